Context: an optimization exercise on an open-source flow, tuned for small area, a short achievable clock period and few clock cycles per item. The choices shown serve that exercise and are no tape-out recipe.
Function was checked by simulation only, so behaviour that the tests miss may differ from the original.
Order is by start time. A run may have started before the one above it ended, and the first run may already hold edits.
Some runs may be left out. An edit can pass the tests and still lose a function that they never use.
Power is estimated from default activity; no workload was simulated.

--- design/flow/design.v ---
package ups_pkg;
  localparam int MAX_VOICES = 5;
  localparam int PHASE_BITS = 32;
  localparam int VOICE_W    = $clog2(MAX_VOICES);
  localparam int CNT_W      = $clog2(MAX_VOICES + 1);
  localparam int SUM_W      = PHASE_BITS + 8;
  localparam int DIV_CNT_W  = $clog2(SUM_W);
  localparam int OUT_W      = 16;
  localparam int OUT_SHIFT  = PHASE_BITS - (OUT_W - 1);
  localparam int RECIP_FRAC = 16;
  localparam int CFG_IDX_W  = 3;
  localparam int CFG_DATA_W = 32;
  localparam int COUNT_W    = 3;
  localparam logic [PHASE_BITS-1:0] BLEP_WIDTH_RST = PHASE_BITS'(39370533);
  localparam logic [31:0]           BLEP_RECIP_RST = 32'd7149335;
  localparam logic [COUNT_W-1:0]    VOICE_COUNT_RST = COUNT_W'(1);
  localparam logic [PHASE_BITS-1:0] INCREMENT_RST  = PHASE_BITS'(39370533);
  typedef enum logic [CFG_IDX_W-1:0] {
    REG_BLEP_WIDTH  = 3'd0,
    REG_BLEP_RECIP  = 3'd1,
    REG_VOICE_COUNT = 3'd2,
    REG_INC_ZERO    = 3'd3,
    REG_INC_ONE     = 3'd4,
    REG_INC_TWO     = 3'd5,
    REG_INC_THREE   = 3'd6,
    REG_INC_FOUR    = 3'd7
  } cfg_reg_t;
endpackage
import ups_pkg::*;
module unison_polyblep_saw_oscillator (
  input  logic                         clk,
  input  logic                         rst,
  input  logic                         in_valid,
  output logic                         in_ready,
  input  logic                         restart,
  output logic                         out_valid,
  input  logic                         out_ready,
  output logic signed [OUT_W-1:0]      sample_out,
  input  logic                         cfg_valid,
  output logic                         cfg_ready,
  input  logic        [CFG_IDX_W-1:0]  cfg_index,
  input  logic        [CFG_DATA_W-1:0] cfg_data
);
  typedef enum logic [2:0] {
    S_IDLE,
    S_LOAD,
    S_SQUARE,
    S_ACC,
    S_PREP,
    S_DIV,
    S_DONE
  } state_t;
  state_t state;
  logic [PHASE_BITS-1:0]   blep_width;
  logic [31:0]             blep_recip;
  logic [COUNT_W-1:0]      voice_count;
  logic [PHASE_BITS-1:0]   increment [MAX_VOICES];
  logic [PHASE_BITS-1:0]   phase [MAX_VOICES];
  logic [VOICE_W-1:0]      voice;
  logic [CNT_W-1:0]        n_eff;
  logic                    near_zero;
  logic                    near_one;
  logic [2*PHASE_BITS-1:0] prod;
  logic [PHASE_BITS-1:0]   t_pos;
  logic signed [SUM_W-1:0] sum;
  logic [SUM_W-1:0]        div_quo;
  logic [CNT_W-1:0]        div_rem;
  logic [DIV_CNT_W-1:0]    div_cnt;
  logic                    div_sign;
  logic [PHASE_BITS-1:0]   p_cur;
  logic                    lt_width;
  logic [PHASE_BITS:0]     end_sum;
  logic                    gt_one;
  logic [PHASE_BITS-1:0]   win_dist;
  logic [PHASE_BITS-1:0]   t_clamp;
  logic [PHASE_BITS-1:0]   mul_a;
  logic [PHASE_BITS-1:0]   mul_b;
  logic [2*PHASE_BITS-1:0] mul_p;
  logic signed [SUM_W-1:0] p2_x;
  logic signed [SUM_W-1:0] t2_x;
  logic signed [SUM_W-1:0] tt_x;
  logic signed [SUM_W-1:0] one_x;
  logic signed [SUM_W-1:0] voice_val;
  logic [CNT_W:0]          rem_sh;
  logic                    rem_ge;
  logic [CNT_W:0]          rem_sub;
  logic signed [SUM_W-1:0] avg;
  logic signed [SUM_W-1:0] rounded;
  logic signed [SUM_W-1:0] shifted;
  logic signed [OUT_W-1:0] sat;
  logic [CNT_W-1:0]        n_sel;
  logic [VOICE_W-1:0]      inc_sel;
  assign in_ready  = (state == S_IDLE);
  assign cfg_ready = 1'b1;
  assign p_cur    = phase[voice];
  assign lt_width = (p_cur < blep_width);
  assign end_sum  = {1'b0, p_cur} + {1'b0, blep_width};
  assign gt_one   = (end_sum > {1'b1, {PHASE_BITS{1'b0}}});
  assign win_dist = lt_width ? p_cur : (~p_cur + PHASE_BITS'(1));
  assign t_clamp = (|prod[2*PHASE_BITS-1:PHASE_BITS+RECIP_FRAC]) ? {PHASE_BITS{1'b1}}
                 : prod[PHASE_BITS+RECIP_FRAC-1:RECIP_FRAC];
  assign mul_a = (state == S_LOAD) ? win_dist : t_clamp;
  assign mul_b = (state == S_LOAD) ? PHASE_BITS'(blep_recip) : t_clamp;
  assign mul_p = mul_a * mul_b;
  assign p2_x  = SUM_W'({p_cur, 1'b0});
  assign t2_x  = SUM_W'(prod[2*PHASE_BITS-1:PHASE_BITS]);
  assign tt_x  = SUM_W'({t_pos, 1'b0});
  assign one_x = SUM_W'({1'b1, {PHASE_BITS{1'b0}}});
  always_comb begin
    if (near_zero) begin
      voice_val = p2_x - tt_x + t2_x;
    end else if (near_one) begin
      voice_val = p2_x - (one_x <<< 1) - t2_x + tt_x;
    end else begin
      voice_val = p2_x - one_x;
    end
  end
  assign rem_sh  = {div_rem, div_quo[SUM_W-1]};
  assign rem_ge  = (rem_sh >= {1'b0, n_eff});
  assign rem_sub = rem_sh - {1'b0, n_eff};
  assign avg     = div_sign ? -$signed(div_quo) : $signed(div_quo);
  assign rounded = avg + (SUM_W'(1) <<< (OUT_SHIFT - 1));
  assign shifted = rounded >>> OUT_SHIFT;
  always_comb begin
    if (shifted > SUM_W'(2**(OUT_W-1) - 1)) begin
      sat = {1'b0, {(OUT_W-1){1'b1}}};
    end else if (shifted < -(SUM_W'(2**(OUT_W-1)))) begin
      sat = {1'b1, {(OUT_W-1){1'b0}}};
    end else begin
      sat = shifted[OUT_W-1:0];
    end
  end
  always_comb begin
    if (voice_count == '0) begin
      n_sel = CNT_W'(1);
    end else if (CNT_W'(voice_count) > CNT_W'(MAX_VOICES)) begin
      n_sel = CNT_W'(MAX_VOICES);
    end else begin
      n_sel = CNT_W'(voice_count);
    end
  end
  assign inc_sel = VOICE_W'(cfg_index - REG_INC_ZERO);
  always_ff @(posedge clk) begin
    if (rst) begin
      state       <= S_IDLE;
      out_valid   <= 1'b0;
      blep_width  <= BLEP_WIDTH_RST;
      blep_recip  <= BLEP_RECIP_RST;
      voice_count <= VOICE_COUNT_RST;
      for (int i = 0; i < MAX_VOICES; i++) begin
        increment[i] <= INCREMENT_RST;
        phase[i]     <= '0;
      end
    end else begin
      if (cfg_valid && cfg_ready) begin
        case (cfg_index)
          REG_BLEP_WIDTH:  blep_width  <= cfg_data[PHASE_BITS-1:0];
          REG_BLEP_RECIP:  blep_recip  <= cfg_data[31:0];
          REG_VOICE_COUNT: voice_count <= cfg_data[COUNT_W-1:0];
          default: begin
            if (cfg_index >= REG_INC_ZERO && cfg_index <= REG_INC_FOUR &&
                (int'(cfg_index) - int'(REG_INC_ZERO)) < MAX_VOICES) begin
              increment[inc_sel] <= cfg_data[PHASE_BITS-1:0];
            end
          end
        endcase
      end
      if (out_valid && out_ready && state != S_DONE) begin
        out_valid <= 1'b0;
      end
      case (state)
        S_IDLE: begin
          if (in_valid) begin
            if (restart) begin
              for (int i = 0; i < MAX_VOICES; i++) begin
                phase[i] <= '0;
              end
            end
            n_eff <= n_sel;
            voice <= '0;
            sum   <= '0;
            state <= S_LOAD;
          end
        end
        S_LOAD: begin
          near_zero <= lt_width;
          near_one  <= !lt_width && gt_one;
          prod      <= mul_p;
          state     <= S_SQUARE;
        end
        S_SQUARE: begin
          t_pos <= t_clamp;
          prod  <= mul_p;
          state <= S_ACC;
        end
        S_ACC: begin
          sum          <= sum + voice_val;
          phase[voice] <= p_cur + increment[voice];
          if (CNT_W'(voice) == n_eff - CNT_W'(1)) begin
            state <= S_PREP;
          end else begin
            voice <= voice + VOICE_W'(1);
            state <= S_LOAD;
          end
        end
        S_PREP: begin
          div_sign <= sum[SUM_W-1];
          div_quo  <= sum[SUM_W-1] ? $unsigned(-sum) : $unsigned(sum);
          div_rem  <= '0;
          div_cnt  <= DIV_CNT_W'(SUM_W - 1);
          state    <= S_DIV;
        end
        S_DIV: begin
          div_rem <= rem_ge ? rem_sub[CNT_W-1:0] : rem_sh[CNT_W-1:0];
          div_quo <= {div_quo[SUM_W-2:0], rem_ge};
          if (div_cnt == '0) begin
            state <= S_DONE;
          end else begin
            div_cnt <= div_cnt - DIV_CNT_W'(1);
          end
        end
        S_DONE: begin
          if (!out_valid || out_ready) begin
            sample_out <= sat;
            out_valid  <= 1'b1;
            state      <= S_IDLE;
          end
        end
        default: state <= S_IDLE;
      endcase
    end
  end
endmodule
--- design/flow/run.sh ---
#!/bin/bash
# synth_recipe.tcl (not shown) runs the flow's synth.tcl, then flattens the netlist and writes it again
# the make line also repeats each setting of config.mk as NAME=value (left out here)
make -C /OpenROAD-flow-scripts/flow DESIGN_CONFIG=/design/flow/config.mk WORK_HOME=/design/flow/orfs CLKGATE_MAP_FILE= SYNTH_SCRIPT=/design/flow/synth_recipe.tcl finish
--- design/flow/config.mk ---
export PLATFORM = sky130hd
export DESIGN_NAME = unison_polyblep_saw_oscillator
export DESIGN_NICKNAME = unison_polyblep_saw_oscillator
export VERILOG_FILES = /design/flow/design.v
export SDC_FILE = /design/flow/constraint.sdc
export NUM_CORES = 4
export LEC_CHECK = 0
export CAP_MARGIN = 20
export CORE_MARGIN = 2
export CORE_UTILIZATION = 40
export PLACE_DENSITY = 0.6
export SLEW_MARGIN = 20
--- design/flow/constraint.sdc ---
create_clock -name core_clock -period 12.5 [get_ports {clk}]
set_input_delay 2.5000 -clock core_clock [delete_from_list [all_inputs] [get_ports {clk}]]
set_output_delay 2.5000 -clock core_clock [all_outputs]
set_load 0.01 [all_outputs]
==> flow_summary_export.csv, run 1 <==
group,metric,value,unit
place,io_buf_count,58,
sta,layout_min_cycle_time,12210,ps
final_layout,regArea,22690,um^2
sta,number_of_setup_violations_in_the_final_report,0,
grt,grt_overflow,0,
cts,max-clock-path-buffers,3,
sta,slew_headroom,0.2386,
cts,tritoncts_clock_tree,"built",
synthesis,seq_area_frac_synth,0.2878,
drt,finalWirelength,275600,um
critical_path,cp_slowest_cell,"sky130_fd_sc_hd__fa_1",
synthesis,postSynthRegisterBits,780,
synthesis,synth_edf_count,706,
drt,postRouteAntennaNets,0,
grt,via_count_of_the_first_global_routing_pass,60944,
worst_hold_path,worstHoldPathCells,2,
critical_path,cp.required,12950,ps
grt,grt_first_pass_wirelength,404700,um
cts,cts_sinks,780,
final_layout,multiInputGateArea,50570,um^2
grt,grt_util_all_layers,0.2745,
drt,drt_first_pass_iters,5,
synthesis,synthCells,8031,
floorplanning,design.portCount,60,
sta,timing.fmax,0.08189,GHz
critical_path,arrival,12660,ps
critical_path,reg_to_reg_endpoint,"prod[50]",
critical_path,worst_r2r_path_depth,40,
critical_path,reg2reg_setup_slack,290,ps
cts,cts_made_buffers,81,
grt,antenna_violations_before_repair,7,
sta,hold_violations,0,
floorplanning,placement_rows,162,
floorplanning,die_area,200600,um^2
cts,clk_root_buffer_cell,"sky130_fd_sc_hd__clkbuf_16",
place,globalplace.congestion,0.9901,
synthesis,syn_nets,9511,
final_layout,final-instance-count-excl-fill,10773,
sta,min_period_over_period,0.9770,
synthesis,synth_cell_type_count,89,
critical_path,worst_setup_path_end_kind,"register",
place,dp_cell_count,10610,
run,cap_violations,0,
cts,cts-htree-levels,3,
final_layout,antenna_cells,0,
sta,final-max-slew-violation-count,0,
synthesis,dominantRegCellSynth,"sky130_fd_sc_hd__edfxtp_1",
critical_path,endpoint,"prod[50]",
drt,vias_per_cell,5.610,
synthesis,ys_warn_count,1,
synthesis,postSynth.asyncResetShare,0,
floorplanning,core_region_area,195400,um^2
critical_path,critPathMaxFanout,21,
synthesis,synth_area_per_cell,9.813,um^2
final_layout,fillCellCount,18746,
cts,clk_latency,710,ps
cts,cts.reportedPaths.clkPinSlew,70,ps
floorplanning,floorplan.die.width,447.9,um
final_layout,flow.area_growth_from_synthesis,9.955,%
critical_path,critical_path.startpoint_type,"register",
synthesis,syn_area,78810,um^2
outcome,status,"complete, no violations",
sta,fin_skew,63.41,ps
floorplanning,die_h,447.9,um
critical_path,critical_path.max_stage_delay,660,ps
cts,cts.hold.buffers_added,0,
drt,drcViolationCount,0,
sta,worst_pin_slew,1141,ps
final_layout,final_layout_size_suffix_gt1_frac,0.09179,
final_layout,num-nets-final,9562,
floorplanning,floorplan.initialDensity,0.4033,
drt,avgRoutedWirePerCell,25.58,um
critical_path,critPathKind,"register to register",
drt,drt_iter0_markers,6083,
critical_path,path_common_cell,"sky130_fd_sc_hd__fa_1",
grt,grt_start_max_net_pins,73,
place,post-dp-hpwl,215200,um
worst_hold_path,min_path_type,"register to register",
drt,vias_after_detailed_routing,60437,
-- stage by stage --
step                  util  hold slack [ps]  TNS, ps  area, um^2  setup slack [ps]
floorplan                -            424.4        0       78810             268.1
global placement    0.4279            448.2    -1614       83620            -287.2
detailed placement  0.4281            448.9    -4934       83660            -500.4
CTS                 0.4420            459.0        0       86370             75.09
global route        0.4435            488.3   -2.272       86650            -1.548
finish              0.4435            460.9        0       86650             287.8
-- synth_stat cells (46+ instances only) --
library cell | count | share of area
sky130_fd_sc_hd__mux4_2 | 128 | 0.037
sky130_fd_sc_hd__xor2_1 | 110 | 0.012
sky130_fd_sc_hd__clkbuf_1 | 338 | 0.016
sky130_fd_sc_hd__a21o_1 | 138 | 0.013
sky130_fd_sc_hd__fa_1 | 933 | 0.24
sky130_fd_sc_hd__o21a_1 | 54 | 0.0051
sky130_fd_sc_hd__and2_1 | 121 | 0.0096
sky130_fd_sc_hd__nand3_1 | 66 | 0.0042
sky130_fd_sc_hd__nand2_1 | 757 | 0.036
sky130_fd_sc_hd__edfxtp_1 | 706 | 0.27
sky130_fd_sc_hd__or3_1 | 102 | 0.0081
sky130_fd_sc_hd__a211oi_1 | 47 | 0.0045
sky130_fd_sc_hd__a21oi_1 | 316 | 0.020
sky130_fd_sc_hd__ha_1 | 506 | 0.080
sky130_fd_sc_hd__xnor2_1 | 183 | 0.020
sky130_fd_sc_hd__nand2b_1 | 64 | 0.0051
sky130_fd_sc_hd__nor2_1 | 1099 | 0.052
sky130_fd_sc_hd__o21ai_0 | 250 | 0.016
sky130_fd_sc_hd__nor2b_1 | 46 | 0.0037
sky130_fd_sc_hd__nor3_1 | 95 | 0.0060
sky130_fd_sc_hd__dfxtp_1 | 74 | 0.019
sky130_fd_sc_hd__inv_1 | 1174 | 0.056
sky130_fd_sc_hd__or2_2 | 71 | 0.0056
-- state kept, by name, summed over array words and instances, names as in the netlist, 6 cells and up, named ones only --
register,flops
increment,256
prod,48
blep_width,32
blep_recip,32
sum,40
phase,256
t_pos,32
div_cnt,6
div_quo,40
sample_out,16
-- cell families (layout without fill, tap and decap cells) --
logic type                 count (synthesis)  count (layout)  share of synthesized area
and+or+nand+nor                         2608            2608                     0.1476
AOI/OAI and AO/OA                       1136            1136                    0.09206
adders and majority gates               1439            1439                     0.3174
DFF                                      780             780                     0.2878
muxes                                    211             211                    0.04773
xor gates and xnor gates                 293             293                    0.03256
other                                      1               1                 0.00004759
buffers and inverters                   1563            1681                    0.07484
-- layer usage --
layer / vias up / wire length, um / track usage
met5: - / 11 / 0
met4: 2 / 13340 / 0.1097
met3: 520 / 25110 / 0.05237
met2: 2739 / 119700 / 0.4187
met1: 30521 / 117400 / 0.3844
li1: 26655 / - / -
-- worst max-delay path: cells and delay by family, from the launching register on --
family          cells  cell delay (ps)
fa+ha+maj          10             4810
compound gates     10             2280
simple gates        8             1550
buf+inv             8             1350
mux                 2             1140
flops               1              470
xor+xnor            2              280
-- worst min path at each step --
stage	endpoint	startpoint	slack, ps
6_report	blep_recip[15]	blep_recip[15]	460
5_1_grt	blep_recip[27]	blep_recip[27]	490
4_1_cts	blep_recip[27]	blep_recip[27]	460
3_5_place_dp	blep_recip[27]	blep_recip[27]	450
3_3_place_gp	blep_recip[20]	blep_recip[20]	450
2_1_floorplan	div_sign	sum[39]	420
-- timing repair --
item	CTS	global route
endpoints found under the hold margin	0	0
pin swaps	0	3
gates resized for setup	7	36
endpoints found under the setup margin	24	37
setup buffers	0	11
gates cloned	0	1
-- layout make-up --
class,count,share of cell area
multi-input combinational,5688,0.5836
sequential,780,0.2619
inverter,1176,0.05094
tap,2624,0.03789
timing repair buffer,355,0.03470
clock buffer,105,0.02527
clock inverter,45,0.005718
-- cells in the final DEF, fill, tap and decap left out, drive strengths merged, types with 44 or more instances in the layout --
master         count
a211oi            47
a21o             138
a21oi            317
and2             121
buf              296
clkbuf           107
clkdlybuf4s50     57
dfxtp             74
edfxtp           706
fa               933
ha               506
inv             1177
mux2i             45
mux4             128
nand2            757
nand2b            64
nand3             67
nand4             44
nor2            1099
nor2b             46
nor3              96
o21a              54
o21ai            262
or2               73
or3              102
xnor2            183
xor2             110
Testbench counts, summed over its fixed seeds: cycles 243,008, samples 4,608.
Power of run 1 is left out: the tool's default activity adds up to more than one toggle a clock period on the data nets, which glitch-free logic cannot reach.
==> run 2: changes to the inputs <==
==> design/flow/design.v (replaced) <==
package ups_pkg;
  localparam int MAX_VOICES = 5;
  localparam int PHASE_BITS = 32;
  localparam int VOICE_W    = $clog2(MAX_VOICES);
  localparam int CNT_W      = $clog2(MAX_VOICES + 1);
  localparam int SUM_W      = PHASE_BITS + 8;
  localparam int DIV_CNT_W  = $clog2(SUM_W);
  localparam int OUT_W      = 16;
  localparam int OUT_SHIFT  = PHASE_BITS - (OUT_W - 1);
  localparam int RECIP_FRAC = 16;
  localparam int CFG_IDX_W  = 3;
  localparam int CFG_DATA_W = 32;
  localparam int COUNT_W    = 3;
  localparam logic [PHASE_BITS-1:0] BLEP_WIDTH_RST = PHASE_BITS'(39370533);
  localparam logic [31:0]           BLEP_RECIP_RST = 32'd7149335;
  localparam logic [COUNT_W-1:0]    VOICE_COUNT_RST = COUNT_W'(1);
  localparam logic [PHASE_BITS-1:0] INCREMENT_RST  = PHASE_BITS'(39370533);
  typedef enum logic [CFG_IDX_W-1:0] {
    REG_BLEP_WIDTH  = 3'd0,
    REG_BLEP_RECIP  = 3'd1,
    REG_VOICE_COUNT = 3'd2,
    REG_INC_ZERO    = 3'd3,
    REG_INC_ONE     = 3'd4,
    REG_INC_TWO     = 3'd5,
    REG_INC_THREE   = 3'd6,
    REG_INC_FOUR    = 3'd7
  } cfg_reg_t;
endpackage
import ups_pkg::*;
module unison_polyblep_saw_oscillator (
  input  logic                         clk,
  input  logic                         rst,
  input  logic                         in_valid,
  output logic                         in_ready,
  input  logic                         restart,
  output logic                         out_valid,
  input  logic                         out_ready,
  output logic signed [OUT_W-1:0]      sample_out,
  input  logic                         cfg_valid,
  output logic                         cfg_ready,
  input  logic        [CFG_IDX_W-1:0]  cfg_index,
  input  logic        [CFG_DATA_W-1:0] cfg_data
);
  localparam int NV = MAX_VOICES;
  localparam int YW = 37;                  
  localparam int XW = 32 + YW;             
  localparam int GAW = 52;                 
  localparam int GBW = 49;                 
  function automatic logic [XW-1:0] booth_k();
    logic [XW-1:0] k;
    k = '0;
    for (int i = 0; i < 17; i++) k = k - (XW'(1) << (33 + 2*i));
    booth_k = k;
  endfunction
  localparam logic [XW-1:0] BOOTH_K = booth_k();
  function automatic logic [XW-1:0] booth_rows(input logic [31:0] a, input logic [31:0] b,
                                               input int lo, input int hi);
    logic [34:0]   bx;
    logic [XW-1:0] s;
    logic [2:0]    g;
    logic [32:0]   m;
    logic          ng;
    logic [33:0]   pp;
    bx = {2'b00, b, 1'b0};
    s  = '0;
    for (int i = lo; i <= hi; i++) begin
      g = bx[2*i +: 3];
      case (g)
        3'b001, 3'b010, 3'b101, 3'b110: m = {1'b0, a};
        3'b011, 3'b100:                 m = {a, 1'b0};
        default:                        m = '0;
      endcase
      ng = g[2] & ~(g[1] & g[0]);
      pp = ng ? ~{1'b0, m} : {1'b0, m};
      s  = s + (XW'({~pp[33], pp[32:0]}) << (2*i)) + (XW'(ng) << (2*i));
    end
    booth_rows = s;
  endfunction
  function automatic logic lt32(input logic [31:0] a, input logic [31:0] b);
    logic [31:0] l, e;
    l = ~a & b;
    e = ~(a ^ b);
    for (int w = 1; w < 32; w = w * 2) begin
      for (int i = 0; i < 32; i = i + 2 * w) begin
        l[i] = l[i+w] | (e[i+w] & l[i]);
        e[i] = e[i+w] & e[i];
      end
    end
    lt32 = l[0];
  endfunction
  function automatic logic [3:0] div_step(input logic [2:0] r, input logic b,
                                          input logic [5:1] n);
    logic q, r2, r1, r0;
    q  = (n[1] & b) | (n[2] & r[0]) | (n[3] & (r[1] | (r[0] & b))) | (n[4] & r[1]) |
         (n[5] & (r[2] | (r[1] & (r[0] | b))));
    r2 = n[5] & ((r[1] & ~r[0] & ~b) | (r[2] & b));
    r1 = (n[3] & ((r[0] & ~b) | (r[1] & b))) | (n[4] & r[0]) |
         (n[5] & ((r[0] & (~r[1] | b)) | (r[2] & ~b)));
    r0 = (n[2] & b) | (n[3] & ((~r[1] & ~r[0] & b) | (r[1] & ~b))) | (n[4] & b) |
         (n[5] & ((~r[2] & ~r[1] & b) | (((r[1] & r[0]) | r[2]) & ~b)));
    div_step = {q, r2, r1, r0};
  endfunction
  logic [31:0]   blep_width;
  logic [31:0]   blep_recip;
  logic [31:0]   increment [NV];
  logic [NV-1:0] act;                      
  logic [2:0]    nv;                       
  logic [5:1]    n1h;                      
  logic [31:0] phase [NV];
  logic [1:0]  qn;
  logic [1:0]  qr;
  logic          fv;                       
  logic [NV-1:0] pend;                     
  logic [31:0]   op_a;                     
  logic          op_no;                    
  logic [NV-1:0] op_v;                     
  logic [31:0]   tq0, tq1;                 
  logic          tq0_no, tq1_no;
  logic [1:0]    tq_n;
  logic          last_p;                   
  logic          bv, bsq, bno;             
  logic [GAW-1:0] ga;
  logic [GBW-1:0] gb;
  logic [YW-1:0] acc;                      
  logic          s2v, s3v;
  logic [YW-1:0] zs;                       
  logic [9:0]    y3;                       
  logic [2:0]    r3;                       
  logic [5:0]    q3;                       
  logic          neg3, big3;               
  assign in_ready  = (qn != 2'd2);
  assign cfg_ready = 1'b1;
  logic accept, head, head_rs;
  assign accept  = in_valid & in_ready;
  assign head    = (qn != 2'd0);
  assign head_rs = qr[0];
  logic s3_move, s2_move, s2_free;
  assign s3_move = s3v & (~out_valid | out_ready);
  assign s2_move = s2v & (~s3v | s3_move);
  assign s2_free = ~s2v | s2_move;
  logic eng_idle, ready_int, complete, load_flags, sel_new;
  assign eng_idle   = (pend == '0) & (tq_n == 2'd0) & ~bv;
  assign ready_int  = head & fv & (head_rs | eng_idle);
  assign complete   = ready_int & s2_free;
  assign load_flags = complete | ~fv;
  assign sel_new    = ready_int | ~fv;
  logic [31:0]   p_new [NV];
  logic [31:0]   neg_w;
  logic [NV-1:0] nz_c, no_c, win_c;
  assign neg_w = -blep_width;
  always_comb begin
    for (int v = 0; v < NV; v++) begin
      p_new[v] = ((ready_int & head_rs) ? 32'd0 : phase[v]) +
                 ((ready_int & act[v]) ? increment[v] : 32'd0);
      nz_c[v]  = act[v] & lt32(p_new[v], blep_width);
      no_c[v]  = act[v] & ~nz_c[v] & (blep_width != '0) & lt32(neg_w, p_new[v]);
    end
    win_c = nz_c | no_c;
  end
  logic eng_on, can_s, can_p, iss_s, iss_p, b_pos;
  assign eng_on = head & ~head_rs & fv;
  assign can_s  = (tq_n != 2'd0);
  assign can_p  = (pend != '0);
  assign b_pos  = bv & ~bsq;
  assign iss_s  = eng_on & can_s & (last_p | ~can_p);
  assign iss_p  = eng_on & ~iss_s & can_p & ((tq_n == 2'd0) | ((tq_n == 2'd1) & ~b_pos));
  logic [NV-1:0] nxt_mask, nxt_v;
  logic [31:0]   nxt_a;
  logic          nxt_no;
  always_comb begin
    nxt_mask = sel_new ? win_c : (pend & ~op_v);
    nxt_v    = nxt_mask & (~nxt_mask + NV'(1));
    nxt_a    = '0;
    nxt_no   = 1'b0;
    for (int v = 0; v < NV; v++) begin
      if (nxt_v[v]) begin
        nxt_a  = nz_c[v] ? p_new[v] : ~p_new[v];
        nxt_no = ~nz_c[v];
      end
    end
  end
  logic [31:0]   m_a, m_b;
  logic [32:0]   m_c;
  logic [XW-1:0] ga_full, gb_full;
  assign m_a = iss_s ? tq0 : op_a;
  assign m_b = iss_s ? tq0 : blep_recip;
  assign m_c = iss_s ? {tq0, 1'b1} : (op_no ? {1'b0, blep_recip} : 33'd0);
  assign ga_full = XW'(m_c) + booth_rows(m_a, m_b, 0, 8);
  assign gb_full = booth_rows(m_a, m_b, 9, 16);
  logic [XW-1:0] m_x;
  logic [31:0]   t_clamp;
  assign m_x = XW'(ga) + (XW'(gb) << 18) + BOOTH_K +
               (bsq ? {acc ^ {YW{bno}}, 32'd0} : XW'(0));
  assign t_clamp = (|m_x[63:48]) ? 32'hFFFF_FFFF : m_x[47:16];
  logic [YW-1:0] z_new;
  always_comb begin
    if (head_rs) z_new = ((blep_width != '0) ? YW'({nv, 32'd0}) : '0) + YW'({nv, 16'd0});
    else         z_new = (act[0] ? YW'({phase[0], 1'b0}) : '0) +
                         (act[1] ? YW'({phase[1], 1'b0}) : '0) +
                         (act[2] ? YW'({phase[2], 1'b0}) : '0) +
                         (act[3] ? YW'({phase[3], 1'b0}) : '0) +
                         (act[4] ? YW'({phase[4], 1'b0}) : '0) +
                         acc + YW'({nv, 16'd0});
  end
  logic        sneg, cin;
  logic [19:0] y;
  logic [2:0]  r2;
  logic [5:0]  q2;
  always_comb begin
    logic signed [4:0] zt;
    zt = $signed(zs[YW-1:32]);
    if (zt < $signed({2'b00, nv}))       sneg = 1'b1;
    else if (zt > $signed({2'b00, nv}))  sneg = 1'b0;
    else                                 sneg = (zs[31:19] == '0) && (zs[18:16] < nv);
    cin = sneg && (&zs[16:3]) && ({1'b0, zs[2:0]} >= 4'd9 - {1'b0, nv});
    y   = zs[YW-1:17] + 20'(cin);
    r2  = y[18:16];
    for (int i = 15; i >= 10; i--) begin
      {q2[i-10], r2} = div_step(r2, y[i], n1h);
    end
  end
  logic [2:0]  r4;
  logic [9:0]  q4;
  logic [15:0] smp;
  always_comb begin
    r4 = r3;
    for (int i = 9; i >= 0; i--) begin
      {q4[i], r4} = div_step(r4, y3[i], n1h);
    end
    if (neg3)      smp = 16'h8000;
    else if (big3) smp = 16'h7FFF;
    else           smp = {~q3[5], q3[4:0], q4};
  end
  always_ff @(posedge clk) begin
    if (rst) begin
      blep_width <= BLEP_WIDTH_RST;
      blep_recip <= BLEP_RECIP_RST;
      act        <= 5'b00001;
      nv         <= 3'd1;
      n1h        <= 5'b00001;
      for (int v = 0; v < NV; v++) begin
        increment[v] <= INCREMENT_RST;
        phase[v]     <= '0;
      end
      qn        <= '0;
      fv        <= 1'b0;
      pend      <= '0;
      tq_n      <= '0;
      bv        <= 1'b0;
      s2v       <= 1'b0;
      s3v       <= 1'b0;
      out_valid <= 1'b0;
    end else begin
      if (cfg_valid) begin
        case (cfg_index)
          3'd0: blep_width <= cfg_data;
          3'd1: blep_recip <= cfg_data;
          3'd2: begin
            case (cfg_data[2:0])
              3'd0, 3'd1: begin nv <= 3'd1; n1h <= 5'b00001; act <= 5'b00001; end
              3'd2:       begin nv <= 3'd2; n1h <= 5'b00010; act <= 5'b00011; end
              3'd3:       begin nv <= 3'd3; n1h <= 5'b00100; act <= 5'b00111; end
              3'd4:       begin nv <= 3'd4; n1h <= 5'b01000; act <= 5'b01111; end
              default:    begin nv <= 3'd5; n1h <= 5'b10000; act <= 5'b11111; end
            endcase
          end
          default: increment[cfg_index - 3'd3] <= cfg_data;
        endcase
      end
      fv <= ~cfg_valid;
      case ({accept, complete})
        2'b10:   qn <= qn + 2'd1;
        2'b01:   qn <= qn - 2'd1;
        default: ;
      endcase
      if (complete) begin
        for (int v = 0; v < NV; v++) phase[v] <= p_new[v];
      end
      bv <= iss_s | iss_p;
      case ({bv & ~bsq, iss_s})
        2'b10:   tq_n <= tq_n + 2'd1;
        2'b01:   tq_n <= tq_n - 2'd1;
        default: ;
      endcase
      if (load_flags) pend <= win_c;
      else if (iss_p) pend <= pend & ~op_v;
      if (complete)     s2v <= 1'b1;
      else if (s2_move) s2v <= 1'b0;
      if (s2_move)      s3v <= 1'b1;
      else if (s3_move) s3v <= 1'b0;
      if (s3_move)        out_valid <= 1'b1;
      else if (out_ready) out_valid <= 1'b0;
    end
  end
  always_ff @(posedge clk) begin
    case ({accept, complete})
      2'b10: if (qn == 2'd0) qr[0] <= restart; else qr[1] <= restart;
      2'b01: qr[0] <= qr[1];
      2'b11: begin
        if (qn == 2'd1) qr[0] <= restart;
        else begin qr[0] <= qr[1]; qr[1] <= restart; end
      end
      default: ;
    endcase
    ga  <= ga_full[GAW-1:0];
    gb  <= gb_full[GBW+17:18];
    bsq <= iss_s;
    bno <= iss_s ? tq0_no : op_no;
    if (iss_p) last_p <= 1'b1;
    else if (iss_s) last_p <= 1'b0;
    case ({bv & ~bsq, iss_s})
      2'b10: begin
        if (tq_n == 2'd0) begin tq0 <= ~t_clamp; tq0_no <= bno; end
        else              begin tq1 <= ~t_clamp; tq1_no <= bno; end
      end
      2'b01: begin
        tq0 <= tq1; tq0_no <= tq1_no;
      end
      2'b11: begin
        if (tq_n == 2'd1) begin tq0 <= ~t_clamp; tq0_no <= bno; end
        else begin
          tq0 <= tq1; tq0_no <= tq1_no;
          tq1 <= ~t_clamp; tq1_no <= bno;
        end
      end
      default: ;
    endcase
    if (bv & bsq) acc <= m_x[XW-1:32] ^ {YW{bno}};
    if (load_flags) begin
      acc    <= '0;
      last_p <= 1'b0;
    end
    if (load_flags | iss_p) begin
      op_a  <= nxt_a;
      op_no <= nxt_no;
      op_v  <= nxt_v;
    end
    if (complete) zs <= z_new;
    if (s2_move) begin
      y3   <= y[9:0];
      r3   <= r2;
      q3   <= q2;
      neg3 <= y[19];
      big3 <= (y[19:16] >= {1'b0, nv});
    end
    if (s3_move) sample_out <= smp;
  end
endmodule
--- a/design/flow/config.mk
+++ b/design/flow/config.mk
@@ -9,4 +9,5 @@
 export CORE_MARGIN = 2
 export CORE_UTILIZATION = 40
 export PLACE_DENSITY = 0.6
+export SETUP_SLACK_MARGIN = 5
 export SLEW_MARGIN = 20
==> run 2 against run 1 <==
  * Die area grew 9.0%
  * Synthesized area grew 9.1%
  * Routed wire length grew 42%
  * Core utilization grew 4.6 points
  * Register-to-register slack gained 2900 ps
  * Non-clock buffer count grew 455
  * Count of clock-buffer cells in the layout grew 14
  * Synthesized cell count grew 27%
  * Hold slack lost 3.1 ps
==> flow_summary_export.csv, run 2 <==
group,metric,value,unit
outcome,status,"complete, no violations",
synthesis,synth_area_leaders,"sky130_fd_sc_hd__fa_1 (14%), sky130_fd_sc_hd__ha_1 (13%), sky130_fd_sc_hd__edfxtp_1 (12%)",
cts,cts_made_buffers,91,
floorplanning,floorplan.initialDensity,0.4014,
drt,postRouteAntennaNets,0,
synthesis,synth_edf_count,340,
cts,tritoncts_clock_tree,"built",
final_layout,flow.area_growth_from_synthesis,21.89,%
synthesis,synthCells,10164,
cts,cts.reportedPaths.clkPinSlew,60,ps
final_layout,biggestRegsByFlops,"increment: 160 flops, phase: 160 flops, gb: 49 flops",
floorplanning,die_h,467.6,um
critical_path,arrival,9850,ps
synthesis,synth_area_leader_cell,"sky130_fd_sc_hd__fa_1",
critical_path,cp_slowest_cell,"sky130_fd_sc_hd__or4_4",
critical_path,worst_setup_path_end_kind,"register",
floorplanning,design.portCount,60,
grt,grt_first_pass_wirelength,557800,um
synthesis,synth_comb_area_leader,"adder cells",
final_layout,layout.cells.most_common,"sky130_fd_sc_hd__ha_1",
synthesis,ys_warn_count,3,
final_layout,final_cell_mix,"sky130_fd_sc_hd__ha_1 (868), sky130_fd_sc_hd__nand2_1 (847), sky130_fd_sc_hd__xnor2_1 (836), sky130_fd_sc_hd__inv_1 (810), sky130_fd_sc_hd__nor2_1 (707)",
synthesis,postSynth.asyncResetShare,0,
synthesis,postSynthRegisterBits,713,
critical_path,critPathMaxFanout,22,
run,cap_violations,0,
drt,drt_first_pass_iters,7,
sta,slew_headroom,0.1587,
grt,grt_util_all_layers,0.3480,
sta,timing.fmax,0.1076,GHz
sta,min_period_over_period,0.7434,
grt,via_count_of_the_first_global_routing_pass,78059,
sta,final-max-slew-violation-count,0,
critical_path,cp.required,13060,ps
sta,number_of_setup_violations_in_the_final_report,0,
synthesis,seq_area_frac_synth,0.2056,
sta,hold_violations,0,
sta,rsz_0062_raised_after_global_routing,"yes",
final_layout,num-nets-final,11979,
drt,drcViolationCount,0,
grt,antenna_violations_before_repair,19,
synthesis,synth_xor_xnor_area_share,0.1079,
drt,vias_per_cell,6.127,
cts,cts-htree-levels,3,
synthesis,synth_area_per_cell,8.459,um^2
worst_hold_path,min_path_type,"register to register",
critical_path,critical_path.max_stage_delay,580,ps
synthesis,synth-compound-area-share,0.1823,
cts,cts_sinks,713,
floorplanning,core_region_area,214200,um^2
floorplanning,placement_rows,170,
synthesis,synth_cell_type_count,104,
drt,avgRoutedWirePerCell,29.32,um
final_layout,multiInputGateArea,68220,um^2
place,io_buf_count,58,
cts,clk_root_buffer_cell,"sky130_fd_sc_hd__clkbuf_16",
floorplanning,die_area,218700,um^2
synthesis,synth.top_cells.by_count,"sky130_fd_sc_hd__ha_1 (919), sky130_fd_sc_hd__nand2_1 (883), sky130_fd_sc_hd__xnor2_1 (868)",
sta,fin_skew,99.32,ps
floorplanning,floorplan.die.width,467.6,um
final_layout,fillCellCount,19985,
synthesis,synth_top_area_frac,0.1381,
final_layout,regArea,17700,um^2
synthesis,syn_nets,11717,
grt,grt_overflow,0,
synthesis,mux_cell_area_share_after_synthesis,0.0009750,
synthesis,area_share_of_fa_ha_maj_cells_after_synthesis,0.2718,
synthesis,post-synth-top-count-cell,"sky130_fd_sc_hd__ha_1",
drt,finalWirelength,391600,um
synthesis,syn_area,85980,um^2
drt,vias_after_detailed_routing,81826,
final_layout,final_layout_size_suffix_gt1_frac,0.1655,
synthesis,dominantRegCellSynth,"sky130_fd_sc_hd__dfxtp_1",
synthesis,yosys.area_share.simple,0.1664,
sta,setup-tns-final,0,ps
place,globalplace.congestion,1.020,
place,post-dp-hpwl,280000,um
critical_path,critical_path.startpoint_type,"register",
cts,clk_latency,790,ps
critical_path,critPathKind,"register to register",
cts,max-clock-path-buffers,3,
critical_path,path_common_cell,"sky130_fd_sc_hd__fa_1",
sta,layout_min_cycle_time,9292,ps
grt,grt_start_max_net_pins,86,
sta,worst_pin_slew,1258,ps
drt,drt_iter0_markers,10456,
==> run 2: changes by cell type after synthesis, sizes merged, moves of 139 or more <==
| cell | previous run | this run |
|---|---|---|
| o22ai | 16 | 241 |
| xnor2 | 183 | 868 |
| inv | 1174 | 825 |
| nor2 | 1099 | 759 |
| a221oi | 10 | 198 |
| dfxtp | 74 | 373 |
| a21oi | 317 | 852 |
| and2 | 121 | 410 |
| clkbuf | 338 | 590 |
| fa | 933 | 593 |
| edfxtp | 706 | 340 |
| and3 | 28 | 167 |
| ha | 506 | 919 |
==> run 2: logic make-up (layout without fill, tap and decap cells) <==
family,Yosys count,count (layout)
simple gates,2973,2982
compound gates,2415,2418
fa+ha+maj,1512,1512
buf+inv,1483,1810
xor+xnor,1059,1061
flops,713,713
mux,8,8
other cells,1,12
==> run 2: critical path: cells and delay by family, from the launching register on <==
family	cells	cell delay, ps
adder cells (fa/ha/maj)	6	2750
AO/OA/AOI/OAI	14	2660
AND/OR/NAND/NOR	8	2510
buffers and inverters	5	590
flip-flops	1	330
multiplexers	1	230
==> run 2: repair_timing <==
item                       in CTS  in global routing
hold buffers                    0                  0
pin swaps                     238                137
setup endpoints to repair     172                147
gates resized for setup       832                234
setup buffers                 352                 91
gates cloned                   53                  6
==> run 2: worst paths after layout <==
| kind | depth (start not counted) | from | slack, ps | endpoint |
|---|---|---|---|---|
| max reg2reg | 34 | pend[1] | 3210 | ga[51] |
| min | 2 | phase[0][1] | 460 | phase[0][1] |
| max | 34 | pend[1] | 3210 | ga[51] |
| min reg2reg | 2 | phase[0][1] | 460 | phase[0][1] |
==> run 2: cell type report <==
class	instances	share of cell area
clock inverter	53	0.007510
inverter	828	0.02993
clock buffer	119	0.02378
antenna	11	0.0002627
timing repair buffer	810	0.08475
tap	2838	0.03388
multi-input combinational	7982	0.6510
sequential	713	0.1689
==> run 2: through the flow <==
stage          std cells  area, um^2  utilization  setup slack [ps]  hold slack, ps
6_report           13354      104800       0.4893              3208           457.8
5_1_grt            13344      104800       0.4891              3049           474.6
4_1_cts            13245      102700       0.4796              3436           457.0
3_5_place_dp       12668       91030       0.4250              1804           442.8
3_3_place_gp       12668       91020       0.4249              1913           443.6
2_1_floorplan      10164       87380            -              4227           406.4
==> run 2: per-layer routing <==
layer  track usage  vias up  share of wire
li1              -    35720              -
met1        0.4572    40343           0.40
met2        0.5148     4640           0.42
met3       0.09274     1111           0.11
met4        0.1972       12          0.069
met5             0        -        0.00067
Testbench counts for the RTL of run 2, summed over its fixed seeds: cycles 10,890, samples 4,608.
Power of run 2 is left out for the same reason.
==> run 3: changes to the inputs <==
--- a/design/flow/config.mk
+++ b/design/flow/config.mk
@@ -9,5 +9,4 @@
 export CORE_MARGIN = 2
 export CORE_UTILIZATION = 40
 export PLACE_DENSITY = 0.6
-export SETUP_SLACK_MARGIN = 5
 export SLEW_MARGIN = 20
==> run 3 against run 2 <==
  * Design area fell by 11%
  * Hold slack got worse by 10 ps
  * Worst setup slack got worse by 2200 ps
  * Largest cell class unchanged
  * Global-route usage fell by 3.0 points
  * Critical path type unchanged
==> flow_summary_export.csv, run 3 <==
group,metric,value,unit
final_layout,flow.area_growth_from_synthesis,8.893,%
critical_path,critPathMaxFanout,25,
drt,postRouteAntennaNets,0,
floorplanning,core_region_area,214200,um^2
synthesis,post-synth-top-count-cell,"sky130_fd_sc_hd__ha_1",
floorplanning,die_area,218700,um^2
cts,cts.repair.resized,0,
floorplanning,die_h,467.6,um
cts,post-cts-setup-buffer-count,0,
cts,cts.hold.buffers_added,0,
cts,cts_made_buffers,92,
synthesis,ys_warn_count,3,
sta,fin_skew,69.96,ps
synthesis,postSynthRegisterBits,713,
grt,globalRouteMet2Util,0.4837,
final_layout,layout.cells.most_common,"sky130_fd_sc_hd__ha_1",
sta,setup-tns-final,0,ps
final_layout,final_cell_mix,"sky130_fd_sc_hd__ha_1 (919), sky130_fd_sc_hd__nand2_1 (879), sky130_fd_sc_hd__xnor2_1 (859), sky130_fd_sc_hd__inv_1 (824), sky130_fd_sc_hd__a21oi_1 (804)",
critical_path,arrival,11900,ps
synthesis,syn_nets,11717,
final_layout,final_layout_size_suffix_gt1_frac,0.06073,
grt,antenna_violations_before_repair,10,
critical_path,crit_buf_inv,5,
sta,final-max-slew-violation-count,0,
final_layout,num-nets-final,11485,
synthesis,synth_area_per_cell,8.459,um^2
floorplanning,placement_rows,170,
floorplanning,floorplan.die.width,467.6,um
cts,cts.reportedPaths.clkPinSlew,60,ps
grt,grt_overflow,0,
grt,grt_first_pass_wirelength,514700,um
synthesis,postSynth.asyncResetShare,0,
grt,globalRouteMet3Util,0.06758,
grt,gr-max-usage-layer,"met2",
sta,number_of_setup_violations_in_the_final_report,0,
grt,grt_start_max_net_pins,175,
final_layout,finalCoreUtilization,0.4371,
cts,clk_root_buffer_cell,"sky130_fd_sc_hd__clkbuf_16",
worst_hold_path,min_path_type,"register to register",
sta,hold_violations,0,
critical_path,worst_setup_path_end_kind,"register",
synthesis,synth_area_leaders,"sky130_fd_sc_hd__fa_1 (14%), sky130_fd_sc_hd__ha_1 (13%), sky130_fd_sc_hd__edfxtp_1 (12%)",
drt,drt_first_pass_iters,7,
final_layout,biggestRegsByFlops,"increment: 160 flops, phase: 160 flops, gb: 49 flops",
critical_path,critical_path.max_stage_delay,930,ps
synthesis,synth_cell_type_count,104,
sta,hold_slack,447.7,ps
synthesis,syn_area,85980,um^2
run,cap_violations,0,
sta,timing.fmax,0.08730,GHz
critical_path,cp_top_family,"compound AO/OA/AOI/OAI gates",
sta,worst_pin_slew,1209,ps
sta,layout_min_cycle_time,11460,ps
drt,vias_after_detailed_routing,77097,
critical_path,path_common_cell,"sky130_fd_sc_hd__a21oi_1",
floorplanning,floorplan.initialDensity,0.4014,
floorplanning,design.portCount,60,
cts,tritoncts_clock_tree,"built",
drt,vias_per_cell,5.998,
final_layout,multiInputGateArea,63550,um^2
final_layout,fillCellCount,21081,
grt,via_count_of_the_first_global_routing_pass,74958,
sta,slew_headroom,0.1915,
final_layout,regArea,17690,um^2
synthesis,synth_top_area_frac,0.1381,
critical_path,critPathKind,"register to register",
sta,min_period_over_period,0.9164,
critical_path,cp_slowest_cell,"sky130_fd_sc_hd__a2111oi_0",
synthesis,synth.top_cells.by_count,"sky130_fd_sc_hd__ha_1 (919), sky130_fd_sc_hd__nand2_1 (883), sky130_fd_sc_hd__xnor2_1 (868)",
cts,max-clock-path-buffers,3,
synthesis,synth_area_leader_cell,"sky130_fd_sc_hd__fa_1",
cts,cts_sinks,713,
critical_path,cp.required,12940,ps
drt,avgRoutedWirePerCell,27.55,um
synthesis,seq_area_frac_synth,0.2056,
sta,rsz_0062_raised_after_global_routing,"no",
grt,grt_util_all_layers,0.3182,
place,globalplace.congestion,1.028,
final_layout,design_area,93620,um^2
synthesis,dominantRegCellSynth,"sky130_fd_sc_hd__dfxtp_1",
cts,clk_latency,770,ps
drt,drcViolationCount,0,
synthesis,synth_edf_count,340,
synthesis,synthCells,10164,
critical_path,critical_path.startpoint_type,"register",
outcome,status,"complete, no violations",
place,post-dp-hpwl,273200,um
grt,global_route.usage.met1,0.4280,
drt,finalWirelength,354100,um
place,placement.cell_area,90640,um^2
place,io_buf_count,58,
drt,drt_iter0_markers,8392,
cts,cts-htree-levels,3,
run 3: cell counts after synthesis:
Identical to the previous run, type by type.
run 3: path summary, 6_finish.rpt:
path | startpoint | endpoint | slack [ps] | cells past startpoint
setup / recovery | pend[0] | op_a[20] | 1040 | 40
hold / removal | tq0_no | bno | 450 | 1
setup reg to reg | pend[0] | op_a[20] | 1040 | 40
hold reg to reg | tq0_no | bno | 450 | 1
run 3: per-layer routing:
layer	part of all wire	up-vias	routed length (um)
met1	0.42	37883	147700
met5	0	-	0
met2	0.43	3750	152300
met4	0.056	0	19900
li1	-	34701	-
met3	0.097	763	34190
run 3: kinds of logic after synthesis:
kind of cell,Yosys count,synth area share
simple gates,2973,0.1664
fa+ha+maj,1512,0.2718
other cells,1,0.00004362
buf+inv,1483,0.06502
mux,8,0.0009750
xor+xnor,1059,0.1079
compound gates,2415,0.1823
flops,713,0.2056
run 3: cell type report:
class | count | share of cell area
clock buffer | 112 | 0.02573
inverter | 828 | 0.03325
multi-input combinational | 7968 | 0.6788
clock inverter | 61 | 0.005693
timing repair buffer | 329 | 0.02951
tap | 2838 | 0.03793
sequential | 713 | 0.1889
antenna | 5 | 0.0001336
run 3: per-stage QoR:
stage,worst slack [ps],cells
after global placement,1613,12672
after floorplan,3308,10164
final,1045,12854
after detailed placement,1399,12675
after CTS,1331,12848
after global routing,414.2,12851
Power of run 3 is not shown: the default activity estimate is doubtful for this run.
==> run 4: changes to the inputs <==
--- a/design/flow/design.v
+++ b/design/flow/design.v
@@ -44,8 +44,6 @@
   localparam int NV = MAX_VOICES;
   localparam int YW = 37;                  
   localparam int XW = 32 + YW;             
-  localparam int GAW = 52;                 
-  localparam int GBW = 49;                 
   function automatic logic [XW-1:0] booth_k();
     logic [XW-1:0] k;
     k = '0;
@@ -53,29 +51,6 @@
     booth_k = k;
   endfunction
   localparam logic [XW-1:0] BOOTH_K = booth_k();
-  function automatic logic [XW-1:0] booth_rows(input logic [31:0] a, input logic [31:0] b,
-                                               input int lo, input int hi);
-    logic [34:0]   bx;
-    logic [XW-1:0] s;
-    logic [2:0]    g;
-    logic [32:0]   m;
-    logic          ng;
-    logic [33:0]   pp;
-    bx = {2'b00, b, 1'b0};
-    s  = '0;
-    for (int i = lo; i <= hi; i++) begin
-      g = bx[2*i +: 3];
-      case (g)
-        3'b001, 3'b010, 3'b101, 3'b110: m = {1'b0, a};
-        3'b011, 3'b100:                 m = {a, 1'b0};
-        default:                        m = '0;
-      endcase
-      ng = g[2] & ~(g[1] & g[0]);
-      pp = ng ? ~{1'b0, m} : {1'b0, m};
-      s  = s + (XW'({~pp[33], pp[32:0]}) << (2*i)) + (XW'(ng) << (2*i));
-    end
-    booth_rows = s;
-  endfunction
   function automatic logic lt32(input logic [31:0] a, input logic [31:0] b);
     logic [31:0] l, e;
     l = ~a & b;
@@ -110,17 +85,16 @@
   logic [1:0]  qn;
   logic [1:0]  qr;
   logic          fv;                       
+  logic [NV-1:0] fnz;                      
   logic [NV-1:0] pend;                     
-  logic [31:0]   op_a;                     
-  logic          op_no;                    
-  logic [NV-1:0] op_v;                     
+  logic          last_p;                   
+  logic          mv, msq, mno;             
+  logic [31:0]   ma, mb;                   
+  logic          bv, bsq, bno;             
+  logic [XW-1:0] gs, gc;                   
   logic [31:0]   tq0, tq1;                 
   logic          tq0_no, tq1_no;
   logic [1:0]    tq_n;
-  logic          last_p;                   
-  logic          bv, bsq, bno;             
-  logic [GAW-1:0] ga;
-  logic [GBW-1:0] gb;
   logic [YW-1:0] acc;                      
   logic          s2v, s3v;
   logic [YW-1:0] zs;                       
@@ -138,12 +112,11 @@
   assign s3_move = s3v & (~out_valid | out_ready);
   assign s2_move = s2v & (~s3v | s3_move);
   assign s2_free = ~s2v | s2_move;
-  logic eng_idle, ready_int, complete, load_flags, sel_new;
-  assign eng_idle   = (pend == '0) & (tq_n == 2'd0) & ~bv;
+  logic eng_idle, ready_int, complete, load_flags;
+  assign eng_idle   = (pend == '0) & (tq_n == 2'd0) & ~mv & ~bv;
   assign ready_int  = head & fv & (head_rs | eng_idle);
   assign complete   = ready_int & s2_free;
   assign load_flags = complete | ~fv;
-  assign sel_new    = ready_int | ~fv;
   logic [31:0]   p_new [NV];
   logic [31:0]   neg_w;
   logic [NV-1:0] nz_c, no_c, win_c;
@@ -157,41 +130,120 @@
     end
     win_c = nz_c | no_c;
   end
-  logic eng_on, can_s, can_p, iss_s, iss_p, b_pos;
-  assign eng_on = head & ~head_rs & fv;
-  assign can_s  = (tq_n != 2'd0);
-  assign can_p  = (pend != '0);
-  assign b_pos  = bv & ~bsq;
-  assign iss_s  = eng_on & can_s & (last_p | ~can_p);
-  assign iss_p  = eng_on & ~iss_s & can_p & ((tq_n == 2'd0) | ((tq_n == 2'd1) & ~b_pos));
-  logic [NV-1:0] nxt_mask, nxt_v;
-  logic [31:0]   nxt_a;
-  logic          nxt_no;
+  logic [NV-1:0] new_v, cur_v;
+  logic [31:0]   new_a, cur_a;
+  logic          new_no, cur_no;
   always_comb begin
-    nxt_mask = sel_new ? win_c : (pend & ~op_v);
-    nxt_v    = nxt_mask & (~nxt_mask + NV'(1));
-    nxt_a    = '0;
-    nxt_no   = 1'b0;
+    new_v  = win_c & (~win_c + NV'(1));
+    cur_v  = pend & (~pend + NV'(1));
+    new_a  = '0;
+    new_no = 1'b0;
+    cur_a  = '0;
+    cur_no = 1'b0;
     for (int v = 0; v < NV; v++) begin
-      if (nxt_v[v]) begin
-        nxt_a  = nz_c[v] ? p_new[v] : ~p_new[v];
-        nxt_no = ~nz_c[v];
+      if (new_v[v]) begin
+        new_a  = nz_c[v] ? p_new[v] : ~p_new[v];
+        new_no = ~nz_c[v];
+      end
+      if (cur_v[v]) begin
+        cur_a  = fnz[v] ? phase[v] : ~phase[v];
+        cur_no = ~fnz[v];
       end
     end
   end
-  logic [31:0]   m_a, m_b;
-  logic [32:0]   m_c;
-  logic [XW-1:0] ga_full, gb_full;
-  assign m_a = iss_s ? tq0 : op_a;
-  assign m_b = iss_s ? tq0 : blep_recip;
-  assign m_c = iss_s ? {tq0, 1'b1} : (op_no ? {1'b0, blep_recip} : 33'd0);
-  assign ga_full = XW'(m_c) + booth_rows(m_a, m_b, 0, 8);
-  assign gb_full = booth_rows(m_a, m_b, 9, 16);
+  logic [XW-1:0] ma_r [19];
+  logic [XW-1:0] ma_s, ma_c;
+  always_comb begin
+    logic [34:0] bx;
+    logic [2:0]  g;
+    logic [32:0] m;
+    logic        ng;
+    logic [33:0] pp;
+    logic [XW-1:0] corr;
+    bx   = {2'b00, mb, 1'b0};
+    corr = '0;
+    for (int i = 0; i < 17; i++) begin
+      g = bx[2*i +: 3];
+      case (g)
+        3'b001, 3'b010, 3'b101, 3'b110: m = {1'b0, ma};
+        3'b011, 3'b100:                 m = {ma, 1'b0};
+        default:                        m = '0;
+      endcase
+      ng = g[2] & ~(g[1] & g[0]);
+      pp = ng ? ~{1'b0, m} : {1'b0, m};
+      ma_r[i] = XW'({~pp[33], pp[32:0]}) << (2*i);
+      corr[2*i] = ng;
+    end
+    ma_r[17] = corr;
+    ma_r[18] = msq ? XW'({ma, 1'b1}) : (mno ? XW'(blep_recip) : XW'(0));
+  end
+  logic [68:0] ma_l0_0s, ma_l0_0c;
+  logic [68:0] ma_l0_1s, ma_l0_1c;
+  logic [68:0] ma_l0_2s, ma_l0_2c;
+  logic [68:0] ma_l0_3s, ma_l0_3c;
+  logic [68:0] ma_l0_4s, ma_l0_4c;
+  logic [68:0] ma_l0_5s, ma_l0_5c;
+  logic [68:0] ma_l1_0s, ma_l1_0c;
+  logic [68:0] ma_l1_1s, ma_l1_1c;
+  logic [68:0] ma_l1_2s, ma_l1_2c;
+  logic [68:0] ma_l1_3s, ma_l1_3c;
+  logic [68:0] ma_l2_0s, ma_l2_0c;
+  logic [68:0] ma_l2_1s, ma_l2_1c;
+  logic [68:0] ma_l2_2s, ma_l2_2c;
+  logic [68:0] ma_l3_0s, ma_l3_0c;
+  logic [68:0] ma_l3_1s, ma_l3_1c;
+  logic [68:0] ma_l4_0s, ma_l4_0c;
+  logic [68:0] ma_l5_0s, ma_l5_0c;
+  assign ma_l0_0s = ma_r[0] ^ ma_r[1] ^ ma_r[2];
+  assign ma_l0_0c = ((ma_r[0] & ma_r[1]) | (ma_r[0] & ma_r[2]) | (ma_r[1] & ma_r[2])) << 1;
+  assign ma_l0_1s = ma_r[3] ^ ma_r[4] ^ ma_r[5];
+  assign ma_l0_1c = ((ma_r[3] & ma_r[4]) | (ma_r[3] & ma_r[5]) | (ma_r[4] & ma_r[5])) << 1;
+  assign ma_l0_2s = ma_r[6] ^ ma_r[7] ^ ma_r[8];
+  assign ma_l0_2c = ((ma_r[6] & ma_r[7]) | (ma_r[6] & ma_r[8]) | (ma_r[7] & ma_r[8])) << 1;
+  assign ma_l0_3s = ma_r[9] ^ ma_r[10] ^ ma_r[11];
+  assign ma_l0_3c = ((ma_r[9] & ma_r[10]) | (ma_r[9] & ma_r[11]) | (ma_r[10] & ma_r[11])) << 1;
+  assign ma_l0_4s = ma_r[12] ^ ma_r[13] ^ ma_r[14];
+  assign ma_l0_4c = ((ma_r[12] & ma_r[13]) | (ma_r[12] & ma_r[14]) | (ma_r[13] & ma_r[14])) << 1;
+  assign ma_l0_5s = ma_r[15] ^ ma_r[16] ^ ma_r[17];
+  assign ma_l0_5c = ((ma_r[15] & ma_r[16]) | (ma_r[15] & ma_r[17]) | (ma_r[16] & ma_r[17])) << 1;
+  assign ma_l1_0s = ma_l0_0s ^ ma_l0_0c ^ ma_l0_1s;
+  assign ma_l1_0c = ((ma_l0_0s & ma_l0_0c) | (ma_l0_0s & ma_l0_1s) | (ma_l0_0c & ma_l0_1s)) << 1;
+  assign ma_l1_1s = ma_l0_1c ^ ma_l0_2s ^ ma_l0_2c;
+  assign ma_l1_1c = ((ma_l0_1c & ma_l0_2s) | (ma_l0_1c & ma_l0_2c) | (ma_l0_2s & ma_l0_2c)) << 1;
+  assign ma_l1_2s = ma_l0_3s ^ ma_l0_3c ^ ma_l0_4s;
+  assign ma_l1_2c = ((ma_l0_3s & ma_l0_3c) | (ma_l0_3s & ma_l0_4s) | (ma_l0_3c & ma_l0_4s)) << 1;
+  assign ma_l1_3s = ma_l0_4c ^ ma_l0_5s ^ ma_l0_5c;
+  assign ma_l1_3c = ((ma_l0_4c & ma_l0_5s) | (ma_l0_4c & ma_l0_5c) | (ma_l0_5s & ma_l0_5c)) << 1;
+  assign ma_l2_0s = ma_l1_0s ^ ma_l1_0c ^ ma_l1_1s;
+  assign ma_l2_0c = ((ma_l1_0s & ma_l1_0c) | (ma_l1_0s & ma_l1_1s) | (ma_l1_0c & ma_l1_1s)) << 1;
+  assign ma_l2_1s = ma_l1_1c ^ ma_l1_2s ^ ma_l1_2c;
+  assign ma_l2_1c = ((ma_l1_1c & ma_l1_2s) | (ma_l1_1c & ma_l1_2c) | (ma_l1_2s & ma_l1_2c)) << 1;
+  assign ma_l2_2s = ma_l1_3s ^ ma_l1_3c ^ ma_r[18];
+  assign ma_l2_2c = ((ma_l1_3s & ma_l1_3c) | (ma_l1_3s & ma_r[18]) | (ma_l1_3c & ma_r[18])) << 1;
+  assign ma_l3_0s = ma_l2_0s ^ ma_l2_0c ^ ma_l2_1s;
+  assign ma_l3_0c = ((ma_l2_0s & ma_l2_0c) | (ma_l2_0s & ma_l2_1s) | (ma_l2_0c & ma_l2_1s)) << 1;
+  assign ma_l3_1s = ma_l2_1c ^ ma_l2_2s ^ ma_l2_2c;
+  assign ma_l3_1c = ((ma_l2_1c & ma_l2_2s) | (ma_l2_1c & ma_l2_2c) | (ma_l2_2s & ma_l2_2c)) << 1;
+  assign ma_l4_0s = ma_l3_0s ^ ma_l3_0c ^ ma_l3_1s;
+  assign ma_l4_0c = ((ma_l3_0s & ma_l3_0c) | (ma_l3_0s & ma_l3_1s) | (ma_l3_0c & ma_l3_1s)) << 1;
+  assign ma_l5_0s = ma_l4_0s ^ ma_l4_0c ^ ma_l3_1c;
+  assign ma_l5_0c = ((ma_l4_0s & ma_l4_0c) | (ma_l4_0s & ma_l3_1c) | (ma_l4_0c & ma_l3_1c)) << 1;
+  assign ma_s = ma_l5_0s;
+  assign ma_c = ma_l5_0c;
   logic [XW-1:0] m_x;
   logic [31:0]   t_clamp;
-  assign m_x = XW'(ga) + (XW'(gb) << 18) + BOOTH_K +
-               (bsq ? {acc ^ {YW{bno}}, 32'd0} : XW'(0));
+  assign m_x = gs + gc + BOOTH_K + (bsq ? {acc ^ {YW{bno}}, 32'd0} : XW'(0));
   assign t_clamp = (|m_x[63:48]) ? 32'hFFFF_FFFF : m_x[47:16];
+  logic b_pos, s_avail, p_avail, pick_s, pick_p, tq_pop, tq_push;
+  logic [1:0] outst;
+  assign b_pos   = bv & ~bsq;
+  assign s_avail = (tq_n != 2'd0) | b_pos;
+  assign p_avail = (pend != '0);
+  assign outst   = tq_n + 2'(b_pos) + 2'(mv & ~msq);
+  assign pick_s  = s_avail & (last_p | ~p_avail);
+  assign pick_p  = ~pick_s & p_avail & (outst < 2'd2);
+  assign tq_pop  = ~load_flags & pick_s & (tq_n != 2'd0);
+  assign tq_push = ~load_flags & b_pos & ~(pick_s & (tq_n == 2'd0));
   logic [YW-1:0] z_new;
   always_comb begin
     if (head_rs) z_new = ((blep_width != '0) ? YW'({nv, 32'd0}) : '0) + YW'({nv, 16'd0});
@@ -245,8 +297,9 @@
       qn        <= '0;
       fv        <= 1'b0;
       pend      <= '0;
-      tq_n      <= '0;
+      mv        <= 1'b0;
       bv        <= 1'b0;
+      tq_n      <= '0;
       s2v       <= 1'b0;
       s3v       <= 1'b0;
       out_valid <= 1'b0;
@@ -276,14 +329,17 @@
       if (complete) begin
         for (int v = 0; v < NV; v++) phase[v] <= p_new[v];
       end
-      bv <= iss_s | iss_p;
-      case ({bv & ~bsq, iss_s})
-        2'b10:   tq_n <= tq_n + 2'd1;
-        2'b01:   tq_n <= tq_n - 2'd1;
-        default: ;
-      endcase
-      if (load_flags) pend <= win_c;
-      else if (iss_p) pend <= pend & ~op_v;
+      if (load_flags) begin
+        pend <= win_c & ~new_v;
+        mv   <= (win_c != '0);
+        bv   <= 1'b0;
+        tq_n <= '0;
+      end else begin
+        if (pick_p) pend <= pend & ~cur_v;
+        mv <= pick_s | pick_p;
+        bv <= mv;
+        tq_n <= tq_n + 2'(tq_push) - 2'(tq_pop);
+      end
       if (complete)     s2v <= 1'b1;
       else if (s2_move) s2v <= 1'b0;
       if (s2_move)      s3v <= 1'b1;
@@ -302,13 +358,31 @@
       end
       default: ;
     endcase
-    ga  <= ga_full[GAW-1:0];
-    gb  <= gb_full[GBW+17:18];
-    bsq <= iss_s;
-    bno <= iss_s ? tq0_no : op_no;
-    if (iss_p) last_p <= 1'b1;
-    else if (iss_s) last_p <= 1'b0;
-    case ({bv & ~bsq, iss_s})
+    gs  <= ma_s;
+    gc  <= ma_c;
+    bsq <= msq;
+    bno <= mno;
+    if (load_flags) begin
+      fnz    <= nz_c;
+      last_p <= 1'b1;
+      ma     <= new_a;
+      mb     <= blep_recip;
+      msq    <= 1'b0;
+      mno    <= new_no;
+    end else if (pick_s) begin
+      last_p <= 1'b0;
+      ma     <= (tq_n != 2'd0) ? tq0 : ~t_clamp;
+      mb     <= (tq_n != 2'd0) ? tq0 : ~t_clamp;
+      msq    <= 1'b1;
+      mno    <= (tq_n != 2'd0) ? tq0_no : bno;
+    end else if (pick_p) begin
+      last_p <= 1'b1;
+      ma     <= cur_a;
+      mb     <= blep_recip;
+      msq    <= 1'b0;
+      mno    <= cur_no;
+    end
+    case ({tq_push, tq_pop})
       2'b10: begin
         if (tq_n == 2'd0) begin tq0 <= ~t_clamp; tq0_no <= bno; end
         else              begin tq1 <= ~t_clamp; tq1_no <= bno; end
@@ -325,16 +399,8 @@
       end
       default: ;
     endcase
-    if (bv & bsq) acc <= m_x[XW-1:32] ^ {YW{bno}};
-    if (load_flags) begin
-      acc    <= '0;
-      last_p <= 1'b0;
-    end
-    if (load_flags | iss_p) begin
-      op_a  <= nxt_a;
-      op_no <= nxt_no;
-      op_v  <= nxt_v;
-    end
+    if (load_flags)     acc <= '0;
+    else if (bv & bsq)  acc <= m_x[XW-1:32] ^ {YW{bno}};
     if (complete) zs <= z_new;
     if (s2_move) begin
       y3   <= y[9:0];
--- a/design/flow/config.mk
+++ b/design/flow/config.mk
@@ -9,4 +9,5 @@
 export CORE_MARGIN = 2
 export CORE_UTILIZATION = 40
 export PLACE_DENSITY = 0.6
+export SETUP_SLACK_MARGIN = 5
 export SLEW_MARGIN = 20
==> run 4 against run 3 <==
  * Final cell count about the same
  * Register-to-register slack better by 3400 ps
  * Via count up 0.70%
  * Clock skew down 9.2 ps
  * Critical path depth unchanged
  * Global-route usage up 2.2 points
  * First-iteration DRC count up 4.9%
  * Non-clock buffer count up 238
  * Sequential share of layout area up 0.48 points
  * Highest routed layer is now met5
==> flow_summary_export.csv, run 4 <==
group,metric,value,unit
critical_path,cp.required,13020,ps
synthesis,synth_edf_count,371,
synthesis,synth_cell_type_count,110,
grt,grt_overflow,0,
final_layout,num-nets-final,11553,
power_and_ir_drop,report.power.total,28400,uW
final_layout,final_cell_mix,"sky130_fd_sc_hd__inv_1 (980), sky130_fd_sc_hd__ha_1 (924), sky130_fd_sc_hd__nand2_1 (793), sky130_fd_sc_hd__xnor2_1 (727), sky130_fd_sc_hd__fa_1 (663)",
drt,postRouteAntennaNets,0,
power_and_ir_drop,seq_power_share,0.131,
power_and_ir_drop,net_sw_power,14530,uW
place,dp_cell_count,12362,
synthesis,postSynth.asyncResetShare,0,
final_layout,regArea,19570,um^2
drt,avgRoutedWirePerCell,30.22,um
synthesis,synthCells,9838,
power_and_ir_drop,internal_power,13860,uW
floorplanning,floorplan.initialDensity,0.4029,
power_and_ir_drop,netSwitchingFraction,0.5118,
sta,final.setup.worst_slack,4493,ps
critical_path,cp_top_family,"compound AO/OA/AOI/OAI gates",
critical_path,cp_slowest_cell,"sky130_fd_sc_hd__o211ai_1",
run,cap_violations,0,
floorplanning,die_area,222900,um^2
sta,layout_min_cycle_time,8007,ps
critical_path,critPathMaxFanout,7,
drt,drt_iter0_markers,8804,
cts,clk_latency,800,ps
sta,worst_pin_slew,1218,ps
synthesis,post-synth-top-count-cell,"sky130_fd_sc_hd__inv_1",
final_layout,final_layout_size_suffix_gt1_frac,0.1238,
sta,rsz_0062_raised_after_global_routing,"yes",
place,globalplace.congestion,1.026,
place,preCtsSetupSlack,2023,ps
worst_hold_path,min_path_type,"register to register",
floorplanning,placement_rows,171,
drt,vias_after_detailed_routing,77638,
synthesis,ys_warn_count,4,
cts,max-clock-path-buffers,3,
sta,final-max-slew-violation-count,0,
critical_path,arrival,8530,ps
drt,vias_per_cell,6.045,
final_layout,final-instance-count-excl-fill,12844,
power_and_ir_drop,combinationalPowerShare,0.757,
cts,cts_sinks,790,
synthesis,synth_top_area_frac,0.1523,
grt,via_count_of_the_first_global_routing_pass,76252,
sta,timing.fmax,0.1249,GHz
sta,fin_skew,60.71,ps
critical_path,critical_path.startpoint_type,"register",
critical_path,path_common_cell,"sky130_fd_sc_hd__and2_4",
place,post-dp-hpwl,283400,um
final_layout,layout.cells.most_common,"sky130_fd_sc_hd__inv_1",
final_layout,biggestRegsByFlops,"increment: 160 flops, phase: 160 flops",
power_and_ir_drop,power.static_leakage,0.04391,uW
power_and_ir_drop,clock_power_share,0.112,
synthesis,dominantRegCellSynth,"sky130_fd_sc_hd__dfxtp_1",
synthesis,synth_area_leaders,"sky130_fd_sc_hd__fa_1 (15%), sky130_fd_sc_hd__ha_1 (14%), sky130_fd_sc_hd__edfxtp_1 (13%)",
synthesis,postSynthRegisterBits,790,
grt,grt_first_pass_wirelength,555400,um
synthesis,synth_area_leader_cell,"sky130_fd_sc_hd__fa_1",
grt,antenna_violations_before_repair,31,
floorplanning,floorplan.die.width,472.2,um
floorplanning,die_h,472.2,um
sta,number_of_setup_violations_in_the_final_report,0,
floorplanning,core_region_area,217600,um^2
outcome,status,"complete, no violations",
synthesis,synth.top_cells.by_count,"sky130_fd_sc_hd__inv_1 (998), sky130_fd_sc_hd__ha_1 (955), sky130_fd_sc_hd__nand2_1 (807)",
critical_path,worst_setup_path_end_kind,"register",
synthesis,syn_nets,11501,
drt,finalWirelength,388100,um
synthesis,syn_area,87670,um^2
cts,cts-htree-levels,3,
power_and_ir_drop,worst_ir_drop_vdd,614.8,uV
sta,setup-tns-final,0,ps
sta,slew_headroom,0.1855,
sta,min_period_over_period,0.6406,
drt,drcViolationCount,0,
cts,clk_root_buffer_cell,"sky130_fd_sc_hd__clkbuf_16",
cts,tritoncts_clock_tree,"built",
final_layout,multiInputGateArea,65250,um^2
final_layout,fillCellCount,20658,
final_layout,flow.area_growth_from_synthesis,15.18,%
place,io_buf_count,58,
cts,cts.reportedPaths.clkPinSlew,60,ps
power_and_ir_drop,power_density,281.2,nW/um^2
grt,grt_util_all_layers,0.3404,
sta,hold_slack,466.6,ps
critical_path,critPathKind,"register to register",
critical_path,critical_path.max_stage_delay,500,ps
synthesis,seq_area_frac_synth,0.2227,
synthesis,synth_area_per_cell,8.912,um^2
drt,drt_first_pass_iters,8,
critical_path,crit_buf_inv,3,
cts,cts_made_buffers,99,
grt,grt_start_max_net_pins,91,
floorplanning,design.portCount,60,
sta,hold_violations,0,
==> run 4: layout make-up <==
cell class	instances	share of cell area
diodes	14	0.0003469
repair buffers	567	0.05229
clock buffers	131	0.02757
inverters	1001	0.03741
clock inverters	56	0.007100
well taps	2854	0.03536
multi-input cells	7431	0.6462
flip-flops and latches	790	0.1938
==> run 4: timing repair <==
item                                    in CTS  in global routing
setup buffers                              175                 85
hold buffers                                 0                  0
pin swaps                                  180                147
endpoints found under the setup margin      64                121
cloned                                      19                  2
gates resized for setup                    431                189
==> run 4: power groups by stage <==
stage	clock [uW]	sequential (uW)	combinational, uW
3_3_place_gp	0	3760	20500
2_1_floorplan	0	3640	12500
6_report	3180	3710	21500
5_1_grt	3290	3730	24000
4_1_cts	3200	3700	21200
3_5_place_dp	0	3760	20300
==> run 4: metrics by stage <==
stage / util / area, um^2
floorplan: - / 88090
global placement: 0.4217 / 91750
detailed placement: 0.4219 / 91810
CTS: 0.4561 / 99250
global route: 0.4640 / 101000
finish: 0.4641 / 101000
==> run 4: cells by family (layout without fill, tap and decap cells) <==
| kind of cell | after synthesis | after routing | share of synthesized area |
|---|---|---|---|
| adder cells (fa/ha/maj) | 1622 | 1622 | 0.2886 |
| XOR/XNOR | 1047 | 1047 | 0.1046 |
| AO/OA/AOI/OAI | 2123 | 2124 | 0.1623 |
| buffers and inverters | 1626 | 1755 | 0.07011 |
| flip-flops | 790 | 790 | 0.2227 |
| AND/OR/NAND/NOR | 2574 | 2582 | 0.1451 |
| multiplexers | 55 | 55 | 0.006536 |
| other | 1 | 15 | 0.00004277 |
==> run 4: routing by layer <==
metal / part of all wire / routed length (um) / vias up / GRT usage
met5: 0.00024 / 93 / - / 0
met4: 0.069 / 26850 / 14 / 0.1928
met3: 0.088 / 34180 / 984 / 0.05764
met2: 0.44 / 170700 / 4131 / 0.5269
met1: 0.40 / 156300 / 38786 / 0.4493
li1: - / - / 33723 / -
==> run 4: path summary, 6_finish.rpt <==
kind | cells past startpoint | slack, ps | to | startpoint
worst max-delay path | 40 | 4490 | ma[5] | pend[4]
worst min-delay path | 2 | 470 | phase[0][1] | phase[0][1]
worst max register to register | 40 | 4490 | ma[5] | pend[4]
worst min register to register | 2 | 470 | phase[0][1] | phase[0][1]
==> run 4: worst register-to-register path, delay by kind of cell (launching register included) <==
family	cells	cell delay, ps
AND/OR/NAND/NOR	15	2560
AO/OA/AOI/OAI	18	3510
flip-flops	1	350
buffers and inverters	3	480
XOR/XNOR	1	160
adder cells (fa/ha/maj)	3	680
Testbench counts for the RTL of run 4, summed over its fixed seeds: cycles 10,890, samples 4,608.
==> run 5: changes to the inputs <==
--- a/design/flow/design.v
+++ b/design/flow/design.v
@@ -63,17 +63,52 @@
     end
     lt32 = l[0];
   endfunction
-  function automatic logic [3:0] div_step(input logic [2:0] r, input logic b,
+  function automatic logic [4:0] div_step(input logic [2:0] r, input logic [1:0] d,
                                           input logic [5:1] n);
-    logic q, r2, r1, r0;
-    q  = (n[1] & b) | (n[2] & r[0]) | (n[3] & (r[1] | (r[0] & b))) | (n[4] & r[1]) |
-         (n[5] & (r[2] | (r[1] & (r[0] | b))));
-    r2 = n[5] & ((r[1] & ~r[0] & ~b) | (r[2] & b));
-    r1 = (n[3] & ((r[0] & ~b) | (r[1] & b))) | (n[4] & r[0]) |
-         (n[5] & ((r[0] & (~r[1] | b)) | (r[2] & ~b)));
-    r0 = (n[2] & b) | (n[3] & ((~r[1] & ~r[0] & b) | (r[1] & ~b))) | (n[4] & b) |
-         (n[5] & ((~r[2] & ~r[1] & b) | (((r[1] & r[0]) | r[2]) & ~b)));
-    div_step = {q, r2, r1, r0};
+    logic [4:0] t3, t5;
+    case ({r, d})
+      5'b00000: t3 = 5'b00000;
+      5'b00001: t3 = 5'b00001;
+      5'b00010: t3 = 5'b00010;
+      5'b00011: t3 = 5'b01000;
+      5'b00100: t3 = 5'b01001;
+      5'b00101: t3 = 5'b01010;
+      5'b00110: t3 = 5'b10000;
+      5'b00111: t3 = 5'b10001;
+      5'b01000: t3 = 5'b10010;
+      5'b01001: t3 = 5'b11000;
+      5'b01010: t3 = 5'b11001;
+      5'b01011: t3 = 5'b11010;
+      default: t3 = '0;
+    endcase
+    case ({r, d})
+      5'b00000: t5 = 5'b00000;
+      5'b00001: t5 = 5'b00001;
+      5'b00010: t5 = 5'b00010;
+      5'b00011: t5 = 5'b00011;
+      5'b00100: t5 = 5'b00100;
+      5'b00101: t5 = 5'b01000;
+      5'b00110: t5 = 5'b01001;
+      5'b00111: t5 = 5'b01010;
+      5'b01000: t5 = 5'b01011;
+      5'b01001: t5 = 5'b01100;
+      5'b01010: t5 = 5'b10000;
+      5'b01011: t5 = 5'b10001;
+      5'b01100: t5 = 5'b10010;
+      5'b01101: t5 = 5'b10011;
+      5'b01110: t5 = 5'b10100;
+      5'b01111: t5 = 5'b11000;
+      5'b10000: t5 = 5'b11001;
+      5'b10001: t5 = 5'b11010;
+      5'b10010: t5 = 5'b11011;
+      5'b10011: t5 = 5'b11100;
+      default: t5 = '0;
+    endcase
+    div_step = ({5{n[1]}} & {d, 3'b000}) |
+               ({5{n[2]}} & {r[0], d[1], 2'b00, d[0]}) |
+               ({5{n[3]}} & t3) |
+               ({5{n[4]}} & {r[1:0], 1'b0, d}) |
+               ({5{n[5]}} & t5);
   endfunction
   logic [31:0]   blep_width;
   logic [31:0]   blep_recip;
@@ -96,24 +131,19 @@
   logic          tq0_no, tq1_no;
   logic [1:0]    tq_n;
   logic [YW-1:0] acc;                      
-  logic          s2v, s3v;
+  logic          s2v;
   logic [YW-1:0] zs;                       
-  logic [9:0]    y3;                       
-  logic [2:0]    r3;                       
-  logic [5:0]    q3;                       
-  logic          neg3, big3;               
   assign in_ready  = (qn != 2'd2);
   assign cfg_ready = 1'b1;
   logic accept, head, head_rs;
   assign accept  = in_valid & in_ready;
   assign head    = (qn != 2'd0);
   assign head_rs = qr[0];
-  logic s3_move, s2_move, s2_free;
-  assign s3_move = s3v & (~out_valid | out_ready);
-  assign s2_move = s2v & (~s3v | s3_move);
+  logic s2_move, s2_free;
+  assign s2_move = s2v & (~out_valid | out_ready);
   assign s2_free = ~s2v | s2_move;
   logic eng_idle, ready_int, complete, load_flags;
-  assign eng_idle   = (pend == '0) & (tq_n == 2'd0) & ~mv & ~bv;
+  assign eng_idle   = (pend == '0) & (tq_n == 2'd0) & ~mv & (~bv | bsq);
   assign ready_int  = head & fv & (head_rs | eng_idle);
   assign complete   = ready_int & s2_free;
   assign load_flags = complete | ~fv;
@@ -123,8 +153,8 @@
   assign neg_w = -blep_width;
   always_comb begin
     for (int v = 0; v < NV; v++) begin
-      p_new[v] = ((ready_int & head_rs) ? 32'd0 : phase[v]) +
-                 ((ready_int & act[v]) ? increment[v] : 32'd0);
+      p_new[v] = ((fv & head_rs) ? 32'd0 : phase[v]) +
+                 ((fv & act[v]) ? increment[v] : 32'd0);
       nz_c[v]  = act[v] & lt32(p_new[v], blep_width);
       no_c[v]  = act[v] & ~nz_c[v] & (blep_width != '0) & lt32(neg_w, p_new[v]);
     end
@@ -244,20 +274,23 @@
   assign pick_p  = ~pick_s & p_avail & (outst < 2'd2);
   assign tq_pop  = ~load_flags & pick_s & (tq_n != 2'd0);
   assign tq_push = ~load_flags & b_pos & ~(pick_s & (tq_n == 2'd0));
-  logic [YW-1:0] z_new;
+  logic [YW-1:0] acc_init, z_new;
+  assign acc_init = (act[0] ? YW'({p_new[0], 1'b0}) : '0) +
+                    (act[1] ? YW'({p_new[1], 1'b0}) : '0) +
+                    (act[2] ? YW'({p_new[2], 1'b0}) : '0) +
+                    (act[3] ? YW'({p_new[3], 1'b0}) : '0) +
+                    (act[4] ? YW'({p_new[4], 1'b0}) : '0) +
+                    YW'({nv, 16'd0});
   always_comb begin
-    if (head_rs) z_new = ((blep_width != '0) ? YW'({nv, 32'd0}) : '0) + YW'({nv, 16'd0});
-    else         z_new = (act[0] ? YW'({phase[0], 1'b0}) : '0) +
-                         (act[1] ? YW'({phase[1], 1'b0}) : '0) +
-                         (act[2] ? YW'({phase[2], 1'b0}) : '0) +
-                         (act[3] ? YW'({phase[3], 1'b0}) : '0) +
-                         (act[4] ? YW'({phase[4], 1'b0}) : '0) +
-                         acc + YW'({nv, 16'd0});
+    if (head_rs)        z_new = ((blep_width != '0) ? YW'({nv, 32'd0}) : '0) + YW'({nv, 16'd0});
+    else if (bv & bsq)  z_new = m_x[XW-1:32] ^ {YW{bno}};
+    else                z_new = acc;
   end
-  logic        sneg, cin;
-  logic [19:0] y;
-  logic [2:0]  r2;
-  logic [5:0]  q2;
+  logic        sneg, cin, neg, big, inc;
+  logic [19:0] y0;
+  logic [2:0]  rm;
+  logic [15:0] q0, q1;
+  logic [15:0] smp;
   always_comb begin
     logic signed [4:0] zt;
     zt = $signed(zs[YW-1:32]);
@@ -265,23 +298,18 @@
     else if (zt > $signed({2'b00, nv}))  sneg = 1'b0;
     else                                 sneg = (zs[31:19] == '0) && (zs[18:16] < nv);
     cin = sneg && (&zs[16:3]) && ({1'b0, zs[2:0]} >= 4'd9 - {1'b0, nv});
-    y   = zs[YW-1:17] + 20'(cin);
-    r2  = y[18:16];
-    for (int i = 15; i >= 10; i--) begin
-      {q2[i-10], r2} = div_step(r2, y[i], n1h);
-    end
-  end
-  logic [2:0]  r4;
-  logic [9:0]  q4;
-  logic [15:0] smp;
-  always_comb begin
-    r4 = r3;
-    for (int i = 9; i >= 0; i--) begin
-      {q4[i], r4} = div_step(r4, y3[i], n1h);
+    y0  = zs[YW-1:17];
+    rm  = y0[18:16];
+    for (int i = 7; i >= 0; i--) begin
+      {q0[2*i+1 -: 2], rm} = div_step(rm, y0[2*i+1 -: 2], n1h);
     end
-    if (neg3)      smp = 16'h8000;
-    else if (big3) smp = 16'h7FFF;
-    else           smp = {~q3[5], q3[4:0], q4};
+    inc = cin & (rm == nv - 3'd1);
+    q1  = q0 + 16'(inc);
+    neg = y0[19];
+    big = (y0[19:16] >= {1'b0, nv}) | (inc & (&q0));
+    if (neg)      smp = 16'h8000;
+    else if (big) smp = 16'h7FFF;
+    else          smp = {~q1[15], q1[14:0]};
   end
   always_ff @(posedge clk) begin
     if (rst) begin
@@ -301,7 +329,6 @@
       bv        <= 1'b0;
       tq_n      <= '0;
       s2v       <= 1'b0;
-      s3v       <= 1'b0;
       out_valid <= 1'b0;
     end else begin
       if (cfg_valid) begin
@@ -342,9 +369,7 @@
       end
       if (complete)     s2v <= 1'b1;
       else if (s2_move) s2v <= 1'b0;
-      if (s2_move)      s3v <= 1'b1;
-      else if (s3_move) s3v <= 1'b0;
-      if (s3_move)        out_valid <= 1'b1;
+      if (s2_move)        out_valid <= 1'b1;
       else if (out_ready) out_valid <= 1'b0;
     end
   end
@@ -399,16 +424,9 @@
       end
       default: ;
     endcase
-    if (load_flags)     acc <= '0;
+    if (load_flags)     acc <= acc_init;
     else if (bv & bsq)  acc <= m_x[XW-1:32] ^ {YW{bno}};
     if (complete) zs <= z_new;
-    if (s2_move) begin
-      y3   <= y[9:0];
-      r3   <= r2;
-      q3   <= q2;
-      neg3 <= y[19];
-      big3 <= (y[19:16] >= {1'b0, nv});
-    end
-    if (s3_move) sample_out <= smp;
+    if (s2_move) sample_out <= smp;
   end
 endmodule
==> run 5 against run 4 <==
  * Still clean
  * Final cell count increased by 2.1%
  * Count of clock-buffer cells in the layout decreased by 3
  * Hold slack got worse by 18 ps
  * Non-clock buffer count up 142
  * Worst setup slack worse by 750 ps
  * Combinational power fell by 17%
  * Sequential power is 5% lower
  * Critical endpoint is now ma[7]
  * Largest power group unchanged
==> flow_summary_export.csv, run 5 <==
group,metric,value,unit
outcome,status,"complete, no violations",
drt,vias_per_cell,6.010,
drt,avgRoutedWirePerCell,27.53,um
critical_path,arrival,9360,ps
synthesis,synth_area_leaders,"sky130_fd_sc_hd__fa_1 (15%), sky130_fd_sc_hd__ha_1 (14%), sky130_fd_sc_hd__edfxtp_1 (12%)",
floorplanning,floorplan.initialDensity,0.4029,
synthesis,synth_area_leader_cell,"sky130_fd_sc_hd__fa_1",
cts,cts.reportedPaths.clkPinSlew,60,ps
final_layout,biggestRegsByFlops,"increment: 160 flops, phase: 160 flops",
power_and_ir_drop,internal_power,12250,uW
floorplanning,design.portCount,60,
cts,clk_root_buffer_cell,"sky130_fd_sc_hd__clkbuf_16",
final_layout,finalCoreUtilization,0.4776,
final_layout,num-nets-final,11839,
sta,final-max-slew-violation-count,0,
final_layout,final_cell_mix,"sky130_fd_sc_hd__inv_1 (985), sky130_fd_sc_hd__ha_1 (949), sky130_fd_sc_hd__nand2_1 (931), sky130_fd_sc_hd__xnor2_1 (709), sky130_fd_sc_hd__fa_1 (621)",
sta,rsz_0062_raised_after_global_routing,"yes",
critical_path,worst_setup_path_end_kind,"register",
synthesis,ys_warn_count,4,
run,cap_violations,0,
critical_path,critical_path.startpoint_type,"register",
power_and_ir_drop,clock_power_share,0.125,
power_and_ir_drop,seq_power_share,0.145,
sta,layout_min_cycle_time,8753,ps
synthesis,synth.top_cells.by_count,"sky130_fd_sc_hd__inv_1 (1,004), sky130_fd_sc_hd__ha_1 (991), sky130_fd_sc_hd__nand2_1 (963)",
final_layout,layout.cells.most_common,"sky130_fd_sc_hd__inv_1",
grt,grt_util_all_layers,0.3117,
cts,cts-htree-levels,3,
synthesis,synth_cell_type_count,115,
drt,drt_first_pass_iters,6,
sta,min_period_over_period,0.7003,
power_and_ir_drop,combinationalPowerShare,0.730,
synthesis,synthCells,9985,
grt,grt_overflow,0,
place,post-dp-hpwl,250300,um
synthesis,postSynthRegisterBits,777,
power_and_ir_drop,power_density,235.6,nW/um^2
sta,worst_pin_slew,1281,ps
synthesis,post-synth-top-count-cell,"sky130_fd_sc_hd__inv_1",
critical_path,cp.required,13100,ps
synthesis,syn_area,87660,um^2
drt,drt_iter0_markers,8368,
synthesis,seq_area_frac_synth,0.2174,
floorplanning,placement_rows,171,
synthesis,dominantRegCellSynth,"sky130_fd_sc_hd__dfxtp_1",
drt,postRouteAntennaNets,0,
place,io_buf_count,58,
power_and_ir_drop,report.power.total,24490,uW
worst_hold_path,min_path_type,"register to register",
final_layout,flow.area_growth_from_synthesis,18.55,%
floorplanning,core_region_area,217600,um^2
grt,grt_first_pass_wirelength,521000,um
synthesis,syn_nets,11652,
critical_path,critical_path.max_stage_delay,460,ps
cts,cts_sinks,777,
floorplanning,floorplan.die.width,472.1,um
grt,antenna_violations_before_repair,21,
sta,hold_violations,0,
cts,cts_made_buffers,97,
sta,timing.fmax,0.1142,GHz
synthesis,synth_top_area_frac,0.1450,
cts,clk_latency,770,ps
place,globalplace.congestion,0.9991,
grt,grt_start_max_net_pins,139,
floorplanning,die_h,472.1,um
drt,vias_after_detailed_routing,78830,
sta,slew_headroom,0.1434,
cts,max-clock-path-buffers,3,
critical_path,critPathKind,"register to register",
floorplanning,die_area,222900,um^2
sta,setup-tns-final,0,ps
synthesis,postSynth.asyncResetShare,0,
synthesis,synth_edf_count,350,
power_and_ir_drop,power.static_leakage,0.04420,uW
critical_path,path_common_cell,"sky130_fd_sc_hd__a21oi_2",
critical_path,cp_slowest_cell,"sky130_fd_sc_hd__or3_4",
cts,cts.hold.buffers_added,0,
drt,finalWirelength,361200,um
power_and_ir_drop,netSwitchingFraction,0.4995,
power_and_ir_drop,worst_ir_drop_vdd,588.4,uV
sta,fin_skew,67.22,ps
cts,tritoncts_clock_tree,"built",
grt,via_count_of_the_first_global_routing_pass,78351,
final_layout,final_layout_size_suffix_gt1_frac,0.1587,
power_and_ir_drop,net_sw_power,12230,uW
sta,number_of_setup_violations_in_the_final_report,0,
critical_path,critPathMaxFanout,6,
synthesis,synth_area_per_cell,8.779,um^2
drt,drcViolationCount,0,
==> run 5: what timing repair did <==
item | in CTS | in global routing
setup buffers | 250 | 147
pin swaps | 267 | 287
gates cloned | 23 | 10
resized for setup | 613 | 329
endpoints found under the setup margin | 185 | 180
==> run 5: power by group through the flow <==
stage | logic [uW] | clock network [uW] | registers (uW)
6_report | 17900 | 3060 | 3540
5_1_grt | 19800 | 3180 | 3570
4_1_cts | 17500 | 3090 | 3540
3_5_place_dp | 17000 | 0 | 3600
3_3_place_gp | 16800 | 0 | 3600
2_1_floorplan | 10500 | 0 | 3510
==> run 5: worst paths after layout <==
check | start | end | slack (ps) | cells after the start
setup / recovery | fv | ma[7] | 3750 | 44
hold / removal | phase[0][19] | phase[0][19] | 450 | 2
setup reg to reg | fv | ma[7] | 3750 | 44
hold reg to reg | phase[0][19] | phase[0][19] | 450 | 2
==> run 5: final cells by class <==
cell class	count	area, um^2
fill	20357	113700
multi-input combinational	7579	67520
sequential	777	19090
timing repair buffer	709	6509
inverter	1008	3816
tap	2854	3571
clock buffer	128	2659
clock inverter	55	748.2
antenna	7	17.52
==> run 5: worst max-delay path: cells and delay by family (launching register included) <==
| family | cells | cell delay (ps) |
|---|---|---|
| XOR/XNOR | 1 | 270 |
| AND/OR/NAND/NOR | 8 | 1740 |
| buffers and inverters | 6 | 780 |
| adder cells (fa/ha/maj) | 2 | 630 |
| AO/OA/AOI/OAI | 27 | 4720 |
| flip-flops | 1 | 430 |
==> run 5: kinds of logic (layout without fill, tap and decap cells) <==
kind of cell    after synthesis  count (layout)  share of synthesized area
other cells                   1               8                 0.00004278
buf+inv                    1646            1900                    0.07119
xor+xnor                    981             981                    0.09801
fa+ha+maj                  1626            1626                     0.2865
mux                          66              66                   0.007893
simple gates               2679            2695                     0.1497
compound gates             2209            2210                     0.1693
flops                       777             777                     0.2174
==> run 5: per-layer routing <==
layer / wire length, um / up-vias / GRT usage
li1: - / 34558 / -
met1: 140300 / 38897 / 0.3926
met2: 161600 / 4228 / 0.4968
met3: 34060 / 1133 / 0.06167
met4: 25100 / 14 / 0.1802
met5: 99 / - / 0
==> run 5: per-stage QoR <==
stage                     hold slack, ps  worst slack (ps)  instances  area, um^2
after global routing               472.0              3541      13111      103900
after global placement             439.9              1194      12496       91930
final                              448.6              3747      13117      103900
after detailed placement           441.8              1427      12497       91950
after floorplan                    360.2              4388       9985       88450
after CTS                          449.8              3988      12953      100900
Testbench counts for the RTL of run 5, summed over its fixed seeds: cycles 10,053, samples 4,608.
==> run 6: changes to the inputs <==
--- a/design/flow/design.v
+++ b/design/flow/design.v
@@ -124,13 +124,15 @@
   logic [NV-1:0] pend;                     
   logic          last_p;                   
   logic          mv, msq, mno;             
-  logic [31:0]   ma, mb;                   
+  logic [31:0]   ma;                       
+  logic [31:0]   mb;
   logic          bv, bsq, bno;             
   logic [XW-1:0] gs, gc;                   
-  logic [31:0]   tq0, tq1;                 
-  logic          tq0_no, tq1_no;
-  logic [1:0]    tq_n;
+  logic [31:0]   tq0;                      
+  logic          tq0_no;
+  logic          tq_n;
   logic [YW-1:0] acc;                      
+  logic          fc;                       
   logic          s2v;
   logic [YW-1:0] zs;                       
   assign in_ready  = (qn != 2'd2);
@@ -143,7 +145,7 @@
   assign s2_move = s2v & (~out_valid | out_ready);
   assign s2_free = ~s2v | s2_move;
   logic eng_idle, ready_int, complete, load_flags;
-  assign eng_idle   = (pend == '0) & (tq_n == 2'd0) & ~mv & (~bv | bsq);
+  assign eng_idle   = (pend == '0) & ~tq_n & ~mv & (~bv | bsq);
   assign ready_int  = head & fv & (head_rs | eng_idle);
   assign complete   = ready_int & s2_free;
   assign load_flags = complete | ~fv;
@@ -181,6 +183,7 @@
       end
     end
   end
+  assign mb = msq ? ma : blep_recip;
   logic [XW-1:0] ma_r [19];
   logic [XW-1:0] ma_s, ma_c;
   always_comb begin
@@ -267,22 +270,23 @@
   logic b_pos, s_avail, p_avail, pick_s, pick_p, tq_pop, tq_push;
   logic [1:0] outst;
   assign b_pos   = bv & ~bsq;
-  assign s_avail = (tq_n != 2'd0) | b_pos;
+  assign s_avail = tq_n | b_pos;
   assign p_avail = (pend != '0);
-  assign outst   = tq_n + 2'(b_pos) + 2'(mv & ~msq);
-  assign pick_s  = s_avail & (last_p | ~p_avail);
+  assign outst   = 2'(tq_n) + 2'(b_pos) + 2'(mv & ~msq);
+  assign pick_s  = s_avail & (last_p | ~p_avail | (tq_n & b_pos));
   assign pick_p  = ~pick_s & p_avail & (outst < 2'd2);
-  assign tq_pop  = ~load_flags & pick_s & (tq_n != 2'd0);
-  assign tq_push = ~load_flags & b_pos & ~(pick_s & (tq_n == 2'd0));
-  logic [YW-1:0] acc_init, z_new;
-  assign acc_init = (act[0] ? YW'({p_new[0], 1'b0}) : '0) +
-                    (act[1] ? YW'({p_new[1], 1'b0}) : '0) +
-                    (act[2] ? YW'({p_new[2], 1'b0}) : '0) +
-                    (act[3] ? YW'({p_new[3], 1'b0}) : '0) +
-                    (act[4] ? YW'({p_new[4], 1'b0}) : '0) +
-                    YW'({nv, 16'd0});
+  assign tq_pop  = ~load_flags & pick_s & tq_n;
+  assign tq_push = ~load_flags & b_pos & ~(pick_s & ~tq_n);
+  logic [YW-1:0] psum, z_new;
+  assign psum = (act[0] ? YW'({phase[0], 1'b0}) : '0) +
+                (act[1] ? YW'({phase[1], 1'b0}) : '0) +
+                (act[2] ? YW'({phase[2], 1'b0}) : '0) +
+                (act[3] ? YW'({phase[3], 1'b0}) : '0) +
+                (act[4] ? YW'({phase[4], 1'b0}) : '0) +
+                YW'({nv, 16'd0});
   always_comb begin
     if (head_rs)        z_new = ((blep_width != '0) ? YW'({nv, 32'd0}) : '0) + YW'({nv, 16'd0});
+    else if (fc)        z_new = psum;
     else if (bv & bsq)  z_new = m_x[XW-1:32] ^ {YW{bno}};
     else                z_new = acc;
   end
@@ -325,9 +329,10 @@
       qn        <= '0;
       fv        <= 1'b0;
       pend      <= '0;
+      fc        <= 1'b0;
       mv        <= 1'b0;
       bv        <= 1'b0;
-      tq_n      <= '0;
+      tq_n      <= 1'b0;
       s2v       <= 1'b0;
       out_valid <= 1'b0;
     end else begin
@@ -356,16 +361,17 @@
       if (complete) begin
         for (int v = 0; v < NV; v++) phase[v] <= p_new[v];
       end
+      fc <= load_flags;
       if (load_flags) begin
         pend <= win_c & ~new_v;
         mv   <= (win_c != '0);
         bv   <= 1'b0;
-        tq_n <= '0;
+        tq_n <= 1'b0;
       end else begin
         if (pick_p) pend <= pend & ~cur_v;
         mv <= pick_s | pick_p;
         bv <= mv;
-        tq_n <= tq_n + 2'(tq_push) - 2'(tq_pop);
+        tq_n <= (tq_n & ~tq_pop) | tq_push;
       end
       if (complete)     s2v <= 1'b1;
       else if (s2_move) s2v <= 1'b0;
@@ -391,40 +397,24 @@
       fnz    <= nz_c;
       last_p <= 1'b1;
       ma     <= new_a;
-      mb     <= blep_recip;
       msq    <= 1'b0;
       mno    <= new_no;
     end else if (pick_s) begin
       last_p <= 1'b0;
-      ma     <= (tq_n != 2'd0) ? tq0 : ~t_clamp;
-      mb     <= (tq_n != 2'd0) ? tq0 : ~t_clamp;
+      ma     <= tq_n ? tq0 : ~t_clamp;
       msq    <= 1'b1;
-      mno    <= (tq_n != 2'd0) ? tq0_no : bno;
+      mno    <= tq_n ? tq0_no : bno;
     end else if (pick_p) begin
       last_p <= 1'b1;
       ma     <= cur_a;
-      mb     <= blep_recip;
       msq    <= 1'b0;
       mno    <= cur_no;
     end
-    case ({tq_push, tq_pop})
-      2'b10: begin
-        if (tq_n == 2'd0) begin tq0 <= ~t_clamp; tq0_no <= bno; end
-        else              begin tq1 <= ~t_clamp; tq1_no <= bno; end
-      end
-      2'b01: begin
-        tq0 <= tq1; tq0_no <= tq1_no;
-      end
-      2'b11: begin
-        if (tq_n == 2'd1) begin tq0 <= ~t_clamp; tq0_no <= bno; end
-        else begin
-          tq0 <= tq1; tq0_no <= tq1_no;
-          tq1 <= ~t_clamp; tq1_no <= bno;
-        end
-      end
-      default: ;
-    endcase
-    if (load_flags)     acc <= acc_init;
+    if (tq_push) begin
+      tq0    <= ~t_clamp;
+      tq0_no <= bno;
+    end
+    if (fc)             acc <= psum;
     else if (bv & bsq)  acc <= m_x[XW-1:32] ^ {YW{bno}};
     if (complete) zs <= z_new;
     if (s2_move) sample_out <= smp;
==> run 6 against run 5 <==
  * Register-to-register slack got worse by 150 ps
  * Die area fell by 2.3%
  * Core utilization shrank 0.42 points
  * Still clean on timing, DRC and antenna
  * Global-route usage grew 3.9 points
  * Sequential share of layout area is 1.3 points lower
  * Clock power is 8.8% lower
  * Synthesized area fell by 2.3%
  * Routed wire length increased by 8.8%
  * Highest routed layer unchanged
  * Via count up 0.29%
  * Count of clock-buffer cells in the layout is 5 lower
==> flow_summary_export.csv, run 6 <==
group,metric,value,unit
cts,clk_latency,780,ps
critical_path,arrival,9530,ps
drt,drt_iter0_markers,9698,
floorplanning,core_region_area,212500,um^2
critical_path,critical_path.max_stage_delay,610,ps
final_layout,finalCoreUtilization,0.4734,
floorplanning,die_area,217900,um^2
critical_path,critPathKind,"register to register",
synthesis,synth.top_cells.by_count,"sky130_fd_sc_hd__inv_1 (995), sky130_fd_sc_hd__ha_1 (976), sky130_fd_sc_hd__nand2_1 (667)",
synthesis,syn_area,85660,um^2
final_layout,num-nets-final,11625,
final_layout,biggestRegsByFlops,"increment: 160 flops, phase: 160 flops",
critical_path,critical_path.startpoint_type,"register",
synthesis,synth_area_per_cell,8.734,um^2
synthesis,synth_cell_type_count,114,
final_layout,flow.area_growth_from_synthesis,17.45,%
synthesis,dominantRegCellSynth,"sky130_fd_sc_hd__dfxtp_1",
sta,slew_headroom,0.1636,
synthesis,synth_edf_count,285,
sta,rsz_0062_raised_after_global_routing,"yes",
critical_path,cp_slowest_cell,"sky130_fd_sc_hd__or4_4",
drt,postRouteAntennaNets,0,
place,globalplace.congestion,1.024,
cts,tritoncts_clock_tree,"built",
run,cap_violations,0,
synthesis,post-synth-top-count-cell,"sky130_fd_sc_hd__inv_1",
synthesis,synth_top_area_frac,0.1484,
synthesis,syn_nets,11460,
synthesis,synth_area_leader_cell,"sky130_fd_sc_hd__fa_1",
grt,grt_overflow,0,
place,post-dp-hpwl,279700,um
drt,avgRoutedWirePerCell,30.49,um
final_layout,layout.cells.most_common,"sky130_fd_sc_hd__inv_1",
sta,min_period_over_period,0.7124,
outcome,status,"complete, no violations",
synthesis,ys_warn_count,4,
grt,grt_start_max_net_pins,75,
final_layout,design_area,100600,um^2
drt,vias_after_detailed_routing,79059,
cts,cts-htree-levels,3,
floorplanning,floorplan.initialDensity,0.4031,
final_layout,fillCellCount,19998,
sta,setup-tns-final,0,ps
sta,hold_violations,0,
synthesis,postSynth.asyncResetShare,0,
drt,drt_first_pass_iters,9,
floorplanning,floorplan.die.width,466.8,um
critical_path,path_common_cell,"sky130_fd_sc_hd__nand2b_1",
sta,timing.fmax,0.1123,GHz
critical_path,critPathMaxFanout,10,
cts,cts_sinks,712,
drt,finalWirelength,392900,um
critical_path,cp.required,13130,ps
grt,antenna_violations_before_repair,49,
power_and_ir_drop,power.static_leakage,0.04470,uW
cts,cts.hold.buffers_added,0,
synthesis,seq_area_frac_synth,0.1997,
sta,number_of_setup_violations_in_the_final_report,0,
synthesis,synthCells,9808,
worst_hold_path,min_path_type,"register to register",
sta,worst_pin_slew,1246,ps
sta,final-max-slew-violation-count,0,
place,io_buf_count,58,
place,placement.cell_area,89930,um^2
power_and_ir_drop,power_density,206.5,nW/um^2
cts,cts.reportedPaths.clkPinSlew,70,ps
sta,fin_skew,65.07,ps
drt,drcViolationCount,0,
final_layout,final_layout_size_suffix_gt1_frac,0.1449,
cts,max-clock-path-buffers,3,
final_layout,final_cell_mix,"sky130_fd_sc_hd__inv_1 (980), sky130_fd_sc_hd__ha_1 (952), sky130_fd_sc_hd__nand2_1 (648), sky130_fd_sc_hd__fa_1 (630), sky130_fd_sc_hd__xnor2_1 (564)",
sta,layout_min_cycle_time,8905,ps
floorplanning,placement_rows,169,
grt,via_count_of_the_first_global_routing_pass,77069,
synthesis,postSynthRegisterBits,712,
sta,hold_slack,444.8,ps
grt,grt_util_all_layers,0.3508,
critical_path,worst_setup_path_end_kind,"register",
cts,cts_made_buffers,87,
synthesis,synth_area_leaders,"sky130_fd_sc_hd__fa_1 (15%), sky130_fd_sc_hd__ha_1 (14%), sky130_fd_sc_hd__edfxtp_1 (10%)",
cts,clk_root_buffer_cell,"sky130_fd_sc_hd__clkbuf_16",
power_and_ir_drop,worst_ir_drop_vdd,669.2,uV
sta,final.setup.worst_slack,3595,ps
place,preCtsSetupSlack,1462,ps
grt,grt_first_pass_wirelength,556900,um
floorplanning,design.portCount,60,
floorplanning,die_h,466.8,um
drt,vias_per_cell,6.134,
run 6: through the flow:
stage                     instances  total power [uW]
after floorplan                9808             10950
after global placement        12291             16900
after detailed placement      12292             16830
after CTS                     12711             20150
after global routing          12871             22070
final                         12888             20770
run 6: path summary, 6_finish.rpt:
kind | start | endpoint | slack [ps] | cells after the start
worst max-delay path | blep_width[2] | ma[2] | 3590 | 32
worst min-delay path | last_p | last_p | 440 | 2
worst max register to register | blep_width[2] | ma[2] | 3590 | 32
worst min register to register | last_p | last_p | 440 | 2
run 6: critical path, delay by kind of cell, from the launching register on:
kind,cells,cell delay [ps]
fa+ha+maj,1,250
xor+xnor,1,600
simple gates,19,5510
compound gates,8,1320
buf+inv,3,600
flops,1,470
run 6: logic make-up (layout without fill, tap and decap cells):
group	Yosys count	in the layout	synth area share
other	1	21	0.00004378
muxes	134	134	0.01639
xor gates and xnor gates	997	997	0.1019
buffers and inverters	1631	1863	0.07217
AOI/OAI and AO/OA	2230	2234	0.1754
adders and majority gates	1611	1611	0.2909
and+or+nand+nor	2492	2495	0.1434
DFF	712	712	0.1997
run 6: layout make-up:
type                            instances  area, um^2  area share
Antenna cell                           20       50.05   0.0004974
Multi-Input combinational cell       7472       66640      0.6624
Sequential cell                       712       17140      0.1704
Inverter                             1001        3774     0.03751
Clock inverter                         40       551.8    0.005484
Clock buffer                          123        2464     0.02449
Tap cell                             2821        3530     0.03508
Timing Repair Buffer                  699        6459     0.06419
run 6: layer usage:
metal / track usage / up-vias / share of wire
li1: - / 34066 / -
met1: 0.4487 / 39064 / 0.39
met2: 0.5276 / 4707 / 0.43
met3: 0.08067 / 1194 / 0.10
met4: 0.2318 / 28 / 0.082
met5: 0 / - / 0.00045
run 6: power by group:
part / total (uW) / switching [uW] / internal [uW]
Sequential: 3160 / 202 / 2950
Combinational: 14800 / 9240 / 5590
Clock: 2790 / 1210 / 1580
Total: 20800 / 10700 / 10100
run 6: timing repair:
action                                  in CTS  in global routing
pin swaps                                  174                283
setup buffers                              238                151
resized for setup                          443                346
cloned                                      18                  6
endpoints found under the setup margin     118                101
Testbench counts for the RTL of run 6, summed over its fixed seeds: cycles 10,053, samples 4,608.
--- run 7: outline of the changes from run 6 ---
design/flow/design.v: 422 -> 1485 lines; modules unchanged: 0
  unison_polyblep_saw_oscillator: edited, 393 -> 1456 lines, shown in part
==> module unison_polyblep_saw_oscillator as of run 7, first 50 of 1456 lines <==
module unison_polyblep_saw_oscillator (
  input  logic                         clk,
  input  logic                         rst,
  input  logic                         in_valid,
  output logic                         in_ready,
  input  logic                         restart,
  output logic                         out_valid,
  input  logic                         out_ready,
  output logic signed [OUT_W-1:0]      sample_out,
  input  logic                         cfg_valid,
  output logic                         cfg_ready,
  input  logic        [CFG_IDX_W-1:0]  cfg_index,
  input  logic        [CFG_DATA_W-1:0] cfg_data
);
  localparam int NV = MAX_VOICES;
  localparam int YW = 37;                  
  localparam int XW = 32 + YW;             
  function automatic logic lt32(input logic [31:0] a, input logic [31:0] b);
    logic [31:0] l, e;
    l = ~a & b;
    e = ~(a ^ b);
    for (int w = 1; w < 32; w = w * 2) begin
      for (int i = 0; i < 32; i = i + 2 * w) begin
        l[i] = l[i+w] | (e[i+w] & l[i]);
        e[i] = e[i+w] & e[i];
      end
    end
    lt32 = l[0];
  endfunction
  function automatic logic [4:0] div_step(input logic [2:0] r, input logic [1:0] d,
                                          input logic [5:1] n);
    logic [4:0] t3, t5;
    case ({r, d})
      5'b00000: t3 = 5'b00000;
      5'b00001: t3 = 5'b00001;
      5'b00010: t3 = 5'b00010;
      5'b00011: t3 = 5'b01000;
      5'b00100: t3 = 5'b01001;
      5'b00101: t3 = 5'b01010;
      5'b00110: t3 = 5'b10000;
      5'b00111: t3 = 5'b10001;
      5'b01000: t3 = 5'b10010;
      5'b01001: t3 = 5'b11000;
      5'b01010: t3 = 5'b11001;
      5'b01011: t3 = 5'b11010;
      default: t3 = '0;
    endcase
    case ({r, d})
      5'b00000: t5 = 5'b00000;
      5'b00001: t5 = 5'b00001;
==> run 7 against run 6 <==
  * Still clean on timing, DRC and antenna
  * Flip-flop and latch count down 1
  * Core utilization fell by 0.79 points
  * Clock skew is 16 ps lower
  * Highest routed layer unchanged
==> flow_summary_export.csv, run 7 <==
group,metric,value,unit
outcome,status,"complete, no violations",
grt,via_count_of_the_first_global_routing_pass,72564,
synthesis,area_share_of_fa_ha_maj_cells_after_synthesis,0.2591,
critical_path,arrival,9270,ps
floorplanning,floorplan.initialDensity,0.4027,
floorplanning,core_region_area,204800,um^2
critical_path,critical_path.startpoint_type,"register",
final_layout,biggestRegsByFlops,"increment: 160 flops, phase: 160 flops, gc: 65 flops",
synthesis,mux_cell_area_share_after_synthesis,0.007888,
final_layout,final_layout_size_suffix_gt1_frac,0.1316,
power_and_ir_drop,worst_ir_drop_vdd,550.6,uV
final_layout,multiInputGateArea,63190,um^2
synthesis,syn_nets,11133,
cts,cts.reportedPaths.clkPinSlew,70,ps
cts,tritoncts_clock_tree,"built",
drt,finalWirelength,332300,um
run,cap_violations,0,
synthesis,synth_edf_count,285,
sta,slew_headroom,0.1886,
critical_path,reg2reg_setup_slack,3780,ps
synthesis,synth-compound-area-share,0.1778,
synthesis,synth_area_leaders,"sky130_fd_sc_hd__fa_1 (14%), sky130_fd_sc_hd__ha_1 (11%), sky130_fd_sc_hd__edfxtp_1 (10%)",
synthesis,postSynth.asyncResetShare,0,
critical_path,worst_setup_path_end_kind,"register",
drt,drt_first_pass_iters,8,
final_layout,layout.cells.most_common,"sky130_fd_sc_hd__inv_1",
sta,layout_min_cycle_time,8719,ps
drt,drcViolationCount,0,
cts,clk_latency,750,ps
final_layout,fillCellCount,19612,
final_layout,regArea,17120,um^2
sta,number_of_setup_violations_in_the_final_report,0,
synthesis,synth_area_per_cell,8.466,um^2
drt,wl_met3,28520,um
cts,cts_sinks,711,
drt,drt_iter0_markers,8259,
synthesis,synth.top_cells.by_count,"sky130_fd_sc_hd__inv_1 (894), sky130_fd_sc_hd__nand2_1 (802), sky130_fd_sc_hd__nor2_1 (795)",
drt,postRouteAntennaNets,0,
sta,setup-tns-final,0,ps
sta,hold_violations,0,
sta,final-max-slew-violation-count,0,
power_and_ir_drop,power_density,237.1,nW/um^2
synthesis,synth_comb_area_leader,"adder cells",
grt,grt_overflow,0,
critical_path,crit_buf_inv,5,
drt,vias_after_detailed_routing,74699,
floorplanning,die_area,209800,um^2
floorplanning,placement_rows,166,
sta,final.setup.worst_slack,3781,ps
cts,clk_root_buffer_cell,"sky130_fd_sc_hd__clkbuf_16",
drt,met2_wirelength,149100,um
grt,grt_first_pass_wirelength,484800,um
synthesis,postSynthRegisterBits,711,
drt,vias_per_cell,5.971,
place,io_buf_count,58,
floorplanning,floorplan.die.width,458.1,um
place,globalplace.congestion,1.003,
drt,avgRoutedWirePerCell,26.56,um
synthesis,ys_warn_count,4,
final_layout,final_cell_mix,"sky130_fd_sc_hd__inv_1 (883), sky130_fd_sc_hd__nand2_1 (778), sky130_fd_sc_hd__nor2_1 (763), sky130_fd_sc_hd__ha_1 (732), sky130_fd_sc_hd__xnor2_1 (692)",
power_and_ir_drop,power.static_leakage,0.03980,uW
synthesis,synthCells,9742,
floorplanning,design.portCount,60,
synthesis,yosys.area_share.simple,0.1700,
synthesis,synth_cell_type_count,110,
drt,wl_met1,135700,um
critical_path,critPathMaxFanout,7,
place,post-dp-hpwl,236400,um
grt,grt_start_max_net_pins,187,
synthesis,synth_area_leader_cell,"sky130_fd_sc_hd__fa_1",
cts,cts_made_buffers,91,
final_layout,num-nets-final,11127,
floorplanning,die_h,458.1,um
sta,fin_skew,49.09,ps
synthesis,synth_xor_xnor_area_share,0.1059,
cts,max-clock-path-buffers,3,
grt,grt_util_all_layers,0.3066,
grt,antenna_violations_before_repair,18,
critical_path,cp.required,13050,ps
sta,timing.fmax,0.1147,GHz
synthesis,seq_area_frac_synth,0.2072,
critical_path,path_common_cell,"sky130_fd_sc_hd__o21ai_1",
worst_hold_path,min_path_type,"register to register",
critical_path,cp_slowest_cell,"sky130_fd_sc_hd__or4_4",
final_layout,flow.area_growth_from_synthesis,15.60,%
cts,cts.hold.buffers_added,0,
cts,cts-htree-levels,3,
drt,top_layer_used,"met5",
synthesis,synth_top_area_frac,0.1449,
synthesis,post-synth-top-count-cell,"sky130_fd_sc_hd__inv_1",
synthesis,syn_area,82480,um^2
synthesis,dominantRegCellSynth,"sky130_fd_sc_hd__dfxtp_1",
critical_path,critical_path.max_stage_delay,570,ps
sta,min_period_over_period,0.6975,
place,preCtsSetupSlack,2278,ps
sta,worst_pin_slew,1212,ps
critical_path,critPathKind,"register to register",
critical_path,cp_top_family,"compound AO/OA/AOI/OAI gates",
sta,rsz_0062_raised_after_global_routing,"yes",
## run 7: worst reg2reg max path, delay by kind of cell, from the launching register on
family	cells	cell delay (ps)
AO/OA/AOI/OAI	23	4270
AND/OR/NAND/NOR	11	2330
buffers and inverters	5	750
adder cells (fa/ha/maj)	2	670
flip-flops	1	300
XOR/XNOR	2	210
## run 7: worst paths after layout
kind | startpoint | end | cells after the start
max | gs[1] | ma[24] | 43
max reg2reg | gs[1] | ma[24] | 43
min reg2reg | last_p | last_p | 2
min | last_p | last_p | 2
## run 7: repair_timing
| item | CTS | global route |
|---|---|---|
| resized for setup | 410 | 298 |
| endpoints found under the hold margin | 0 | 0 |
| pin swaps | 141 | 202 |
| setup endpoints to repair | 136 | 140 |
| gates cloned | 14 | 6 |
| setup buffers | 129 | 163 |
## run 7: report_power, final
part	switching (uW)	leakage, uW	internal, uW
clock	1210	0.00153	1650
sequential	244	0.00632	3080
combinational	9870	0.0320	6550
## run 7: per-layer routing
layer  track usage  vias up
li1              -    33298
met1        0.4051    37145
met2        0.4820     3526
met3       0.05303      716
met4        0.1530       14
met5             0        -
## run 7: stage by stage
| step | hold slack (ps) | instance area (um^2) | power [uW] | util | instances |
|---|---|---|---|---|---|
| 6_report | 475.7 | 95350 | 22610 | 0.4656 | 12511 |
| 4_1_cts | 479.2 | 92620 | 22490 | 0.4523 | 12334 |
| 3_5_place_dp | 463.5 | 86060 | 18970 | 0.4202 | 12019 |
| 2_1_floorplan | 329.0 | 82960 | 12740 | - | 9742 |
| 5_1_grt | 517.9 | 95330 | 24180 | 0.4655 | 12504 |
| 3_3_place_gp | 459.5 | 86050 | 19020 | 0.4202 | 12019 |
## run 7: cell type report
type / instances / area share
Timing Repair Buffer: 558 / 0.05329
Clock inverter: 56 / 0.007021
Multi-Input combinational cell: 7474 / 0.6627
Antenna cell: 8 / 0.0002100
Sequential cell: 711 / 0.1796
Clock buffer: 116 / 0.02636
Inverter: 900 / 0.03560
Tap cell: 2688 / 0.03527
## run 7: kinds of logic (layout without fill, tap and decap cells)
family	after synthesis	after routing
AO/OA/AOI/OAI	2156	2156
XOR/XNOR	997	997
multiplexers	63	63
adder cells (fa/ha/maj)	1350	1350
AND/OR/NAND/NOR	2902	2907
flip-flops	711	711
other	1	9
buffers and inverters	1562	1630
Testbench counts for the RTL of run 7, summed over its fixed seeds: cycles 10,195, samples 4,608.
==> run 8: changes to the inputs <==
--- a/design/flow/config.mk
+++ b/design/flow/config.mk
@@ -5,6 +5,7 @@
 export SDC_FILE = /design/flow/constraint.sdc
 export NUM_CORES = 4
 export LEC_CHECK = 0
+export ABC_AREA = 1
 export CAP_MARGIN = 20
 export CORE_MARGIN = 2
 export CORE_UTILIZATION = 40
==> run 8 against run 7 <==
  * Register-to-register slack better by 840 ps
  * Still clean on timing, DRC and antenna
  * Flip-flop and latch count unchanged
  * Synthesized area down 4.2%
  * Final cell count up 2.8%
  * Critical path depth up 21
==> flow_summary_export.csv, run 8 <==
group,metric,value,unit
worst_hold_path,hold_start,"blep_recip[8]",
synthesis,syn_area,79000,um^2
synthesis,syn_nets,11546,
grt,grt_overflow,0,
floorplanning,die_h,448.4,um
sta,worst_pin_slew,1157,ps
synthesis,synth_area_leader_cell,"sky130_fd_sc_hd__fa_1",
run,cap_violations,0,
cts,cts.hold.buffers_added,0,
cts,cts.reportedPaths.clkPinSlew,60,ps
place,dp_cell_count,12535,
place,globalplace.congestion,0.9747,
cts,cts_sinks,711,
place,post-dp-hpwl,225900,um
critical_path,worst_r2r_path_depth,64,
floorplanning,core_region_area,196800,um^2
critical_path,critPathMaxFanout,4,
grt,via_count_of_the_first_global_routing_pass,70596,
sta,timing.fmax,0.1269,GHz
drt,vias_after_detailed_routing,73039,
critical_path,cp.required,13090,ps
critical_path,reg2reg_setup_slack,4620,ps
drt,drcViolationCount,0,
floorplanning,floorplan.initialDensity,0.4014,
synthesis,synth.top_cells.by_count,"sky130_fd_sc_hd__inv_1 (1,782), sky130_fd_sc_hd__nand2_1 (1,264), sky130_fd_sc_hd__a21oi_1 (875)",
synthesis,synth_edf_count,285,
worst_hold_path,worstHoldPathCells,2,
floorplanning,die_area,201100,um^2
cts,clk_latency,760,ps
grt,grt_first_pass_wirelength,456000,um
synthesis,synth_area_leaders,"sky130_fd_sc_hd__fa_1 (15%), sky130_fd_sc_hd__ha_1 (12%), sky130_fd_sc_hd__edfxtp_1 (11%)",
cts,cts-htree-levels,3,
final_layout,final_layout_size_suffix_gt1_frac,0.09032,
synthesis,post-synth-top-count-cell,"sky130_fd_sc_hd__inv_1",
worst_hold_path,endpoint_of_the_worst_hold_path,"blep_recip[8]",
critical_path,critical_path.max_stage_delay,360,ps
cts,cts_made_buffers,92,
critical_path,arrival,8470,ps
final_layout,final_cell_mix,"sky130_fd_sc_hd__inv_1 (1,753), sky130_fd_sc_hd__nand2_1 (1,201), sky130_fd_sc_hd__a21oi_1 (846), sky130_fd_sc_hd__xor2_1 (798), sky130_fd_sc_hd__nor2_1 (783)",
sta,number_of_setup_violations_in_the_final_report,0,
cts,tritoncts_clock_tree,"built",
synthesis,synth_cell_type_count,71,
final_layout,flow.area_growth_from_synthesis,12.35,%
sta,rsz_0062_raised_after_global_routing,"yes",
drt,postRouteAntennaNets,0,
sta,setup-tns-final,0,ps
final_layout,finalCoreUtilization,0.4510,
synthesis,synthCells,10155,
synthesis,ys_warn_count,4,
critical_path,r2r-start,"gs[1]",
drt,drt_iter0_markers,7902,
sta,fin_skew,74.01,ps
critical_path,critPathKind,"register to register",
grt,grt_start_max_net_pins,192,
critical_path,critical_path.startpoint_type,"register",
outcome,status,"complete, no violations",
synthesis,seq_area_frac_synth,0.2163,
final_layout,final-instance-count-excl-fill,12862,
floorplanning,floorplan.die.width,448.4,um
final_layout,biggestRegsByFlops,"increment: 160 flops, phase: 160 flops, gc: 65 flops",
cts,clk_root_buffer_cell,"sky130_fd_sc_hd__clkbuf_16",
synthesis,synth_top_area_frac,0.1513,
final_layout,layout.cells.most_common,"sky130_fd_sc_hd__inv_1",
sta,slew_headroom,0.2207,
floorplanning,placement_rows,163,
worst_hold_path,min_path_type,"register to register",
floorplanning,design.portCount,60,
drt,avgRoutedWirePerCell,24.27,um
sta,hold_violations,0,
sta,min_period_over_period,0.6303,
sta,layout_min_cycle_time,7879,ps
synthesis,synth_area_per_cell,7.779,um^2
drt,finalWirelength,312100,um
drt,drt_first_pass_iters,8,
synthesis,dominantRegCellSynth,"sky130_fd_sc_hd__dfxtp_1",
cts,max-clock-path-buffers,3,
drt,vias_per_cell,5.679,
place,io_buf_count,58,
critical_path,setup.worst_path.start,"gs[1]",
critical_path,path_common_cell,"sky130_fd_sc_hd__nand2_1",
critical_path,worst_setup_path_end_kind,"register",
sta,hold_slack,478.5,ps
synthesis,postSynthRegisterBits,711,
sta,final-max-slew-violation-count,0,
grt,antenna_violations_before_repair,6,
critical_path,cp_slowest_cell,"sky130_fd_sc_hd__ha_1",
final_layout,num-nets-final,11532,
grt,grt_util_all_layers,0.3030,
synthesis,postSynth.asyncResetShare,0,
## run 8: worst max-delay path by stage
stage	endpoint	cells past startpoint	slack [ps]
after floorplan	register	63	5040
after global placement	register	71	2900
after detailed placement	register	70	3000
after CTS	register	75	4080
after global routing	register	64	4110
final	register	64	4620
## run 8: worst max-delay path, delay by kind of cell, from the launching register on
| kind | cells | cell delay, ps |
|---|---|---|
| buf+inv | 4 | 290 |
| simple gates | 27 | 2040 |
| compound gates | 28 | 3820 |
| xor+xnor | 2 | 320 |
| fa+ha+maj | 3 | 890 |
| flops | 1 | 320 |
## run 8: logic make-up (layout without fill, tap and decap cells)
kind of cell / after synthesis / count (layout) / share of synthesized area
and+or+nand+nor: 2551 / 2557 / 0.1335
AOI/OAI and AO/OA: 2338 / 2340 / 0.1696
buffers and inverters: 2312 / 2368 / 0.1110
adders and majority gates: 1350 / 1350 / 0.2706
xor gates and xnor gates: 888 / 888 / 0.09845
DFF: 711 / 711 / 0.2163
muxes: 4 / 4 / 0.0005069
other: 1 / 4 / 0.00004747
## run 8: routing by layer
layer | part of all wire | vias to the layer above | GRT usage | wire length [um]
met1 | 0.40 | 35218 | 0.3985 | 125500
met5 | 0.00019 | - | 0 | 58
met3 | 0.099 | 819 | 0.06054 | 30910
li1 | - | 33177 | - | -
met2 | 0.43 | 3817 | 0.4658 | 135400
met4 | 0.065 | 8 | 0.1670 | 20250
## run 8: timing repair
| item | 4_1_cts | 5_1_grt |
|---|---|---|
| resized for setup | 145 | 325 |
| setup buffers | 53 | 84 |
| pin swaps | 30 | 136 |
| gates cloned | 4 | 10 |
| endpoints found under the setup margin | 137 | 130 |
## run 8: through the flow
step                      worst slack [ps]  instance area (um^2)
final                                 4621                 88760
after detailed placement              2998                 82430
after floorplan                       5043                 79000
after CTS                             4079                 86770
after global routing                  4107                 88750
after global placement                2896                 82400
## run 8: cell type report
cell class,instances,area [um^2]
fill,19369,108100
antenna,3,7.507
sequential,711,17110
inverter,1825,6895
timing repair buffer,371,3292
clock buffer,119,2587
clock inverter,53,699.4
tap,2640,3303
multi-input combinational,7140,54860
Power of run 8 is not shown: the default activity estimate is doubtful for this run.
==> run 9: changes to the inputs <==
--- a/design/flow/design.v
+++ b/design/flow/design.v
@@ -118,11 +118,12 @@
   logic          last_p;                   
   logic          mv, msq, mno;             
   logic [31:0]   ma;                       
+  logic          mov;                      
   logic [31:0]   mb;
   logic          bv, bsq, bno;             
   logic [XW-1:0] gs, gc;                   
   logic [31:0]   tq0;                      
-  logic          tq0_no;
+  logic          tq0_no, tq0_ov;           
   logic          tq_n;
   logic [YW-1:0] acc;                      
   logic          fc;                       
@@ -172,7 +173,9 @@
       end
     end
   end
-  assign mb = msq ? ma : blep_recip;
+  logic [31:0] ma_e;
+  assign ma_e = mov ? 32'd0 : ma;
+  assign mb   = msq ? ma_e : blep_recip;
   logic [XW-1:0] ma_r [19];
   logic [XW-1:0] ma_s, ma_c;
   always_comb begin
@@ -187,8 +190,8 @@
     for (int i = 0; i < 17; i++) begin
       g = bx[2*i +: 3];
       case (g)
-        3'b001, 3'b010, 3'b101, 3'b110: m = {1'b0, ma};
-        3'b011, 3'b100:                 m = {ma, 1'b0};
+        3'b001, 3'b010, 3'b101, 3'b110: m = {1'b0, ma_e};
+        3'b011, 3'b100:                 m = {ma_e, 1'b0};
         default:                        m = '0;
       endcase
       ng = g[2] & ~(g[1] & g[0]);
@@ -197,7 +200,7 @@
       corr[2*i] = ng;
     end
     ma_r[17] = corr;
-    ma_r[18] = msq ? XW'({ma, 1'b1}) : (mno ? XW'(blep_recip) : XW'(0));
+    ma_r[18] = msq ? XW'({ma_e, 1'b1}) : (mno ? XW'(blep_recip) : XW'(0));
   end
   logic dd1, dd2, dd3, dd4, dd5, dd6, dd7, dd8, dd9, dd10, dd11, dd12, dd13, dd14, dd15, dd16, dd17, dd18, dd19, dd20, dd21, dd22, dd23, dd24, dd25, dd26, dd27, dd28, dd29, dd30, dd31, dd32, dd33, dd34, dd35, dd36, dd37, dd38, dd39, dd40, dd41, dd42, dd43, dd44, dd45, dd46, dd47, dd48, dd49, dd50, dd51, dd52, dd53, dd54, dd55, dd56, dd57, dd58, dd59, dd60, dd61, dd62, dd63, dd64, dd65, dd66, dd67, dd68, dd69, dd70, dd71, dd72, dd73, dd74, dd75, dd76, dd77, dd78, dd79, dd80, dd81, dd82, dd83, dd84, dd85, dd86, dd87, dd88, dd89, dd90, dd91, dd92, dd93, dd94, dd95, dd96, dd97, dd98, dd99, dd100, dd101, dd102, dd103, dd104, dd105, dd106, dd107, dd108, dd109, dd110, dd111, dd112, dd113, dd114, dd115, dd116, dd117, dd118, dd119, dd120, dd121, dd122, dd123, dd124, dd125, dd126, dd127, dd128, dd129, dd130, dd131, dd132, dd133, dd134, dd135, dd136, dd137, dd138, dd139, dd140, dd141, dd142, dd143, dd144, dd145, dd146, dd147, dd148, dd149, dd150, dd151, dd152, dd153, dd154, dd155, dd156, dd157, dd158, dd159, dd160, dd161, dd162, dd163, dd164, dd165, dd166, dd167, dd168, dd169, dd170, dd171, dd172, dd173, dd174, dd175, dd176, dd177, dd178, dd179, dd180, dd181, dd182, dd183, dd184, dd185, dd186, dd187, dd188, dd189, dd190, dd191, dd192, dd193, dd194, dd195, dd196, dd197, dd198, dd199, dd200, dd201, dd202, dd203, dd204, dd205, dd206, dd207, dd208, dd209, dd210, dd211, dd212, dd213, dd214, dd215, dd216, dd217, dd218, dd219, dd220, dd221, dd222, dd223, dd224, dd225, dd226, dd227, dd228, dd229, dd230, dd231, dd232, dd233, dd234, dd235, dd236, dd237, dd238, dd239, dd240, dd241, dd242, dd243, dd244, dd245, dd246, dd247, dd248, dd249, dd250, dd251, dd252, dd253, dd254, dd255, dd256, dd257, dd258, dd259, dd260, dd261, dd262, dd263, dd264, dd265, dd266, dd267, dd268, dd269, dd270, dd271, dd272, dd273, dd274, dd275, dd276, dd277, dd278, dd279, dd280, dd281, dd282, dd283, dd284, dd285, dd286, dd287, dd288, dd289, dd290, dd291, dd292, dd293, dd294, dd295, dd296, dd297, dd298, dd299, dd300, dd301, dd302, dd303, dd304, dd305, dd306, dd307, dd308, dd309, dd310, dd311, dd312, dd313, dd314, dd315, dd316, dd317, dd318, dd319, dd320, dd321, dd322, dd323, dd324, dd325, dd326, dd327, dd328, dd329, dd330, dd331, dd332, dd333, dd334, dd335, dd336, dd337, dd338, dd339, dd340, dd341, dd342, dd343, dd344, dd345, dd346, dd347, dd348, dd349, dd350, dd351, dd352, dd353, dd354, dd355, dd356, dd357, dd358, dd359, dd360, dd361, dd362, dd363, dd364, dd365, dd366, dd367, dd368, dd369, dd370, dd371, dd372, dd373, dd374, dd375, dd376, dd377, dd378, dd379, dd380, dd381, dd382, dd383, dd384, dd385, dd386, dd387, dd388, dd389, dd390, dd391, dd392, dd393, dd394, dd395, dd396, dd397, dd398, dd399, dd400, dd401, dd402, dd403, dd404, dd405, dd406, dd407, dd408, dd409, dd410, dd411, dd412, dd413, dd414, dd415, dd416, dd417, dd418, dd419, dd420, dd421, dd422, dd423, dd424, dd425, dd426, dd427, dd428, dd429, dd430, dd431, dd432, dd433, dd434, dd435, dd436, dd437, dd438, dd439, dd440, dd441, dd442, dd443, dd444, dd445, dd446, dd447, dd448, dd449, dd450, dd451, dd452, dd453, dd454, dd455, dd456, dd457, dd458, dd459, dd460, dd461, dd462, dd463, dd464, dd465, dd466, dd467, dd468, dd469, dd470, dd471, dd472, dd473, dd474, dd475, dd476, dd477, dd478, dd479, dd480, dd481, dd482, dd483, dd484, dd485, dd486, dd487, dd488, dd489, dd490, dd491, dd492, dd493, dd494, dd495, dd496, dd497, dd498, dd499, dd500, dd501, dd502, dd503, dd504, dd505, dd506, dd507, dd508, dd509, dd510, dd511, dd512, dd513, dd514, dd515, dd516, dd517, dd518, dd519, dd520, dd521, dd522, dd523, dd524, dd525, dd526, dd527, dd528, dd529, dd530, dd531, dd532, dd533, dd534, dd535, dd536, dd537, dd538, dd539, dd540, dd541, dd542, dd543, dd544, dd545, dd546, dd547, dd548, dd549, dd550, dd551, dd552, dd553, dd554, dd555, dd556, dd557, dd558, dd559, dd560, dd561, dd562, dd563, dd564, dd565, dd566, dd567, dd568, dd569, dd570, dd571, dd572, dd573, dd574, dd575, dd576, dd577, dd578, dd579, dd580, dd581, dd582, dd583, dd584, dd585, dd586, dd587, dd588, dd589, dd590, dd591, dd592, dd593, dd594, dd595, dd596, dd597, dd598, dd599, dd600, dd601, dd602, dd603, dd604, dd605, dd606, dd607, dd608, dd609, dd610, dd611, dd612, dd613, dd614, dd615, dd616, dd617, dd618, dd619, dd620, dd621, dd622, dd623, dd624, dd625, dd626, dd627, dd628, dd629, dd630, dd631, dd632, dd633, dd634, dd635, dd636, dd637, dd638, dd639, dd640, dd641, dd642, dd643, dd644, dd645, dd646, dd647, dd648, dd649, dd650, dd651, dd652, dd653, dd654, dd655, dd656, dd657, dd658, dd659, dd660, dd661, dd662, dd663, dd664, dd665, dd666, dd667, dd668, dd669, dd670, dd671, dd672, dd673, dd674, dd675, dd676, dd677, dd678, dd679, dd680, dd681, dd682, dd683, dd684, dd685, dd686, dd687, dd688, dd689, dd690, dd691, dd692, dd693, dd694, dd695, dd696, dd697, dd698, dd699, dd700, dd701, dd702, dd703, dd704, dd705, dd706, dd707, dd708, dd709, dd710, dd711, dd712, dd713, dd714, dd715, dd716, dd717, dd718, dd719, dd720, dd721, dd722, dd723, dd724, dd725, dd726, dd727, dd728, dd729, dd730, dd731, dd732, dd733, dd734, dd735, dd736, dd737, dd738, dd739, dd740, dd741, dd742, dd743, dd744, dd745, dd746, dd747, dd748, dd749, dd750, dd751, dd752, dd753, dd754, dd755, dd756, dd757, dd758, dd759, dd760, dd761, dd762, dd763, dd764, dd765, dd766, dd767, dd768, dd769, dd770, dd771, dd772, dd773, dd774, dd775, dd776, dd777, dd778, dd779, dd780, dd781, dd782, dd783, dd784, dd785, dd786, dd787, dd788, dd789, dd790, dd791, dd792, dd793, dd794, dd795, dd796, dd797, dd798, dd799, dd800, dd801, dd802, dd803, dd804, dd805, dd806, dd807, dd808, dd809, dd810, dd811, dd812, dd813, dd814, dd815, dd816, dd817, dd818, dd819, dd820, dd821, dd822, dd823, dd824, dd825, dd826, dd827, dd828, dd829, dd830, dd831, dd832, dd833, dd834, dd835, dd836, dd837, dd838, dd839, dd840, dd841, dd842, dd843, dd844, dd845, dd846, dd847, dd848, dd849, dd850, dd851, dd852, dd853, dd854, dd855, dd856, dd857, dd858, dd859, dd860, dd861, dd862, dd863, dd864, dd865, dd866, dd867, dd868, dd869, dd870, dd871, dd872, dd873, dd874, dd875, dd876, dd877, dd878, dd879, dd880, dd881, dd882, dd883, dd884, dd885, dd886, dd887, dd888, dd889, dd890, dd891, dd892, dd893, dd894, dd895, dd896, dd897, dd898, dd899, dd900, dd901, dd902, dd903, dd904, dd905, dd906, dd907, dd908, dd909, dd910, dd911, dd912, dd913, dd914, dd915, dd916, dd917, dd918, dd919, dd920, dd921, dd922, dd923, dd924, dd925, dd926, dd927, dd928, dd929, dd930, dd931, dd932, dd933, dd934, dd935, dd936, dd937, dd938, dd939, dd940, dd941, dd942, dd943, dd944, dd945, dd946, dd947, dd948, dd949, dd950, dd951, dd952, dd953, dd954, dd955, dd956, dd957, dd958, dd959, dd960, dd961, dd962, dd963, dd964, dd965, dd966, dd967, dd968, dd969, dd970, dd971, dd972, dd973, dd974, dd975, dd976, dd977, dd978, dd979, dd980, dd981, dd982, dd983, dd984, dd985, dd986, dd987, dd988, dd989, dd990, dd991, dd992, dd993, dd994, dd995, dd996, dd997, dd998, dd999, dd1000, dd1001, dd1002, dd1003, dd1004, dd1005, dd1006, dd1007, dd1008, dd1009, dd1010, dd1011, dd1012, dd1013, dd1014, dd1015, dd1016, dd1017, dd1018, dd1019, dd1020, dd1021, dd1022, dd1023, dd1024, dd1025, dd1026, dd1027, dd1028, dd1029, dd1030, dd1031, dd1032, dd1033, dd1034, dd1035, dd1036, dd1037, dd1038, dd1039, dd1040, dd1041, dd1042, dd1043, dd1044, dd1045, dd1046, dd1047, dd1048, dd1049, dd1050, dd1051, dd1052, dd1053, dd1054, dd1055, dd1056, dd1057, dd1058, dd1059, dd1060, dd1061, dd1062, dd1063, dd1064, dd1065, dd1066, dd1067, dd1068, dd1069, dd1070, dd1071, dd1072, dd1073, dd1074, dd1075, dd1076, dd1077, dd1078, dd1079, dd1080, dd1081, dd1082, dd1083, dd1084, dd1085, dd1086, dd1087, dd1088, dd1089, dd1090, dd1091, dd1092, dd1093, dd1094, dd1095, dd1096, dd1097, dd1098, dd1099, dd1100, dd1101, dd1102, dd1103, dd1104, dd1105, dd1106, dd1107, dd1108, dd1109, dd1110, dd1111, dd1112, dd1113, dd1114, dd1115, dd1116, dd1117, dd1118, dd1119, dd1120, dd1121, dd1122, dd1123, dd1124;
   assign dd1 = ma_r[0][22] ^ ma_r[1][22];
@@ -1327,9 +1330,11 @@
   assign ma_s = {1'b1, 1'b1, 1'b1, ma_r[16][65], dd1123, dd1121, dd1119, dd1117, dd1115, dd1113, dd1111, dd1109, dd1107, dd1105, dd1103, dd1101, dd1099, dd1097, dd1095, dd1093, dd1091, dd1089, dd1087, dd1085, dd1083, dd1081, dd1079, dd1077, dd1075, dd1073, dd1071, dd1069, dd1067, dd1065, dd1063, dd1061, dd1059, dd1057, dd1055, dd1053, dd1051, dd1049, dd1047, dd1045, dd1043, dd1041, dd1039, dd1037, dd1035, dd1033, dd1031, dd1029, dd1027, dd1025, dd1023, dd1021, dd1019, dd1017, dd1015, dd1013, dd1011, dd1009, dd1007, dd1005, dd1003, dd1001, dd999, dd997, dd995};
   assign ma_c = {1'b0, 1'b0, 1'b0, dd1124, dd1122, dd1120, dd1118, dd1116, dd1114, dd1112, dd1110, dd1108, dd1106, dd1104, dd1102, dd1100, dd1098, dd1096, dd1094, dd1092, dd1090, dd1088, dd1086, dd1084, dd1082, dd1080, dd1078, dd1076, dd1074, dd1072, dd1070, dd1068, dd1066, dd1064, dd1062, dd1060, dd1058, dd1056, dd1054, dd1052, dd1050, dd1048, dd1046, dd1044, dd1042, dd1040, dd1038, dd1036, dd1034, dd1032, dd1030, dd1028, dd1026, dd1024, dd1022, dd1020, dd1018, dd1016, dd1014, dd1012, dd1010, dd1008, dd1006, dd1004, dd1002, dd1000, dd998, dd996, ma_r[18][0]};
   logic [XW-1:0] m_x;
-  logic [31:0]   t_clamp;
+  logic [31:0]   t_raw;
+  logic          t_ov;
   assign m_x = gs + gc + (bsq ? {acc ^ {YW{bno}}, 32'd0} : XW'(0));
-  assign t_clamp = (|m_x[63:48]) ? 32'hFFFF_FFFF : m_x[47:16];
+  assign t_raw = m_x[47:16];
+  assign t_ov  = |m_x[63:48];
   logic b_pos, s_avail, p_avail, pick_s, pick_p, tq_pop, tq_push;
   logic [1:0] outst;
   assign b_pos   = bv & ~bsq;
@@ -1460,21 +1465,25 @@
       fnz    <= nz_c;
       last_p <= 1'b1;
       ma     <= new_a;
+      mov    <= 1'b0;
       msq    <= 1'b0;
       mno    <= new_no;
     end else if (pick_s) begin
       last_p <= 1'b0;
-      ma     <= tq_n ? tq0 : ~t_clamp;
+      ma     <= tq_n ? tq0 : ~t_raw;
+      mov    <= tq_n ? tq0_ov : t_ov;
       msq    <= 1'b1;
       mno    <= tq_n ? tq0_no : bno;
     end else if (pick_p) begin
       last_p <= 1'b1;
       ma     <= cur_a;
+      mov    <= 1'b0;
       msq    <= 1'b0;
       mno    <= cur_no;
     end
     if (tq_push) begin
-      tq0    <= ~t_clamp;
+      tq0    <= ~t_raw;
+      tq0_ov <= t_ov;
       tq0_no <= bno;
     end
     if (fc)             acc <= psum;
==> run 9 against run 8 <==
  * Register-to-register slack gained 440 ps
  * Synthesized cell count grew 0.16%
  * Worst setup slack gained 440 ps
  * Final cell count is 0.60% higher
  * Synthesized area increased by 0.12%
  * Core utilization hardly changed
  * Count of clock-buffer cells in the layout up 2
  * Fmax rose by 5.9%
  * Flip-flop and latch count rose by 2
  * Critical path type unchanged
  * Highest routed layer unchanged
==> flow_summary_export.csv, run 9 <==
group,metric,value,unit
grt,grt_first_pass_wirelength,472500,um
synthesis,synth_area_per_cell,7.776,um^2
grt,gr-max-usage-layer,"met2",
critical_path,critical_path.max_stage_delay,380,ps
synthesis,syn_area,79090,um^2
sta,worst_pin_slew,1307,ps
synthesis,syn_nets,11562,
floorplanning,design.portCount,60,
cts,cts_sinks,713,
drt,vias_after_detailed_routing,74851,
critical_path,reg2reg_setup_slack,5060,ps
grt,globalRouteMet3Util,0.07091,
place,post-dp-hpwl,234400,um
place,globalplace.congestion,0.9847,
synthesis,synth_area_leaders,"sky130_fd_sc_hd__fa_1 (15%), sky130_fd_sc_hd__ha_1 (12%), sky130_fd_sc_hd__edfxtp_1 (11%)",
drt,drt_iter0_markers,7972,
critical_path,cp_slowest_cell,"sky130_fd_sc_hd__ha_1",
sta,final-max-slew-violation-count,0,
drt,avgRoutedWirePerCell,25.29,um
critical_path,cp.required,13130,ps
synthesis,synth.top_cells.by_count,"sky130_fd_sc_hd__inv_1 (1,767), sky130_fd_sc_hd__nand2_1 (1,303), sky130_fd_sc_hd__a21oi_1 (876)",
sta,fin_skew,39.87,ps
grt,grt_start_max_net_pins,102,
synthesis,synth_cell_type_count,70,
synthesis,post-synth-top-count-cell,"sky130_fd_sc_hd__inv_1",
worst_hold_path,min_path_type,"register to register",
synthesis,postSynth.asyncResetShare,0,
place,io_buf_count,58,
sta,setup-tns-final,0,ps
cts,cts.hold.buffers_added,0,
grt,grt_overflow,0,
synthesis,synth_top_area_frac,0.1511,
critical_path,worst_r2r_path_depth,51,
final_layout,flow.area_growth_from_synthesis,12.37,%
synthesis,postSynthRegisterBits,713,
critical_path,arrival,8070,ps
critical_path,path_common_cell,"sky130_fd_sc_hd__o21ai_2",
cts,max-clock-path-buffers,3,
floorplanning,die_area,201300,um^2
drt,drt_first_pass_iters,6,
run,cap_violations,0,
final_layout,final_cell_mix,"sky130_fd_sc_hd__inv_1 (1,739), sky130_fd_sc_hd__nand2_1 (1,237), sky130_fd_sc_hd__a21oi_1 (835), sky130_fd_sc_hd__nor2_1 (774), sky130_fd_sc_hd__xor2_1 (769)",
floorplanning,floorplan.initialDensity,0.4014,
drt,drcViolationCount,0,
floorplanning,core_region_area,197000,um^2
final_layout,final_layout_size_suffix_gt1_frac,0.09619,
critical_path,r2r-start,"gc[2]",
sta,number_of_setup_violations_in_the_final_report,0,
cts,cts-htree-levels,3,
synthesis,ys_warn_count,4,
sta,rsz_0062_raised_after_global_routing,"yes",
critical_path,worst_setup_path_end_kind,"register",
cts,clk_root_buffer_cell,"sky130_fd_sc_hd__clkbuf_16",
grt,globalRouteMet2Util,0.4841,
sta,timing.fmax,0.1344,GHz
critical_path,critical_path.startpoint_type,"register",
outcome,status,"complete, no violations",
critical_path,critPathKind,"register to register",
synthesis,dominantRegCellSynth,"sky130_fd_sc_hd__dfxtp_1",
synthesis,seq_area_frac_synth,0.2167,
floorplanning,die_h,448.7,um
worst_hold_path,hold_start,"blep_recip[1]",
final_layout,num-nets-final,11609,
sta,hold_violations,0,
final_layout,fillCellCount,19741,
cts,tritoncts_clock_tree,"built",
critical_path,setup.worst_path.start,"gc[2]",
grt,global_route.usage.met1,0.3997,
grt,antenna_violations_before_repair,17,
drt,vias_per_cell,5.785,
sta,hold_slack,481.3,ps
synthesis,synth_area_leader_cell,"sky130_fd_sc_hd__fa_1",
grt,grt_util_all_layers,0.3124,
sta,slew_headroom,0.1204,
sta,min_period_over_period,0.5952,
floorplanning,floorplan.die.width,448.7,um
cts,clk_latency,750,ps
synthesis,synth_edf_count,286,
synthesis,synthCells,10171,
grt,via_count_of_the_first_global_routing_pass,72785,
drt,finalWirelength,327200,um
cts,cts.reportedPaths.clkPinSlew,60,ps
drt,postRouteAntennaNets,0,
final_layout,biggestRegsByFlops,"increment: 160 flops, phase: 160 flops, gc: 65 flops",
final_layout,layout.cells.most_common,"sky130_fd_sc_hd__inv_1",
cts,cts_made_buffers,90,
floorplanning,placement_rows,163,
sta,layout_min_cycle_time,7440,ps
critical_path,critPathMaxFanout,5,
==> run 9: metal layers <==
layer,wire (um),vias up,part of all wire
met4,22170,10,0.068
met5,59,-,0.00018
met2,142500,4318,0.44
li1,-,33417,-
met1,126800,36037,0.39
met3,35740,1069,0.11
==> run 9: timing repair <==
| action | in CTS | in global routing |
|---|---|---|
| gates cloned | 3 | 10 |
| endpoints found under the hold margin | 0 | 0 |
| endpoints found under the setup margin | 104 | 77 |
| gates resized for setup | 187 | 272 |
| setup buffers | 54 | 136 |
| pin swaps | 41 | 145 |
==> run 9: per-stage QoR <==
| stage | util | cell area [um^2] | worst slack (ps) | cells |
|---|---|---|---|---|
| after CTS | 0.4396 | 86610 | 4953 | 12785 |
| after detailed placement | 0.4191 | 82570 | 2820 | 12562 |
| after floorplan | - | 79090 | 5022 | 10171 |
| final | 0.4511 | 88870 | 5060 | 12939 |
| after global placement | 0.4190 | 82550 | 2728 | 12561 |
| after global routing | 0.4510 | 88860 | 4496 | 12934 |
==> run 9: cell families after synthesis <==
group	Yosys count	synth area share
AOI/OAI and AO/OA	2398	0.1737
xor gates and xnor gates	858	0.09502
adders and majority gates	1350	0.2702
buffers and inverters	2291	0.1098
DFF	713	0.2167
muxes	6	0.0007594
other	1	0.00004741
and+or+nand+nor	2554	0.1338
==> run 9: how the worst min path moves through the flow <==
stage	end	slack, ps	cells after the start
final	blep_recip[1]	480	2
after global routing	blep_recip[16]	500	2
after CTS	out_valid	480	2
after detailed placement	blep_recip[18]	470	2
after global placement	out_valid	460	2
after floorplan	bsq	330	0
==> run 9: final cells by class <==
cell class	instances	area (um^2)	area share
antenna	7	17.52	0.0001971
clock buffer	121	2595	0.02920
clock inverter	45	459.2	0.005167
inverter	1798	6804	0.07656
multi-input combinational	7175	54830	0.6170
sequential	713	17160	0.1931
tap	2640	3303	0.03717
timing repair buffer	438	3691	0.04153
timing repair inverter	2	13.76	0.0001549
==> run 9: critical path: cells and delay by family, from the launching register on <==
family,cells,cell delay (ps)
AO/OA/AOI/OAI,32,4630
adder cells (fa/ha/maj),3,910
AND/OR/NAND/NOR,9,730
buffers and inverters,5,510
flip-flops,1,330
XOR/XNOR,2,260
Testbench counts for the RTL of run 9, summed over its fixed seeds: cycles 10,195, samples 4,608.
Power of run 9 is not shown: the default activity estimate is doubtful for this run.
==> run 10: changes to the inputs <==
==> design/flow/design.v: back to that of run 7 <==
--- a/design/flow/config.mk
+++ b/design/flow/config.mk
@@ -6,9 +6,9 @@
 export NUM_CORES = 4
 export LEC_CHECK = 0
 export ABC_AREA = 1
-export CAP_MARGIN = 20
+export CAP_MARGIN = 10
 export CORE_MARGIN = 2
 export CORE_UTILIZATION = 40
 export PLACE_DENSITY = 0.6
 export SETUP_SLACK_MARGIN = 5
-export SLEW_MARGIN = 20
+export SLEW_MARGIN = 10
==> run 10 against run 9 <==
  * Non-clock buffer count fell by 4
  * Core utilization rose by 0.27 points
  * Synthesized area fell by 0.12%
  * Synthesized cell count fell by 0.16%
  * Hold slack got worse by 8.4 ps
  * Routed wire length fell by 4.1%
  * Via count fell by 1.8%
  * Register-to-register slack got worse by 570 ps
  * Clock skew rose by 27 ps
  * First-iteration DRC count fell by 1.8%
  * Critical path depth rose by 1
==> flow_summary_export.csv, run 10 <==
group,metric,value,unit
outcome,status,"complete, no violations",
critical_path,critical_path.max_stage_delay,530,ps
sta,slew_headroom,0.1536,
sta,number_of_setup_violations_in_the_final_report,0,
synthesis,synth_area_leaders,"sky130_fd_sc_hd__fa_1 (15%), sky130_fd_sc_hd__ha_1 (12%), sky130_fd_sc_hd__edfxtp_1 (11%)",
critical_path,cp.required,13060,ps
synthesis,synth_area_leader_cell,"sky130_fd_sc_hd__fa_1",
sta,final-max-slew-violation-count,0,
critical_path,critPathMaxFanout,5,
final_layout,flow.area_growth_from_synthesis,13.06,%
sta,worst_pin_slew,1258,ps
sta,layout_min_cycle_time,8009,ps
final_layout,fillCellCount,19390,
drt,drt_first_pass_iters,6,
synthesis,postSynthRegisterBits,711,
synthesis,syn_nets,11546,
synthesis,dominantRegCellSynth,"sky130_fd_sc_hd__dfxtp_1",
sta,final.setup.worst_slack,4491,ps
synthesis,seq_area_frac_synth,0.2163,
sta,rsz_0062_raised_after_global_routing,"yes",
place,preCtsSetupSlack,2971,ps
synthesis,synthCells,10155,
final_layout,layout.cells.most_common,"sky130_fd_sc_hd__inv_1",
grt,via_count_of_the_first_global_routing_pass,71489,
grt,grt_util_all_layers,0.3044,
critical_path,critical_path.startpoint_type,"register",
grt,grt_start_max_net_pins,192,
drt,avgRoutedWirePerCell,24.29,um
final_layout,final_layout_size_suffix_gt1_frac,0.09955,
sta,hold_violations,0,
sta,fin_skew,66.50,ps
place,io_buf_count,58,
critical_path,worst_setup_path_end_kind,"register",
final_layout,regArea,17110,um^2
grt,grt_first_pass_wirelength,458400,um
grt,antenna_violations_before_repair,8,
cts,max-clock-path-buffers,3,
synthesis,synth_edf_count,285,
drt,vias_per_cell,5.687,
synthesis,synth_top_area_frac,0.1513,
floorplanning,core_region_area,196800,um^2
final_layout,multiInputGateArea,55010,um^2
run,cap_violations,0,
critical_path,arrival,8570,ps
drt,postRouteAntennaNets,0,
worst_hold_path,min_path_type,"register to register",
critical_path,path_common_cell,"sky130_fd_sc_hd__buf_4",
synthesis,synth_area_per_cell,7.779,um^2
floorplanning,floorplan.die.width,448.4,um
cts,cts.hold.buffers_added,0,
final_layout,biggestRegsByFlops,"increment: 160 flops, phase: 160 flops, gc: 65 flops",
grt,grt_overflow,0,
synthesis,synth.top_cells.by_count,"sky130_fd_sc_hd__inv_1 (1,782), sky130_fd_sc_hd__nand2_1 (1,264), sky130_fd_sc_hd__a21oi_1 (875)",
sta,hold_slack,472.9,ps
synthesis,postSynth.asyncResetShare,0,
floorplanning,placement_rows,163,
cts,cts_made_buffers,90,
cts,clk_root_buffer_cell,"sky130_fd_sc_hd__clkbuf_16",
synthesis,syn_area,79000,um^2
drt,finalWirelength,314000,um
place,post-dp-hpwl,226000,um
drt,drt_iter0_markers,7832,
critical_path,reg2reg_setup_slack,4490,ps
cts,clk_latency,760,ps
synthesis,synth_cell_type_count,71,
sta,timing.fmax,0.1249,GHz
final_layout,num-nets-final,11591,
critical_path,cp_slowest_cell,"sky130_fd_sc_hd__o21ai_0",
sta,setup-tns-final,0,ps
place,globalplace.congestion,0.9747,
floorplanning,design.portCount,60,
synthesis,ys_warn_count,4,
floorplanning,die_area,201100,um^2
sta,min_period_over_period,0.6408,
drt,vias_after_detailed_routing,73493,
cts,cts_sinks,711,
cts,cts-htree-levels,3,
final_layout,final_cell_mix,"sky130_fd_sc_hd__inv_1 (1,751), sky130_fd_sc_hd__nand2_1 (1,189), sky130_fd_sc_hd__a21oi_1 (847), sky130_fd_sc_hd__xor2_1 (795), sky130_fd_sc_hd__nor2_1 (779)",
synthesis,post-synth-top-count-cell,"sky130_fd_sc_hd__inv_1",
floorplanning,floorplan.initialDensity,0.4014,
cts,cts.reportedPaths.clkPinSlew,60,ps
cts,tritoncts_clock_tree,"built",
critical_path,critPathKind,"register to register",
floorplanning,die_h,448.4,um
drt,drcViolationCount,0,
==> run 10: changes by cell type after synthesis, sizes merged, moves of 16 or more <==
| cell | change |
|---|---|
| clkbuf | -18 |
| inv | +18 |
| nand2 | -47 |
| nand3 | +16 |
| nor2 | +23 |
| o2111ai | +23 |
| o21ai | -64 |
| o221ai | -17 |
| xor2 | +30 |
==> run 10: area by class of cell <==
type,instances,share of cell area
diodes,8,0.0002241
clock buffers,115,0.02861
clock inverters,53,0.006262
inverters,1825,0.07735
multi-input cells,7138,0.6160
flip-flops and latches,711,0.1916
well taps,2640,0.03698
repair buffers,434,0.04302
==> run 10: path summary, 6_finish.rpt <==
kind                                     from            end  depth (start not counted)
worst max-delay path                    gc[1]         ma[30]                         52
worst min-delay path            blep_recip[8]  blep_recip[8]                          2
worst max register to register          gc[1]         ma[30]                         52
worst min register to register  blep_recip[8]  blep_recip[8]                          2
==> run 10: per-layer routing <==
layer / track usage / vias to the layer above / wire (um)
li1: - / 33287 / -
met1: 0.3956 / 35608 / 125800
met2: 0.4723 / 3772 / 137300
met3: 0.06649 / 818 / 31240
met4: 0.1611 / 8 / 19580
met5: 0 / - / 57
==> run 10: kinds of logic (layout without fill, tap and decap cells) <==
group | count (synthesis) | in the layout | synth area share
simple gates | 2551 | 2555 | 0.1335
mux | 4 | 4 | 0.0005069
fa+ha+maj | 1350 | 1350 | 0.2706
compound gates | 2338 | 2340 | 0.1696
other cells | 1 | 9 | 0.00004747
buf+inv | 2312 | 2427 | 0.1110
xor+xnor | 888 | 888 | 0.09845
flops | 711 | 711 | 0.2163
==> run 10: stage by stage <==
step	cells	util	instance area, um^2
final	12924	0.4538	89310
after global routing	12918	0.4537	89300
after CTS	12813	0.4438	87350
after detailed placement	12536	0.4187	82410
after global placement	12534	0.4187	82400
after floorplan	10155	-	79000
==> run 10: critical path, delay by kind of cell (launching register included) <==
kind,cells,cell delay [ps]
flip-flops,1,330
adder cells (fa/ha/maj),2,620
XOR/XNOR,2,550
AND/OR/NAND/NOR,22,2360
buffers and inverters,16,1970
AO/OA/AOI/OAI,10,1950
==> run 10: what timing repair did <==
item	in CTS	in global routing
gates resized for setup	258	299
endpoints found under the setup margin	136	126
pin swaps	64	141
endpoints found under the hold margin	0	0
setup buffers	104	95
cloned	5	8
Testbench counts for the RTL of run 10, summed over its fixed seeds: cycles 10,195, samples 4,608.
Power of run 10 is not shown: the default activity estimate is doubtful for this run.
==> run 11: changes to the inputs <==
==> design/flow/design.v: back to that of run 9 <==
==> run 11 against run 10 <==
  * Via count up 2.4%
  * Critical path depth down 1
  * Hold slack better by 4.2 ps
  * Core utilization up 0.10 points
  * Synthesized area up 0.12%
  * Routed wire length up 5.1%
  * Flip-flop and latch count up 2
  * Clock skew down 31 ps
  * Count of clock-buffer cells in the layout up 21
  * Largest cell class unchanged
==> flow_summary_export.csv, run 11 <==
group,metric,value,unit
outcome,status,"complete, no violations",
sta,min_period_over_period,0.5950,
synthesis,postSynthRegisterBits,713,
floorplanning,placement_rows,163,
final_layout,num-nets-final,11669,
synthesis,syn_nets,11562,
synthesis,synth_edf_count,286,
synthesis,dominantRegCellSynth,"sky130_fd_sc_hd__dfxtp_1",
cts,cts_sinks,713,
cts,cts-htree-levels,3,
critical_path,critical_path.max_stage_delay,370,ps
synthesis,synth_top_area_frac,0.1511,
critical_path,r2r-start,"gc[2]",
final_layout,biggestRegsByFlops,"increment: 160 flops, phase: 160 flops, gc: 65 flops",
worst_hold_path,min_path_type,"register to register",
floorplanning,core_region_area,197000,um^2
place,post-dp-hpwl,234400,um
critical_path,worst_setup_path_end_kind,"register",
critical_path,cp_top_family,"compound AO/OA/AOI/OAI gates",
final_layout,flow.area_growth_from_synthesis,13.29,%
place,dp_cell_count,12561,
cts,max-clock-path-buffers,3,
drt,drt_iter0_markers,7740,
synthesis,syn_area,79090,um^2
critical_path,cp_slowest_cell,"sky130_fd_sc_hd__ha_1",
grt,grt_first_pass_wirelength,476700,um
worst_hold_path,hold_start,"blep_recip[16]",
drt,vias_after_detailed_routing,75242,
grt,grt_start_max_net_pins,102,
final_layout,finalCoreUtilization,0.4548,
synthesis,synth_area_per_cell,7.776,um^2
critical_path,cp.required,13120,ps
cts,cts.reportedPaths.clkPinSlew,60,ps
sta,timing.fmax,0.1345,GHz
floorplanning,floorplan.die.width,448.7,um
synthesis,post-synth-top-count-cell,"sky130_fd_sc_hd__inv_1",
grt,grt_util_all_layers,0.3144,
cts,tritoncts_clock_tree,"built",
synthesis,synth_area_leader_cell,"sky130_fd_sc_hd__fa_1",
drt,finalWirelength,330100,um
cts,clk_latency,730,ps
final_layout,layout.cells.most_common,"sky130_fd_sc_hd__inv_1",
critical_path,path_common_cell,"sky130_fd_sc_hd__o21ai_2",
drt,avgRoutedWirePerCell,25.39,um
grt,antenna_violations_before_repair,18,
sta,worst_pin_slew,1316,ps
sta,slew_headroom,0.1160,
synthesis,synth_area_leaders,"sky130_fd_sc_hd__fa_1 (15%), sky130_fd_sc_hd__ha_1 (12%), sky130_fd_sc_hd__edfxtp_1 (11%)",
critical_path,crit_buf_inv,5,
floorplanning,die_h,448.7,um
critical_path,reg2reg_setup_slack,5060,ps
synthesis,synth_cell_type_count,70,
sta,final-max-slew-violation-count,0,
sta,setup-tns-final,0,ps
critical_path,critPathMaxFanout,4,
final_layout,final_cell_mix,"sky130_fd_sc_hd__inv_1 (1,736), sky130_fd_sc_hd__nand2_1 (1,237), sky130_fd_sc_hd__a21oi_1 (837), sky130_fd_sc_hd__nor2_1 (775), sky130_fd_sc_hd__xor2_1 (767)",
drt,postRouteAntennaNets,0,
sta,fin_skew,35.48,ps
final_layout,fillCellCount,19601,
cts,clk_root_buffer_cell,"sky130_fd_sc_hd__clkbuf_16",
floorplanning,floorplan.initialDensity,0.4014,
run,cap_violations,0,
drt,drcViolationCount,0,
synthesis,synthCells,10171,
sta,layout_min_cycle_time,7437,ps
critical_path,critPathKind,"register to register",
floorplanning,design.portCount,60,
final_layout,final-instance-count-excl-fill,12998,
floorplanning,die_area,201300,um^2
place,globalplace.congestion,0.9847,
sta,rsz_0062_raised_after_global_routing,"yes",
synthesis,seq_area_frac_synth,0.2167,
cts,cts_made_buffers,91,
critical_path,setup.worst_path.start,"gc[2]",
critical_path,critical_path.startpoint_type,"register",
synthesis,postSynth.asyncResetShare,0,
drt,vias_per_cell,5.789,
synthesis,ys_warn_count,4,
sta,number_of_setup_violations_in_the_final_report,0,
critical_path,arrival,8060,ps
grt,grt_overflow,0,
place,io_buf_count,58,
sta,hold_slack,477.2,ps
grt,via_count_of_the_first_global_routing_pass,73375,
sta,hold_violations,0,
synthesis,synth.top_cells.by_count,"sky130_fd_sc_hd__inv_1 (1,767), sky130_fd_sc_hd__nand2_1 (1,303), sky130_fd_sc_hd__a21oi_1 (876)",
final_layout,final_layout_size_suffix_gt1_frac,0.1013,
drt,drt_first_pass_iters,7,
run 11: cell types whose count changed after synthesis, moves of 8 or more:
| cell | before | now |
|---|---|---|
| sky130_fd_sc_hd__o21ai_0 | 595 | 661 |
| sky130_fd_sc_hd__nand2_1 | 1264 | 1303 |
| sky130_fd_sc_hd__xor2_1 | 802 | 772 |
| sky130_fd_sc_hd__nor2_1 | 836 | 809 |
| sky130_fd_sc_hd__o2111ai_1 | 39 | 16 |
| sky130_fd_sc_hd__clkbuf_1 | 401 | 420 |
| sky130_fd_sc_hd__nand3_1 | 215 | 196 |
| sky130_fd_sc_hd__o221ai_1 | 26 | 43 |
| sky130_fd_sc_hd__inv_1 | 1782 | 1767 |
| sky130_fd_sc_hd__o22ai_1 | 508 | 496 |
| sky130_fd_sc_hd__buf_1 | 68 | 58 |
| sky130_fd_sc_hd__clkinv_1 | 18 | 9 |
| sky130_fd_sc_hd__nand2_2 | 28 | 36 |
run 11: cell families (layout without fill, tap and decap cells):
kind of cell / after synthesis / after routing / synth area share
AOI/OAI and AO/OA: 2398 / 2401 / 0.1737
xor gates and xnor gates: 858 / 858 / 0.09502
adders and majority gates: 1350 / 1350 / 0.2702
buffers and inverters: 2291 / 2465 / 0.1098
DFF: 713 / 713 / 0.2167
muxes: 6 / 6 / 0.0007594
other: 1 / 6 / 0.00004741
and+or+nand+nor: 2554 / 2559 / 0.1338
run 11: worst reg2reg max path, delay by kind of cell (launching register included):
family                     cells  cell delay [ps]
adders and majority gates      3              760
DFF                            1              330
AOI/OAI and AO/OA             31             4220
buffers and inverters          5              640
xor gates and xnor gates       2              340
and+or+nand+nor               10             1070
run 11: cell type report:
cell class | count | area [um^2] | share of cell area
multi-input combinational | 7175 | 54980 | 0.6136
sequential | 713 | 17160 | 0.1915
inverter | 1798 | 6797 | 0.07585
timing repair buffer | 498 | 4265 | 0.04760
tap | 2640 | 3303 | 0.03686
clock buffer | 136 | 2691 | 0.03004
clock inverter | 32 | 387.9 | 0.004329
antenna | 5 | 12.51 | 0.0001396
timing repair inverter | 1 | 8.758 | 0.00009775
run 11: per-layer routing:
metal | track usage | share of wire | routed length [um]
met3 | 0.07446 | 0.11 | 35740
met2 | 0.4828 | 0.43 | 142300
met5 | 0 | 0.00011 | 37
met1 | 0.4012 | 0.39 | 128400
met4 | 0.1875 | 0.071 | 23580
run 11: timing repair:
action | 4_1_cts | 5_1_grt
cloned | 3 | 10
pin swaps | 53 | 164
endpoints found under the setup margin | 104 | 85
hold buffers | 0 | 0
resized for setup | 197 | 308
setup buffers | 102 | 148
endpoints found under the hold margin | 0 | 0
run 11: metrics by stage:
step                      area (um^2)  setup WS (ps)
final                           89600           5063
after global routing            89600           4611
after floorplan                 79090           5022
after detailed placement        82550           2849
after CTS                       87040           4906
after global placement          82550           2728
run 11: worst paths after layout:
kind / end / cells past startpoint
setup reg to reg: register / 51
hold / removal: blep_recip[16] / 2
hold reg to reg: blep_recip[16] / 2
setup / recovery: register / 51
Testbench counts for the RTL of run 11, summed over its fixed seeds: cycles 10,195, samples 4,608.
Power of run 11 is not shown: the default activity estimate is doubtful for this run.

-- static timing again, ports no longer ideal --
Ports are ideal in the flow. The routed layouts listed here were re-timed in OpenROAD. Step 1 assumes that a clkbuf_16 drives the clock port and a buf_2 every other input. Step 2 adds t to the input delays and takes it off the output delays; t is the mean of the earliest and latest rising clock arrival at the registers after step 1. Input paths then give back, and output paths get back, about the clock's delay inside the block. Three values: ideal ports, drivers, drivers and shift; two values: the first two.
run | t, ns | setup WS [ns] | slew at the worst register clock pin (ns)
run 1 | 0.750 | 0.288 / 0.288 / 0.288 | 0.07 / 0.07
run 2 | 0.828 | 3.208 / 3.208 / 3.208 | 0.07 / 0.07
run 3 | 0.826 | 1.045 / 1.045 / 1.045 | 0.08 / 0.08
run 4 | 0.863 | 4.493 / 4.493 / 4.083 | 0.07 / 0.07
run 5 | 0.831 | 3.747 / 3.747 / 3.747 | 0.07 / 0.07
run 6 | 0.847 | 3.595 / 3.595 / 3.595 | 0.07 / 0.07
run 7 | 0.818 | 3.781 / 3.781 / 3.781 | 0.07 / 0.07
run 8 | 0.820 | 4.621 / 4.621 / 4.621 | 0.08 / 0.08
run 9 | 0.811 | 5.060 / 5.060 / 5.060 | 0.07 / 0.07
run 10 | 0.826 | 4.491 / 4.491 / 4.491 | 0.08 / 0.08
run 11 | 0.803 | 5.063 / 5.063 / 5.063 | 0.07 / 0.07
After both steps every run listed still meets setup and hold. The setup slack of run 4, which loses most, moves by 0.000 ns with the drivers and by -0.410 ns with both steps.
